Context: an optimization exercise on an open-source flow, tuned for small area, a short achievable clock period and few clock cycles. The choices shown serve that exercise and are no tape-out recipe. RTL that was checked went through simulation tests only; none was proved equivalent to the original. Runs are listed by start time; runs that overlapped did not see each other's results, and the first one shown may already differ from the original design. Some runs may be left out. An edit can pass the tests and still lose a function that they never use. No functional check of the RTL was part of runs 5 to 12, 15, 18 to 22, 24 and 26. No activity file was given, so power comes from the tool's default toggle rates.

<file path="design/flow/config.mk">
export PLATFORM = sky130hd
export DESIGN_NAME = circular_deque
export DESIGN_NICKNAME = circular_deque
export VERILOG_FILES = /design/flow/design.v
export SDC_FILE = /design/flow/constraint.sdc
export NUM_CORES = 4
export LEC_CHECK = 0
export CAP_MARGIN = 20
export CORE_MARGIN = 2
export CORE_UTILIZATION = 40
export SLEW_MARGIN = 20
</file>
<file path="design/flow/run.sh">
#!/bin/bash
# synth_recipe.tcl (not shown) runs the flow's synth.tcl, then flattens the netlist and writes it again
# the make line also repeats each setting of config.mk as NAME=value (left out here)
make -C /OpenROAD-flow-scripts/flow DESIGN_CONFIG=/design/flow/config.mk WORK_HOME=/design/flow/orfs CLKGATE_MAP_FILE= SYNTH_SCRIPT=/design/flow/synth_recipe.tcl finish
</file>
<file path="design/flow/constraint.sdc">
create_clock -name core_clock -period 4.5 [get_ports {clk_i}]
set_input_delay 0.9000 -clock core_clock [delete_from_list [all_inputs] [get_ports {clk_i}]]
set_output_delay 0.9000 -clock core_clock [all_outputs]
set_load 0.01 [all_outputs]
</file>
<file path="design/flow/design.v">
package cdq_pkg;
  localparam int unsigned DATA_W    = 32;
  localparam int unsigned OP_W      = 2;
  localparam int unsigned DEPTH_DEF = 16;
  typedef enum logic [OP_W-1:0] {
    OP_PUSH_REAR  = 2'd0,
    OP_PUSH_FRONT = 2'd1,
    OP_POP_FRONT  = 2'd2,
    OP_POP_REAR   = 2'd3
  } op_e;
  typedef enum logic {
    ST_IDLE = 1'b0,
    ST_EXEC = 1'b1
  } state_e;
  typedef struct packed {
    logic capture;   
    logic commit;    
  } cdq_cmd_t;
endpackage
module cdq_ctrl (
  input  logic              clk_i,
  input  logic              rst_ni,
  input  logic              in_valid_i,
  output logic              in_ready_o,
  output logic              out_valid_o,
  input  logic              out_ready_i,
  output cdq_pkg::cdq_cmd_t cmd_o
);
  cdq_pkg::state_e state_q;
  cdq_pkg::state_e state_d;
  logic   out_valid_q, out_valid_d;
  logic   out_free;
  assign out_free = !out_valid_q || out_ready_i;
  always_comb begin
    state_d = state_q;
    case (state_q)
      cdq_pkg::ST_IDLE: begin
        if (in_valid_i) state_d = cdq_pkg::ST_EXEC;
      end
      cdq_pkg::ST_EXEC: begin
        if (out_free) state_d = cdq_pkg::ST_IDLE;
      end
      default: state_d = cdq_pkg::ST_IDLE;
    endcase
  end
  always_comb begin
    in_ready_o    = 1'b0;
    cmd_o.capture = 1'b0;
    cmd_o.commit  = 1'b0;
    case (state_q)
      cdq_pkg::ST_IDLE: begin
        in_ready_o    = 1'b1;
        cmd_o.capture = in_valid_i;
      end
      cdq_pkg::ST_EXEC: begin
        cmd_o.commit = out_free;
      end
      default: ;
    endcase
  end
  always_comb begin
    out_valid_d = out_valid_q;
    if (cmd_o.commit) out_valid_d = 1'b1;
    else if (out_ready_i) out_valid_d = 1'b0;
  end
  always_ff @(posedge clk_i or negedge rst_ni) begin
    if (!rst_ni) begin
      state_q     <= cdq_pkg::ST_IDLE;
      out_valid_q <= 1'b0;
    end else begin
      state_q     <= state_d;
      out_valid_q <= out_valid_d;
    end
  end
  assign out_valid_o = out_valid_q;
endmodule
module cdq_datapath #(
  parameter int unsigned DEPTH = cdq_pkg::DEPTH_DEF
) (
  input  logic                             clk_i,
  input  logic                             rst_ni,
  input  cdq_pkg::cdq_cmd_t                cmd_i,
  input  logic [cdq_pkg::OP_W-1:0]         operation_i,
  input  logic signed [cdq_pkg::DATA_W-1:0] push_value_i,
  output logic                             status_o,
  output logic signed [cdq_pkg::DATA_W-1:0] popped_value_o,
  output logic                             is_full_o,
  output logic                             is_empty_o
);
  localparam int unsigned AW = (DEPTH > 1) ? $clog2(DEPTH) : 1;
  localparam logic [AW-1:0] LAST = AW'(DEPTH - 1);
  logic [cdq_pkg::DATA_W-1:0] ring_mem [DEPTH];
  logic [AW-1:0]     head_q, head_d, tail_q, tail_d;
  logic              empty_q, empty_d;
  cdq_pkg::op_e               op_q;
  logic [cdq_pkg::DATA_W-1:0] val_q;
  logic [cdq_pkg::DATA_W-1:0] rd_q;
  logic              status_q;
  logic [cdq_pkg::DATA_W-1:0] popped_q;
  logic              full_out_q, empty_out_q;
  logic [AW-1:0]     head_nx, head_pv, tail_nx, tail_pv, tail_d_nx, rd_addr, wr_addr;
  logic              full_now, full_after, is_push, refused, wr_en;
  logic [cdq_pkg::DATA_W-1:0] popped;
  assign head_nx   = (head_q == LAST) ? '0 : head_q + 1'b1;
  assign head_pv   = (head_q == '0) ? LAST : head_q - 1'b1;
  assign tail_nx   = (tail_q == LAST) ? '0 : tail_q + 1'b1;
  assign tail_pv   = (tail_q == '0) ? LAST : tail_q - 1'b1;
  assign tail_d_nx = (tail_d == LAST) ? '0 : tail_d + 1'b1;
  assign full_now   = !empty_q && (tail_nx == head_q);
  assign full_after = !empty_d && (tail_d_nx == head_d);
  assign is_push    = (op_q == cdq_pkg::OP_PUSH_REAR) || (op_q == cdq_pkg::OP_PUSH_FRONT);
  assign rd_addr    = (cdq_pkg::op_e'(operation_i) == cdq_pkg::OP_POP_FRONT) ? head_q : tail_q;
  always_comb begin
    head_d  = head_q;
    tail_d  = tail_q;
    empty_d = empty_q;
    refused = 1'b0;
    wr_en   = 1'b0;
    wr_addr = tail_nx;
    popped  = '0;
    if (is_push) begin
      if (full_now) begin
        refused = 1'b1;
      end else if (empty_q) begin
        head_d  = '0;
        tail_d  = '0;
        empty_d = 1'b0;
        wr_en   = 1'b1;
        wr_addr = '0;
      end else if (op_q == cdq_pkg::OP_PUSH_REAR) begin
        tail_d  = tail_nx;
        wr_en   = 1'b1;
        wr_addr = tail_nx;
      end else begin
        head_d  = head_pv;
        wr_en   = 1'b1;
        wr_addr = head_pv;
      end
    end else begin
      if (empty_q) begin
        refused = 1'b1;
      end else begin
        popped = rd_q;
        if (head_q == tail_q) begin
          head_d  = '0;
          tail_d  = '0;
          empty_d = 1'b1;
        end else if (op_q == cdq_pkg::OP_POP_FRONT) begin
          head_d = head_nx;
        end else begin
          tail_d = tail_pv;
        end
      end
    end
  end
  always_ff @(posedge clk_i) begin
    if (cmd_i.commit && wr_en) ring_mem[wr_addr] <= val_q;
    if (cmd_i.capture) rd_q <= ring_mem[rd_addr];
  end
  always_ff @(posedge clk_i) begin
    if (cmd_i.capture) begin
      op_q  <= cdq_pkg::op_e'(operation_i);
      val_q <= push_value_i;
    end
    if (cmd_i.commit) begin
      status_q    <= refused;
      popped_q    <= popped;
      full_out_q  <= full_after;
      empty_out_q <= empty_d;
    end
  end
  always_ff @(posedge clk_i or negedge rst_ni) begin
    if (!rst_ni) begin
      head_q  <= '0;
      tail_q  <= '0;
      empty_q <= 1'b1;
    end else if (cmd_i.commit) begin
      head_q  <= head_d;
      tail_q  <= tail_d;
      empty_q <= empty_d;
    end
  end
  assign status_o       = status_q;
  assign popped_value_o = popped_q;
  assign is_full_o      = full_out_q;
  assign is_empty_o     = empty_out_q;
endmodule
module circular_deque #(
  parameter int unsigned DEPTH = cdq_pkg::DEPTH_DEF
) (
  input  logic                              clk_i,
  input  logic                              rst_ni,
  input  logic                              req_valid_i,
  output logic                              req_ready_o,
  input  logic [cdq_pkg::OP_W-1:0]          req_operation_i,
  input  logic signed [cdq_pkg::DATA_W-1:0] req_push_value_i,
  output logic                              rsp_valid_o,
  input  logic                              rsp_ready_i,
  output logic                              rsp_status_o,
  output logic signed [cdq_pkg::DATA_W-1:0] rsp_popped_value_o,
  output logic                              rsp_is_full_o,
  output logic                              rsp_is_empty_o
);
  cdq_pkg::cdq_cmd_t cmd;
  cdq_ctrl u_ctrl (
    .clk_i       (clk_i),
    .rst_ni      (rst_ni),
    .in_valid_i  (req_valid_i),
    .in_ready_o  (req_ready_o),
    .out_valid_o (rsp_valid_o),
    .out_ready_i (rsp_ready_i),
    .cmd_o       (cmd)
  );
  cdq_datapath #(
    .DEPTH (DEPTH)
  ) u_datapath (
    .clk_i          (clk_i),
    .rst_ni         (rst_ni),
    .cmd_i          (cmd),
    .operation_i    (req_operation_i),
    .push_value_i   (req_push_value_i),
    .status_o       (rsp_status_o),
    .popped_value_o (rsp_popped_value_o),
    .is_full_o      (rsp_is_full_o),
    .is_empty_o     (rsp_is_empty_o)
  );
endmodule
</file>
==> results of run 1 <==
synthesized netlist by cell type (5+ instances only):
cell      count
inv_1        12
nand2_1      90
a31oi_1      39
mux4_2      128
nor2_1       33
a211oi_1     34
buf_1        17
clkbuf_1     43
nor3_1        6
a21oi_1      17
nor2b_1       6
xnor2_1       8
edfxtp_1    613
dfrtp_1      10
and2_1       64
ha_1          5
o21ai_0      22
buf_2         7
power breakdown:
part           internal (mW)  switching [mW]  leakage, nW  total (mW)
logic                   2.20            2.80         2.42        4.99
registers               7.42           0.450         5.70        7.87
clock network           3.04            2.14        0.995        5.18
total                   12.7            5.39         9.11        18.0
final cells by class:
cell class / count / area [sq um]
sequential: 624 / 18680
timing repair buffer: 130 / 1374
inverter: 13 / 48.80
tap: 782 / 978.4
clock inverter: 36 / 301.5
fill: 5049 / 31620
multi-input combinational: 518 / 5385
clock buffer: 78 / 1739
state kept, by name, summed over array words and instances (netlist names):
register                cells
u_datapath.ring_mem       512
u_datapath.popped_q        32
u_datapath.rd_q            32
u_datapath.val_q           32
u_datapath.head_q           4
u_datapath.tail_q           4
u_datapath.op_q             2
u_ctrl.out_valid_q          1
u_ctrl.state_q              1
u_datapath.empty_out_q      1
u_datapath.empty_q          1
u_datapath.full_out_q       1
u_datapath.status_q         1
placed cells by master, fill, tap and decap left out, types with 12 or more instances in the layout:
master | synthesis | routed
edfxtp_1 | 613 | 613
and2_1 | 64 | 64
o21ai_0 | 22 | 22
inv_1 | 12 | 12
mux4_2 | 128 | 128
nor2_4 | 0 | 16
a31oi_1 | 39 | 39
buf_12 | 0 | 17
a211oi_1 | 34 | 34
clkbuf_16 | 0 | 68
a21oi_1 | 17 | 14
nor2_1 | 33 | 17
clkinv_1 | 1 | 20
nand2_1 | 90 | 90
clkdlybuf4s50_1 | 0 | 74
buf_4 | 0 | 39
how the worst min path moves through the flow:
stage | depth (start not counted) | endpoint | from
6_report | 1 | u_datapath.popped_q[9] | u_datapath.rd_q[9]
2_1_floorplan | 1 | u_datapath.popped_q[0] | u_datapath.rd_q[0]
3_5_place_dp | 1 | u_datapath.popped_q[9] | u_datapath.rd_q[9]
4_1_cts | 1 | u_datapath.popped_q[9] | u_datapath.rd_q[9]
5_1_grt | 1 | u_datapath.popped_q[10] | u_datapath.rd_q[10]
3_3_place_gp | 2 | u_ctrl.out_valid_q | u_ctrl.out_valid_q
metal layers:
layer | share of wire [%] | global-route usage [%] | vias to the layer above
met1 | 44 | 23.33 | 6266
met2 | 49 | 27.23 | 306
li1 | - | - | 5235
met3 | 5.0 | 2.858 | 71
met4 | 1.9 | 4.944 | 0
met5 | 0 | 0 | -
cell families after synthesis:
kind of cell               count (synthesis)  share of synthesized area [%]
muxes                                    134                          12.18
xor gates and xnor gates                  13                         0.5323
AOI/OAI and AO/OA                        143                          4.016
and+or+nand+nor                          223                          4.512
adders and majority gates                  5                         0.2584
DFF                                      624                          77.18
buffers and inverters                     81                          1.323
==> key figures, run 1 <==
Critical path
  – Stages on worst setup path: 9
  – Startpoint types: flip-flop
  – Reg-to-reg slack, setup: 0.42 ns
  – Worst reg2reg path depth: 9
  – Crit path max fanout: 19
  – Critical Path Max Stage Delay: 0.67 ns
  – Crit Path Category: reg -> reg
  – Buf/Inv on CP: 1
  – Crit path capture: u_datapath.ring_mem[14][17]
  – Slowest stage cell, crit path: or4_1
  – Critical path startpoint: u_datapath.tail_q[0]
  – CP delay by family, top: simple AND/OR/NAND/NOR gates
  – FF-to-FF End: u_datapath.ring_mem[14][17]
  – Arr. time, crit path: 4.36 ns
  – CP cell instances: ha_1 -> xor3_1 -> or4_1 -> o21ai_2 -> nor2_1 -> o22ai_1 -> nand2_1 -> nor2_4 -> buf_12
  – FF-to-FF Start: u_datapath.tail_q[0]
  – Crit end category: flip-flop
  – Worst endpoint required time: 4.78 ns

Cells and area
  – Non-filler cells, final: 2181
  – Post-layout net count: 1396
  – Ratio of cells with drive above 1 in the final layout: 21.66%
  – Design Area, Final: 28510 sq um
  – Util after Layout: 47.41%
  – Area growth syn-to-layout: 17.77%
  – N_diodes: 0

Floorplan
  – DIE AREA: 62510 sq um
  – Site row count: 90
  – Chip Width: 250.0 microns
  – I/O pins: 75
  – Die Height: 250.0 microns
  – Core footprint: 60130 sq um
  – Initial Util: 40.26%

Logic synthesis
  – Mapped Nets: 1266
  – FF+latch count, synth: 624
  – Synth Instances: 1223
  – Synth warn: 2
  – Post-synth top area share: 76.04%
  – Count of cell types in the netlist: 62
  – Post-synth top area cell: edfxtp_1
  – Register area share after synthesis: 77.18%
  – Number of synthesized flops with an enable pin: 613
  – Top cells by area, synth: edfxtp_1 (76%), mux4_2 (12%), and2_1 (1.7%), nand2_1 (1.4%), a211oi_1 (1.1%)
  – Mapped Area: 24210 sq um
  – Top_reg_cell synth: edfxtp_1
  – Avg Inst Size Synth: 19.79 sq um
  – Synth async-reset ratio: 1.763%

STA
  – Max_slew headroom: 49.69%
  – Min Tclk post-route: 4.079 ns
  – Fmax: 245.1 MHz
  – Hold Vio Cnt, Final: 0
  – Pins Over Slew Limit: 0
  – RSZ-0062 raised after global routing: no
  – WHS: 0.5148 ns
  – # setup viols final: 0
  – Worst Tran Pin Value: 0.7546 ns
  – Period utilization: 90.65%
  – Setup Total Neg Slack: 0 ns
  – Final setup margin: 0.4208 ns
  – Final Skew: 0.02606 ns

CTS
  – Clock buffer depth: 3
  – Clock Latency Late Sink: 0.59 ns
  – Post_cts resized: 0
  – Post-CTS setup buffer count: 0
  – CTS tree: built
  – CTS Buf Count: 66
  – H-tree depth: 3
  – Clock slew at reported path FFs: 0.06 ns
  – CTS Root Cell: clkbuf_16
  – # hold bufs at CTS: 0
  – Sink Count: 624

Routing
  – Per-cell routed wire length: 23.60 microns
  – Via count: 11880
  – Post-route ant nets: 0
  – Vias per inst: 5.446
  – DRC Markers: 0
  – First-pass DRT Iterations: 5
  – Routed wire length: 51.47 mm
  – Initial DRC Count: 1222

Power
  – Leakage power: 9.112 nW
  – Pwr Density: 633.1 nW/um^2
  – Worst vdd ir: 0.0003195 V
  – Design Power: 18.05 mW

Global route
  – First-pass GRT wire length: 78.19 mm
  – Initial antenna violation count: 1
  – Vias in the first global route: 12330
  – Largest net degree at the start of global routing: 49
  – GRT overflow: 0
  – Total track usage: 16.74%

Placement
  – # placed instances: 2067
  – IO buf count: 74
  – Final HPWL from detailed placement: 29.03 mm
  – GP Congestion: 0.8570
  – Placed Area: 26470 sq um
  – Worst slack, placed: 0.4584 ns

Outcome
  – Status: complete, no violations

Hold path
  – Hold WC Path Type: reg -> reg

Job
  – Max-Cap Viols: 0
Testbench counts, summed over its fixed seeds: cycles 32,008.
==> run 2: changes to the inputs <==
==> design/flow/design.v (replaced) <==
package cdq_pkg;
  localparam int unsigned DATA_W    = 32;
  localparam int unsigned OP_W      = 2;
  localparam int unsigned DEPTH_DEF = 16;
  typedef enum logic [OP_W-1:0] {
    OP_PUSH_REAR  = 2'd0,
    OP_PUSH_FRONT = 2'd1,
    OP_POP_FRONT  = 2'd2,
    OP_POP_REAR   = 2'd3
  } op_e;
endpackage
module circular_deque #(
  parameter int unsigned DEPTH = cdq_pkg::DEPTH_DEF
) (
  input  logic                              clk_i,
  input  logic                              rst_ni,
  input  logic                              req_valid_i,
  output logic                              req_ready_o,
  input  logic [cdq_pkg::OP_W-1:0]          req_operation_i,
  input  logic signed [cdq_pkg::DATA_W-1:0] req_push_value_i,
  output logic                              rsp_valid_o,
  input  logic                              rsp_ready_i,
  output logic                              rsp_status_o,
  output logic signed [cdq_pkg::DATA_W-1:0] rsp_popped_value_o,
  output logic                              rsp_is_full_o,
  output logic                              rsp_is_empty_o
);
  localparam int unsigned DW = cdq_pkg::DATA_W;
  localparam int unsigned AW = 4;
  logic [DW-1:0] ring_mem [16];
  logic [AW-1:0] h_q, t_q, hm1_q, tm1_q;
  logic [4:0]    cnt_q;
  logic          full_q, empty_q;
  logic          ready_q;
  logic          p_v_q, p_pop_q, p_st_q, p_full_q, p_empty_q;
  logic [AW-1:0] p_addr_q;
  logic          o_v_q, o_st_q, o_full_q, o_empty_q;
  logic [DW-1:0] o_val_q;
  logic          s_v_q, s_st_q, s_full_q, s_empty_q;
  logic [DW-1:0] s_val_q;
  logic accept, is_push, front_op, ok, wr_en;
  logic [AW-1:0] wr_addr;
  logic [DW-1:0] p_val;
  logic o_free, p_to_o, p_to_s, s_to_o, p_leave, p_v_d, s_v_d;
  assign accept   = req_valid_i && ready_q;
  assign is_push  = !req_operation_i[1];
  assign front_op = req_operation_i[0] ^ req_operation_i[1];  
  assign ok       = is_push ? !full_q : !empty_q;
  assign wr_en    = accept && is_push && !full_q;
  assign wr_addr  = req_operation_i[0] ? hm1_q : t_q;
  always_ff @(posedge clk_i) begin
    if (wr_en) ring_mem[wr_addr] <= req_push_value_i;
  end
  always_ff @(posedge clk_i or negedge rst_ni) begin
    if (!rst_ni) begin
      h_q     <= '0;
      hm1_q   <= '1;
      t_q     <= '0;
      tm1_q   <= '1;
      cnt_q   <= '0;
      full_q  <= 1'b0;
      empty_q <= 1'b1;
    end else if (accept && ok) begin
      if (is_push) begin
        cnt_q   <= cnt_q + 5'd1;
        full_q  <= (cnt_q == 5'd15);
        empty_q <= 1'b0;
      end else begin
        cnt_q   <= cnt_q - 5'd1;
        full_q  <= 1'b0;
        empty_q <= (cnt_q == 5'd1);
      end
      if (front_op) begin
        if (is_push) begin
          h_q   <= hm1_q;
          hm1_q <= hm1_q - 4'd1;
        end else begin
          h_q   <= h_q + 4'd1;
          hm1_q <= h_q;
        end
      end else begin
        if (is_push) begin
          t_q   <= t_q + 4'd1;
          tm1_q <= t_q;
        end else begin
          t_q   <= tm1_q;
          tm1_q <= tm1_q - 4'd1;
        end
      end
    end
  end
  always_ff @(posedge clk_i) begin
    if (accept) begin
      p_pop_q   <= !is_push && !empty_q;
      p_addr_q  <= req_operation_i[0] ? tm1_q : h_q;
      p_st_q    <= !ok;
      p_full_q  <= is_push ? (full_q || cnt_q == 5'd15) : 1'b0;
      p_empty_q <= is_push ? 1'b0 : (empty_q || cnt_q == 5'd1);
    end
  end
  assign p_val = p_pop_q ? ring_mem[p_addr_q] : '0;
  assign o_free  = !o_v_q || rsp_ready_i;
  assign s_to_o  = o_free && s_v_q;
  assign p_to_o  = o_free && !s_v_q && p_v_q;
  assign p_to_s  = p_v_q && (s_v_q ? o_free : !o_free);
  assign p_leave = p_to_o || p_to_s;
  assign p_v_d   = accept || (p_v_q && !p_leave);
  assign s_v_d   = p_to_s || (s_v_q && !s_to_o);
  always_ff @(posedge clk_i or negedge rst_ni) begin
    if (!rst_ni) begin
      p_v_q   <= 1'b0;
      o_v_q   <= 1'b0;
      s_v_q   <= 1'b0;
      ready_q <= 1'b1;
    end else begin
      p_v_q   <= p_v_d;
      s_v_q   <= s_v_d;
      o_v_q   <= s_to_o || p_to_o || (o_v_q && !rsp_ready_i);
      ready_q <= !(p_v_d && s_v_d);
    end
  end
  always_ff @(posedge clk_i) begin
    if (s_to_o) begin
      o_st_q    <= s_st_q;
      o_val_q   <= s_val_q;
      o_full_q  <= s_full_q;
      o_empty_q <= s_empty_q;
    end else if (p_to_o) begin
      o_st_q    <= p_st_q;
      o_val_q   <= p_val;
      o_full_q  <= p_full_q;
      o_empty_q <= p_empty_q;
    end
    if (p_to_s) begin
      s_st_q    <= p_st_q;
      s_val_q   <= p_val;
      s_full_q  <= p_full_q;
      s_empty_q <= p_empty_q;
    end
  end
  assign req_ready_o        = ready_q;
  assign rsp_valid_o        = o_v_q;
  assign rsp_status_o       = o_st_q;
  assign rsp_popped_value_o = o_val_q;
  assign rsp_is_full_o      = o_full_q;
  assign rsp_is_empty_o     = o_empty_q;
endmodule
==> run 2 against run 1 <==
Still clean. Sequential power is 0.6% lower. Clock skew is 0.0022 ns lower. Power is 2.7% lower. Clock power is 4% lower. Critical path type is now in -> reg.
==> key figures, run 2 <==
Critical path
  – Slowest stage cell, crit path: clkdlybuf4s50_1
  – Crit Path Category: in -> reg
  – Worst endpoint required time: 4.78 ns
  – Startpoint types: input port
  – Arr. time, crit path: 3.28 ns
  – Critical Path Max Stage Delay: 0.79 ns
  – FF-to-FF End: ring_mem[4][21]
  – FF-to-FF Start: ready_q
  – Worst reg2reg path depth: 6
  – Buf/Inv on CP: 2
  – Crit path max fanout: 21
  – CP delay by family, top: buffers and inverters
  – Reg-to-reg slack, setup: 1.77 ns
  – Crit end category: flip-flop
  – CP cell instances: clkdlybuf4s50_1 -> o32ai_1 -> nand2_1 -> nor2_4 -> buf_4

STA
  – Pins Over Slew Limit: 0
  – Final Skew: 0.02389 ns
  – Fmax: 333.7 MHz
  – Hold Vio Cnt, Final: 0
  – Worst Tran Pin Value: 0.9859 ns
  – RSZ-0062 raised after global routing: no
  – Period utilization: 66.59%
  – Final setup margin: 1.503 ns
  – # setup viols final: 0
  – Max_slew headroom: 33.97%
  – Min Tclk post-route: 2.997 ns
  – Setup Total Neg Slack: 0 ns

Logic synthesis
  – Commonest cells in the netlist: edfxtp_1 (590), mux4_2 (96), nand2_1 (69)
  – Avg Inst Size Synth: 19.70 sq um
  – Mapped Nets: 1293
  – Mapped Area: 24510 sq um
  – Synth warn: 1
  – Cell with the most instances after synthesis: edfxtp_1
  – Synth async-reset ratio: 4.348%
  – Synth Instances: 1244
  – Post-synth top area cell: edfxtp_1
  – Top cells by area, synth: edfxtp_1 (72%), mux4_2 (8.8%), mux2i_1 (2.6%), dfrtp_1 (1.7%), mux4_1 (1.7%)
  – Post-synth top area share: 72.29%
  – Number of synthesized flops with an enable pin: 590
  – Register area share after synthesis: 75.42%
  – FF+latch count, synth: 621
  – Count of cell types in the netlist: 51
  – Top_reg_cell synth: edfxtp_1

Placement
  – GP Congestion: 0.7526
  – Worst slack, placed: 0.8654 ns
  – Final HPWL from detailed placement: 29.66 mm
  – IO buf count: 74
  – Placed Area: 26430 sq um

Floorplan
  – Site row count: 90
  – Chip Width: 251.5 microns
  – Die Height: 251.5 microns
  – DIE AREA: 63270 sq um
  – I/O pins: 75
  – Core footprint: 60470 sq um
  – Initial Util: 40.53%

CTS
  – CTS Buf Count: 66
  – Post-CTS setup buffer count: 0
  – Clock slew at reported path FFs: 0.06 ns
  – Post_cts resized: 0
  – CTS tree: built
  – H-tree depth: 3
  – CTS Root Cell: clkbuf_16
  – Clock buffer depth: 3
  – # hold bufs at CTS: 0
  – Sink Count: 621
  – Clock Latency Late Sink: 0.60 ns

Routing
  – DRC Markers: 0
  – Post-route ant nets: 0
  – Initial DRC Count: 796
  – Vias per inst: 5.462
  – First-pass DRT Iterations: 5
  – Routed wire length: 51.09 mm
  – Via count: 12020
  – Per-cell routed wire length: 23.22 microns

Power
  – Leakage power: 9.326 nW
  – Design Power: 17.56 mW
  – Worst vdd ir: 0.0004748 V
  – Pwr Density: 617.9 nW/um^2

Global route
  – First-pass GRT wire length: 78.61 mm
  – Largest net degree at the start of global routing: 55
  – Vias in the first global route: 12770
  – Initial antenna violation count: 2
  – GRT overflow: 0
  – Total track usage: 16.56%

Cells and area
  – Most common cell after layout, fill and taps aside: edfxtp_1
  – N_diodes: 0
  – Largest register FFs: 512
  – Largest Register: ring_mem
  – Util after Layout: 47.01%
  – Area growth syn-to-layout: 15.97%
  – Design Area, Final: 28420 sq um
  – Ratio of cells with drive above 1 in the final layout: 20.38%
  – Fillers: 4960
  – Most frequent cells in the layout: edfxtp_1 (590), mux4_2 (96), clkdlybuf4s50_1 (74)
  – Post-layout net count: 1416
  – Biggest regs: ring_mem x512, o_val_q x32, s_val_q x32

Hold path
  – Beginning of the worst hold path: p_addr_q[3]
  – Hold WC Path Type: reg -> reg
  – Hold depth: 2

Outcome
  – Status: complete, no violations

Job
  – Max-Cap Viols: 0
==> run 2: how the worst max path moves through the flow <==
| stage | start | to | slack, ns | depth (start not counted) |
|---|---|---|---|---|
| final | req_operation_i[0] | ring_mem[4][21] | 1.50 | 5 |
| after global routing | req_operation_i[0] | ring_mem[4][15] | 1.31 | 5 |
| after CTS | req_valid_i | ring_mem[4][15] | 1.50 | 7 |
| after detailed placement | req_valid_i | ring_mem[4][25] | 0.87 | 7 |
| after global placement | req_valid_i | ring_mem[4][25] | 0.82 | 7 |
| after floorplan | req_valid_i | ring_mem[0][0] | 1.02 | 5 |
==> run 2: metrics by stage <==
| stage | instances | hold slack (ns) |
|---|---|---|
| finish | 2200 | 0.4484 |
| global route | 2200 | 0.4705 |
| CTS | 2200 | 0.4510 |
| detailed placement | 2081 | 0.4407 |
| global placement | 2081 | 0.4317 |
| floorplan | 1244 | 0.4152 |
==> run 2: cell families after synthesis <==
logic type | Yosys count | share of synthesized area, %
AOI/OAI and AO/OA | 121 | 3.926
and+or+nand+nor | 217 | 4.451
DFF | 621 | 75.42
buffers and inverters | 85 | 1.894
muxes | 184 | 13.57
adders and majority gates | 11 | 0.5615
xor gates and xnor gates | 5 | 0.1787
==> run 2: per-layer routing <==
metal / track usage [%] / share of wire (%) / up-vias
met4: 5.170 / 1.8 / 4
met5: 0 / 0.051 / -
met2: 27.58 / 50 / 274
met1: 22.29 / 44 / 6326
li1: - / - / 5352
met3: 2.868 / 4.6 / 61
==> run 2: area by class of cell <==
cell class / instances / area (sq um) / share of cell area, %
timing repair buffer: 124 / 1204 / 4.235
clock inverter: 37 / 237.7 / 0.8363
clock buffer: 82 / 1754 / 6.171
sequential: 621 / 18500 / 65.08
multi-input combinational: 538 / 5693 / 20.03
inverter: 16 / 60.06 / 0.2113
tap: 782 / 978.4 / 3.442
==> run 2: where the power goes <==
group          leakage (nW)  internal (mW)  switching [mW]
registers              5.72           7.23           0.584
logic                  2.64           2.31            2.46
clock network         0.968           2.84            2.14
==> run 2: worst reg2reg max path: stages, from the launching register on <==
cell and delay [ns]:
dfstp_2 0.52, nand2_1 0.05, buf_4 0.17, nor3_1 0.47, nand2_1 0.38, nor2_4 0.50
buf_4 0.33
Testbench counts for the RTL of run 2, summed over its fixed seeds: cycles 16,016.
==> run 3: changes to the inputs <==
--- a/design/flow/config.mk
+++ b/design/flow/config.mk
@@ -10,2 +10,3 @@
 export CORE_UTILIZATION = 40
+export SETUP_SLACK_MARGIN = 2.7
 export SLEW_MARGIN = 20
==> run 3 against run 2 <==
Wire length is 45% higher. Clock skew is 0.0035 ns lower. Synthesized area stayed put. Sequential power is 2% lower. Combinational power is 63% higher. Critical path depth is 6 higher. Register-to-register slack better by 0.51 ns. First-iteration DRC count is 97% higher. Worst setup slack better by 0.76 ns. Sequential cell count stayed put. Non-clock buffer count is 219 higher.
==> key figures, run 3 <==
STA
  – Final setup margin: 2.264 ns
  – Fmax: 447.3 MHz
  – Final Skew: 0.02039 ns
  – Pins Over Slew Limit: 0
  – RSZ-0062 raised after global routing: yes
  – # setup viols final: 0
  – Setup Total Neg Slack: 0 ns
  – Hold Vio Cnt, Final: 0
  – Max_slew headroom: 48.80%
  – Min Tclk post-route: 2.236 ns
  – Worst Tran Pin Value: 0.7656 ns
  – Period utilization: 49.68%

Logic synthesis
  – Main combinational cell family by area after synthesis: multiplexers
  – Commonest cells in the netlist: edfxtp_1 (590), mux4_2 (96), nand2_1 (69)
  – Avg Inst Size Synth: 19.70 sq um
  – Cell with the most instances after synthesis: edfxtp_1
  – Xor/xnor share of the synthesized area: 0.1787%
  – Post-synth top area share: 72.29%
  – Top cells by area, synth: edfxtp_1 (72%), mux4_2 (8.8%), mux2i_1 (2.6%), dfrtp_1 (1.7%), mux4_1 (1.7%)
  – Synth warn: 1
  – Post-synthesis simple-gate area fraction: 4.451%
  – Number of synthesized flops with an enable pin: 590
  – Mapped Area: 24510 sq um
  – Adder-cell share of the synthesized area: 0.5615%
  – Multiplexer share of the synthesized area: 13.57%
  – Register area share after synthesis: 75.42%
  – Post-synth top area cell: edfxtp_1
  – Synth async-reset ratio: 4.348%
  – Mapped Nets: 1293
  – Complex-gate fraction of the synthesized area: 3.926%
  – Top_reg_cell synth: edfxtp_1
  – FF+latch count, synth: 621
  – Count of cell types in the netlist: 51
  – Synth Instances: 1244

Routing
  – DRC Markers: 0
  – First-pass DRT Iterations: 7
  – Initial DRC Count: 1572
  – Vias per inst: 5.842
  – Post-route ant nets: 0
  – Per-cell routed wire length: 30.49 microns
  – Routed wire length: 73.98 mm
  – Via count: 14170

Power
  – Worst vdd ir: 0.0003120 V
  – Leakage power: 11.44 nW
  – Pwr Density: 627.4 nW/um^2

Cells and area
  – Largest register FFs: 512
  – Most common cell after layout, fill and taps aside: edfxtp_1
  – Ratio of cells with drive above 1 in the final layout: 39.66%
  – Non-filler cells, final: 2426
  – Post-layout net count: 1643
  – Fillers: 4408
  – N_diodes: 0
  – Largest Register: ring_mem
  – Design Area, Final: 33230 sq um
  – Most frequent cells in the layout: edfxtp_1 (590), mux4_2 (109), clkbuf_16 (77)
  – Biggest regs: ring_mem x512, o_val_q x32, s_val_q x32
  – Area growth syn-to-layout: 35.58%

Floorplan
  – Core footprint: 60470 sq um
  – Initial Util: 40.53%
  – Die Height: 251.5 microns
  – DIE AREA: 63270 sq um
  – I/O pins: 75
  – Chip Width: 251.5 microns
  – Site row count: 90

Hold path
  – Hold WC Path Type: reg -> reg
  – Hold depth: 2

CTS
  – CTS Root Cell: clkbuf_16
  – CTS tree: built
  – Sink Count: 621
  – Clock Latency Late Sink: 0.60 ns
  – CTS Buf Count: 67
  – Clock buffer depth: 3
  – H-tree depth: 3
  – Clock slew at reported path FFs: 0.06 ns

Critical path
  – Crit end category: flip-flop
  – CP delay by family, top: buffers and inverters
  – Slowest stage cell, crit path: dlygate4sd2_1
  – Arr. time, crit path: 2.53 ns
  – Worst endpoint required time: 4.80 ns
  – Stages on worst setup path: 11
  – Crit Path Category: in -> reg
  – Crit path max fanout: 6
  – Most used cell, CP: buf_12
  – Buf/Inv on CP: 7
  – Startpoint types: input port
  – CP cell instances: dlygate4sd2_1 -> nand2_8 -> nor3_4 -> buf_12 -> buf_12 -> nand2_8 -> buf_4 -> buf_12 -> nor2_4 -> buf_6 -> buf_12
  – Worst reg2reg path depth: 10
  – Critical Path Max Stage Delay: 0.29 ns

Placement
  – Final HPWL from detailed placement: 29.18 mm
  – IO buf count: 74
  – GP Congestion: 0.7555
  – Worst slack, placed: 0.7715 ns
  – Placed Area: 26430 sq um
  – # placed instances: 2064

Global route
  – Largest net degree at the start of global routing: 40
  – GRT overflow: 0
  – Total track usage: 22.78%
  – Vias in the first global route: 14220
  – First-pass GRT wire length: 101.5 mm
  – Initial antenna violation count: 1

Job
  – Max-Cap Viols: 0

Outcome
  – Status: complete, no violations
[run 3: final timing paths]
path	from	end	slack (ns)
min in group asynchronous	rst_ni	full_q	0.69
hold reg to reg	p_addr_q[0]	flip-flop	0.46
setup / recovery	req_valid_i	ring_mem[11][31]	2.26
setup reg to reg	ready_q	ring_mem[11][31]	2.28
max in group asynchronous	rst_ni	hm1_q[1]	3.49
hold / removal	p_addr_q[0]	flip-flop	0.46
[run 3: logic make-up (layout without fill, tap and decap cells)]
logic type | Yosys count | after routing
multiplexers | 184 | 184
flip-flops | 621 | 621
AO/OA/AOI/OAI | 121 | 123
XOR/XNOR | 5 | 5
buffers and inverters | 85 | 478
AND/OR/NAND/NOR | 217 | 222
adder cells (fa/ha/maj) | 11 | 11
[run 3: area by class of cell]
type	count	area (sq um)	share of cell area (%)
tap	782	978.4	2.944
inverter	16	76.32	0.2297
multi-input combinational	545	6342	19.09
timing repair buffer	343	5215	15.69
clock buffer	83	1779	5.354
clock inverter	36	337.8	1.017
sequential	621	18500	55.68
[run 3: power breakdown]
| group | switching [mW] | leakage (nW) | internal, mW |
|---|---|---|---|
| Clock | 2.27 | 1.03 | 3.11 |
| Combinational | 3.78 | 4.69 | 4.00 |
| Sequential | 0.463 | 5.72 | 7.23 |
[run 3: what timing repair did]
| item | in CTS | in global routing |
|---|---|---|
| pin swaps | 69 | 45 |
| gates cloned | 61 | 9 |
| hold buffers | 0 | 0 |
| resized for setup | 411 | 74 |
| endpoints found under the setup margin | 723 | 661 |
| setup buffers | 142 | 31 |
[run 3: through the flow]
step	util [%]	power, mW	hold slack (ns)
CTS	53.57	20.27	0.4537
floorplan	-	11.36	0.4151
finish	54.95	20.85	0.4609
global route	54.95	21.60	0.4943
global placement	43.64	12.72	0.4345
detailed placement	43.70	12.81	0.4398
[run 3: worst register-to-register path, delay by kind of cell, from the launching register on]
family	cells	cell delay, ns
flip-flops	1	0.59
AND/OR/NAND/NOR	4	0.48
buffers and inverters	6	0.85
[run 3: layer usage]
metal	global-route usage [%]	wire, microns	vias up	part of all wire, %
met3	4.766	5556	164	7.5
met5	0	9	-	0.012
met1	29.92	29350	7514	40
met4	8.793	2910	2	3.9
met2	37.39	36150	640	49
li1	-	-	5852	-
==> run 4: changes to the inputs <==
--- a/design/flow/config.mk
+++ b/design/flow/config.mk
@@ -10,3 +10,3 @@
 export CORE_UTILIZATION = 40
-export SETUP_SLACK_MARGIN = 2.7
+export SETUP_SLACK_MARGIN = 2.0
 export SLEW_MARGIN = 20
==> run 4 against run 3 <==
Clock power fell by 3%. Final cell count fell by 8.7%. Still clean. Critical path type is now reg -> out. Power fell by 13%. Largest cell class unchanged. Synthesized cell count did not move. Maximum frequency fell by 8.5%.
==> key figures, run 4 <==
Outcome
  – Status: complete, no violations

STA
  – Final Skew: 0.02151 ns
  – Hold Vio Cnt, Final: 0
  – Worst Tran Pin Value: 0.9340 ns
  – WHS: 0.4427 ns
  – # setup viols final: 0
  – Setup Total Neg Slack: 0 ns
  – RSZ-0062 raised after global routing: yes
  – Max_slew headroom: 37.54%
  – Fmax: 409.2 MHz
  – Pins Over Slew Limit: 0
  – Min Tclk post-route: 2.444 ns
  – Period utilization: 54.31%

Logic synthesis
  – Synth Instances: 1244
  – Number of synthesized flops with an enable pin: 590
  – Post-synth top area cell: edfxtp_1
  – Avg Inst Size Synth: 19.70 sq um
  – Top cells by area, synth: edfxtp_1 (72%), mux4_2 (8.8%), mux2i_1 (2.6%), dfrtp_1 (1.7%), mux4_1 (1.7%)
  – Register area share after synthesis: 75.42%
  – Mapped Area: 24510 sq um
  – Synth warn: 1
  – Synth async-reset ratio: 4.348%
  – Top_reg_cell synth: edfxtp_1
  – Cell with the most instances after synthesis: edfxtp_1
  – Commonest cells in the netlist: edfxtp_1 (590), mux4_2 (96), nand2_1 (69)
  – FF+latch count, synth: 621
  – Post-synth top area share: 72.29%
  – Count of cell types in the netlist: 51
  – Mapped Nets: 1293

Power
  – Switching part of the total: 29.84%
  – Seq pwr share: 42.7%
  – Clock Power Share: 29.0%
  – Comb pwr share: 28.3%
  – Net load switching power: 5.385 mW
  – Worst vdd ir: 0.0002849 V
  – Pwr Density: 623.0 nW/um^2
  – Pint: 12.66 mW
  – Leakage power: 9.562 nW

Placement
  – GP Congestion: 0.7706
  – Placed Area: 26430 sq um
  – Final HPWL from detailed placement: 30.08 mm
  – IO buf count: 74

Critical path
  – CP delay by family, top: buffers and inverters
  – CP cell instances: clkdlybuf4s50_1
  – Crit Path Category: reg -> out
  – Arr. time, crit path: 1.54 ns
  – Crit path max fanout: 1
  – Slowest stage cell, crit path: clkdlybuf4s50_1
  – Crit end category: primary output
  – Worst endpoint required time: 3.60 ns
  – Critical Path Max Stage Delay: 0.56 ns
  – Startpoint types: flip-flop
  – Buf/Inv on CP: 1

Routing
  – Routed wire length: 54.70 mm
  – Post-route ant nets: 0
  – Vias per inst: 5.547
  – First-pass DRT Iterations: 5
  – DRC Markers: 0
  – Via count: 12280
  – Per-cell routed wire length: 24.71 microns
  – Initial DRC Count: 1219

Cells and area
  – Most frequent cells in the layout: edfxtp_1 (590), mux4_2 (96), clkdlybuf4s50_1 (71)
  – Most common cell after layout, fill and taps aside: edfxtp_1
  – Ratio of cells with drive above 1 in the final layout: 22.14%
  – Post-layout net count: 1431
  – Largest Register: ring_mem
  – Design Area, Final: 28970 sq um
  – Biggest regs: ring_mem x512, o_val_q x32, s_val_q x32
  – Area growth syn-to-layout: 18.19%
  – N_diodes: 0
  – Largest register FFs: 512

CTS
  – Clock Latency Late Sink: 0.60 ns
  – Clock slew at reported path FFs: 0.06 ns
  – CTS tree: built
  – Sink Count: 621
  – CTS Root Cell: clkbuf_16
  – Clock buffer depth: 3
  – CTS Buf Count: 66
  – # hold bufs at CTS: 0
  – H-tree depth: 3

Job
  – Max-Cap Viols: 0

Global route
  – Initial antenna violation count: 0
  – Vias in the first global route: 12660
  – Largest net degree at the start of global routing: 53
  – First-pass GRT wire length: 81.39 mm
  – GRT overflow: 0
  – Total track usage: 17.50%

Hold path
  – Hold WC Path Type: reg -> reg

Floorplan
  – Core footprint: 60470 sq um
  – Site row count: 90
  – Chip Width: 251.5 microns
  – DIE AREA: 63270 sq um
  – Die Height: 251.5 microns
  – Initial Util: 40.53%
  – I/O pins: 75
-- run 4: cell counts after synthesis --
No cell type changed its count.
-- run 4: power groups by stage --
stage	registers, mW	clock network (mW)	logic (mW)
after floorplan	7.64	0	3.48
after global routing	7.78	5.56	5.53
after detailed placement	7.89	0	4.84
final	7.71	5.22	5.12
after CTS	7.71	5.34	5.13
after global placement	7.88	0	4.79
-- run 4: area by class of cell --
| cell class | instances | area (sq um) |
|---|---|---|
| tap | 782 | 978.4 |
| fill | 4867 | 31500 |
| multi-input combinational | 541 | 5853 |
| inverter | 16 | 60.06 |
| clock inverter | 31 | 285.3 |
| sequential | 621 | 18500 |
| timing repair buffer | 136 | 1499 |
| clock buffer | 87 | 1794 |
-- run 4: path summary, 6_finish.rpt --
check                                 start                      to  slack [ns]  cells past startpoint
min in group asynchronous            rst_ni                cnt_q[0]        0.69                      2
worst min register to register  p_addr_q[0]               flip-flop        0.44                      2
worst max register to register    flip-flop              o_val_q[6]        2.12                      5
max in group asynchronous            rst_ni                tm1_q[0]        3.49                      2
worst min-delay path            p_addr_q[0]               flip-flop        0.44                      2
worst max-delay path            o_val_q[12]  rsp_popped_value_o[12]        2.06                      1
-- run 4: routing by layer --
metal / global-route usage (%) / share of wire, % / up-vias
met4: 5.034 / 1.8 / 0
met5: 0 / 0 / -
met3: 2.899 / 5.1 / 68
met1: 24.13 / 44 / 6459
li1: - / - / 5389
met2: 28.82 / 49 / 366
-- run 4: stage by stage --
| step | std cells | util [%] | power [mW] | worst slack [ns] |
|---|---|---|---|---|
| floorplan | 1244 | - | 11.12 | 1.890 |
| global placement | 2067 | 43.67 | 12.67 | 0.8244 |
| detailed placement | 2068 | 43.71 | 12.73 | 0.9059 |
| CTS | 2210 | 47.75 | 18.18 | 1.956 |
| global route | 2214 | 47.90 | 18.87 | 1.986 |
| finish | 2214 | 47.90 | 18.05 | 2.056 |
-- run 4: timing repair --
action,CTS,global route
cloned,4,1
setup buffers,20,3
endpoints found under the setup margin,534,190
pin swaps,12,2
gates resized for setup,17,4
-- run 4: cell families after synthesis --
group / synth area share [%]
compound gates: 3.926
buf+inv: 1.894
fa+ha+maj: 0.5615
xor+xnor: 0.1787
simple gates: 4.451
flops: 75.42
mux: 13.57
==> run 5: changes to the inputs <==
--- a/design/flow/design.v
+++ b/design/flow/design.v
@@ -28,10 +28,10 @@
   localparam int unsigned DW = cdq_pkg::DATA_W;
-  localparam int unsigned AW = 4;
-  logic [DW-1:0] ring_mem [16];
-  logic [AW-1:0] h_q, t_q, hm1_q, tm1_q;
-  logic [4:0]    cnt_q;
-  logic          full_q, empty_q;
-  logic          ready_q;
-  logic          p_v_q, p_pop_q, p_st_q, p_full_q, p_empty_q;
-  logic [AW-1:0] p_addr_q;
+  localparam int unsigned N  = 16;
+  logic [DW-1:0] ring_mem [N];
+  logic [3:0] h_q, t_q;
+  logic [4:0] cnt_q;
+  logic       full_q, empty_q;
+  logic       ready_q;
+  logic         p_v_q, p_st_q, p_full_q, p_empty_q;
+  logic [N-1:0] p_sel_q;
   logic          o_v_q, o_st_q, o_full_q, o_empty_q;
@@ -40,14 +40,30 @@
   logic [DW-1:0] s_val_q;
-  logic accept, is_push, front_op, ok, wr_en;
-  logic [AW-1:0] wr_addr;
+  logic [N-1:0] dec_h, dec_t, wr_en, rd_sel;
+  logic op_pr, op_pf, op_qf, op_qr, accept, ok;
   logic [DW-1:0] p_val;
   logic o_free, p_to_o, p_to_s, s_to_o, p_leave, p_v_d, s_v_d;
-  assign accept   = req_valid_i && ready_q;
-  assign is_push  = !req_operation_i[1];
-  assign front_op = req_operation_i[0] ^ req_operation_i[1];  
-  assign ok       = is_push ? !full_q : !empty_q;
-  assign wr_en    = accept && is_push && !full_q;
-  assign wr_addr  = req_operation_i[0] ? hm1_q : t_q;
+  always_comb begin
+    for (int i = 0; i < N; i++) begin
+      dec_h[i] = (h_q == 4'(i));
+      dec_t[i] = (t_q == 4'(i));
+    end
+  end
+  assign op_pr  = (req_operation_i == cdq_pkg::OP_PUSH_REAR);
+  assign op_pf  = (req_operation_i == cdq_pkg::OP_PUSH_FRONT);
+  assign op_qf  = (req_operation_i == cdq_pkg::OP_POP_FRONT);
+  assign op_qr  = (req_operation_i == cdq_pkg::OP_POP_REAR);
+  assign accept = req_valid_i && ready_q;
+  assign ok     = req_operation_i[1] ? !empty_q : !full_q;
+  always_comb begin
+    for (int i = 0; i < N; i++) begin
+      wr_en[i]  = accept && !full_q &&
+                  ((op_pr && dec_t[i]) || (op_pf && dec_h[(i + 1) % N]));
+      rd_sel[i] = !empty_q &&
+                  ((op_qf && dec_h[i]) || (op_qr && dec_t[(i + 1) % N]));
+    end
+  end
   always_ff @(posedge clk_i) begin
-    if (wr_en) ring_mem[wr_addr] <= req_push_value_i;
+    for (int i = 0; i < N; i++) begin
+      if (wr_en[i]) ring_mem[i] <= req_push_value_i;
+    end
   end
@@ -56,5 +72,3 @@
       h_q     <= '0;
-      hm1_q   <= '1;
       t_q     <= '0;
-      tm1_q   <= '1;
       cnt_q   <= '0;
@@ -63,3 +77,3 @@
     end else if (accept && ok) begin
-      if (is_push) begin
+      if (!req_operation_i[1]) begin
         cnt_q   <= cnt_q + 5'd1;
@@ -72,19 +86,8 @@
       end
-      if (front_op) begin
-        if (is_push) begin
-          h_q   <= hm1_q;
-          hm1_q <= hm1_q - 4'd1;
-        end else begin
-          h_q   <= h_q + 4'd1;
-          hm1_q <= h_q;
-        end
-      end else begin
-        if (is_push) begin
-          t_q   <= t_q + 4'd1;
-          tm1_q <= t_q;
-        end else begin
-          t_q   <= tm1_q;
-          tm1_q <= tm1_q - 4'd1;
-        end
-      end
+      case (req_operation_i)
+        cdq_pkg::OP_PUSH_REAR:  t_q <= t_q + 4'd1;
+        cdq_pkg::OP_PUSH_FRONT: h_q <= h_q - 4'd1;
+        cdq_pkg::OP_POP_FRONT:  h_q <= h_q + 4'd1;
+        default:                t_q <= t_q - 4'd1;
+      endcase
     end
@@ -93,10 +96,12 @@
     if (accept) begin
-      p_pop_q   <= !is_push && !empty_q;
-      p_addr_q  <= req_operation_i[0] ? tm1_q : h_q;
+      p_sel_q   <= rd_sel;
       p_st_q    <= !ok;
-      p_full_q  <= is_push ? (full_q || cnt_q == 5'd15) : 1'b0;
-      p_empty_q <= is_push ? 1'b0 : (empty_q || cnt_q == 5'd1);
+      p_full_q  <= !req_operation_i[1] && (full_q || cnt_q == 5'd15);
+      p_empty_q <= req_operation_i[1] && (empty_q || cnt_q == 5'd1);
     end
   end
-  assign p_val = p_pop_q ? ring_mem[p_addr_q] : '0;
+  always_comb begin
+    p_val = '0;
+    for (int i = 0; i < N; i++) p_val = p_val | ({DW{p_sel_q[i]}} & ring_mem[i]);
+  end
   assign o_free  = !o_v_q || rsp_ready_i;
==> run 5 against run 4 <==
Critical path depth is the same. Via count up 0.16%. Worst setup slack better by 0.0062 ns. Final area decreased by 6.7%. Core utilization hardly changed. Sequential cell count down 1. Critical endpoint is now rsp_is_full_o. Largest power group unchanged.
==> key figures, run 5 <==
Outcome
  – Status: complete, no violations

Floorplan
  – DIE AREA: 59270 sq um
  – Die Height: 243.4 microns
  – Core footprint: 56500 sq um
  – Initial Util: 40.59%
  – Chip Width: 243.4 microns
  – Site row count: 87
  – I/O pins: 75

Critical path
  – Startpoint types: flip-flop
  – Buf/Inv on CP: 1
  – CP delay by family, top: buffers and inverters
  – Crit end category: primary output
  – Crit Path Category: reg -> out
  – Crit path max fanout: 1
  – Arr. time, crit path: 1.54 ns
  – Slowest stage cell, crit path: clkdlybuf4s50_1
  – CP cell instances: clkdlybuf4s50_1
  – Worst endpoint required time: 3.60 ns
  – Critical Path Max Stage Delay: 0.55 ns

Routing
  – Routed wire length: 54.74 mm
  – Vias per inst: 5.806
  – Post-route ant nets: 0
  – Initial DRC Count: 1270
  – First-pass DRT Iterations: 6
  – DRC Markers: 0
  – Per-cell routed wire length: 25.83 microns
  – Via count: 12300

CTS
  – Sink Count: 620
  – Clock Latency Late Sink: 0.62 ns
  – Clock slew at reported path FFs: 0.06 ns
  – CTS tree: built
  – Clock buffer depth: 3
  – CTS Root Cell: clkbuf_16
  – # hold bufs at CTS: 0
  – H-tree depth: 2
  – CTS Buf Count: 61

Logic synthesis
  – Main combinational cell family by area after synthesis: compound AO/OA/AOI/OAI gates
  – Synth warn: 2
  – Avg Inst Size Synth: 18.84 sq um
  – Post-synth top area share: 78.69%
  – Multiplexer share of the synthesized area: 1.915%
  – Synth async-reset ratio: 3.065%
  – Post-synth top area cell: edfxtp_1
  – Post-synthesis simple-gate area fraction: 3.164%
  – FF+latch count, synth: 620
  – Commonest cells in the netlist: edfxtp_1 (601), a221oi_1 (128), a22o_1 (128)
  – Xor/xnor share of the synthesized area: 0.4583%
  – Top_reg_cell synth: edfxtp_1
  – Mapped Area: 22930 sq um
  – Synth Instances: 1217
  – Number of synthesized flops with an enable pin: 601
  – Count of cell types in the netlist: 39
  – Mapped Nets: 1275
  – Top cells by area, synth: edfxtp_1 (79%), a221oi_1 (4.9%), a22o_1 (4.9%), dfrtp_1 (1.9%), mux2_2 (1.7%)
  – Register area share after synthesis: 80.78%
  – Adder-cell share of the synthesized area: 1.091%
  – Cell with the most instances after synthesis: edfxtp_1
  – Complex-gate fraction of the synthesized area: 10.97%

STA
  – Worst Tran Pin Value: 0.9448 ns
  – Pins Over Slew Limit: 0
  – Min Tclk post-route: 2.438 ns
  – # setup viols final: 0
  – RSZ-0062 raised after global routing: no
  – Final Skew: 0.01641 ns
  – Fmax: 410.2 MHz
  – Setup Total Neg Slack: 0 ns
  – Period utilization: 54.17%
  – Hold Vio Cnt, Final: 0
  – Max_slew headroom: 36.78%

Cells and area
  – N_diodes: 0
  – Util after Layout: 47.86%
  – Area growth syn-to-layout: 17.90%
  – Largest register FFs: 512
  – Most frequent cells in the layout: edfxtp_1 (601), a22o_1 (128), a221oi_1 (128)
  – Ratio of cells with drive above 1 in the final layout: 15.33%
  – Post-layout net count: 1373
  – Biggest regs: ring_mem x512, o_val_q x32, s_val_q x32
  – Largest Register: ring_mem
  – Most common cell after layout, fill and taps aside: edfxtp_1

Global route
  – Vias in the first global route: 12420
  – Largest net degree at the start of global routing: 36
  – First-pass GRT wire length: 81.25 mm
  – Met3 Use GR: 3.349%
  – Met1 usage: 25.58%
  – Total track usage: 18.37%
  – Initial antenna violation count: 1
  – M2 GR Usage: 30.30%
  – GRT overflow: 0
  – Layer carrying the most global-route usage: met2

Power
  – Leakage power: 8.355 nW
  – Pwr Density: 547.2 nW/um^2
  – Worst vdd ir: 0.0003178 V

Placement
  – GP Congestion: 0.7917
  – Final HPWL from detailed placement: 28.38 mm
  – IO buf count: 74

Hold path
  – Hold WC Path Type: reg -> reg

Job
  – Max-Cap Viols: 0
[run 5: changes by cell type after synthesis, moves of 28 or more]
cell / change
clkbuf_1: +29
nand4_1: +28
and3_1: -30
mux4_2: -96
nand3_1: +48
a22o_1: +128
mux2i_1: -60
nand2_1: -56
a221oi_1: +126
a211o_1: -28
a32o_1: -29
[run 5: kinds of logic (layout without fill, tap and decap cells)]
| family | count (synthesis) | count (layout) |
|---|---|---|
| AOI/OAI and AO/OA | 299 | 299 |
| and+or+nand+nor | 136 | 136 |
| xor gates and xnor gates | 12 | 12 |
| adders and majority gates | 20 | 20 |
| buffers and inverters | 91 | 237 |
| DFF | 620 | 620 |
| muxes | 39 | 39 |
[run 5: layout make-up]
class | instances | area (sq um)
Clock inverter | 40 | 321.6
Tap cell | 756 | 945.9
Sequential cell | 620 | 18530
Multi-Input combinational cell | 506 | 4447
Inverter | 13 | 56.30
Timing Repair Buffer | 113 | 1157
Fill cell | 4616 | 29460
Clock buffer | 71 | 1585
[run 5: worst paths after layout]
| path | depth (start not counted) | slack, ns | to | start |
|---|---|---|---|---|
| min reg2reg | 0 | 0.46 | s_st_q | p_st_q |
| max reg2reg | 4 | 2.12 | ring_mem[0][16] | h_q[2] |
| min | 0 | 0.46 | s_st_q | p_st_q |
| min in group asynchronous | 1 | 0.80 | o_v_q | rst_ni |
| max | 1 | 2.06 | rsp_is_full_o | o_full_q |
| max in group asynchronous | 1 | 3.14 | t_q[0] | rst_ni |
[run 5: per-stage QoR]
stage	instances	worst slack, ns	total power [mW]	area (sq um)	hold WS [ns]
after floorplan	1217	1.889	8.895	23440	0.4222
after global placement	2004	0.9340	9.969	24980	0.4313
after detailed placement	2004	0.8780	10.03	24980	0.4449
after CTS	2116	2.015	14.92	26980	0.4620
after global routing	2119	2.002	15.38	27040	0.4673
final	2119	2.062	14.80	27040	0.4559
[run 5: power breakdown]
group | switching [mW] | internal, mW
Clock | 2.10 | 2.79
Sequential | 0.189 | 6.94
Combinational | 1.87 | 0.918
Total | 4.16 | 10.6
[run 5: what timing repair did]
action | in CTS | in global routing
setup buffers | 1 | 3
pin swaps | 1 | 0
resized for setup | 19 | 14
setup endpoints to repair | 556 | 192
[run 5: routing by layer]
metal  routed length [microns]  vias to the layer above
met1                     24080                     6488
li1                          -                     5330
met3                      3356                       71
met5                        10                        -
met2                     26350                      411
met4                       944                        2
==> run 6: changes to the inputs <==
--- a/design/flow/config.mk
+++ b/design/flow/config.mk
@@ -9,3 +9,4 @@
 export CORE_MARGIN = 2
-export CORE_UTILIZATION = 40
+export CORE_UTILIZATION = 60
+export CTS_BUF_LIST = sky130_fd_sc_hd__clkbuf_8
 export SETUP_SLACK_MARGIN = 2.0
==> run 6 against run 5 <==
Core utilization grew 22 points. Clock power is 17% lower. Worst setup slack improved by 0.0030 ns. Hold slack improved by 0.0030 ns. Critical path type is now reg -> reg. Critical endpoint is now o_val_q[0].
==> key figures, run 6 <==
Logic synthesis
  – FF+latch count, synth: 620
  – Number of synthesized flops with an enable pin: 601
  – Synth warn: 2
  – Mapped Area: 22930 sq um
  – Cell with the most instances after synthesis: edfxtp_1
  – Count of cell types in the netlist: 39
  – Commonest cells in the netlist: edfxtp_1 (601), a221oi_1 (128), a22o_1 (128)
  – Avg Inst Size Synth: 18.84 sq um
  – Register area share after synthesis: 80.78%
  – Top cells by area, synth: edfxtp_1 (79%), a221oi_1 (4.9%), a22o_1 (4.9%), dfrtp_1 (1.9%), mux2_2 (1.7%)
  – Post-synth top area share: 78.69%
  – Top_reg_cell synth: edfxtp_1
  – Post-synth top area cell: edfxtp_1
  – Synth async-reset ratio: 3.065%
  – Synth Instances: 1217
  – Mapped Nets: 1275

Power
  – Switching part of the total: 29.32%
  – Pwr Density: 526.9 nW/um^2
  – Worst vdd ir: 0.0003729 V
  – Clock Power Share: 29.1%
  – Seq pwr share: 51.1%
  – Pint: 9.865 mW
  – Net load switching power: 4.092 mW
  – Leakage power: 8.397 nW
  – Comb pwr share: 19.8%

CTS
  – Clock Latency Late Sink: 0.65 ns
  – Clock slew at reported path FFs: 0.06 ns
  – CTS Buf Count: 94
  – Sink Count: 620
  – H-tree depth: 3
  – CTS Root Cell: clkbuf_8
  – CTS tree: built
  – Clock buffer depth: 3
  – # hold bufs at CTS: 0

Critical path
  – Arr. time, crit path: 2.83 ns
  – Crit Path Category: reg -> reg
  – Critical Path Max Stage Delay: 0.51 ns
  – Slowest stage cell, crit path: a221oi_1
  – Crit path max fanout: 22
  – Startpoint types: flip-flop
  – Reg-to-reg slack, setup: 2.07 ns
  – CP delay by family, top: compound AO/OA/AOI/OAI gates
  – Buf/Inv on CP: 1
  – Worst endpoint required time: 4.89 ns
  – CP cell instances: buf_4 -> a22o_1 -> a221oi_1 -> nand4_1 -> mux2_2
  – Crit end category: flip-flop

Cells and area
  – Non-filler cells, final: 1940
  – Largest Register: ring_mem
  – Util after Layout: 70.32%
  – Area growth syn-to-layout: 15.49%
  – Post-layout net count: 1413
  – N_diodes: 0
  – Biggest regs: ring_mem x512, o_val_q x32, s_val_q x32
  – Largest register FFs: 512
  – Most common cell after layout, fill and taps aside: edfxtp_1
  – Most frequent cells in the layout: edfxtp_1 (601), a22o_1 (128), a221oi_1 (128)
  – Ratio of cells with drive above 1 in the final layout: 17.00%

Placement
  – GP Congestion: 0.7999
  – Final HPWL from detailed placement: 27.17 mm
  – IO buf count: 74
  – # placed instances: 1761

Routing
  – Per-cell routed wire length: 27.61 microns
  – DRC Markers: 0
  – Post-route ant nets: 0
  – First-pass DRT Iterations: 6
  – Vias per inst: 6.441
  – Routed wire length: 53.56 mm
  – Initial DRC Count: 1245
  – Via count: 12500

Floorplan
  – Site row count: 71
  – Die Height: 199.5 microns
  – I/O pins: 75
  – Chip Width: 199.5 microns
  – Core footprint: 37670 sq um
  – Initial Util: 60.89%
  – DIE AREA: 39800 sq um

Global route
  – Largest net degree at the start of global routing: 36
  – Vias in the first global route: 12580
  – First-pass GRT wire length: 78.80 mm
  – GRT overflow: 0
  – Total track usage: 27.70%
  – Initial antenna violation count: 0

STA
  – Setup Total Neg Slack: 0 ns
  – # setup viols final: 0
  – Pins Over Slew Limit: 0
  – Max_slew headroom: 37.38%
  – Period utilization: 54.10%
  – Min Tclk post-route: 2.435 ns
  – RSZ-0062 raised after global routing: no
  – Worst Tran Pin Value: 0.9363 ns
  – Hold Vio Cnt, Final: 0
  – Fmax: 410.7 MHz
  – Final Skew: 0.02450 ns

Hold path
  – Hold WC Path Type: reg -> reg

Outcome
  – Status: complete, no violations

Job
  – Max-Cap Viols: 0
## run 6: path summary, 6_finish.rpt
check,start,end,depth (start not counted)
max,p_sel_q[9],o_val_q[0],5
min,p_empty_q,s_empty_q,0
max reg2reg,p_sel_q[9],o_val_q[0],5
min reg2reg,p_empty_q,s_empty_q,0
max in group asynchronous,rst_ni,t_q[3],1
min in group asynchronous,rst_ni,cnt_q[0],1
## run 6: repair_timing
item,CTS,global route
setup buffers,4,5
endpoints found under the setup margin,510,254
pin swaps,1,1
gates resized for setup,12,13
endpoints found under the hold margin,0,0
## run 6: cell type report
type | count | area (sq um)
inverters | 13 | 56.30
repair buffers | 120 | 1180
clock inverters | 71 | 289.0
flip-flops and latches | 620 | 18530
clock buffers | 99 | 1363
well taps | 511 | 639.4
fillers | 2461 | 11180
multi-input cells | 506 | 4434
## run 6: cells by family after synthesis
group	after synthesis	share of synthesized area (%)
adder cells (fa/ha/maj)	20	1.091
multiplexers	39	1.915
flip-flops	620	80.78
XOR/XNOR	12	0.4583
buffers and inverters	91	1.626
AND/OR/NAND/NOR	136	3.164
AO/OA/AOI/OAI	299	10.97
## run 6: metal layers
metal | part of all wire [%] | global-route usage [%] | up-vias
met4 | 2.5 | 9.684 | 0
met3 | 7.1 | 4.996 | 90
met1 | 42 | 39.30 | 6438
met5 | 0 | 0 | -
met2 | 48 | 43.85 | 544
li1 | - | - | 5424
## run 6: power groups by stage
| stage | clock network [mW] | logic, mW | registers (mW) |
|---|---|---|---|
| floorplan | 0 | 1.64 | 7.25 |
| global placement | 0 | 2.68 | 7.25 |
| detailed placement | 0 | 2.70 | 7.26 |
| CTS | 4.15 | 2.75 | 7.13 |
| global route | 4.38 | 2.94 | 7.17 |
| finish | 4.07 | 2.76 | 7.13 |
## run 6: stage by stage
stage               hold WS (ns)  setup slack, ns  instance area, sq um  total power, mW
global route              0.4717            2.001                 26490            14.50
CTS                       0.4598            2.016                 26400            14.03
floorplan                 0.4222            1.889                 23440            8.895
detailed placement        0.4453           0.9590                 24690            9.967
global placement          0.4390            1.007                 24690            9.927
finish                    0.4589            2.065                 26490            13.96
## run 6: worst reg2reg max path, cell delays in order, from the launching register on
cell,delay [ns]
edfxtp_1,0.45
buf_4,0.29
a22o_1,0.27
a221oi_1,0.51
nand4_1,0.32
mux2_2,0.35
==> run 7: changes to the inputs <==
--- a/design/flow/config.mk
+++ b/design/flow/config.mk
@@ -11,3 +11,3 @@
 export CTS_BUF_LIST = sky130_fd_sc_hd__clkbuf_8
-export SETUP_SLACK_MARGIN = 2.0
+export SETUP_SLACK_MARGIN = 2.4
 export SLEW_MARGIN = 20
==> run 7 against run 6 <==
Via count is 5.2% higher. Synthesized area stayed put. Critical path depth is 4 lower. Synthesized cell count stayed put. Maximum frequency is 11% higher. Power is 5.0% higher. Wire length is 9.2% higher. Die area stayed put. Count of clock-buffer cells in the layout is 3 lower. Critical endpoint is now req_ready_o. First-iteration DRC count is 16% higher. Final area is 4.7% higher. Register-to-register slack better by 0.38 ns.
==> key figures, run 7 <==
CTS
  – Sink Count: 620
  – CTS Root Cell: clkbuf_8
  – CTS tree: built
  – Clock buffer depth: 3
  – H-tree depth: 3
  – # hold bufs at CTS: 0
  – CTS Buf Count: 93
  – Clock slew at reported path FFs: 0.06 ns
  – Clock Latency Late Sink: 0.66 ns

Routing
  – DRC Markers: 0
  – Per-cell routed wire length: 29.20 microns
  – Routed wire length: 58.49 mm
  – Post-route ant nets: 0
  – Via count: 13150
  – Initial DRC Count: 1442
  – First-pass DRT Iterations: 7
  – Vias per inst: 6.566

Logic synthesis
  – Synth async-reset ratio: 3.065%
  – Synth warn: 2
  – Mapped Area: 22930 sq um
  – Post-synth top area share: 78.69%
  – Post-synthesis simple-gate area fraction: 3.164%
  – Register area share after synthesis: 80.78%
  – Xor/xnor share of the synthesized area: 0.4583%
  – Cell with the most instances after synthesis: edfxtp_1
  – Count of cell types in the netlist: 39
  – Multiplexer share of the synthesized area: 1.915%
  – Mapped Nets: 1275
  – Number of synthesized flops with an enable pin: 601
  – Commonest cells in the netlist: edfxtp_1 (601), a221oi_1 (128), a22o_1 (128)
  – Main combinational cell family by area after synthesis: compound AO/OA/AOI/OAI gates
  – Top_reg_cell synth: edfxtp_1
  – Complex-gate fraction of the synthesized area: 10.97%
  – Post-synth top area cell: edfxtp_1
  – Avg Inst Size Synth: 18.84 sq um
  – Synth Instances: 1217
  – Adder-cell share of the synthesized area: 1.091%
  – FF+latch count, synth: 620
  – Top cells by area, synth: edfxtp_1 (79%), a221oi_1 (4.9%), a22o_1 (4.9%), dfrtp_1 (1.9%), mux2_2 (1.7%)

Power
  – Leakage power: 8.969 nW
  – Pwr Density: 528.3 nW/um^2
  – Worst vdd ir: 0.0003786 V
  – Design Power: 14.65 mW

Floorplan
  – Core footprint: 37670 sq um
  – Die Height: 199.5 microns
  – DIE AREA: 39800 sq um
  – Initial Util: 60.89%
  – Site row count: 71
  – Chip Width: 199.5 microns
  – I/O pins: 75

STA
  – Fmax: 456.5 MHz
  – Hold Vio Cnt, Final: 0
  – Worst Tran Pin Value: 0.8696 ns
  – RSZ-0062 raised after global routing: yes
  – Pins Over Slew Limit: 0
  – # setup viols final: 0
  – Max_slew headroom: 41.84%
  – Final Skew: 0.02551 ns
  – Min Tclk post-route: 2.190 ns
  – Setup Total Neg Slack: 0 ns
  – Period utilization: 48.68%

Critical path
  – Crit path max fanout: 2
  – Reg-to-reg slack, setup: 2.45 ns
  – CP cell instances: buf_6
  – Critical Path Max Stage Delay: 0.55 ns
  – Worst endpoint required time: 3.60 ns
  – Arr. time, crit path: 1.29 ns
  – Buf/Inv on CP: 1
  – Startpoint types: flip-flop
  – CP delay by family, top: flip-flops
  – Slowest stage cell, crit path: dfstp_2
  – Crit end category: primary output
  – Crit Path Category: reg -> out

Global route
  – Vias in the first global route: 12880
  – Total track usage: 28.99%
  – First-pass GRT wire length: 82.18 mm
  – Largest net degree at the start of global routing: 37
  – GRT overflow: 0
  – Initial antenna violation count: 1

Cells and area
  – Post-layout net count: 1478
  – N_diodes: 0
  – Register area: 18530 sq um
  – Area growth syn-to-layout: 20.97%
  – Area of the multi-input gates: 4673 sq um
  – Biggest regs: ring_mem x512, o_val_q x32, s_val_q x32
  – Largest Register: ring_mem
  – Ratio of cells with drive above 1 in the final layout: 25.54%
  – Fillers: 2273
  – Largest register FFs: 512
  – Most frequent cells in the layout: edfxtp_1 (601), a22o_1 (128), a221oi_1 (116)
  – Most common cell after layout, fill and taps aside: edfxtp_1

Job
  – Max-Cap Viols: 0

Placement
  – IO buf count: 74
  – GP Congestion: 0.8252
  – Final HPWL from detailed placement: 27.51 mm

Hold path
  – Hold WC Path Type: reg -> reg

Outcome
  – Status: complete, no violations
==> run 7: cell types whose count changed in the layout (fill, tap and decap cells not counted), sizes merged <==
cell	previous run	this run
a21o	1	2
and2	5	6
buf	46	140
bufinv	0	2
clkbuf	99	103
clkdlybuf4s50	70	35
clkinv	36	27
dlygate4sd2	3	1
dlymetal6s2s	1	0
inv	45	52
or2	3	4
==> run 7: repair_timing <==
action                                  in CTS  in global routing
setup buffers                               46                 15
pin swaps                                    7                  9
endpoints found under the setup margin     650                563
cloned                                       8                  9
gates resized for setup                    223                 41
==> run 7: logic make-up after synthesis <==
| logic type | count (synthesis) |
|---|---|
| compound gates | 299 |
| xor+xnor | 12 |
| fa+ha+maj | 20 |
| buf+inv | 91 |
| flops | 620 |
| mux | 39 |
| simple gates | 136 |
==> run 7: power breakdown <==
part | internal (mW) | switching (mW)
clock network | 2.09 | 2.06
registers | 6.93 | 0.237
logic | 1.26 | 2.08
==> run 7: worst register-to-register path: stages, from the launching register on <==
cell and delay (ns):
edfxtp_1 0.48, buf_6 0.26, a22o_1 0.26, a221oi_1 0.22, nand4_1 0.27, mux2_2 0.34
==> run 7: per-stage QoR <==
step	instance area [sq um]	setup slack, ns	utilization, %	hold WS (ns)	cells
3_5_place_dp	24680	0.9809	65.53	0.4439	1758
5_1_grt	27740	2.276	73.65	0.4643	2003
3_3_place_gp	24680	1.037	65.53	0.4411	1758
4_1_cts	27200	2.283	72.22	0.4581	1979
2_1_floorplan	23490	1.896	-	0.4222	1217
6_report	27740	2.310	73.65	0.4571	2003
==> run 7: cell type report <==
cell class	count	share of cell area [%]
clock buffer	96	4.763
clock inverter	71	1.240
inverter	13	0.2030
multi-input combinational	509	16.85
sequential	620	66.78
tap	511	2.305
timing repair buffer	183	7.866
==> run 7: final timing paths <==
check | from | endpoint | depth (start not counted)
max in group asynchronous | rst_ni | t_q[0] | 1
min | p_empty_q | s_empty_q | 0
max | ready_q | req_ready_o | 1
min reg2reg | p_empty_q | s_empty_q | 0
min in group asynchronous | rst_ni | cnt_q[2] | 1
max reg2reg | p_sel_q[2] | o_val_q[18] | 5
==> run 7: routing by layer <==
metal  part of all wire, %  GRT usage (%)  vias up
li1                      -              -     5573
met1                    41          40.97     6822
met2                    49          47.13      678
met3                   7.7          5.367       79
met4                   2.1          7.764        0
met5                     0              0        -
==> run 8: changes to the inputs <==
--- a/design/flow/config.mk
+++ b/design/flow/config.mk
@@ -9,4 +9,5 @@
 export CORE_MARGIN = 2
-export CORE_UTILIZATION = 60
+export CORE_UTILIZATION = 70
 export CTS_BUF_LIST = sky130_fd_sc_hd__clkbuf_8
+export CTS_CLUSTER_SIZE = 16
 export SETUP_SLACK_MARGIN = 2.4
==> run 8 against run 7 <==
Hold slack gained 0.0048 ns. Final cell count shrank 3.2%. Worst setup slack lost 0.062 ns. Count of clock-buffer cells in the layout grew 1. Clock power shrank 1%. Wire length grew 8.7%.
==> key figures, run 8 <==
Logic synthesis
  – Mapped Area: 22930 sq um
  – FF+latch count, synth: 620
  – Post-synth top area share: 78.69%
  – Mapped Nets: 1275
  – Post-synth top area cell: edfxtp_1
  – Synth warn: 2
  – Number of synthesized flops with an enable pin: 601
  – Register area share after synthesis: 80.78%
  – Top cells by area, synth: edfxtp_1 (79%), a221oi_1 (4.9%), a22o_1 (4.9%), dfrtp_1 (1.9%), mux2_2 (1.7%)
  – Synth async-reset ratio: 3.065%
  – Commonest cells in the netlist: edfxtp_1 (601), a221oi_1 (128), a22o_1 (128)
  – Count of cell types in the netlist: 39
  – Avg Inst Size Synth: 18.84 sq um
  – Synth Instances: 1217
  – Cell with the most instances after synthesis: edfxtp_1
  – Top_reg_cell synth: edfxtp_1

Placement
  – Placed Area: 24600 sq um
  – IO buf count: 74
  – Final HPWL from detailed placement: 28.00 mm
  – GP Congestion: 0.8172

Power
  – Pwr Density: 527.1 nW/um^2
  – Design Power: 14.62 mW
  – Leakage power: 8.949 nW
  – Worst vdd ir: 0.0005002 V

Global route
  – GRT overflow: 0
  – Largest net degree at the start of global routing: 37
  – First-pass GRT wire length: 78.50 mm
  – Total track usage: 32.13%
  – Initial antenna violation count: 1
  – Vias in the first global route: 12890

CTS
  – CTS Root Cell: clkbuf_8
  – CTS Buf Count: 93
  – H-tree depth: 3
  – Clock buffer depth: 3
  – CTS tree: built
  – Clock Latency Late Sink: 0.67 ns
  – Clock slew at reported path FFs: 0.07 ns
  – Sink Count: 620

Critical path
  – Worst endpoint required time: 4.84 ns
  – Startpoint types: input port
  – Crit Path Category: in -> reg
  – Crit end category: flip-flop
  – CP cell instances: clkdlybuf4s50_1 -> nand2_1 -> or2_4 -> buf_4 -> a21oi_4 -> buf_12 -> clkbuf_16
  – Arr. time, crit path: 2.60 ns
  – Slowest stage cell, crit path: clkdlybuf4s50_1
  – Crit path max fanout: 16
  – Critical Path Max Stage Delay: 0.46 ns

STA
  – # setup viols final: 0
  – Fmax: 444.0 MHz
  – Final Skew: 0.03196 ns
  – Max_slew headroom: 40.71%
  – Setup Total Neg Slack: 0 ns
  – Worst Tran Pin Value: 0.8866 ns
  – Hold Vio Cnt, Final: 0
  – RSZ-0062 raised after global routing: yes
  – Period utilization: 50.05%
  – Pins Over Slew Limit: 0
  – Min Tclk post-route: 2.252 ns

Floorplan
  – Core footprint: 32370 sq um
  – Die Height: 185 microns
  – Site row count: 66
  – Chip Width: 185 microns
  – I/O pins: 75
  – Initial Util: 70.84%
  – DIE AREA: 34230 sq um

Cells and area
  – Ratio of cells with drive above 1 in the final layout: 25.48%
  – Design Area, Final: 27740 sq um
  – Largest register FFs: 512
  – Most frequent cells in the layout: edfxtp_1 (601), a22o_1 (128), a221oi_1 (111)
  – Fillers: 1427
  – Biggest regs: ring_mem x512, o_val_q x32, s_val_q x32
  – Area growth syn-to-layout: 20.97%
  – Most common cell after layout, fill and taps aside: edfxtp_1
  – Register area: 18530 sq um
  – Post-layout net count: 1484
  – Area of the multi-input gates: 4643 sq um
  – Largest Register: ring_mem
  – Util after Layout: 85.70%

Routing
  – Routed wire length: 63.57 mm
  – Via count: 14000
  – Vias per inst: 7.221
  – DRC Markers: 0
  – Per-cell routed wire length: 32.79 microns
  – Initial DRC Count: 2074
  – First-pass DRT Iterations: 8
  – Post-route ant nets: 0

Outcome
  – Status: complete, no violations

Job
  – Max-Cap Viols: 0

Hold path
  – Hold WC Path Type: reg -> reg
==> run 8: cell counts after synthesis <==
Identical to the previous run, type by type.
==> run 8: where the power goes <==
part           switching [mW]  internal, mW
combinational            2.14          1.23
clock                    2.10          1.99
sequential              0.237          6.93
==> run 8: final timing paths <==
kind                                   from               end  slack [ns]  depth (start not counted)
worst max-delay path            req_valid_i  ring_mem[14][29]        2.25                          7
worst min-delay path                 p_st_q            s_st_q        0.46                          0
worst max register to register  p_sel_q[10]        o_val_q[1]        2.27                          5
worst min register to register       p_st_q            s_st_q        0.46                          0
max in group asynchronous            rst_ni            t_q[0]        3.20                          1
min in group asynchronous            rst_ni          cnt_q[2]        0.74                          1
==> run 8: layout make-up <==
cell class	count	share of cell area, %
tap	442	1.994
clock buffer	97	4.812
multi-input combinational	509	16.74
clock inverter	67	1.001
antenna	2	0.01804
sequential	620	66.78
timing repair buffer	189	8.457
inverter	13	0.2030
==> run 8: repair_timing <==
item	in CTS	in global routing
hold buffers	0	0
cloned	3	26
hold endpoints to repair	0	0
setup endpoints to repair	681	488
pin swaps	8	9
gates resized for setup	207	41
setup buffers	24	30
==> run 8: cells by family (layout without fill, tap and decap cells) <==
| group | count (synthesis) | in the layout | synth area share [%] |
|---|---|---|---|
| other | 0 | 2 | 0 |
| DFF | 620 | 620 | 80.78 |
| buffers and inverters | 91 | 366 | 1.626 |
| AOI/OAI and AO/OA | 299 | 300 | 10.97 |
| and+or+nand+nor | 136 | 138 | 3.164 |
| muxes | 39 | 39 | 1.915 |
| adders and majority gates | 20 | 20 | 1.091 |
| xor gates and xnor gates | 12 | 12 | 0.4583 |
==> run 8: metrics by stage <==
step,hold slack [ns],setup slack (ns),instances
6_report,0.4620,2.248,1939
3_3_place_gp,0.4328,1.063,1690
2_1_floorplan,0.4222,1.896,1217
3_5_place_dp,0.4415,0.9544,1690
4_1_cts,0.4582,2.276,1881
5_1_grt,0.4723,2.225,1938
==> run 8: layer usage <==
metal	GRT usage (%)	vias to the layer above	part of all wire, %
li1	-	5577	-
met1	45.81	6966	35
met2	49.42	1259	47
met3	7.098	200	12
met4	12.92	0	4.9
met5	0	-	0
==> run 8: critical path, delay by kind of cell <==
kind	cells	cell delay (ns)
simple gates	2	0.50
compound gates	1	0.16
buf+inv	4	1.03
==> run 9: changes to the inputs <==
--- a/design/flow/config.mk
+++ b/design/flow/config.mk
@@ -9,6 +9,4 @@
 export CORE_MARGIN = 2
-export CORE_UTILIZATION = 70
-export CTS_BUF_LIST = sky130_fd_sc_hd__clkbuf_8
-export CTS_CLUSTER_SIZE = 16
-export SETUP_SLACK_MARGIN = 2.4
+export CORE_UTILIZATION = 60
+export SETUP_SLACK_MARGIN = 2.5
 export SLEW_MARGIN = 20
==> run 9 against run 8 <==
Register-to-register slack improved by 0.10 ns. Wire length fell by 0.75%. First-iteration DRC count fell by 21%. Via count fell by 6.0%. Synthesized cell count did not move. Sequential power barely moved.
==> key figures, run 9 <==
Floorplan
  – Core footprint: 37670 sq um
  – DIE AREA: 39800 sq um
  – Chip Width: 199.5 microns
  – I/O pins: 75
  – Site row count: 71
  – Initial Util: 60.89%
  – Die Height: 199.5 microns

Critical path
  – Arr. time, crit path: 1.25 ns
  – Crit end category: primary output
  – CP delay by family, top: flip-flops
  – Startpoint types: flip-flop
  – Crit path max fanout: 2
  – CP cell instances: buf_6
  – Critical Path Max Stage Delay: 0.54 ns
  – Slowest stage cell, crit path: dfstp_2
  – Worst endpoint required time: 3.60 ns
  – Buf/Inv on CP: 1
  – Crit Path Category: reg -> out

Cells and area
  – Register area: 18530 sq um
  – N_diodes: 0
  – Largest register FFs: 512
  – Ratio of cells with drive above 1 in the final layout: 29.40%
  – Most common cell after layout, fill and taps aside: edfxtp_1
  – Design Area, Final: 28670 sq um
  – Fillers: 2171
  – Area of the multi-input gates: 5116 sq um
  – Biggest regs: ring_mem x512, o_val_q x32, s_val_q x32
  – Largest Register: ring_mem
  – Util after Layout: 76.12%
  – Area growth syn-to-layout: 25.03%
  – Most frequent cells in the layout: edfxtp_1 (601), a22o_1 (127), clkbuf_16 (77)
  – Post-layout net count: 1471

Logic synthesis
  – Count of cell types in the netlist: 39
  – Synth warn: 2
  – Number of synthesized flops with an enable pin: 601
  – Post-synth top area cell: edfxtp_1
  – Cell with the most instances after synthesis: edfxtp_1
  – Top_reg_cell synth: edfxtp_1
  – Mapped Nets: 1275
  – Top cells by area, synth: edfxtp_1 (79%), a221oi_1 (4.9%), a22o_1 (4.9%), dfrtp_1 (1.9%), mux2_2 (1.7%)
  – Avg Inst Size Synth: 18.84 sq um
  – Commonest cells in the netlist: edfxtp_1 (601), a221oi_1 (128), a22o_1 (128)
  – FF+latch count, synth: 620
  – Register area share after synthesis: 80.78%
  – Mapped Area: 22930 sq um
  – Synth Instances: 1217
  – Post-synth top area share: 78.69%
  – Synth async-reset ratio: 3.065%

Power
  – Seq pwr share: 46.3%
  – Pint: 10.95 mW
  – Design Power: 15.54 mW
  – Comb pwr share: 24.8%
  – Worst vdd ir: 0.0004293 V
  – Net load switching power: 4.587 mW
  – Clock Power Share: 28.9%
  – Pwr Density: 541.8 nW/um^2
  – Switching part of the total: 29.53%
  – Leakage power: 9.232 nW

Hold path
  – Hold WC Path Type: reg -> reg

Routing
  – Routed wire length: 63.10 mm
  – DRC Markers: 0
  – Via count: 13160
  – Post-route ant nets: 0
  – Vias per inst: 6.716
  – Initial DRC Count: 1645
  – Per-cell routed wire length: 32.19 microns
  – First-pass DRT Iterations: 5

STA
  – Worst Tran Pin Value: 0.9363 ns
  – RSZ-0062 raised after global routing: yes
  – Pins Over Slew Limit: 0
  – Final Skew: 0.01644 ns
  – Min Tclk post-route: 2.150 ns
  – Period utilization: 47.77%
  – Hold Vio Cnt, Final: 0
  – Setup Total Neg Slack: 0 ns
  – # setup viols final: 0
  – Max_slew headroom: 37.38%
  – Fmax: 465.2 MHz

Placement
  – IO buf count: 74
  – Placed Area: 24690 sq um
  – Final HPWL from detailed placement: 27.15 mm
  – GP Congestion: 0.8300

Job
  – Max-Cap Viols: 0

Global route
  – Largest net degree at the start of global routing: 33
  – Total track usage: 29.03%
  – First-pass GRT wire length: 81.94 mm
  – GRT overflow: 0
  – Vias in the first global route: 12480
  – Initial antenna violation count: 0

CTS
  – Clock Latency Late Sink: 0.62 ns
  – # hold bufs at CTS: 0
  – CTS tree: built
  – CTS Root Cell: clkbuf_16
  – Clock slew at reported path FFs: 0.06 ns
  – H-tree depth: 2
  – Sink Count: 620
  – Clock buffer depth: 3
  – CTS Buf Count: 58

Outcome
  – Status: complete, no violations
==> run 9: layer usage <==
metal | vias to the layer above | GRT usage [%] | wire length (microns) | share of wire [%]
li1 | 5526 | - | - | -
met1 | 6818 | 41.62 | 25160 | 40
met2 | 720 | 46.44 | 30310 | 48
met3 | 100 | 4.692 | 5723 | 9.1
met4 | 0 | 9.108 | 1900 | 3.0
met5 | - | 0 | 0 | 0
==> run 9: power groups by stage <==
stage	Sequential, mW	Clock [mW]	Combinational (mW)
CTS	7.14	4.52	3.09
finish	7.20	4.49	3.85
floorplan	7.25	0	1.72
global placement	7.27	0	2.66
global route	7.23	4.74	4.02
detailed placement	7.29	0	2.69
==> run 9: final cells by class <==
cell class | count | share of cell area, %
inverter | 13 | 0.1964
timing repair buffer | 211 | 9.247
clock inverter | 21 | 0.5149
tap | 511 | 2.230
multi-input combinational | 509 | 17.84
sequential | 620 | 64.61
clock buffer | 75 | 5.359
==> run 9: metrics by stage <==
step           instances  setup WS [ns]  hold WS, ns
2_1_floorplan       1217          1.896       0.4222
3_3_place_gp        1756         0.7843       0.4347
3_5_place_dp        1756         0.6909       0.4350
4_1_cts             1896          2.330       0.4508
5_1_grt             1960          2.317       0.4765
6_report            1960          2.350       0.4489
==> run 9: repair_timing <==
action / CTS / global route
setup buffers: 35 / 40
gates cloned: 9 / 24
endpoints found under the setup margin: 712 / 595
pin swaps: 12 / 27
resized for setup: 248 / 123
hold endpoints to repair: 0 / 0
==> run 9: kinds of logic (layout without fill, tap and decap cells) <==
kind of cell / Yosys count / after routing / share of synthesized area, %
xor gates and xnor gates: 12 / 12 / 0.4583
and+or+nand+nor: 136 / 138 / 3.164
DFF: 620 / 620 / 80.78
adders and majority gates: 20 / 20 / 1.091
muxes: 39 / 39 / 1.915
buffers and inverters: 91 / 320 / 1.626
AOI/OAI and AO/OA: 299 / 300 / 10.97
==> run 9: worst register-to-register path, cell delays in order (launching register included) <==
cell and delay (ns):
edfxtp_1 0.50, buf_4 0.21, clkbuf_16 0.19, a221oi_4 0.29, nand4_1 0.32, mux2_4 0.36
==> run 9: path summary, 6_finish.rpt <==
check                                start     endpoint  slack (ns)  cells after the start
worst max-delay path               ready_q  req_ready_o        2.35                      1
worst min-delay path             p_empty_q    s_empty_q        0.45                      0
worst max register to register  p_sel_q[9]   o_val_q[7]        2.37                      5
worst min register to register   p_empty_q    s_empty_q        0.45                      0
max in group asynchronous           rst_ni       t_q[3]        3.12                      1
min in group asynchronous           rst_ni     cnt_q[1]        0.81                      1
==> run 10: changes to the inputs <==
--- a/design/flow/design.v
+++ b/design/flow/design.v
@@ -33,13 +33,7 @@
   logic       full_q, empty_q;
-  logic       ready_q;
-  logic         p_v_q, p_st_q, p_full_q, p_empty_q;
-  logic [N-1:0] p_sel_q;
   logic          o_v_q, o_st_q, o_full_q, o_empty_q;
   logic [DW-1:0] o_val_q;
-  logic          s_v_q, s_st_q, s_full_q, s_empty_q;
-  logic [DW-1:0] s_val_q;
   logic [N-1:0] dec_h, dec_t, wr_en, rd_sel;
-  logic op_pr, op_pf, op_qf, op_qr, accept, ok;
-  logic [DW-1:0] p_val;
-  logic o_free, p_to_o, p_to_s, s_to_o, p_leave, p_v_d, s_v_d;
+  logic op_pr, op_pf, op_qf, op_qr, ready, accept, ok;
+  logic [DW-1:0] rd_val;
   always_comb begin
@@ -54,3 +48,4 @@
   assign op_qr  = (req_operation_i == cdq_pkg::OP_POP_REAR);
-  assign accept = req_valid_i && ready_q;
+  assign ready  = !o_v_q || rsp_ready_i;
+  assign accept = req_valid_i && ready;
   assign ok     = req_operation_i[1] ? !empty_q : !full_q;
@@ -63,2 +58,6 @@
     end
+  end
+  always_comb begin
+    rd_val = '0;
+    for (int i = 0; i < N; i++) rd_val = rd_val | ({DW{rd_sel[i]}} & ring_mem[i]);
   end
@@ -94,32 +93,7 @@
   end
-  always_ff @(posedge clk_i) begin
-    if (accept) begin
-      p_sel_q   <= rd_sel;
-      p_st_q    <= !ok;
-      p_full_q  <= !req_operation_i[1] && (full_q || cnt_q == 5'd15);
-      p_empty_q <= req_operation_i[1] && (empty_q || cnt_q == 5'd1);
-    end
-  end
-  always_comb begin
-    p_val = '0;
-    for (int i = 0; i < N; i++) p_val = p_val | ({DW{p_sel_q[i]}} & ring_mem[i]);
-  end
-  assign o_free  = !o_v_q || rsp_ready_i;
-  assign s_to_o  = o_free && s_v_q;
-  assign p_to_o  = o_free && !s_v_q && p_v_q;
-  assign p_to_s  = p_v_q && (s_v_q ? o_free : !o_free);
-  assign p_leave = p_to_o || p_to_s;
-  assign p_v_d   = accept || (p_v_q && !p_leave);
-  assign s_v_d   = p_to_s || (s_v_q && !s_to_o);
   always_ff @(posedge clk_i or negedge rst_ni) begin
     if (!rst_ni) begin
-      p_v_q   <= 1'b0;
-      o_v_q   <= 1'b0;
-      s_v_q   <= 1'b0;
-      ready_q <= 1'b1;
+      o_v_q <= 1'b0;
     end else begin
-      p_v_q   <= p_v_d;
-      s_v_q   <= s_v_d;
-      o_v_q   <= s_to_o || p_to_o || (o_v_q && !rsp_ready_i);
-      ready_q <= !(p_v_d && s_v_d);
+      o_v_q <= accept || (o_v_q && !rsp_ready_i);
     end
@@ -127,21 +101,10 @@
   always_ff @(posedge clk_i) begin
-    if (s_to_o) begin
-      o_st_q    <= s_st_q;
-      o_val_q   <= s_val_q;
-      o_full_q  <= s_full_q;
-      o_empty_q <= s_empty_q;
-    end else if (p_to_o) begin
-      o_st_q    <= p_st_q;
-      o_val_q   <= p_val;
-      o_full_q  <= p_full_q;
-      o_empty_q <= p_empty_q;
-    end
-    if (p_to_s) begin
-      s_st_q    <= p_st_q;
-      s_val_q   <= p_val;
-      s_full_q  <= p_full_q;
-      s_empty_q <= p_empty_q;
+    if (accept) begin
+      o_st_q    <= !ok;
+      o_val_q   <= rd_val;
+      o_full_q  <= !req_operation_i[1] && (full_q || cnt_q == 5'd15);
+      o_empty_q <= req_operation_i[1] && (empty_q || cnt_q == 5'd1);
     end
   end
-  assign req_ready_o        = ready_q;
+  assign req_ready_o        = ready;
   assign rsp_valid_o        = o_v_q;
--- a/design/flow/config.mk
+++ b/design/flow/config.mk
@@ -10,3 +10,4 @@
 export CORE_UTILIZATION = 60
-export SETUP_SLACK_MARGIN = 2.5
+export CTS_BUF_LIST = sky130_fd_sc_hd__clkbuf_8
+export SETUP_SLACK_MARGIN = 2.4
 export SLEW_MARGIN = 20
==> run 10 against run 9 <==
Sequential cell count down 57. Clock skew up 0.015 ns. Maximum frequency down 9.9%. Combinational power down 22%. Synthesized cell count up 12%. First-iteration DRC count up 1.7%. Power down 15%. Count of clock-buffer cells in the layout up 15. Non-clock buffer count up 62. Largest cell class unchanged. Largest power group unchanged.
==> key figures, run 10 <==
Critical path
  – FF-to-FF End: o_val_q[9]
  – Crit path max fanout: 8
  – CP cell instances: buf_6 -> ha_4 -> buf_4 -> nand4b_4 -> buf_12 -> buf_12 -> a21oi_1 -> a2111oi_4 -> and4_1 -> nand4_1
  – Reg-to-reg slack, setup: 2.11 ns
  – Worst endpoint required time: 4.89 ns
  – Most used cell, CP: buf_12
  – Crit Path Category: reg -> reg
  – Crit end category: flip-flop
  – Worst reg2reg path depth: 10
  – Startpoint types: flip-flop
  – FF-to-FF Start: h_q[0]
  – Arr. time, crit path: 2.77 ns
  – Slowest stage cell, crit path: dfrtp_2
  – CP delay by family, top: buffers and inverters
  – Critical Path Max Stage Delay: 0.43 ns
  – Buf/Inv on CP: 4

Hold path
  – Hold depth: 1
  – Worst hold endpoint: cnt_q[3]
  – Hold WC Path Type: reg -> reg
  – Beginning of the worst hold path: cnt_q[3]

STA
  – Hold Vio Cnt, Final: 0
  – Setup Total Neg Slack: 0 ns
  – Fmax: 419.1 MHz
  – WHS: 0.5026 ns
  – Final setup margin: 2.114 ns
  – Final Skew: 0.03184 ns
  – # setup viols final: 0
  – Pins Over Slew Limit: 0
  – Min Tclk post-route: 2.386 ns
  – Worst Tran Pin Value: 0.7748 ns
  – Period utilization: 53.02%
  – Max_slew headroom: 48.19%
  – RSZ-0062 raised after global routing: yes

Routing
  – Via count: 14480
  – First-pass DRT Iterations: 5
  – DRC Markers: 0
  – Vias per inst: 6.693
  – Post-route ant nets: 0
  – Initial DRC Count: 1673
  – Per-cell routed wire length: 30.13 microns
  – Routed wire length: 65.20 mm

Logic synthesis
  – Synth warn: 2
  – Cell with the most instances after synthesis: edfxtp_1
  – FF+latch count, synth: 563
  – Top cells by area, synth: edfxtp_1 (74%), a22oi_1 (3.3%), nand2b_1 (2.8%), a21oi_1 (2.7%), dfrtp_1 (1.7%)
  – Post-synth top area share: 74.48%
  – Mapped Area: 22050 sq um
  – Register area share after synthesis: 76.30%
  – Synth Instances: 1357
  – Commonest cells in the netlist: edfxtp_1 (547), a21oi_1 (120), nand2b_1 (98)
  – Top_reg_cell synth: edfxtp_1
  – Number of synthesized flops with an enable pin: 547
  – Synth async-reset ratio: 2.842%
  – Post-synth top area cell: edfxtp_1
  – Mapped Nets: 1413
  – Count of cell types in the netlist: 45
  – Avg Inst Size Synth: 16.25 sq um

Job
  – Max-Cap Viols: 0

Placement
  – GP Congestion: 0.8022
  – IO buf count: 74
  – Worst slack, placed: 0.4612 ns
  – # placed instances: 1862
  – Final HPWL from detailed placement: 30.26 mm
  – Placed Area: 23990 sq um

Floorplan
  – DIE AREA: 38310 sq um
  – Initial Util: 60.53%
  – I/O pins: 75
  – Site row count: 70
  – Chip Width: 195.7 microns
  – Die Height: 195.7 microns
  – Core footprint: 36430 sq um

Power
  – Seq pwr share: 48.2%
  – Worst vdd ir: 0.0003557 V
  – Design Power: 13.28 mW
  – Pint: 9.431 mW
  – Net load switching power: 3.850 mW
  – Pwr Density: 466.3 nW/um^2
  – Leakage power: 9.405 nW
  – Switching part of the total: 28.99%
  – Comb pwr share: 22.5%
  – Clock Power Share: 29.3%

Cells and area
  – Ratio of cells with drive above 1 in the final layout: 29.73%
  – Area growth syn-to-layout: 29.13%
  – Util after Layout: 78.17%
  – Biggest regs: ring_mem x512, o_val_q x32, cnt_q x5
  – Non-filler cells, final: 2164
  – Largest Register: ring_mem
  – Post-layout net count: 1683
  – Most frequent cells in the layout: edfxtp_1 (547), nand2b_1 (97), a22oi_1 (93)
  – Most common cell after layout, fill and taps aside: edfxtp_1
  – Largest register FFs: 512
  – Design Area, Final: 28480 sq um

Outcome
  – Status: complete, no violations

Global route
  – Vias in the first global route: 14210
  – First-pass GRT wire length: 93.42 mm
  – GRT overflow: 0
  – Total track usage: 34.17%
  – Largest net degree at the start of global routing: 39
  – Initial antenna violation count: 2

CTS
  – Clock slew at reported path FFs: 0.06 ns
  – Clock buffer depth: 3
  – CTS tree: built
  – Sink Count: 563
  – CTS Buf Count: 89
  – CTS Root Cell: clkbuf_8
  – Clock Latency Late Sink: 0.67 ns
  – H-tree depth: 3
run 10: cell types whose count changed in the layout (fill, tap and decap cells not counted), sizes merged, moves of 28 or more:
cell     delta
buf        +83
mux2       -36
nand3b     +31
a22o       -96
a2111oi    +32
a22oi      +97
a21oi      +96
a221oi     -96
and4       +31
nand2      +28
edfxtp     -54
nand2b     +95
run 10: final cells by class:
type	count	area, sq um
antenna	1	2.502
clock buffer	90	1239
clock inverter	69	319.1
fill	1999	7955
inverter	11	66.31
multi-input combinational	689	6188
sequential	563	16840
tap	468	585.6
timing repair buffer	273	3236
run 10: cell families after synthesis:
logic type / after synthesis / share of synthesized area [%]
multiplexers: 3 / 0.1929
XOR/XNOR: 12 / 0.4765
buffers and inverters: 107 / 2.360
AND/OR/NAND/NOR: 323 / 9.230
flip-flops: 563 / 76.30
adder cells (fa/ha/maj): 18 / 1.021
AO/OA/AOI/OAI: 331 / 10.42
run 10: how the worst max path moves through the flow:
stage	from	end	slack, ns	cells after the start
floorplan	rsp_ready_i	ring_mem[1][0]	1.73	5
global placement	req_operation_i[0]	o_val_q[9]	0.46	8
detailed placement	req_operation_i[0]	o_val_q[9]	0.46	8
CTS	h_q[0]	o_val_q[0]	2.17	11
global route	h_q[0]	o_val_q[30]	2.09	11
finish	h_q[0]	o_val_q[9]	2.11	10
run 10: power groups by stage:
stage                     combinational (mW)  clock [mW]  sequential [mW]
final                                   2.99        3.90             6.40
after CTS                               2.83        3.92             6.38
after floorplan                         1.25           0             6.40
after global placement                  1.97           0             6.48
after global routing                    3.12        4.17             6.42
after detailed placement                2.01           0             6.49
run 10: layer usage:
| layer | vias to the layer above | track usage (%) | routed length [microns] |
|---|---|---|---|
| met3 | 210 | 8.733 | 7025 |
| met1 | 7283 | 46.13 | 24830 |
| met5 | - | 0 | 0 |
| li1 | 6037 | - | - |
| met4 | 0 | 15.68 | 2900 |
| met2 | 953 | 53.11 | 30440 |
run 10: repair_timing:
item                                    4_1_cts  5_1_grt
setup buffers                               112       12
hold buffers                                  0        0
endpoints found under the setup margin      596      289
resized for setup                           429       48
pin swaps                                    88       37
cloned                                       17        1
run 10: worst reg2reg max path: stages, from the launching register on:
cell and delay, ns:
dfrtp_2 0.43, buf_6 0.13, ha_4 0.17, buf_4 0.15, nand4b_4 0.16, buf_12 0.13
buf_12 0.13, a21oi_1 0.11, a2111oi_4 0.36, and4_1 0.27, nand4_1 0.08
==> run 11: changes to the inputs <==
--- a/design/flow/design.v
+++ b/design/flow/design.v
@@ -35,2 +35,5 @@
   logic [DW-1:0] o_val_q;
+  logic          s_v_q, s_st_q, s_full_q, s_empty_q;
+  logic [DW-1:0] s_val_q;
+  logic          ready_q;
   logic [N-1:0] dec_h, dec_t, wr_en, rd_sel;
@@ -38,2 +41,3 @@
   logic [DW-1:0] rd_val;
+  logic r_st, r_full, r_empty, o_free, s_to_o, r_to_o, r_to_s, s_v_d;
   always_comb begin
@@ -48,3 +52,3 @@
   assign op_qr  = (req_operation_i == cdq_pkg::OP_POP_REAR);
-  assign ready  = !o_v_q || rsp_ready_i;
+  assign ready  = ready_q;
   assign accept = req_valid_i && ready;
@@ -93,7 +97,19 @@
   end
+  assign r_st    = !ok;
+  assign r_full  = !req_operation_i[1] && (full_q || cnt_q == 5'd15);
+  assign r_empty = req_operation_i[1] && (empty_q || cnt_q == 5'd1);
+  assign o_free = !o_v_q || rsp_ready_i;
+  assign s_to_o = o_free && s_v_q;
+  assign r_to_o = o_free && !s_v_q && accept;
+  assign r_to_s = accept && (s_v_q ? o_free : !o_free);
+  assign s_v_d  = r_to_s || (s_v_q && !s_to_o);
   always_ff @(posedge clk_i or negedge rst_ni) begin
     if (!rst_ni) begin
-      o_v_q <= 1'b0;
+      o_v_q   <= 1'b0;
+      s_v_q   <= 1'b0;
+      ready_q <= 1'b1;
     end else begin
-      o_v_q <= accept || (o_v_q && !rsp_ready_i);
+      o_v_q   <= s_to_o || r_to_o || (o_v_q && !rsp_ready_i);
+      s_v_q   <= s_v_d;
+      ready_q <= !s_v_d;
     end
@@ -101,7 +117,18 @@
   always_ff @(posedge clk_i) begin
-    if (accept) begin
-      o_st_q    <= !ok;
+    if (s_to_o) begin
+      o_st_q    <= s_st_q;
+      o_val_q   <= s_val_q;
+      o_full_q  <= s_full_q;
+      o_empty_q <= s_empty_q;
+    end else if (r_to_o) begin
+      o_st_q    <= r_st;
       o_val_q   <= rd_val;
-      o_full_q  <= !req_operation_i[1] && (full_q || cnt_q == 5'd15);
-      o_empty_q <= req_operation_i[1] && (empty_q || cnt_q == 5'd1);
+      o_full_q  <= r_full;
+      o_empty_q <= r_empty;
+    end
+    if (r_to_s) begin
+      s_st_q    <= r_st;
+      s_val_q   <= rd_val;
+      s_full_q  <= r_full;
+      s_empty_q <= r_empty;
     end
==> run 11 against run 10 <==
Power up 20%. Global-route usage decreased by 3.9 points. Critical endpoint is now o_val_q[8]. Synthesized area rose by 5.6%. Synthesized cell count fell by 1.4%. Final area rose by 4.6%. Sequential share of layout area increased by 1.1 points. Largest power group unchanged. Sequential cell count rose by 37.
==> key figures, run 11 <==
Outcome
  – Status: complete, no violations

Logic synthesis
  – Count of cell types in the netlist: 51
  – Mapped Nets: 1397
  – FF+latch count, synth: 600
  – Commonest cells in the netlist: edfxtp_1 (582), a22oi_1 (157), nand2_1 (77)
  – Register area share after synthesis: 76.98%
  – Top_reg_cell synth: edfxtp_1
  – Post-synth top area share: 75.04%
  – Synth async-reset ratio: 3.000%
  – Mapped Area: 23290 sq um
  – Number of synthesized flops with an enable pin: 582
  – Avg Inst Size Synth: 17.41 sq um
  – Cell with the most instances after synthesis: edfxtp_1
  – Post-synth top area cell: edfxtp_1
  – Synth Instances: 1338
  – Top cells by area, synth: edfxtp_1 (75%), a22oi_1 (5.1%), a41oi_2 (2.1%), a221oi_2 (1.9%), dfrtp_1 (1.7%)
  – Synth warn: 2

Routing
  – DRC Markers: 0
  – Post-route ant nets: 0
  – Via count: 13990
  – M1 wire length: 25.79 mm
  – Initial DRC Count: 1650
  – Met2 WL: 30.03 mm
  – Per-cell routed wire length: 28.84 microns
  – DR WL met3: 4.814 mm
  – Routed wire length: 62.56 mm
  – Max layer used: met5
  – First-pass DRT Iterations: 5
  – Vias per inst: 6.449

Power
  – Worst vdd ir: 0.0004419 V
  – Leakage power: 9.622 nW
  – Comb pwr share: 28.2%
  – Switching part of the total: 30.66%
  – Pint: 11.05 mW
  – Pwr Density: 534.9 nW/um^2
  – Clock Power Share: 25.8%
  – Net load switching power: 4.886 mW
  – Seq pwr share: 46.0%

Floorplan
  – Die Height: 201.0 microns
  – Initial Util: 60.55%
  – I/O pins: 75
  – DIE AREA: 40410 sq um
  – Core footprint: 38470 sq um
  – Site row count: 72
  – Chip Width: 201.0 microns

CTS
  – CTS Buf Count: 93
  – Sink Count: 600
  – Clock Latency Late Sink: 0.69 ns
  – CTS tree: built
  – Clock buffer depth: 3
  – CTS Root Cell: clkbuf_8
  – Clock slew at reported path FFs: 0.06 ns
  – H-tree depth: 3

Cells and area
  – Most common cell after layout, fill and taps aside: edfxtp_1
  – Largest register FFs: 512
  – Biggest regs: ring_mem x512, o_val_q x32, s_val_q x32
  – N_diodes: 0
  – Most frequent cells in the layout: edfxtp_1 (582), clkbuf_8 (96), a22oi_1 (92)
  – Register area: 17950 sq um
  – Ratio of cells with drive above 1 in the final layout: 36.77%
  – Post-layout net count: 1642
  – Fillers: 2149
  – Design Area, Final: 29790 sq um
  – Largest Register: ring_mem
  – Non-filler cells, final: 2169
  – Area of the multi-input gates: 6633 sq um
  – Area growth syn-to-layout: 27.91%

Critical path
  – Crit path max fanout: 59
  – Critical path startpoint: rsp_ready_i
  – Crit path capture: o_val_q[8]
  – Worst endpoint required time: 4.89 ns
  – Arr. time, crit path: 2.69 ns
  – FF-to-FF Start: h_q[1]
  – FF-to-FF End: o_val_q[24]
  – Worst reg2reg path depth: 11
  – Reg-to-reg slack, setup: 2.21 ns
  – Startpoint types: input port
  – Crit Path Category: in -> reg
  – Crit end category: flip-flop

Placement
  – Final HPWL from detailed placement: 30.59 mm
  – Worst slack, placed: 0.7776 ns
  – # placed instances: 1892
  – GP Congestion: 0.7865
  – IO buf count: 74
  – Placed Area: 25470 sq um

STA
  – Setup Total Neg Slack: 0 ns
  – Hold Vio Cnt, Final: 0
  – RSZ-0062 raised after global routing: yes
  – Pins Over Slew Limit: 0
  – Worst Tran Pin Value: 0.8632 ns
  – Fmax: 434.8 MHz
  – WHS: 0.5333 ns
  – Max_slew headroom: 42.27%
  – Period utilization: 51.11%
  – Final setup margin: 2.200 ns
  – Min Tclk post-route: 2.300 ns
  – Final Skew: 0.04078 ns
  – # setup viols final: 0

Global route
  – Largest net degree at the start of global routing: 60
  – GRT overflow: 0
  – Total track usage: 30.24%
  – First-pass GRT wire length: 88.95 mm
  – Vias in the first global route: 13720
  – Initial antenna violation count: 1

Hold path
  – Beginning of the worst hold path: s_full_q
  – Hold WC Path Type: reg -> reg

Job
  – Max-Cap Viols: 0
[run 11: changes by cell type after synthesis, moves of 29 or more]
cell	before	now
nand3b_1	31	0
nand2_1	41	77
a21oi_1	120	23
a221oi_2	0	29
nand2b_1	98	5
nand3_1	26	58
a41oi_2	0	30
a2111oi_0	32	1
a22oi_1	97	157
edfxtp_1	547	582
and3_1	2	33
[run 11: cell type report]
class | instances | share of cell area, %
Sequential cell | 600 | 60.26
Multi-Input combinational cell | 646 | 22.26
Tap cell | 518 | 2.175
Timing Repair Buffer | 229 | 9.533
Inverter | 13 | 0.2730
Clock buffer | 95 | 4.389
Clock inverter | 68 | 1.105
[run 11: power by group through the flow]
stage	Clock (mW)	Sequential [mW]	Combinational, mW
after detailed placement	0	7.44	3.29
after floorplan	0	7.33	2.14
after global routing	4.39	7.37	4.72
final	4.11	7.33	4.50
after global placement	0	7.43	3.22
after CTS	4.14	7.32	4.02
[run 11: repair_timing]
item                       4_1_cts  5_1_grt
hold buffers                     0        0
setup endpoints to repair      694      641
gates resized for setup        394       84
setup buffers                   69       25
pin swaps                       63       84
cloned                          15        5
[run 11: kinds of logic after synthesis]
| logic type | share of synthesized area, % |
|---|---|
| DFF | 76.98 |
| AOI/OAI and AO/OA | 11.82 |
| and+or+nand+nor | 7.328 |
| buffers and inverters | 2.057 |
| adders and majority gates | 1.128 |
| xor gates and xnor gates | 0.4512 |
| muxes | 0.2310 |
[run 11: worst min path at each step]
stage	cells past startpoint	slack (ns)	endpoint
2_1_floorplan	2	0.48	full_q
4_1_cts	2	0.54	o_full_q
3_5_place_dp	2	0.51	full_q
6_report	2	0.53	o_full_q
3_3_place_gp	2	0.51	full_q
5_1_grt	2	0.56	o_full_q
[run 11: routing by layer]
metal	GRT usage, %	vias up
li1	-	5995
met1	42.83	7161
met2	47.17	700
met3	6.120	129
met4	11.19	2
met5	0	-
[run 11: critical path, stage by stage]
cell and delay [ns]:
clkdlybuf4s50_1 0.46, nand2b_1 0.18, ha_2 0.27, clkinv_4 0.21
buf_12 0.26, nor2_1 0.24, a41oi_2 0.05
[run 11: metrics by stage]
stage	utilization, %	total power, mW
after detailed placement	66.20	10.73
after CTS	75.29	15.49
after global placement	66.20	10.65
after floorplan	-	9.474
final	77.45	15.94
after global routing	77.45	16.48
==> run 12: changes to the inputs <==
--- a/design/flow/design.v
+++ b/design/flow/design.v
@@ -33,11 +33,11 @@
   logic       full_q, empty_q;
+  logic       ready_q;   
+  logic         p_v_q, p_st_q, p_full_q, p_empty_q;
+  logic [N-1:0] p_sel_q;
   logic          o_v_q, o_st_q, o_full_q, o_empty_q;
   logic [DW-1:0] o_val_q;
-  logic          s_v_q, s_st_q, s_full_q, s_empty_q;
-  logic [DW-1:0] s_val_q;
-  logic          ready_q;
   logic [N-1:0] dec_h, dec_t, wr_en, rd_sel;
-  logic op_pr, op_pf, op_qf, op_qr, ready, accept, ok;
-  logic [DW-1:0] rd_val;
-  logic r_st, r_full, r_empty, o_free, s_to_o, r_to_o, r_to_s, s_v_d;
+  logic op_pr, op_pf, op_qf, op_qr, accept, ok;
+  logic [DW-1:0] p_val;
+  logic o_free, p_to_o, p_v_d, o_v_d, ready;
   always_comb begin
@@ -52,3 +52,2 @@
   assign op_qr  = (req_operation_i == cdq_pkg::OP_POP_REAR);
-  assign ready  = ready_q;
   assign accept = req_valid_i && ready;
@@ -62,6 +61,2 @@
     end
-  end
-  always_comb begin
-    rd_val = '0;
-    for (int i = 0; i < N; i++) rd_val = rd_val | ({DW{rd_sel[i]}} & ring_mem[i]);
   end
@@ -97,19 +92,28 @@
   end
-  assign r_st    = !ok;
-  assign r_full  = !req_operation_i[1] && (full_q || cnt_q == 5'd15);
-  assign r_empty = req_operation_i[1] && (empty_q || cnt_q == 5'd1);
+  always_ff @(posedge clk_i) begin
+    if (accept) begin
+      p_sel_q   <= rd_sel;
+      p_st_q    <= !ok;
+      p_full_q  <= !req_operation_i[1] && (full_q || cnt_q == 5'd15);
+      p_empty_q <= req_operation_i[1] && (empty_q || cnt_q == 5'd1);
+    end
+  end
+  always_comb begin
+    p_val = '0;
+    for (int i = 0; i < N; i++) p_val = p_val | ({DW{p_sel_q[i]}} & ring_mem[i]);
+  end
   assign o_free = !o_v_q || rsp_ready_i;
-  assign s_to_o = o_free && s_v_q;
-  assign r_to_o = o_free && !s_v_q && accept;
-  assign r_to_s = accept && (s_v_q ? o_free : !o_free);
-  assign s_v_d  = r_to_s || (s_v_q && !s_to_o);
+  assign p_to_o = p_v_q && o_free;
+  assign ready  = ready_q || rsp_ready_i;
+  assign p_v_d  = accept || (p_v_q && !o_free);
+  assign o_v_d  = p_to_o || (o_v_q && !rsp_ready_i);
   always_ff @(posedge clk_i or negedge rst_ni) begin
     if (!rst_ni) begin
+      p_v_q   <= 1'b0;
       o_v_q   <= 1'b0;
-      s_v_q   <= 1'b0;
       ready_q <= 1'b1;
     end else begin
-      o_v_q   <= s_to_o || r_to_o || (o_v_q && !rsp_ready_i);
-      s_v_q   <= s_v_d;
-      ready_q <= !s_v_d;
+      p_v_q   <= p_v_d;
+      o_v_q   <= o_v_d;
+      ready_q <= !(p_v_d && o_v_d);
     end
@@ -117,18 +121,7 @@
   always_ff @(posedge clk_i) begin
-    if (s_to_o) begin
-      o_st_q    <= s_st_q;
-      o_val_q   <= s_val_q;
-      o_full_q  <= s_full_q;
-      o_empty_q <= s_empty_q;
-    end else if (r_to_o) begin
-      o_st_q    <= r_st;
-      o_val_q   <= rd_val;
-      o_full_q  <= r_full;
-      o_empty_q <= r_empty;
-    end
-    if (r_to_s) begin
-      s_st_q    <= r_st;
-      s_val_q   <= rd_val;
-      s_full_q  <= r_full;
-      s_empty_q <= r_empty;
+    if (p_to_o) begin
+      o_st_q    <= p_st_q;
+      o_val_q   <= p_val;
+      o_full_q  <= p_full_q;
+      o_empty_q <= p_empty_q;
     end
==> run 12 against run 11 <==
Still clean on timing, DRC and antenna. Sequential power shrank 12%. Final cell count is 15% lower. Final area fell by 15%. Sequential share of layout area grew 8.8 points. Sequential cell count is 16 lower. Power fell by 24%. Maximum frequency rose by 0.70%.
==> key figures, run 12 <==
Outcome
  – Status: complete, no violations

Critical path
  – Crit Path Category: reg -> out
  – Crit end category: primary output
  – Startpoint types: flip-flop
  – CP delay by family, top: flip-flops
  – Critical Path Max Stage Delay: 0.53 ns
  – Buf/Inv on CP: 1
  – Crit path max fanout: 2
  – CP cell instances: or2_4 -> buf_6
  – Slowest stage cell, crit path: dfstp_2
  – Arr. time, crit path: 1.38 ns
  – Worst endpoint required time: 3.60 ns

STA
  – Period utilization: 50.76%
  – RSZ-0062 raised after global routing: yes
  – Min Tclk post-route: 2.284 ns
  – Pins Over Slew Limit: 0
  – Fmax: 437.8 MHz
  – Final setup margin: 2.216 ns
  – Worst Tran Pin Value: 0.8609 ns
  – # setup viols final: 0
  – Final Skew: 0.02837 ns
  – Max_slew headroom: 42.43%
  – Hold Vio Cnt, Final: 0
  – Setup Total Neg Slack: 0 ns

CTS
  – Clock Latency Late Sink: 0.65 ns
  – # hold bufs at CTS: 0
  – CTS Root Cell: clkbuf_8
  – H-tree depth: 3
  – CTS tree: built
  – Sink Count: 584
  – Clock slew at reported path FFs: 0.06 ns
  – CTS Buf Count: 91
  – Clock buffer depth: 3

Logic synthesis
  – Mapped Area: 21370 sq um
  – Synth async-reset ratio: 3.082%
  – Multiplexer share of the synthesized area: 0.2518%
  – Top_reg_cell synth: edfxtp_1
  – Post-synth top area share: 79.55%
  – Complex-gate fraction of the synthesized area: 12.11%
  – Synth warn: 2
  – Post-synth top area cell: edfxtp_1
  – Top cells by area, synth: edfxtp_1 (80%), a221oi_1 (5.2%), a22o_1 (5.2%), dfrtp_1 (1.9%), clkbuf_1 (1.1%)
  – Avg Inst Size Synth: 19.01 sq um
  – Commonest cells in the netlist: edfxtp_1 (566), a221oi_1 (128), a22o_1 (128)
  – Synth Instances: 1124
  – Xor/xnor share of the synthesized area: 0.4919%
  – Main combinational cell family by area after synthesis: compound AO/OA/AOI/OAI gates
  – Mapped Nets: 1179
  – FF+latch count, synth: 584
  – Adder-cell share of the synthesized area: 0.9955%
  – Register area share after synthesis: 81.67%
  – Post-synthesis simple-gate area fraction: 3.080%
  – Number of synthesized flops with an enable pin: 566
  – Cell with the most instances after synthesis: edfxtp_1
  – Count of cell types in the netlist: 43

Global route
  – GRT overflow: 0
  – Initial antenna violation count: 0
  – Vias in the first global route: 12140
  – First-pass GRT wire length: 76.76 mm
  – Largest net degree at the start of global routing: 36
  – Total track usage: 29.22%

Cells and area
  – Non-filler cells, final: 1845
  – Most common cell after layout, fill and taps aside: edfxtp_1
  – Largest Register: ring_mem
  – Area growth syn-to-layout: 18.25%
  – Design Area, Final: 25270 sq um
  – Largest register FFs: 512
  – N_diodes: 0
  – Post-layout net count: 1368
  – Most frequent cells in the layout: edfxtp_1 (566), a22o_1 (128), a221oi_1 (128)
  – Biggest regs: ring_mem x512, o_val_q x32, p_sel_q x16
  – Ratio of cells with drive above 1 in the final layout: 21.03%

Routing
  – First-pass DRT Iterations: 6
  – Via count: 12170
  – Routed wire length: 54.09 mm
  – Vias per inst: 6.594
  – Per-cell routed wire length: 29.32 microns
  – DRC Markers: 0
  – Post-route ant nets: 0
  – Initial DRC Count: 1425

Placement
  – GP Congestion: 0.7720
  – Placed Area: 22980 sq um
  – Worst slack, placed: 0.6568 ns
  – IO buf count: 74
  – # placed instances: 1630
  – Final HPWL from detailed placement: 26.04 mm

Power
  – Worst vdd ir: 0.0003835 V
  – Pint: 8.866 mW
  – Clock Power Share: 33.0%
  – Seq pwr share: 53.4%
  – Net load switching power: 3.198 mW
  – Comb pwr share: 13.6%
  – Leakage power: 8.249 nW
  – Pwr Density: 477.5 nW/um^2
  – Design Power: 12.06 mW
  – Switching part of the total: 26.51%

Floorplan
  – Site row count: 69
  – Initial Util: 60.51%
  – Die Height: 192.7 microns
  – DIE AREA: 37140 sq um
  – Core footprint: 35310 sq um
  – I/O pins: 75
  – Chip Width: 192.7 microns

Hold path
  – Hold WC Path Type: reg -> reg

Job
  – Max-Cap Viols: 0
run 12: repair_timing:
item / 4_1_cts / 5_1_grt
gates cloned: 5 / 5
pin swaps: 11 / 6
setup endpoints to repair: 597 / 404
setup buffers: 29 / 12
gates resized for setup: 200 / 12
run 12: cell families after synthesis:
kind of cell	after synthesis
xor+xnor	12
buf+inv	79
fa+ha+maj	17
compound gates	304
simple gates	123
mux	5
flops	584
run 12: cell type report:
cell class	count	area [sq um]
timing repair inverter	1	8.758
inverter	12	65.06
sequential	584	17450
timing repair buffer	159	1574
clock inverter	69	320.3
multi-input combinational	464	3964
fill	2198	10040
tap	461	576.8
clock buffer	95	1308
run 12: final timing paths:
check	startpoint	to	slack (ns)	depth (start not counted)
max in group asynchronous	rst_ni	h_q[2]	3.20	1
setup reg to reg	h_q[1]	ring_mem[4][26]	2.47	6
min in group asynchronous	rst_ni	o_v_q	0.74	1
hold / removal	p_empty_q	o_empty_q	0.43	0
hold reg to reg	p_empty_q	o_empty_q	0.43	0
setup / recovery	ready_q	req_ready_o	2.22	2
run 12: metrics by stage:
step	hold WS [ns]	util (%)
global placement	0.4157	64.99
floorplan	0.4003	-
CTS	0.4277	70.78
global route	0.4413	71.55
finish	0.4294	71.55
detailed placement	0.4117	65.07
run 12: metal layers:
metal	routed length [microns]	global-route usage, %
met1	21930	40.62
met2	26390	46.87
met3	4448	5.819
met4	1318	9.865
met5	0	0
run 12: power by group through the flow:
stage	clock network, mW	registers, mW	logic (mW)
2_1_floorplan	0	6.53	0.885
3_3_place_gp	0	6.54	1.44
3_5_place_dp	0	6.55	1.46
4_1_cts	4.04	6.44	1.57
5_1_grt	4.29	6.47	1.74
6_report	3.98	6.44	1.64
==> run 13: changes to the inputs <==
--- a/design/flow/design.v
+++ b/design/flow/design.v
@@ -33,3 +33,3 @@
   logic       full_q, empty_q;
-  logic       ready_q;   
+  logic       busy_q;   
   logic         p_v_q, p_st_q, p_full_q, p_empty_q;
@@ -106,3 +106,3 @@
   assign p_to_o = p_v_q && o_free;
-  assign ready  = ready_q || rsp_ready_i;
+  assign ready  = !busy_q || rsp_ready_i;
   assign p_v_d  = accept || (p_v_q && !o_free);
@@ -113,3 +113,3 @@
       o_v_q   <= 1'b0;
-      ready_q <= 1'b1;
+      busy_q  <= 1'b0;
     end else begin
@@ -117,3 +117,3 @@
       o_v_q   <= o_v_d;
-      ready_q <= !(p_v_d && o_v_d);
+      busy_q  <= p_v_d && o_v_d;
     end
==> run 13 against run 12 <==
Sequential power hardly changed. Final cell count is 2.3% lower. Still clean. Register-to-register slack worse by 0.03 ns. Maximum frequency decreased by 0.33%. Sequential share of layout area up 1.6 points. Via count decreased by 3.3%. Synthesized cell count is 0.36% lower. Final area shrank 2.3%.
==> key figures, run 13 <==
Outcome
  – Status: complete, no violations

Routing
  – First-pass DRT Iterations: 6
  – Per-cell routed wire length: 28.32 microns
  – DRC Markers: 0
  – Initial DRC Count: 1256
  – Post-route ant nets: 0
  – Routed wire length: 51.04 mm
  – Via count: 11770
  – Vias per inst: 6.531

Critical path
  – CP cell instances: buf_6 -> and2b_4 -> inv_4 -> buf_6
  – FF-to-FF Start: h_q[3]
  – Critical Path Max Stage Delay: 0.25 ns
  – Crit end category: primary output
  – Slowest stage cell, crit path: and2b_4
  – Crit path max fanout: 3
  – Worst endpoint required time: 3.60 ns
  – Worst reg2reg path depth: 4
  – Critical path startpoint: rsp_ready_i
  – Startpoint types: input port
  – FF-to-FF End: ring_mem[9][1]
  – Reg-to-reg slack, setup: 2.44 ns
  – Most used cell, CP: buf_6
  – Crit Path Category: in -> out
  – Arr. time, crit path: 1.39 ns

Logic synthesis
  – Post-synth top area cell: edfxtp_1
  – Number of synthesized flops with an enable pin: 566
  – Mapped Nets: 1175
  – Mapped Area: 21420 sq um
  – Count of cell types in the netlist: 41
  – Synth warn: 2
  – Cell with the most instances after synthesis: edfxtp_1
  – Commonest cells in the netlist: edfxtp_1 (566), a221oi_1 (128), a22o_1 (128)
  – Register area share after synthesis: 81.46%
  – Avg Inst Size Synth: 19.12 sq um
  – Synth async-reset ratio: 3.082%
  – Post-synth top area share: 79.36%
  – FF+latch count, synth: 584
  – Synth Instances: 1120
  – Top_reg_cell synth: edfxtp_1
  – Top cells by area, synth: edfxtp_1 (79%), a221oi_1 (5.2%), a22o_1 (5.2%), dfrtp_1 (2.0%), clkbuf_1 (1.1%)

Global route
  – Largest net degree at the start of global routing: 33
  – GRT overflow: 0
  – Vias in the first global route: 11720
  – First-pass GRT wire length: 74.46 mm
  – Total track usage: 28.03%
  – Initial antenna violation count: 0

Hold path
  – Worst hold endpoint: o_empty_q
  – Beginning of the worst hold path: p_empty_q
  – Hold depth: 0
  – Hold WC Path Type: reg -> reg

Placement
  – IO buf count: 74
  – GP Congestion: 0.8357
  – Final HPWL from detailed placement: 25.67 mm

Cells and area
  – N_diodes: 0
  – Largest register FFs: 512
  – Most frequent cells in the layout: edfxtp_1 (566), a22o_1 (128), a221oi_1 (128)
  – Area growth syn-to-layout: 15.29%
  – Post-layout net count: 1321
  – Ratio of cells with drive above 1 in the final layout: 17.97%
  – Most common cell after layout, fill and taps aside: edfxtp_1
  – Util after Layout: 69.76%
  – Biggest regs: ring_mem x512, o_val_q x32, p_sel_q x16
  – Largest Register: ring_mem

STA
  – # setup viols final: 0
  – Period utilization: 50.92%
  – Hold Vio Cnt, Final: 0
  – RSZ-0062 raised after global routing: yes
  – Pins Over Slew Limit: 0
  – Max_slew headroom: 40.40%
  – Fmax: 436.4 MHz
  – Worst Tran Pin Value: 0.8940 ns
  – Min Tclk post-route: 2.292 ns
  – Setup Total Neg Slack: 0 ns
  – Final Skew: 0.02146 ns

Floorplan
  – DIE AREA: 37220 sq um
  – Site row count: 69
  – Core footprint: 35400 sq um
  – Initial Util: 60.51%
  – Chip Width: 192.9 microns
  – Die Height: 192.9 microns
  – I/O pins: 75

CTS
  – Clock buffer depth: 3
  – Clock slew at reported path FFs: 0.06 ns
  – Sink Count: 584
  – CTS Root Cell: clkbuf_8
  – # hold bufs at CTS: 0
  – CTS tree: built
  – CTS Buf Count: 90
  – H-tree depth: 3
  – Clock Latency Late Sink: 0.65 ns

Power
  – Worst vdd ir: 0.0004114 V
  – Pwr Density: 479.4 nW/um^2
  – Leakage power: 7.983 nW

Job
  – Max-Cap Viols: 0
[run 13: through the flow]
| step | hold WS [ns] | instance area (sq um) | worst slack [ns] | power [mW] | std cells |
|---|---|---|---|---|---|
| 2_1_floorplan | 0.4003 | 21660 | 1.510 | 7.389 | 1120 |
| 3_3_place_gp | 0.4047 | 22980 | 0.8369 | 7.953 | 1625 |
| 3_5_place_dp | 0.4149 | 22980 | 0.7279 | 7.974 | 1625 |
| 4_1_cts | 0.4265 | 24590 | 2.201 | 11.90 | 1798 |
| 5_1_grt | 0.4467 | 24690 | 2.192 | 12.28 | 1802 |
| 6_report | 0.4215 | 24690 | 2.208 | 11.84 | 1802 |
[run 13: logic make-up after synthesis]
family                     after synthesis  synth area share, %
AOI/OAI and AO/OA                      296                12.00
xor gates and xnor gates                12               0.4907
adders and majority gates               18                1.040
buffers and inverters                   77                1.396
DFF                                    584                81.46
muxes                                    9               0.4556
and+or+nand+nor                        124                3.155
[run 13: worst max-delay path by stage]
stage / end / slack (ns)
2_1_floorplan: ring_mem[4][0] / 1.51
3_3_place_gp: ring_mem[4][14] / 0.84
3_5_place_dp: ring_mem[4][26] / 0.73
4_1_cts: req_ready_o / 2.20
5_1_grt: req_ready_o / 2.19
6_report: req_ready_o / 2.21
[run 13: final cells by class]
cell class	instances	area, sq um
clock buffers	93	1280
clock inverters	74	322.8
fillers	2327	10700
inverters	11	61.31
multi-input cells	459	3884
flip-flops and latches	584	17450
well taps	461	576.8
repair buffers	120	1121
[run 13: power breakdown]
| group | total [mW] | switching (mW) | leakage (nW) | internal (mW) |
|---|---|---|---|---|
| clock network | 3.92 | 1.99 | 0.932 | 1.93 |
| registers | 6.44 | 0.155 | 5.27 | 6.29 |
| logic | 1.48 | 0.988 | 1.78 | 0.492 |
| total | 11.8 | 3.13 | 7.98 | 8.71 |
[run 13: timing repair]
item | in CTS | in global routing
setup buffers | 5 | 2
gates cloned | 1 | 2
endpoints found under the setup margin | 590 | 231
gates resized for setup | 194 | 12
pin swaps | 3 | 2
[run 13: routing by layer]
layer | track usage, % | up-vias | wire length, microns
met1 | 38.88 | 6029 | 20900
li1 | - | 5085 | -
met4 | 9.470 | 0 | 1179
met5 | 0 | - | 0
met3 | 4.778 | 83 | 3894
met2 | 45.89 | 571 | 25060
[run 13: critical path, delay by kind of cell]
| family | cells | cell delay (ns) |
|---|---|---|
| and+or+nand+nor | 1 | 0.25 |
| buffers and inverters | 3 | 0.24 |
Testbench counts for the RTL of run 13, summed over its fixed seeds: cycles 16,016.
==> run 14: changes to the inputs <==
==> design/flow/flow/run.sh (new file) <==
#!/bin/bash
# The standard layout (standard.sh), with one logic-preserving netlist
# rewrite between synthesis and floorplan (flow/eco.tcl) and the port
# buffers inserted as buf_4 cells. Each tool's output goes to its own log.
set -euo pipefail
export BUFFER_PORTS_ARGS="-buffer_cell sky130_fd_sc_hd__buf_4"
bash standard.sh synth > synth.log 2>&1
export RES=$PWD/orfs/results/$FLOW_PLATFORM/circular_deque/base
openroad -no_init -exit flow/eco.tcl > eco.log 2>&1
bash standard.sh > layout.log 2>&1
==> design/flow/flow/eco.tcl (new file) <==
# Logic-preserving rewrite of the synthesized netlist: req_ready_o is
# !busy_q | rsp_ready_i. Synthesis maps it as and2b(A_N=rsp_ready_i, B=busy_q)
# followed by an inverter, which puts rsp_ready_i through two inverting
# stages inside the and2b. Drive the port instead from an or2b
# (X = A | !B_N) with A = rsp_ready_i, B_N = busy_q, and leave the original
# gates driving the internal loads.
read_db $::env(RES)/1_synth.odb
set db [ord::get_db]
set block [[$db getChip] getBlock]
proc out_iterm {net} {
  foreach it [$net getITerms] { if {[$it isOutputSignal]} { return $it } }
  return ""
}
set port_net [$block findNet req_ready_o]
set rsp_net  [$block findNet rsp_ready_i]
set busy_net [$block findNet busy_q]
set ok 0
if {$port_net ne "NULL" && $rsp_net ne "NULL" && $busy_net ne "NULL"} {
  set drv [out_iterm $port_net]
  if {$drv ne ""} {
    set inv [$drv getInst]
    puts "ECO: req_ready_o driven by [$inv getName] [[$inv getMaster] getName]"
    if {[string match "*__inv_*" [[$inv getMaster] getName]] || [string match "*__clkinv_*" [[$inv getMaster] getName]]} {
      set n1 [[$inv findITerm A] getNet]
      set d1 [out_iterm $n1]
      if {$d1 ne ""} {
        set g [$d1 getInst]
        puts "ECO: inverter input driven by [$g getName] [[$g getMaster] getName]"
        if {[string match "*__and2b_*" [[$g getMaster] getName]] &&
            [[[$g findITerm A_N] getNet] getName] eq "rsp_ready_i" &&
            [[[$g findITerm B] getNet] getName] eq "busy_q"} {
          set ok 1
        }
      }
    }
  }
}
if {$ok} {
  set int_net [odb::dbNet_create $block req_ready_int]
  foreach it [$port_net getITerms] {
    $it disconnect
    $it connect $int_net
  }
  set m [$db findMaster sky130_fd_sc_hd__or2b_2]
  set new [odb::dbInst_create $block $m eco_req_ready]
  [$new findITerm A] connect $rsp_net
  [$new findITerm B_N] connect $busy_net
  [$new findITerm X] connect $port_net
  puts "ECO: applied"
} else {
  puts "ECO: pattern not found, netlist left unchanged"
}
write_db $::env(RES)/1_synth.odb
==> design/flow/standard.sh (new file) <==
#!/bin/bash
# synth_recipe.tcl (not shown) runs the flow's synth.tcl, then flattens the netlist and writes it again
# the make line also repeats each setting of config.mk as NAME=value (left out here)
make -C /OpenROAD-flow-scripts/flow DESIGN_CONFIG=/design/flow/config.mk WORK_HOME=/design/flow/orfs CLKGATE_MAP_FILE= SYNTH_SCRIPT=/design/flow/synth_recipe.tcl "${@:-finish}"
--- a/design/flow/config.mk
+++ b/design/flow/config.mk
@@ -10,3 +10,5 @@
 export CORE_UTILIZATION = 60
-export CTS_BUF_LIST = sky130_fd_sc_hd__clkbuf_8
+export CTS_BUF_LIST = sky130_fd_sc_hd__clkbuf_16
+export CTS_CLUSTER_DIAMETER = 60
+export CTS_CLUSTER_SIZE = 30
 export SETUP_SLACK_MARGIN = 2.4
removed: design/flow/run.sh
==> run 14 against run 13 <==
Final cell count down 5.3%. Core utilization fell by 0.60 points. Clock skew is 0.0092 ns higher. Non-clock buffer count grew 2. Clock power is 1% lower. Synthesized cell count about the same. Final area down 0.87%. Combinational power is essentially flat. Critical endpoint unchanged. Highest routed layer unchanged.
==> key figures, run 14 <==
Floorplan
  – Die Height: 193.0 microns
  – Core footprint: 35400 sq um
  – Chip Width: 193.0 microns
  – Site row count: 69
  – DIE AREA: 37240 sq um
  – Initial Util: 60.53%
  – I/O pins: 75

Placement
  – Final HPWL from detailed placement: 26.54 mm
  – GP Congestion: 0.8209
  – IO buf count: 74
  – # placed instances: 1628

Cells and area
  – Area growth syn-to-layout: 14.25%
  – Largest Register: ring_mem
  – Most common cell after layout, fill and taps aside: edfxtp_1
  – Biggest regs: ring_mem x512, o_val_q x32, p_sel_q x16
  – Fillers: 2296
  – Most frequent cells in the layout: edfxtp_1 (566), a22o_1 (128), a221oi_1 (128)
  – Ratio of cells with drive above 1 in the final layout: 18.31%
  – Non-filler cells, final: 1707
  – Largest register FFs: 512
  – Post-layout net count: 1271

Critical path
  – Startpoint types: input port
  – Crit path max fanout: 3
  – Arr. time, crit path: 1.35 ns
  – Most used cell, CP: buf_6
  – CP cell instances: buf_6 -> or2b_4 -> buf_6
  – Reg-to-reg slack, setup: 2.46 ns
  – FF-to-FF Start: h_q[0]
  – Crit path capture: req_ready_o
  – Slowest stage cell, crit path: or2b_4
  – Critical path startpoint: rsp_ready_i
  – Worst reg2reg path depth: 5
  – Crit end category: primary output
  – Crit Path Category: in -> out
  – Worst endpoint required time: 3.60 ns
  – FF-to-FF End: ring_mem[5][4]
  – Critical Path Max Stage Delay: 0.24 ns

CTS
  – Sink Count: 584
  – Clock buffer depth: 3
  – Clock slew at reported path FFs: 0.07 ns
  – Clock Latency Late Sink: 0.55 ns
  – CTS tree: built
  – CTS Root Cell: clkbuf_16
  – CTS Buf Count: 37
  – H-tree depth: 2

Routing
  – Per-cell routed wire length: 29.74 microns
  – DRC Markers: 0
  – Post-route ant nets: 0
  – First-pass DRT Iterations: 5
  – Vias per inst: 6.733
  – Initial DRC Count: 1284
  – Routed wire length: 50.76 mm
  – Via count: 11490

Hold path
  – Hold WC Path Type: in -> async

Power
  – Leakage power: 7.820 nW
  – Net load switching power: 3.051 mW
  – Pint: 8.731 mW
  – Seq pwr share: 54.5%
  – Switching part of the total: 25.90%
  – Comb pwr share: 12.6%
  – Pwr Density: 481.3 nW/um^2
  – Clock Power Share: 32.9%
  – Worst vdd ir: 0.0003291 V

STA
  – Hold Vio Cnt, Final: 0
  – Max_slew headroom: 60.49%
  – Period utilization: 50.04%
  – Setup Total Neg Slack: 0 ns
  – Min Tclk post-route: 2.252 ns
  – # setup viols final: 0
  – Worst Tran Pin Value: 0.5927 ns
  – Pins Over Slew Limit: 0
  – Final Skew: 0.03062 ns
  – Fmax: 444.1 MHz
  – RSZ-0062 raised after global routing: yes

Job
  – Max-Cap Viols: 0

Global route
  – Initial antenna violation count: 1
  – First-pass GRT wire length: 73.46 mm
  – GRT overflow: 0
  – Vias in the first global route: 11300
  – Largest net degree at the start of global routing: 33
  – Total track usage: 27.52%

Logic synthesis
  – Synth Instances: 1121
  – Avg Inst Size Synth: 19.11 sq um
  – Mapped Area: 21430 sq um
  – Mapped Nets: 1176
  – Synth warn: 2

Outcome
  – Status: complete, no violations
==> run 14: per-layer routing <==
layer  vias up  part of all wire, %  global-route usage, %  wire [microns]
li1       4967                    -                      -               -
met1      5973                   43                  40.31           21660
met2       479                   49                  45.40           24980
met3        75                  6.2                  3.367            3169
met4         0                  1.9                  5.944             960
met5         -                    0                      0               0
==> run 14: critical path, delay by kind of cell <==
| kind | cells | cell delay [ns] |
|---|---|---|
| buffers and inverters | 2 | 0.21 |
| and+or+nand+nor | 1 | 0.24 |
==> run 14: worst min path at each step <==
stage	to	slack, ns	depth (start not counted)
detailed placement	o_full_q	0.41	0
global placement	o_st_q	0.41	0
floorplan	o_empty_q	0.40	0
CTS	h_q[1]	0.24	1
finish	p_v_q	0.24	1
global route	p_v_q	0.25	1
==> run 14: cell type report <==
cell class	count	area [sq um]	area share, %
tap	461	576.8	2.356
multi-input combinational	460	3890	15.89
timing repair buffer	122	1117	4.564
clock buffer	39	975.9	3.987
clock inverter	29	407.9	1.666
inverter	11	61.31	0.2504
antenna	1	2.502	0.01022
sequential	584	17450	71.28
==> run 14: repair_timing <==
item / 4_1_cts / 5_1_grt
cloned: 0 / 1
hold buffers: 0 / 0
endpoints found under the setup margin: 481 / 266
gates resized for setup: 21 / 15
pin swaps: 6 / 0
hold endpoints to repair: 0 / 0
setup buffers: 9 / 0
==> run 14: power groups by stage <==
stage / logic [mW] / registers [mW] / clock network [mW]
CTS: 1.47 / 6.42 / 3.91
global placement: 1.41 / 6.53 / 0
global route: 1.59 / 6.45 / 4.10
finish: 1.48 / 6.42 / 3.88
floorplan: 0.875 / 6.52 / 0
detailed placement: 1.43 / 6.54 / 0
==> run 14: through the flow <==
step                area [sq um]  worst slack [ns]  total power [mW]  utilization [%]  hold WS [ns]
floorplan                  21670             1.540             7.390                -        0.4003
global placement           22850             1.345             7.948            64.54        0.4085
detailed placement         22850             1.293             7.972            64.54        0.4073
CTS                        24410             2.248             11.80            68.95        0.2392
global route               24480             2.236             12.14            69.16        0.2522
finish                     24480             2.248             11.78            69.16        0.2438
==> run 15: changes to the inputs <==
--- a/design/flow/design.v
+++ b/design/flow/design.v
@@ -31,10 +31,9 @@
   logic [3:0] h_q, t_q;
-  logic [4:0] cnt_q;
   logic       full_q, empty_q;
+  logic [3:0] occ;   
   logic       busy_q;   
-  logic         p_v_q, p_st_q, p_full_q, p_empty_q;
-  logic [N-1:0] p_sel_q;
+  logic p_v_q, p_st_q, p_qf_q, p_qr_q;
   logic          o_v_q, o_st_q, o_full_q, o_empty_q;
   logic [DW-1:0] o_val_q;
-  logic [N-1:0] dec_h, dec_t, wr_en, rd_sel;
+  logic [N-1:0] dec_h, dec_t, wr_en, p_sel;
   logic op_pr, op_pf, op_qf, op_qr, accept, ok;
@@ -48,2 +47,3 @@
   end
+  assign occ    = t_q - h_q;
   assign op_pr  = (req_operation_i == cdq_pkg::OP_PUSH_REAR);
@@ -58,4 +58,3 @@
                   ((op_pr && dec_t[i]) || (op_pf && dec_h[(i + 1) % N]));
-      rd_sel[i] = !empty_q &&
-                  ((op_qf && dec_h[i]) || (op_qr && dec_t[(i + 1) % N]));
+      p_sel[i]  = (p_qf_q && dec_h[(i + 1) % N]) || (p_qr_q && dec_t[i]);
     end
@@ -71,3 +70,2 @@
       t_q     <= '0;
-      cnt_q   <= '0;
       full_q  <= 1'b0;
@@ -76,9 +74,7 @@
       if (!req_operation_i[1]) begin
-        cnt_q   <= cnt_q + 5'd1;
-        full_q  <= (cnt_q == 5'd15);
+        full_q  <= (occ == 4'd15);
         empty_q <= 1'b0;
       end else begin
-        cnt_q   <= cnt_q - 5'd1;
         full_q  <= 1'b0;
-        empty_q <= (cnt_q == 5'd1);
+        empty_q <= (occ == 4'd1);
       end
@@ -94,6 +90,5 @@
     if (accept) begin
-      p_sel_q   <= rd_sel;
-      p_st_q    <= !ok;
-      p_full_q  <= !req_operation_i[1] && (full_q || cnt_q == 5'd15);
-      p_empty_q <= req_operation_i[1] && (empty_q || cnt_q == 5'd1);
+      p_st_q <= !ok;
+      p_qf_q <= op_qf && !empty_q;
+      p_qr_q <= op_qr && !empty_q;
     end
@@ -102,3 +97,3 @@
     p_val = '0;
-    for (int i = 0; i < N; i++) p_val = p_val | ({DW{p_sel_q[i]}} & ring_mem[i]);
+    for (int i = 0; i < N; i++) p_val = p_val | ({DW{p_sel[i]}} & ring_mem[i]);
   end
@@ -124,4 +119,4 @@
       o_val_q   <= p_val;
-      o_full_q  <= p_full_q;
-      o_empty_q <= p_empty_q;
+      o_full_q  <= full_q;
+      o_empty_q <= empty_q;
     end
--- a/design/flow/flow/eco.tcl
+++ b/design/flow/flow/eco.tcl
@@ -3,5 +3,5 @@
 # followed by an inverter, which puts rsp_ready_i through two inverting
-# stages inside the and2b. Drive the port instead from an or2b
-# (X = A | !B_N) with A = rsp_ready_i, B_N = busy_q, and leave the original
-# gates driving the internal loads.
+# stages inside the and2b. Drive the port instead from
+# nand2(!rsp_ready_i, busy_q), with the inverter on rsp_ready_i its own cell,
+# and leave the original gates driving the internal loads.
 read_db $::env(RES)/1_synth.odb
@@ -43,7 +43,10 @@
   }
-  set m [$db findMaster sky130_fd_sc_hd__or2b_2]
-  set new [odb::dbInst_create $block $m eco_req_ready]
-  [$new findITerm A] connect $rsp_net
-  [$new findITerm B_N] connect $busy_net
-  [$new findITerm X] connect $port_net
+  set rsp_n [odb::dbNet_create $block rsp_ready_n]
+  set inv2 [odb::dbInst_create $block [$db findMaster sky130_fd_sc_hd__inv_2] eco_rsp_ready_n]
+  [$inv2 findITerm A] connect $rsp_net
+  [$inv2 findITerm Y] connect $rsp_n
+  set new [odb::dbInst_create $block [$db findMaster sky130_fd_sc_hd__nand2_2] eco_req_ready]
+  [$new findITerm A] connect $rsp_n
+  [$new findITerm B] connect $busy_net
+  [$new findITerm Y] connect $port_net
   puts "ECO: applied"
==> run 15 against run 14 <==
Sequential power up 2%. Die area down 1.5%. Wire length up 22%. Still clean. Clock power down 15%. Hold slack worse by 0.12 ns. Synthesized area down 1.6%. Non-clock buffer count up 112. Clock skew down 0.0077 ns. Sequential cell count down 21. Critical path depth up 5. Critical endpoint is now o_val_q[22]. Maximum frequency down 2.7%.
==> key figures, run 15 <==
Outcome
  – Status: complete, no violations

STA
  – RSZ-0062 raised after global routing: yes
  – Setup Total Neg Slack: 0 ns
  – Hold Vio Cnt, Final: 0
  – Min Tclk post-route: 2.315 ns
  – Max_slew headroom: 59.16%
  – Final Skew: 0.02290 ns
  – Pins Over Slew Limit: 0
  – Period utilization: 51.44%
  – WHS: 0.1246 ns
  – Worst Tran Pin Value: 0.6072 ns
  – Fmax: 432.0 MHz
  – # setup viols final: 0

Cells and area
  – Largest Register: ring_mem
  – Post-layout net count: 1487
  – Area growth syn-to-layout: 24.02%
  – Most common cell after layout, fill and taps aside: edfxtp_1
  – Ratio of cells with drive above 1 in the final layout: 31.18%
  – Most frequent cells in the layout: edfxtp_1 (550), buf_4 (165), a22o_1 (94)
  – Largest register FFs: 512
  – Biggest regs: ring_mem x512, o_val_q x32

CTS
  – Sink Count: 563
  – H-tree depth: 1
  – Clock Latency Late Sink: 0.62 ns
  – Clock buffer depth: 3
  – Clock slew at reported path FFs: 0.10 ns
  – # hold bufs at CTS: 0
  – CTS tree: built
  – CTS Buf Count: 31
  – CTS Root Cell: clkbuf_16

Floorplan
  – Core footprint: 34540 sq um
  – Die Height: 191.5 microns
  – Site row count: 68
  – Chip Width: 191.5 microns
  – I/O pins: 75
  – DIE AREA: 36670 sq um
  – Initial Util: 61.07%

Logic synthesis
  – Synth async-reset ratio: 2.309%
  – Count of cell types in the netlist: 45
  – Register area share after synthesis: 79.84%
  – Number of synthesized flops with an enable pin: 550
  – Top_reg_cell synth: edfxtp_1
  – Top cells by area, synth: edfxtp_1 (78%), a22o_1 (4.0%), o21ai_0 (2.4%), a22oi_1 (2.3%), nand4_1 (2.1%)
  – Cell with the most instances after synthesis: edfxtp_1
  – Post-synth top area cell: edfxtp_1
  – Synth Instances: 1223
  – Synth warn: 2
  – Post-synth top area share: 78.30%
  – Mapped Area: 21090 sq um
  – Mapped Nets: 1279
  – Commonest cells in the netlist: edfxtp_1 (550), o21ai_0 (100), a22o_1 (96)
  – FF+latch count, synth: 563
  – Avg Inst Size Synth: 17.25 sq um

Critical path
  – Crit Path Category: reg -> reg
  – Arr. time, crit path: 2.61 ns
  – Startpoint types: flip-flop
  – CP cell instances: buf_4 -> ha_4 -> nand2_8 -> o22ai_4 -> buf_12 -> a22o_1 -> nor3_2 -> nand4_1
  – Worst endpoint required time: 4.79 ns
  – Critical Path Max Stage Delay: 0.47 ns
  – Critical path startpoint: t_q[0]
  – FF-to-FF Start: t_q[0]
  – Crit end category: flip-flop
  – CP delay by family, top: simple AND/OR/NAND/NOR gates
  – Slowest stage cell, crit path: dfrtp_2
  – Crit path max fanout: 6
  – Buf/Inv on CP: 2

Power
  – Worst vdd ir: 0.0004503 V
  – Clock Power Share: 23.0%
  – Pwr Density: 544.9 nW/um^2
  – Net load switching power: 4.650 mW
  – Switching part of the total: 32.62%
  – Pint: 9.606 mW
  – Seq pwr share: 45.7%
  – Leakage power: 8.539 nW
  – Comb pwr share: 31.2%

Global route
  – Total track usage: 32.99%
  – Initial antenna violation count: 1
  – Vias in the first global route: 12570
  – First-pass GRT wire length: 86.01 mm
  – Largest net degree at the start of global routing: 33
  – GRT overflow: 0

Routing
  – DRC Markers: 0
  – Post-route ant nets: 0
  – Via count: 13350
  – M1 wire length: 23.96 mm
  – Routed wire length: 61.73 mm
  – Initial DRC Count: 1656
  – Per-cell routed wire length: 32.28 microns
  – Vias per inst: 6.984
  – Max layer used: met4
  – DR WL met3: 6.717 mm
  – Met2 WL: 29.12 mm
  – First-pass DRT Iterations: 6

Placement
  – IO buf count: 74
  – Final HPWL from detailed placement: 31.16 mm
  – GP Congestion: 0.8289

Job
  – Max-Cap Viols: 0

Hold path
  – Hold WC Path Type: in -> async
==> run 15: area by class of cell <==
| type | count | area [sq um] |
|---|---|---|
| clock inverter | 27 | 339.1 |
| clock buffer | 31 | 775.7 |
| timing repair buffer | 234 | 2272 |
| multi-input combinational | 590 | 5274 |
| antenna | 1 | 2.502 |
| fill | 2023 | 8382 |
| sequential | 563 | 16860 |
| inverter | 11 | 71.32 |
| tap | 455 | 569.3 |
==> run 15: repair_timing <==
action	4_1_cts	5_1_grt
setup endpoints to repair	497	218
pin swaps	31	39
hold endpoints to repair	0	0
resized for setup	144	91
gates cloned	13	4
setup buffers	86	35
==> run 15: kinds of logic after synthesis <==
logic type               count (synthesis)  share of synthesized area [%]
buffers and inverters                   84                          1.631
adder cells (fa/ha/maj)                 18                          1.103
multiplexers                             1                        0.04745
AO/OA/AOI/OAI                          360                          11.77
XOR/XNOR                                11                         0.4567
AND/OR/NAND/NOR                        186                          5.149
flip-flops                             563                          79.84
==> run 15: per-layer routing <==
metal  GRT usage (%)  up-vias
met2           51.99      909
met5               0        -
met3           5.838      141
li1                -     5506
met4           9.675        0
met1           47.91     6798
==> run 15: path summary, 6_finish.rpt <==
kind,to,slack (ns),cells after the start
max,o_val_q[22],2.19,8
min,o_v_q,0.12,1
max reg2reg,o_val_q[22],2.19,8
min reg2reg,o_st_q,0.43,0
max in group asynchronous,empty_q,4.14,1
min in group core_clock,o_st_q,0.43,0
==> run 15: through the flow <==
stage | instances | cell area (sq um) | total power [mW] | setup slack [ns] | utilization (%)
floorplan | 1223 | 21450 | 8.196 | 1.927 | -
CTS | 1872 | 25360 | 13.65 | 2.272 | 73.42
detailed placement | 1715 | 22690 | 9.488 | 1.434 | 65.67
global placement | 1710 | 22580 | 9.420 | 1.172 | 65.38
global route | 1911 | 26160 | 14.66 | 2.192 | 75.73
finish | 1912 | 26160 | 14.26 | 2.185 | 75.74
==> run 15: power by group through the flow <==
stage	registers (mW)	logic (mW)	clock network [mW]
2_1_floorplan	6.60	1.60	0
4_1_cts	6.50	3.85	3.30
5_1_grt	6.55	4.65	3.46
6_report	6.52	4.45	3.28
3_3_place_gp	6.64	2.78	0
3_5_place_dp	6.65	2.84	0
==> run 15: worst reg2reg max path: stages (launching register included) <==
cell and delay [ns]:
dfrtp_2 0.47, buf_4 0.17, ha_4 0.22, nand2_8 0.12, o22ai_4 0.19, buf_12 0.22
a22o_1 0.21, nor3_2 0.16, nand4_1 0.24
==> run 16: changes to the inputs <==
--- a/design/flow/design.v
+++ b/design/flow/design.v
@@ -31,9 +31,10 @@
   logic [3:0] h_q, t_q;
+  logic [4:0] cnt_q;
   logic       full_q, empty_q;
-  logic [3:0] occ;   
   logic       busy_q;   
-  logic p_v_q, p_st_q, p_qf_q, p_qr_q;
+  logic         p_v_q, p_st_q, p_full_q, p_empty_q;
+  logic [N-1:0] p_sel_q;
   logic          o_v_q, o_st_q, o_full_q, o_empty_q;
   logic [DW-1:0] o_val_q;
-  logic [N-1:0] dec_h, dec_t, wr_en, p_sel;
+  logic [N-1:0] dec_h, dec_t, wr_en, rd_sel;
   logic op_pr, op_pf, op_qf, op_qr, accept, ok;
@@ -47,3 +48,2 @@
   end
-  assign occ    = t_q - h_q;
   assign op_pr  = (req_operation_i == cdq_pkg::OP_PUSH_REAR);
@@ -58,3 +58,4 @@
                   ((op_pr && dec_t[i]) || (op_pf && dec_h[(i + 1) % N]));
-      p_sel[i]  = (p_qf_q && dec_h[(i + 1) % N]) || (p_qr_q && dec_t[i]);
+      rd_sel[i] = !empty_q &&
+                  ((op_qf && dec_h[i]) || (op_qr && dec_t[(i + 1) % N]));
     end
@@ -70,2 +71,3 @@
       t_q     <= '0;
+      cnt_q   <= '0;
       full_q  <= 1'b0;
@@ -74,7 +76,9 @@
       if (!req_operation_i[1]) begin
-        full_q  <= (occ == 4'd15);
+        cnt_q   <= cnt_q + 5'd1;
+        full_q  <= (cnt_q == 5'd15);
         empty_q <= 1'b0;
       end else begin
+        cnt_q   <= cnt_q - 5'd1;
         full_q  <= 1'b0;
-        empty_q <= (occ == 4'd1);
+        empty_q <= (cnt_q == 5'd1);
       end
@@ -90,5 +94,6 @@
     if (accept) begin
-      p_st_q <= !ok;
-      p_qf_q <= op_qf && !empty_q;
-      p_qr_q <= op_qr && !empty_q;
+      p_sel_q   <= rd_sel;
+      p_st_q    <= !ok;
+      p_full_q  <= !req_operation_i[1] && (full_q || cnt_q == 5'd15);
+      p_empty_q <= req_operation_i[1] && (empty_q || cnt_q == 5'd1);
     end
@@ -97,3 +102,3 @@
     p_val = '0;
-    for (int i = 0; i < N; i++) p_val = p_val | ({DW{p_sel[i]}} & ring_mem[i]);
+    for (int i = 0; i < N; i++) p_val = p_val | ({DW{p_sel_q[i]}} & ring_mem[i]);
   end
@@ -119,4 +124,4 @@
       o_val_q   <= p_val;
-      o_full_q  <= full_q;
-      o_empty_q <= empty_q;
+      o_full_q  <= p_full_q;
+      o_empty_q <= p_empty_q;
     end
==> run 16 against run 15 <==
Still clean. Maximum frequency rose by 10%. Synthesized cell count shrank 8.3%. Core utilization fell by 6.8 points. Register-to-register slack gained 0.32 ns. Synthesized area is 1.6% higher. Global-route usage decreased by 4.9 points. Clock power grew 15%. First-iteration DRC count down 31%. Die area grew 1.6%. Hold slack improved by 0.055 ns. Sequential share of layout area increased by 7.1 points.
==> key figures, run 16 <==
Placement
  – IO buf count: 74
  – GP Congestion: 0.8136
  – Final HPWL from detailed placement: 27.78 mm
  – # placed instances: 1630

Critical path
  – Startpoint types: input port
  – Crit end category: primary output
  – Worst endpoint required time: 3.60 ns
  – Crit Path Category: in -> out
  – Buf/Inv on CP: 3
  – Critical Path Max Stage Delay: 0.11 ns
  – Arr. time, crit path: 1.20 ns
  – CP cell instances: buf_8 -> inv_2 -> nand2_2 -> buf_6
  – Slowest stage cell, crit path: buf_6
  – Crit path max fanout: 3
  – CP delay by family, top: buffers and inverters

STA
  – Period utilization: 46.58%
  – Fmax: 477.1 MHz
  – # setup viols final: 0
  – Min Tclk post-route: 2.096 ns
  – RSZ-0062 raised after global routing: yes
  – Setup Total Neg Slack: 0 ns
  – Max_slew headroom: 59.61%
  – Pins Over Slew Limit: 0
  – Worst Tran Pin Value: 0.6058 ns
  – Hold Vio Cnt, Final: 0
  – Final Skew: 0.03730 ns

Cells and area
  – Largest Register: ring_mem
  – Non-filler cells, final: 1713
  – Area growth syn-to-layout: 13.90%
  – Post-layout net count: 1278
  – Ratio of cells with drive above 1 in the final layout: 19.09%
  – N_diodes: 0
  – Biggest regs: ring_mem x512, o_val_q x32, p_sel_q x16
  – Most common cell after layout, fill and taps aside: edfxtp_1
  – Largest register FFs: 512
  – Fillers: 2324
  – Most frequent cells in the layout: edfxtp_1 (566), a22o_1 (128), a221oi_1 (128)

CTS
  – Clock Latency Late Sink: 0.57 ns
  – CTS Buf Count: 37
  – Clock slew at reported path FFs: 0.09 ns
  – H-tree depth: 2
  – Sink Count: 584
  – Clock buffer depth: 3
  – CTS tree: built
  – CTS Root Cell: clkbuf_16
  – # hold bufs at CTS: 0

Routing
  – DRC Markers: 0
  – Per-cell routed wire length: 29.77 microns
  – Vias per inst: 6.717
  – Routed wire length: 50.99 mm
  – Via count: 11510
  – First-pass DRT Iterations: 5
  – Initial DRC Count: 1137
  – Post-route ant nets: 0

Logic synthesis
  – Synth warn: 2
  – Mapped Nets: 1177
  – Avg Inst Size Synth: 19.10 sq um
  – Synth Instances: 1122
  – Mapped Area: 21430 sq um

Floorplan
  – Site row count: 69
  – DIE AREA: 37240 sq um
  – Core footprint: 35400 sq um
  – I/O pins: 75
  – Die Height: 193.0 microns
  – Chip Width: 193.0 microns
  – Initial Util: 60.54%

Global route
  – GRT overflow: 0
  – Largest net degree at the start of global routing: 33
  – Total track usage: 28.05%
  – Vias in the first global route: 11510
  – First-pass GRT wire length: 74.38 mm
  – Initial antenna violation count: 1

Power
  – Worst vdd ir: 0.0003627 V
  – Leakage power: 7.805 nW
  – Pwr Density: 477.9 nW/um^2

Hold path
  – Hold WC Path Type: in -> async

Job
  – Max-Cap Viols: 0

Outcome
  – Status: complete, no violations
run 16: report_power, final:
part | internal, mW | total [mW] | switching (mW)
Clock | 1.86 | 3.77 | 1.91
Combinational | 0.487 | 1.47 | 0.981
Sequential | 6.27 | 6.43 | 0.155
Total | 8.62 | 11.7 | 3.04
run 16: timing repair:
| action | 4_1_cts | 5_1_grt |
|---|---|---|
| endpoints found under the setup margin | 415 | 257 |
| resized for setup | 32 | 13 |
| gates cloned | 0 | 0 |
| pin swaps | 3 | 3 |
| setup buffers | 7 | 8 |
run 16: per-stage QoR:
step	worst slack [ns]	power, mW	area, sq um	hold slack (ns)	utilization [%]
2_1_floorplan	1.540	7.391	21670	0.4003	-
3_3_place_gp	1.334	7.945	22790	0.4080	64.39
3_5_place_dp	1.282	7.967	22790	0.4099	64.39
4_1_cts	2.398	11.71	24310	0.1754	68.67
5_1_grt	2.388	12.06	24410	0.1781	68.95
6_report	2.404	11.66	24410	0.1796	68.95
run 16: cell type report:
cell class	instances	area [sq um]	share of cell area, %
clock buffers	39	975.9	3.999
clock inverters	29	366.6	1.502
inverters	12	65.06	0.2666
multi-input cells	460	3889	15.93
flip-flops and latches	584	17450	71.49
well taps	461	576.8	2.363
repair buffers	128	1086	4.450
run 16: worst paths after layout:
| path | startpoint | to | slack, ns | depth (start not counted) |
|---|---|---|---|---|
| max reg2reg | p_sel_q[7] | o_val_q[0] | 2.51 | 4 |
| min reg2reg | p_full_q | o_full_q | 0.41 | 0 |
| max in group asynchronous | rst_ni | empty_q | 4.02 | 1 |
| min in group core_clock | p_full_q | o_full_q | 0.41 | 0 |
| min | rst_ni | o_v_q | 0.18 | 1 |
| max | rsp_ready_i | req_ready_o | 2.40 | 4 |
run 16: per-layer routing:
metal,part of all wire [%],global-route usage [%]
met4,2.7,8.188
met2,49,46.59
met5,0.031,0
met1,41,39.17
met3,6.7,4.362
Testbench counts for the RTL of run 16, summed over its fixed seeds: cycles 16,016.
==> run 17: changes to the inputs <==
--- a/design/flow/config.mk
+++ b/design/flow/config.mk
@@ -13,3 +13,3 @@
 export CTS_CLUSTER_SIZE = 30
-export SETUP_SLACK_MARGIN = 2.4
+export SETUP_SLACK_MARGIN = 2.55
 export SLEW_MARGIN = 20
==> run 17 against run 16 <==
Via count grew 3.1%. Combinational power grew 14%. Largest cell class unchanged. Clock skew is 0.0076 ns lower. Clock power is essentially flat. Still clean on timing, DRC and antenna. Final cell count grew 2.2%. Maximum frequency fell by 0.12%. Sequential share of layout area shrank 2.9 points. Final area is 4.2% higher. Synthesized area unchanged. Non-clock buffer count up 40.
==> key figures, run 17 <==
CTS
  – Clock slew at reported path FFs: 0.08 ns
  – CTS Root Cell: clkbuf_16
  – H-tree depth: 2
  – CTS Buf Count: 37
  – CTS tree: built
  – Clock buffer depth: 3
  – Sink Count: 584
  – Clock Latency Late Sink: 0.55 ns

Routing
  – Post-route ant nets: 0
  – Via count: 11870
  – First-pass DRT Iterations: 5
  – Initial DRC Count: 1433
  – Per-cell routed wire length: 30.46 microns
  – Routed wire length: 53.33 mm
  – Vias per inst: 6.776
  – DRC Markers: 0

STA
  – RSZ-0062 raised after global routing: yes
  – Max_slew headroom: 58.49%
  – # setup viols final: 0
  – Hold Vio Cnt, Final: 0
  – Setup Total Neg Slack: 0 ns
  – Period utilization: 46.64%
  – Final setup margin: 2.401 ns
  – Fmax: 476.5 MHz
  – Worst Tran Pin Value: 0.6226 ns
  – Final Skew: 0.02974 ns
  – Pins Over Slew Limit: 0
  – Min Tclk post-route: 2.099 ns

Floorplan
  – DIE AREA: 37240 sq um
  – Chip Width: 193.0 microns
  – Die Height: 193.0 microns
  – I/O pins: 75
  – Initial Util: 60.54%
  – Site row count: 69
  – Core footprint: 35400 sq um

Critical path
  – Crit end category: primary output
  – Startpoint types: input port
  – Worst endpoint required time: 3.60 ns
  – Crit path max fanout: 4
  – Reg-to-reg slack, setup: 2.56 ns
  – Crit Path Category: in -> out
  – Worst reg2reg path depth: 10
  – Arr. time, crit path: 1.20 ns
  – FF-to-FF Start: busy_q
  – FF-to-FF End: ring_mem[11][17]

Cells and area
  – Ratio of cells with drive above 1 in the final layout: 22.56%
  – Non-filler cells, final: 1751
  – Post-layout net count: 1319
  – Most frequent cells in the layout: edfxtp_1 (566), a22o_1 (128), a221oi_1 (125)
  – Biggest regs: ring_mem x512, o_val_q x32, p_sel_q x16
  – Area growth syn-to-layout: 18.70%
  – Largest register FFs: 512
  – N_diodes: 0
  – Most common cell after layout, fill and taps aside: edfxtp_1
  – Util after Layout: 71.86%
  – Largest Register: ring_mem

Logic synthesis
  – Synth Instances: 1122
  – Mapped Nets: 1177
  – Avg Inst Size Synth: 19.10 sq um
  – Synth warn: 2
  – Mapped Area: 21430 sq um

Power
  – Pwr Density: 467.0 nW/um^2
  – Design Power: 11.88 mW
  – Worst vdd ir: 0.0003628 V
  – Leakage power: 8.223 nW

Global route
  – First-pass GRT wire length: 76.27 mm
  – Initial antenna violation count: 0
  – Vias in the first global route: 11750
  – Total track usage: 28.79%
  – Largest net degree at the start of global routing: 33
  – GRT overflow: 0

Placement
  – IO buf count: 74
  – # placed instances: 1631
  – Worst slack, placed: 1.041 ns
  – GP Congestion: 0.8296
  – Final HPWL from detailed placement: 27.12 mm

Job
  – Max-Cap Viols: 0

Outcome
  – Status: complete, no violations

Hold path
  – Hold WC Path Type: in -> async
[run 17: area by class of cell]
class | instances | area (sq um)
clock buffers | 37 | 925.9
clock inverters | 28 | 387.9
fillers | 2178 | 9962
inverters | 12 | 67.56
multi-input cells | 461 | 4023
flip-flops and latches | 584 | 17450
well taps | 461 | 576.8
repair buffers | 168 | 2003
[run 17: what timing repair did]
item	CTS	global route
pin swaps	10	5
endpoints found under the setup margin	553	325
gates resized for setup	97	43
setup buffers	36	7
cloned	6	6
hold buffers	0	0
[run 17: how the worst max path moves through the flow]
stage	start	to	depth (start not counted)
floorplan	rsp_ready_i	ring_mem[4][0]	5
global placement	rsp_ready_i	ring_mem[13][27]	6
detailed placement	rsp_ready_i	ring_mem[13][27]	6
CTS	rsp_ready_i	req_ready_o	4
global route	rsp_ready_i	req_ready_o	4
finish	rsp_ready_i	req_ready_o	4
[run 17: where the power goes]
group	leakage, nW	switching [mW]	internal, mW	total, mW
combinational	2.32	1.05	0.631	1.68
sequential	5.26	0.175	6.27	6.45
clock	0.641	1.93	1.82	3.75
[run 17: critical path, stage by stage]
cell     delay (ns)
buf_8          0.10
inv_2          0.04
nand2_2        0.04
buf_6          0.11
[run 17: per-stage QoR]
| stage | instance area (sq um) | hold WS (ns) |
|---|---|---|
| after floorplan | 21670 | 0.4003 |
| after global placement | 22840 | 0.4028 |
| after detailed placement | 22840 | 0.4112 |
| after CTS | 25020 | 0.2274 |
| after global routing | 25430 | 0.2405 |
| final | 25430 | 0.2360 |
[run 17: per-layer routing]
| metal | global-route usage [%] | wire length [microns] | vias to the layer above |
|---|---|---|---|
| met4 | 6.002 | 1193 | 0 |
| met2 | 48.07 | 25860 | 554 |
| met5 | 0 | 0 | - |
| met3 | 4.018 | 3935 | 75 |
| met1 | 41.31 | 22340 | 6165 |
| li1 | - | - | 5071 |
==> run 18: changes to the inputs <==
--- a/design/flow/design.v
+++ b/design/flow/design.v
@@ -31,6 +31,6 @@
   logic [3:0] h_q, t_q;
-  logic [4:0] cnt_q;
   logic       full_q, empty_q;
+  logic [3:0] occ;   
   logic       busy_q;   
-  logic         p_v_q, p_st_q, p_full_q, p_empty_q;
+  logic         p_v_q, p_st_q;
   logic [N-1:0] p_sel_q;
@@ -48,2 +48,3 @@
   end
+  assign occ    = t_q - h_q;
   assign op_pr  = (req_operation_i == cdq_pkg::OP_PUSH_REAR);
@@ -71,3 +72,2 @@
       t_q     <= '0;
-      cnt_q   <= '0;
       full_q  <= 1'b0;
@@ -76,9 +76,7 @@
       if (!req_operation_i[1]) begin
-        cnt_q   <= cnt_q + 5'd1;
-        full_q  <= (cnt_q == 5'd15);
+        full_q  <= (occ == 4'd15);
         empty_q <= 1'b0;
       end else begin
-        cnt_q   <= cnt_q - 5'd1;
         full_q  <= 1'b0;
-        empty_q <= (cnt_q == 5'd1);
+        empty_q <= (occ == 4'd1);
       end
@@ -96,4 +94,2 @@
       p_st_q    <= !ok;
-      p_full_q  <= !req_operation_i[1] && (full_q || cnt_q == 5'd15);
-      p_empty_q <= req_operation_i[1] && (empty_q || cnt_q == 5'd1);
     end
@@ -124,4 +120,4 @@
       o_val_q   <= p_val;
-      o_full_q  <= p_full_q;
-      o_empty_q <= p_empty_q;
+      o_full_q  <= full_q;
+      o_empty_q <= empty_q;
     end
--- a/design/flow/config.mk
+++ b/design/flow/config.mk
@@ -13,3 +13,3 @@
 export CTS_CLUSTER_SIZE = 30
-export SETUP_SLACK_MARGIN = 2.55
+export SETUP_SLACK_MARGIN = 2.4
 export SLEW_MARGIN = 20
==> run 18 against run 17 <==
Sequential power decreased by 1%. Final cell count decreased by 3.1%. Critical path depth decreased by 1. Count of clock-buffer cells in the layout unchanged. Die area decreased by 1.6%. Clock power decreased by 6.7%. Worst setup slack got worse by 0.068 ns. Non-clock buffer count decreased by 30. Sequential cell count decreased by 7. Synthesized area decreased by 1.6%. Sequential share of layout area increased by 2.4 points. Maximum frequency decreased by 3.1%. Highest routed layer unchanged.
==> key figures, run 18 <==
Outcome
  – Status: complete, no violations

STA
  – Final setup margin: 2.334 ns
  – Pins Over Slew Limit: 0
  – RSZ-0062 raised after global routing: yes
  – Hold Vio Cnt, Final: 0
  – Fmax: 461.6 MHz
  – Period utilization: 48.14%
  – # setup viols final: 0
  – Max_slew headroom: 56.37%
  – WHS: 0.1969 ns
  – Min Tclk post-route: 2.166 ns
  – Final Skew: 0.01633 ns
  – Worst Tran Pin Value: 0.6545 ns
  – Setup Total Neg Slack: 0 ns

Floorplan
  – Initial Util: 61.04%
  – I/O pins: 75
  – Die Height: 191.5 microns
  – Core footprint: 34540 sq um
  – Site row count: 68
  – DIE AREA: 36660 sq um
  – Chip Width: 191.5 microns

Critical path
  – FF-to-FF Start: t_q[0]
  – Worst reg2reg path depth: 5
  – FF-to-FF End: ring_mem[0][21]
  – Slowest stage cell, crit path: nand2b_4
  – CP cell instances: buf_6 -> nand2b_4 -> buf_6
  – Critical Path Max Stage Delay: 0.15 ns
  – Crit end category: primary output
  – Crit Path Category: in -> out
  – Reg-to-reg slack, setup: 2.40 ns
  – Most used cell, CP: buf_6
  – CP delay by family, top: buffers and inverters
  – Arr. time, crit path: 1.27 ns
  – Worst endpoint required time: 3.60 ns
  – Startpoint types: input port
  – Crit path max fanout: 3
  – Buf/Inv on CP: 2
  – Critical path startpoint: rsp_ready_i

Cells and area
  – Most common cell after layout, fill and taps aside: edfxtp_1
  – Area growth syn-to-layout: 15.33%
  – Post-layout net count: 1271
  – N_diodes: 0
  – Most frequent cells in the layout: edfxtp_1 (564), a22o_1 (128), a221oi_1 (128)
  – Largest register FFs: 512
  – Largest Register: ring_mem
  – Biggest regs: ring_mem x512, o_val_q x32, p_sel_q x16
  – Fillers: 2192
  – Util after Layout: 70.40%
  – Ratio of cells with drive above 1 in the final layout: 20.29%

Logic synthesis
  – Multiplexer share of the synthesized area: 0.09495%
  – Mapped Area: 21080 sq um
  – Top cells by area, synth: edfxtp_1 (80%), a221oi_1 (5.3%), a22o_1 (5.3%), dfrtp_1 (1.4%), nand3_1 (1.2%)
  – Register area share after synthesis: 81.88%
  – Avg Inst Size Synth: 18.99 sq um
  – Cell with the most instances after synthesis: edfxtp_1
  – Adder-cell share of the synthesized area: 1.044%
  – Synth warn: 2
  – Post-synth top area share: 80.33%
  – Synth async-reset ratio: 2.253%
  – Number of synthesized flops with an enable pin: 564
  – Post-synth top area cell: edfxtp_1
  – Complex-gate fraction of the synthesized area: 11.87%
  – Synth Instances: 1110
  – Main combinational cell family by area after synthesis: compound AO/OA/AOI/OAI gates
  – Count of cell types in the netlist: 35
  – Mapped Nets: 1165
  – Commonest cells in the netlist: edfxtp_1 (564), a221oi_1 (128), a22o_1 (128)
  – Top_reg_cell synth: edfxtp_1
  – Post-synthesis simple-gate area fraction: 3.121%
  – Xor/xnor share of the synthesized area: 0.4569%
  – FF+latch count, synth: 577

Routing
  – Routed wire length: 51.13 mm
  – Vias per inst: 6.777
  – DRC Markers: 0
  – Via count: 11500
  – Initial DRC Count: 1273
  – Post-route ant nets: 0
  – First-pass DRT Iterations: 5
  – Per-cell routed wire length: 30.13 microns

CTS
  – CTS Root Cell: clkbuf_16
  – # hold bufs at CTS: 0
  – Clock buffer depth: 3
  – H-tree depth: 2
  – CTS tree: built
  – Clock slew at reported path FFs: 0.08 ns
  – CTS Buf Count: 36
  – Clock Latency Late Sink: 0.54 ns
  – Sink Count: 577

Placement
  – Worst slack, placed: 1.379 ns
  – GP Congestion: 0.8402
  – IO buf count: 74
  – Final HPWL from detailed placement: 26.13 mm

Global route
  – Vias in the first global route: 11230
  – First-pass GRT wire length: 74.38 mm
  – Largest net degree at the start of global routing: 36
  – Initial antenna violation count: 0
  – GRT overflow: 0
  – Total track usage: 28.45%

Job
  – Max-Cap Viols: 0

Power
  – Pwr Density: 477.4 nW/um^2
  – Worst vdd ir: 0.0005673 V
  – Design Power: 11.61 mW
  – Leakage power: 7.699 nW

Hold path
  – Hold WC Path Type: in -> async
==> run 18: timing repair <==
item,4_1_cts,5_1_grt
cloned,1,0
endpoints found under the setup margin,498,308
gates resized for setup,32,19
pin swaps,9,0
setup buffers,23,8
==> run 18: final cells by class <==
type                    count  area, sq um  share of cell area [%]
multi-input cells         452         3900                   16.04
well taps                 455        569.3                   2.341
inverters                  11        65.06                  0.2676
flip-flops and latches    577        17260                   70.99
clock buffers              37        925.9                   3.808
repair buffers            138         1304                   5.361
clock inverters            27        290.3                   1.194
==> run 18: cells by family after synthesis <==
| kind of cell | Yosys count |
|---|---|
| compound gates | 299 |
| xor+xnor | 11 |
| fa+ha+maj | 17 |
| buf+inv | 82 |
| flops | 577 |
| mux | 2 |
| simple gates | 122 |
==> run 18: report_power, final <==
group / internal (mW) / leakage [nW] / switching, mW
logic: 0.574 / 1.91 / 1.16
registers: 6.20 / 5.19 / 0.169
clock network: 1.67 / 0.602 / 1.84
total: 8.45 / 7.70 / 3.16
==> run 18: per-stage QoR <==
| step | area [sq um] | std cells |
|---|---|---|
| after CTS | 24160 | 1689 |
| final | 24320 | 1697 |
| after floorplan | 21520 | 1110 |
| after detailed placement | 22570 | 1601 |
| after global routing | 24320 | 1697 |
| after global placement | 22570 | 1601 |
==> run 18: worst max-delay path by stage <==
stage / endpoint / slack [ns] / cells past startpoint
2_1_floorplan: ring_mem[0][0] / 1.91 / 7
3_3_place_gp: ring_mem[13][25] / 1.42 / 7
3_5_place_dp: ring_mem[13][25] / 1.38 / 7
4_1_cts: ring_mem[2][21] / 2.34 / 4
5_1_grt: req_ready_o / 2.32 / 3
6_report: req_ready_o / 2.33 / 3
==> run 18: metal layers <==
| layer | vias up | share of wire, % | track usage [%] |
|---|---|---|---|
| li1 | 4930 | - | - |
| met1 | 5928 | 42 | 41.97 |
| met2 | 555 | 48 | 45.64 |
| met3 | 87 | 7.0 | 3.470 |
| met4 | 0 | 2.8 | 7.811 |
| met5 | - | 0 | 0 |
==> run 19: changes to the inputs <==
--- a/design/flow/config.mk
+++ b/design/flow/config.mk
@@ -10,5 +10,5 @@
 export CORE_UTILIZATION = 60
-export CTS_BUF_LIST = sky130_fd_sc_hd__clkbuf_16
-export CTS_CLUSTER_DIAMETER = 60
-export CTS_CLUSTER_SIZE = 30
+export CTS_BUF_LIST = sky130_fd_sc_hd__clkbuf_8 sky130_fd_sc_hd__clkbuf_16
+export CTS_CLUSTER_DIAMETER = 50
+export CTS_CLUSTER_SIZE = 20
 export SETUP_SLACK_MARGIN = 2.4
==> run 19 against run 18 <==
First-iteration DRC count rose by 3.1%. Largest power group unchanged. Largest cell class unchanged. Global-route usage rose by 0.57 points. Final area rose by 1.3%. Clock skew rose by 0.0042 ns. Still clean on timing, DRC and antenna. Combinational power rose by 3%. Highest routed layer unchanged. Worst setup slack improved by 0.018 ns.
==> key figures, run 19 <==
Critical path
  – Crit path max fanout: 3
  – Crit Path Category: in -> out
  – Crit end category: primary output
  – Slowest stage cell, crit path: nand2b_4
  – Worst endpoint required time: 3.60 ns
  – Arr. time, crit path: 1.25 ns
  – Most used cell, CP: buf_6
  – Startpoint types: input port
  – CP cell instances: buf_6 -> nand2b_4 -> buf_6
  – Critical Path Max Stage Delay: 0.14 ns

Routing
  – First-pass DRT Iterations: 7
  – Per-cell routed wire length: 30.13 microns
  – Initial DRC Count: 1312
  – Routed wire length: 51.92 mm
  – Post-route ant nets: 0
  – Vias per inst: 6.829
  – DRC Markers: 0
  – Via count: 11770

Global route
  – GRT overflow: 0
  – Vias in the first global route: 11370
  – Largest net degree at the start of global routing: 36
  – Total track usage: 29.02%
  – First-pass GRT wire length: 75.25 mm
  – Initial antenna violation count: 1

Logic synthesis
  – Avg Inst Size Synth: 18.99 sq um
  – Post-synth top area share: 80.33%
  – FF+latch count, synth: 577
  – Mapped Area: 21080 sq um
  – Cell with the most instances after synthesis: edfxtp_1
  – Top_reg_cell synth: edfxtp_1
  – Register area share after synthesis: 81.88%
  – Synth warn: 2
  – Number of synthesized flops with an enable pin: 564
  – Top cells by area, synth: edfxtp_1 (80%), a221oi_1 (5.3%), a22o_1 (5.3%), dfrtp_1 (1.4%), nand3_1 (1.2%)
  – Post-synth top area cell: edfxtp_1
  – Count of cell types in the netlist: 35
  – Synth async-reset ratio: 2.253%
  – Synth Instances: 1110
  – Mapped Nets: 1165
  – Commonest cells in the netlist: edfxtp_1 (564), a221oi_1 (128), a22o_1 (128)

STA
  – Min Tclk post-route: 2.149 ns
  – Period utilization: 47.75%
  – Fmax: 465.4 MHz
  – WHS: 0.1534 ns
  – Final setup margin: 2.351 ns
  – Pins Over Slew Limit: 0
  – Hold Vio Cnt, Final: 0
  – Final Skew: 0.02057 ns
  – Setup Total Neg Slack: 0 ns
  – Max_slew headroom: 56.00%
  – RSZ-0062 raised after global routing: yes
  – Worst Tran Pin Value: 0.6601 ns
  – # setup viols final: 0

CTS
  – Clock buffer depth: 3
  – CTS tree: built
  – Sink Count: 577
  – H-tree depth: 2
  – # hold bufs at CTS: 0
  – Clock slew at reported path FFs: 0.07 ns
  – CTS Buf Count: 44
  – Clock Latency Late Sink: 0.58 ns
  – CTS Root Cell: clkbuf_16

Placement
  – # placed instances: 1601
  – Worst slack, placed: 1.379 ns
  – IO buf count: 74
  – Final HPWL from detailed placement: 26.13 mm
  – GP Congestion: 0.8402

Job
  – Max-Cap Viols: 0

Cells and area
  – Largest register FFs: 512
  – Ratio of cells with drive above 1 in the final layout: 21.64%
  – Largest Register: ring_mem
  – Most frequent cells in the layout: edfxtp_1 (564), a22o_1 (128), a221oi_1 (128), buf_4 (128), clkbuf_16 (45)
  – Area growth syn-to-layout: 16.86%
  – Most common cell after layout, fill and taps aside: edfxtp_1
  – Biggest regs: ring_mem x512, o_val_q x32, p_sel_q x16
  – Post-layout net count: 1292
  – Non-filler cells, final: 1723

Power
  – Seq pwr share: 52.8%
  – Comb pwr share: 14.8%
  – Worst vdd ir: 0.0004861 V
  – Pwr Density: 491.0 nW/um^2
  – Switching part of the total: 27.02%
  – Clock Power Share: 32.5%
  – Leakage power: 7.859 nW
  – Pint: 8.828 mW
  – Net load switching power: 3.269 mW
  – Design Power: 12.10 mW

Floorplan
  – I/O pins: 75
  – Die Height: 191.5 microns
  – Core footprint: 34540 sq um
  – DIE AREA: 36660 sq um
  – Chip Width: 191.5 microns
  – Initial Util: 61.04%
  – Site row count: 68

Hold path
  – Hold WC Path Type: in -> async

Outcome
  – Status: complete, no violations
## run 19: final timing paths
| check | slack, ns | to | startpoint | depth (start not counted) |
|---|---|---|---|---|
| setup / recovery | 2.35 | req_ready_o | rsp_ready_i | 3 |
| hold / removal | 0.15 | t_q[0] | rst_ni | 1 |
| setup reg to reg | 2.40 | ring_mem[8][23] | t_q[0] | 5 |
| hold reg to reg | 0.42 | o_st_q | p_st_q | 0 |
| max in group asynchronous | 4.11 | empty_q | rst_ni | 1 |
| min in group core_clock | 0.42 | o_st_q | p_st_q | 0 |
## run 19: routing by layer
metal | global-route usage, % | up-vias | part of all wire (%)
met5 | 0 | - | 0
li1 | - | 4981 | -
met3 | 4.975 | 92 | 7.4
met4 | 8.521 | 0 | 2.7
met2 | 46.11 | 564 | 48
met1 | 41.94 | 6129 | 42
## run 19: kinds of logic (layout without fill, tap and decap cells)
group                    Yosys count  count (layout)  synth area share [%]
other                              0               2                     0
AND/OR/NAND/NOR                  122             122                 3.121
flip-flops                       577             577                 81.88
buffers and inverters             82             237                 1.537
multiplexers                       2               2               0.09495
XOR/XNOR                          11              11                0.4569
adder cells (fa/ha/maj)           17              17                 1.044
AO/OA/AOI/OAI                    299             300                 11.87
## run 19: final cells by class
type	count	area, sq um
flip-flops and latches	577	17260
fillers	2146	9905
multi-input cells	452	3926
repair buffers	151	1371
clock buffers	45	1126
well taps	455	569.3
clock inverters	30	312.8
inverters	11	65.06
diodes	2	5.005
## run 19: power by group through the flow
stage / clock network (mW) / registers, mW / logic [mW]
after floorplan: 0 / 6.44 / 1.04
after global placement: 0 / 6.48 / 1.59
after detailed placement: 0 / 6.49 / 1.59
after CTS: 3.98 / 6.36 / 1.68
after global routing: 4.17 / 6.40 / 1.90
final: 3.93 / 6.38 / 1.79
## run 19: critical path: cells and delay by family
kind | cells | cell delay [ns]
buffers and inverters | 2 | 0.21
AND/OR/NAND/NOR | 1 | 0.14
## run 19: repair_timing
| item | 4_1_cts | 5_1_grt |
|---|---|---|
| pin swaps | 9 | 0 |
| gates cloned | 1 | 0 |
| setup endpoints to repair | 498 | 382 |
| setup buffers | 29 | 15 |
| gates resized for setup | 33 | 23 |
## run 19: through the flow
stage                     cell area, sq um  utilization, %
after floorplan                      21520               -
after global placement               22570           65.33
after detailed placement             22570           65.33
after CTS                            24400           70.65
after global routing                 24640           71.32
final                                24640           71.33
==> run 20: changes to the inputs <==
--- a/design/flow/flow/eco.tcl
+++ b/design/flow/flow/eco.tcl
@@ -1,5 +1,5 @@
 # Logic-preserving rewrite of the synthesized netlist: req_ready_o is
-# !busy_q | rsp_ready_i. Synthesis maps it as and2b(A_N=rsp_ready_i, B=busy_q)
-# followed by an inverter, which puts rsp_ready_i through two inverting
-# stages inside the and2b. Drive the port instead from
+# !busy_q | rsp_ready_i. Synthesis maps it as nand2b(A_N=rsp_ready_i,
+# B=busy_q), or as and2b with the same inputs followed by an inverter; both
+# put rsp_ready_i through the slow inverted input of the b-cell. Drive the port instead from
 # nand2(!rsp_ready_i, busy_q), with the inverter on rsp_ready_i its own cell,
@@ -17,2 +17,11 @@
 set ok 0
+proc net_of {inst pin} {
+  set it [$inst findITerm $pin]
+  if {$it eq "NULL" || [$it getNet] eq "NULL"} { return "" }
+  return [[$it getNet] getName]
+}
+proc is_rsp_and_not_busy {g} {
+  # and2b / nand2b with A_N = rsp_ready_i and B = busy_q
+  return [expr {[net_of $g A_N] eq "rsp_ready_i" && [net_of $g B] eq "busy_q"}]
+}
 if {$port_net ne "NULL" && $rsp_net ne "NULL" && $busy_net ne "NULL"} {
@@ -20,13 +29,13 @@
   if {$drv ne ""} {
-    set inv [$drv getInst]
-    puts "ECO: req_ready_o driven by [$inv getName] [[$inv getMaster] getName]"
-    if {[string match "*__inv_*" [[$inv getMaster] getName]] || [string match "*__clkinv_*" [[$inv getMaster] getName]]} {
-      set n1 [[$inv findITerm A] getNet]
-      set d1 [out_iterm $n1]
+    set g [$drv getInst]
+    set gm [[$g getMaster] getName]
+    puts "ECO: req_ready_o driven by [$g getName] $gm"
+    if {[string match "*__nand2b_*" $gm] && [is_rsp_and_not_busy $g]} {
+      set ok 1
+    } elseif {[string match "*__inv_*" $gm] || [string match "*__clkinv_*" $gm]} {
+      set d1 [out_iterm [[$g findITerm A] getNet]]
       if {$d1 ne ""} {
-        set g [$d1 getInst]
-        puts "ECO: inverter input driven by [$g getName] [[$g getMaster] getName]"
-        if {[string match "*__and2b_*" [[$g getMaster] getName]] &&
-            [[[$g findITerm A_N] getNet] getName] eq "rsp_ready_i" &&
-            [[[$g findITerm B] getNet] getName] eq "busy_q"} {
+        set g1 [$d1 getInst]
+        puts "ECO: inverter input driven by [$g1 getName] [[$g1 getMaster] getName]"
+        if {[string match "*__and2b_*" [[$g1 getMaster] getName]] && [is_rsp_and_not_busy $g1]} {
           set ok 1
--- a/design/flow/config.mk
+++ b/design/flow/config.mk
@@ -10,5 +10,5 @@
 export CORE_UTILIZATION = 60
-export CTS_BUF_LIST = sky130_fd_sc_hd__clkbuf_8 sky130_fd_sc_hd__clkbuf_16
-export CTS_CLUSTER_DIAMETER = 50
-export CTS_CLUSTER_SIZE = 20
+export CTS_BUF_LIST = sky130_fd_sc_hd__clkbuf_16
+export CTS_CLUSTER_DIAMETER = 60
+export CTS_CLUSTER_SIZE = 30
 export SETUP_SLACK_MARGIN = 2.4
==> run 20 against run 19 <==
Still clean on timing, DRC and antenna. Worst setup slack improved by 0.062 ns. Synthesized cell count increased by 0.18%. Die area about the same. First-iteration DRC count increased by 5.4%. Critical endpoint unchanged.
==> key figures, run 20 <==
Cells and area
  – Largest register FFs: 512
  – Most common cell after layout, fill and taps aside: edfxtp_1
  – Largest Register: ring_mem
  – Design Area, Final: 24440 sq um
  – Biggest regs: ring_mem x512, o_val_q x32, p_sel_q x16
  – Post-layout net count: 1275
  – N_diodes: 0
  – Most frequent cells in the layout: edfxtp_1 (564), a22o_1 (128), a221oi_1 (128)
  – Area growth syn-to-layout: 15.88%
  – Ratio of cells with drive above 1 in the final layout: 21.27%
  – Fillers: 2210

Placement
  – IO buf count: 74
  – Placed Area: 22550 sq um
  – GP Congestion: 0.8420
  – Final HPWL from detailed placement: 26.66 mm

STA
  – Fmax: 479.3 MHz
  – Worst Tran Pin Value: 0.6648 ns
  – RSZ-0062 raised after global routing: yes
  – Final Skew: 0.02680 ns
  – Max_slew headroom: 55.68%
  – Setup Total Neg Slack: 0 ns
  – WHS: 0.1987 ns
  – Pins Over Slew Limit: 0
  – # setup viols final: 0
  – Period utilization: 46.37%
  – Min Tclk post-route: 2.086 ns
  – Hold Vio Cnt, Final: 0

Global route
  – First-pass GRT wire length: 75.29 mm
  – Largest net degree at the start of global routing: 36
  – Initial antenna violation count: 0
  – GRT overflow: 0
  – Vias in the first global route: 11420
  – Total track usage: 28.82%

Logic synthesis
  – Avg Inst Size Synth: 18.97 sq um
  – Mapped Nets: 1167
  – Mapped Area: 21090 sq um
  – Synth Instances: 1112
  – Synth warn: 2

Routing
  – Post-route ant nets: 0
  – Routed wire length: 51.70 mm
  – Initial DRC Count: 1383
  – First-pass DRT Iterations: 8
  – Via count: 11640
  – Per-cell routed wire length: 30.39 microns
  – Vias per inst: 6.843
  – DRC Markers: 0

Job
  – Max-Cap Viols: 0

CTS
  – Clock Latency Late Sink: 0.56 ns
  – Sink Count: 577
  – Clock slew at reported path FFs: 0.08 ns
  – # hold bufs at CTS: 0
  – CTS Root Cell: clkbuf_16
  – CTS tree: built
  – CTS Buf Count: 36
  – H-tree depth: 2
  – Clock buffer depth: 3

Floorplan
  – Core footprint: 34540 sq um
  – Initial Util: 61.07%
  – Site row count: 68
  – I/O pins: 75
  – Chip Width: 191.5 microns
  – DIE AREA: 36670 sq um
  – Die Height: 191.5 microns

Critical path
  – FF-to-FF End: ring_mem[5][8]
  – Reg-to-reg slack, setup: 2.41 ns
  – FF-to-FF Start: t_q[1]
  – Startpoint types: input port
  – Worst endpoint required time: 3.60 ns
  – Arr. time, crit path: 1.19 ns
  – Worst reg2reg path depth: 6
  – Crit Path Category: in -> out
  – Crit end category: primary output
  – Crit path max fanout: 4

Power
  – Design Power: 11.84 mW
  – Worst vdd ir: 0.0004510 V
  – Leakage power: 7.731 nW
  – Pwr Density: 484.4 nW/um^2

Hold path
  – Hold WC Path Type: in -> async

Outcome
  – Status: complete, no violations
run 20: changes by cell type in the layout (fill, tap and decap cells not counted), moves of 4 or more:
cell / change
clkinv_8: +4
buf_6: +4
buf_4: -14
nand3_2: +5
nand3_1: -4
clkbuf_16: -8
run 20: worst max path at each step:
stage                 from         endpoint  cells past startpoint
2_1_floorplan  rsp_ready_i   ring_mem[0][0]                      7
3_3_place_gp   rsp_ready_i   ring_mem[5][9]                      7
3_5_place_dp   rsp_ready_i   ring_mem[5][9]                      7
4_1_cts             t_q[1]  ring_mem[0][25]                      6
5_1_grt             t_q[1]   ring_mem[5][1]                      6
6_report       rsp_ready_i      req_ready_o                      4
run 20: metrics by stage:
stage	std cells	utilization [%]	setup WS (ns)
after detailed placement	1605	65.27	1.312
after floorplan	1112	-	1.940
after global routing	1701	70.76	2.370
after CTS	1699	70.39	2.283
after global placement	1605	65.27	1.349
final	1701	70.76	2.414
run 20: report_power, final:
part	internal, mW	switching, mW
logic	0.614	1.17
clock network	1.79	1.89
registers	6.20	0.174
run 20: per-layer routing:
layer | track usage, % | vias up | wire [microns]
li1 | - | 4942 | -
met1 | 42.54 | 6060 | 21660
met2 | 46.00 | 561 | 24950
met3 | 4.021 | 77 | 3906
met4 | 7.574 | 0 | 1182
met5 | 0 | - | 0
run 20: final cells by class:
type | instances | area, sq um | area share [%]
Inverter | 12 | 73.82 | 0.3020
Multi-Input combinational cell | 455 | 3983 | 16.29
Clock buffer | 37 | 925.9 | 3.788
Sequential cell | 577 | 17260 | 70.62
Timing Repair Buffer | 138 | 1261 | 5.160
Clock inverter | 27 | 367.9 | 1.505
Tap cell | 455 | 569.3 | 2.329
run 20: timing repair:
item | in CTS | in global routing
setup endpoints to repair | 493 | 398
setup buffers | 27 | 2
gates resized for setup | 38 | 24
cloned | 3 | 0
pin swaps | 9 | 0
run 20: critical path, cell delays in order:
cell      delay (ns)
buf_8           0.10
clkinv_4        0.03
nand2_2         0.03
buf_6           0.11
==> run 21: changes to the inputs <==
--- a/design/flow/config.mk
+++ b/design/flow/config.mk
@@ -7,2 +7,3 @@
 export LEC_CHECK = 0
+export ABC_AREA = 1
 export CAP_MARGIN = 20
==> run 21 against run 20 <==
Sequential cell count is the same. Non-clock buffer count shrank 12. Combinational power hardly changed. Power rose by 0.65%. Final cell count increased by 31%. Core utilization down 0.88 points. Clock power grew 2%. Critical endpoint unchanged. Largest cell class unchanged. Largest power group unchanged.
==> key figures, run 21 <==
Routing
  – Vias per inst: 5.873
  – First-pass DRT Iterations: 7
  – Per-cell routed wire length: 23.88 microns
  – DRC Markers: 0
  – Initial DRC Count: 1503
  – Routed wire length: 53.15 mm
  – Post-route ant nets: 0
  – Via count: 13070

Power
  – Clock Power Share: 31.6%
  – Seq pwr share: 53.3%
  – Net load switching power: 3.419 mW
  – Switching part of the total: 28.68%
  – Pint: 8.499 mW
  – Comb pwr share: 15.1%
  – Leakage power: 8.531 nW
  – Worst vdd ir: 0.0005105 V
  – Pwr Density: 469.2 nW/um^2

Global route
  – First-pass GRT wire length: 78.29 mm
  – Total track usage: 28.30%
  – Vias in the first global route: 12560
  – GRT overflow: 0
  – Initial antenna violation count: 0
  – Largest net degree at the start of global routing: 33

STA
  – Max_slew headroom: 29.80%
  – Pins Over Slew Limit: 0
  – Hold Vio Cnt, Final: 0
  – WHS: 0.1488 ns
  – Min Tclk post-route: 2.119 ns
  – Fmax: 471.9 MHz
  – Final Skew: 0.02699 ns
  – Period utilization: 47.09%
  – RSZ-0062 raised after global routing: yes
  – Worst Tran Pin Value: 1.053 ns
  – Setup Total Neg Slack: 0 ns
  – # setup viols final: 0

Cells and area
  – Area growth syn-to-layout: 15.46%
  – Ratio of cells with drive above 1 in the final layout: 15.07%
  – Largest register FFs: 512
  – Most common cell after layout, fill and taps aside: nand2_1
  – Non-filler cells, final: 2226
  – N_diodes: 0
  – Most frequent cells in the layout: nand2_1 (605), edfxtp_1 (564), nand4_1 (130)
  – Design Area, Final: 25400 sq um
  – Util after Layout: 69.89%
  – Largest Register: ring_mem
  – Post-layout net count: 1783
  – Biggest regs: ring_mem x512, o_val_q x32, p_sel_q x16

Critical path
  – Crit Path Category: in -> out
  – Worst reg2reg path depth: 5
  – Arr. time, crit path: 1.22 ns
  – Startpoint types: input port
  – Worst endpoint required time: 3.60 ns
  – Crit path max fanout: 2
  – Crit end category: primary output

Outcome
  – Status: complete, no violations

Logic synthesis
  – Avg Inst Size Synth: 13.50 sq um
  – FF+latch count, synth: 577
  – Synth async-reset ratio: 2.253%
  – Mapped Nets: 1685
  – Top cells by area, synth: edfxtp_1 (77%), nand2_1 (10%), nand4_1 (3.7%), nand3_1 (1.5%), dfrtp_1 (1.4%)
  – Synth Instances: 1630
  – Post-synth top area cell: edfxtp_1
  – Cell with the most instances after synthesis: nand2_1
  – Commonest cells in the netlist: nand2_1 (606), edfxtp_1 (564), nand4_1 (130)
  – Mapped Area: 22000 sq um
  – Count of cell types in the netlist: 28
  – Post-synth top area share: 76.98%
  – Number of synthesized flops with an enable pin: 564
  – Register area share after synthesis: 78.47%
  – Top_reg_cell synth: edfxtp_1
  – Synth warn: 2

CTS
  – CTS Root Cell: clkbuf_16
  – Sink Count: 577
  – H-tree depth: 2
  – CTS Buf Count: 38
  – CTS tree: built
  – Clock slew at reported path FFs: 0.08 ns
  – Clock buffer depth: 3
  – Clock Latency Late Sink: 0.59 ns
  – # hold bufs at CTS: 0

Floorplan
  – Core footprint: 36350 sq um
  – I/O pins: 75
  – Initial Util: 60.53%
  – Site row count: 70
  – Die Height: 195.5 microns
  – Chip Width: 195.5 microns
  – DIE AREA: 38210 sq um

Placement
  – GP Congestion: 0.8396
  – IO buf count: 74
  – # placed instances: 2137
  – Placed Area: 23650 sq um
  – Final HPWL from detailed placement: 27.88 mm

Hold path
  – Hold WC Path Type: in -> async

Job
  – Max-Cap Viols: 0
==> run 21: changes by cell type in the layout (fill, tap and decap cells not counted), moves of 16 or more <==
cell	before	now
nand2_1	5	605
a22o_1	128	0
nand4_1	36	130
nor2_1	7	74
inv_1	6	22
a221oi_1	128	0
==> run 21: worst max-delay path, stage by stage <==
cell and delay [ns]:
buf_12 0.11, inv_12 0.05, nand2_8 0.04, buf_6 0.12
==> run 21: final cells by class <==
cell class                      instances  area, sq um
Sequential cell                       577        17270
Fill cell                            2505        10950
Multi-Input combinational cell        955         4853
Timing Repair Buffer                  126         1199
Clock buffer                           38        950.9
Tap cell                              468        585.6
Clock inverter                         32        391.6
Inverter                               30        156.4
==> run 21: what timing repair did <==
item / CTS / global route
pin swaps: 8 / 2
setup endpoints to repair: 503 / 228
setup buffers: 16 / 2
gates resized for setup: 33 / 12
gates cloned: 1 / 0
==> run 21: cells by family after synthesis <==
family	share of synthesized area [%]
and+or+nand+nor	17.36
DFF	78.47
buffers and inverters	2.076
AOI/OAI and AO/OA	0.8190
adders and majority gates	1.001
xor gates and xnor gates	0.2787
==> run 21: worst paths after layout <==
| kind | startpoint | end | slack, ns |
|---|---|---|---|
| max in group asynchronous | rst_ni | empty_q | 4.12 |
| min in group core_clock | p_st_q | o_st_q | 0.43 |
| hold reg to reg | p_st_q | o_st_q | 0.43 |
| setup reg to reg | h_q[0] | ring_mem[1][0] | 2.45 |
| setup / recovery | rsp_ready_i | req_ready_o | 2.38 |
| hold / removal | rst_ni | t_q[0] | 0.15 |
==> run 21: metrics by stage <==
stage | worst slack (ns) | power [mW]
2_1_floorplan | 2.034 | 7.565
3_3_place_gp | 1.452 | 8.147
3_5_place_dp | 1.410 | 8.172
4_1_cts | 2.380 | 11.95
5_1_grt | 2.367 | 12.34
6_report | 2.381 | 11.92
==> run 21: per-layer routing <==
metal / wire [microns] / vias up / track usage, %
met5: 0 / - / 0
met4: 1398 / 0 / 9.980
met3: 3509 / 78 / 3.696
met2: 25780 / 523 / 45.79
met1: 22470 / 6477 / 40.30
li1: - / 5996 / -
==> run 21: power by group through the flow <==
stage | logic, mW | registers, mW | clock network (mW)
floorplan | 1.16 | 6.40 | 0
global placement | 1.69 | 6.45 | 0
detailed placement | 1.71 | 6.46 | 0
CTS | 1.78 | 6.35 | 3.83
global route | 1.96 | 6.38 | 4.01
finish | 1.80 | 6.35 | 3.77
==> run 22: changes to the inputs <==
--- a/design/flow/design.v
+++ b/design/flow/design.v
@@ -35,7 +35,8 @@
   logic         p_v_q, p_st_q;
-  logic [N-1:0] p_sel_q;
+  logic         p_pop_q;    
+  logic [3:0]   p_addr_q;   
   logic          o_v_q, o_st_q, o_full_q, o_empty_q;
   logic [DW-1:0] o_val_q;
-  logic [N-1:0] dec_h, dec_t, wr_en, rd_sel;
-  logic op_pr, op_pf, op_qf, op_qr, accept, ok;
+  logic [N-1:0] dec_h, dec_t, wr_en, p_sel;
+  logic op_pr, op_pf, accept, ok;
   logic [DW-1:0] p_val;
@@ -51,4 +52,2 @@
   assign op_pf  = (req_operation_i == cdq_pkg::OP_PUSH_FRONT);
-  assign op_qf  = (req_operation_i == cdq_pkg::OP_POP_FRONT);
-  assign op_qr  = (req_operation_i == cdq_pkg::OP_POP_REAR);
   assign accept = req_valid_i && ready;
@@ -59,4 +58,3 @@
                   ((op_pr && dec_t[i]) || (op_pf && dec_h[(i + 1) % N]));
-      rd_sel[i] = !empty_q &&
-                  ((op_qf && dec_h[i]) || (op_qr && dec_t[(i + 1) % N]));
+      p_sel[i]  = p_pop_q && (p_addr_q == 4'(i));
     end
@@ -92,3 +90,4 @@
     if (accept) begin
-      p_sel_q   <= rd_sel;
+      p_pop_q   <= req_operation_i[1] && !empty_q;
+      p_addr_q  <= req_operation_i[0] ? t_q - 4'd1 : h_q;
       p_st_q    <= !ok;
@@ -98,3 +97,3 @@
     p_val = '0;
-    for (int i = 0; i < N; i++) p_val = p_val | ({DW{p_sel_q[i]}} & ring_mem[i]);
+    for (int i = 0; i < N; i++) p_val = p_val | ({DW{p_sel[i]}} & ring_mem[i]);
   end
--- a/design/flow/config.mk
+++ b/design/flow/config.mk
@@ -7,3 +7,2 @@
 export LEC_CHECK = 0
-export ABC_AREA = 1
 export CAP_MARGIN = 20
==> run 22 against run 21 <==
Maximum frequency decreased by 2.8%. Wire length rose by 2.2%. Synthesized area is 0.30% lower. Final area up 2.6%. Final cell count decreased by 14%. Count of clock-buffer cells in the layout down 1. First-iteration DRC count down 21%. Non-clock buffer count increased by 47. Sequential power increased by 0.9%.
==> key figures, run 22 <==
CTS
  – Sink Count: 566
  – Clock buffer depth: 3
  – CTS tree: built
  – CTS Root Cell: clkbuf_16
  – Clock slew at reported path FFs: 0.08 ns
  – H-tree depth: 2
  – CTS Buf Count: 37
  – Clock Latency Late Sink: 0.57 ns

Cells and area
  – Area of the multi-input gates: 5335 sq um
  – Largest register FFs: 512
  – Largest Register: ring_mem
  – Area growth syn-to-layout: 18.82%
  – Biggest regs: ring_mem x512, o_val_q x32
  – Design Area, Final: 26060 sq um
  – Ratio of cells with drive above 1 in the final layout: 24.72%
  – Non-filler cells, final: 1916
  – Most common cell after layout, fill and taps aside: edfxtp_1
  – Register area: 16940 sq um
  – Most frequent cells in the layout: edfxtp_1 (553), mux2i_1 (161), buf_4 (122)
  – Util after Layout: 71.87%
  – N_diodes: 0
  – Fillers: 2289
  – Post-layout net count: 1478

Routing
  – Routed wire length: 54.32 mm
  – Via count: 12070
  – M1 wire length: 22.28 mm
  – DR WL met3: 3.898 mm
  – Vias per inst: 6.299
  – Post-route ant nets: 0
  – Met2 WL: 26.80 mm
  – Initial DRC Count: 1182
  – First-pass DRT Iterations: 5
  – DRC Markers: 0
  – Max layer used: met4
  – Per-cell routed wire length: 28.35 microns

Placement
  – GP Congestion: 0.7799
  – Worst slack, placed: 1.307 ns
  – Final HPWL from detailed placement: 29.34 mm
  – IO buf count: 74
  – # placed instances: 1786
  – Placed Area: 23430 sq um

Hold path
  – Hold WC Path Type: in -> async

Critical path
  – Crit path max fanout: 15
  – FF-to-FF Start: p_addr_q[3]
  – Arr. time, crit path: 2.46 ns
  – Startpoint types: flip-flop
  – Crit end category: flip-flop
  – Slowest stage cell, crit path: edfxtp_1
  – Worst reg2reg path depth: 7
  – Crit Path Category: reg -> reg
  – Worst endpoint required time: 4.78 ns
  – Critical path startpoint: p_addr_q[3]
  – CP cell instances: buf_4 -> buf_4 -> nand4_1 -> buf_6 -> nor2_1 -> nor4_4 -> nand3_1
  – Reg-to-reg slack, setup: 2.32 ns
  – FF-to-FF End: o_val_q[4]
  – Crit path capture: o_val_q[4]
  – Most used cell, CP: buf_4
  – Critical Path Max Stage Delay: 0.46 ns

STA
  – WHS: 0.1808 ns
  – Fmax: 458.6 MHz
  – Setup Total Neg Slack: 0 ns
  – Period utilization: 48.46%
  – RSZ-0062 raised after global routing: yes
  – Final setup margin: 2.319 ns
  – Worst Tran Pin Value: 0.5963 ns
  – Min Tclk post-route: 2.181 ns
  – Hold Vio Cnt, Final: 0
  – Pins Over Slew Limit: 0
  – Final Skew: 0.02255 ns
  – Max_slew headroom: 60.25%
  – # setup viols final: 0

Floorplan
  – Die Height: 195.2 microns
  – Site row count: 70
  – I/O pins: 75
  – DIE AREA: 38100 sq um
  – Chip Width: 195.2 microns
  – Initial Util: 60.49%
  – Core footprint: 36260 sq um

Logic synthesis
  – Synth Instances: 1273
  – Mapped Area: 21930 sq um
  – Mapped Nets: 1328
  – Synth warn: 2
  – Avg Inst Size Synth: 17.23 sq um

Global route
  – First-pass GRT wire length: 79.30 mm
  – GRT overflow: 0
  – Largest net degree at the start of global routing: 48
  – Vias in the first global route: 12060
  – Total track usage: 28.98%
  – Initial antenna violation count: 0

Outcome
  – Status: complete, no violations

Power
  – Design Power: 12.65 mW
  – Worst vdd ir: 0.0003858 V
  – Pwr Density: 485.4 nW/um^2
  – Leakage power: 9.146 nW

Job
  – Max-Cap Viols: 0
==> run 22: worst min path at each step <==
| stage | start | endpoint | slack [ns] | cells past startpoint |
|---|---|---|---|---|
| 3_3_place_gp | p_st_q | o_st_q | 0.43 | 0 |
| 2_1_floorplan | p_st_q | o_st_q | 0.40 | 0 |
| 4_1_cts | rst_ni | p_v_q | 0.16 | 1 |
| 5_1_grt | rst_ni | o_v_q | 0.17 | 1 |
| 3_5_place_dp | p_st_q | o_st_q | 0.43 | 0 |
| 6_report | rst_ni | p_v_q | 0.18 | 1 |
==> run 22: what timing repair did <==
action / CTS / global route
hold buffers: 0 / 0
gates cloned: 7 / 1
pin swaps: 32 / 33
resized for setup: 77 / 54
endpoints found under the setup margin: 536 / 347
setup buffers: 52 / 6
==> run 22: area by class of cell <==
cell class              instances  area share (%)
flip-flops and latches        566           64.98
multi-input cells             633           20.47
repair buffers                173           7.077
clock buffers                  37           3.553
well taps                     468           2.247
clock inverters                27           1.368
inverters                      12          0.3025
==> run 22: worst max-delay path, delay by kind of cell, from the launching register on <==
kind,cells,cell delay [ns]
buf+inv,3,0.62
flops,1,0.46
simple gates,4,0.81
==> run 22: layer usage <==
| layer | track usage [%] | up-vias |
|---|---|---|
| li1 | - | 5308 |
| met1 | 40.37 | 6150 |
| met2 | 48.11 | 525 |
| met3 | 4.421 | 86 |
| met4 | 8.651 | 0 |
| met5 | 0 | - |
==> run 22: where the power goes <==
part           total (mW)  switching [mW]  internal [mW]
clock                3.68            1.85           1.83
sequential           6.41           0.226           6.19
combinational        2.55            1.48           1.08
==> run 23: changes to the inputs <==
--- a/design/flow/design.v
+++ b/design/flow/design.v
@@ -31,12 +31,11 @@
   logic [3:0] h_q, t_q;
+  logic [4:0] cnt_q;
   logic       full_q, empty_q;
-  logic [3:0] occ;   
   logic       busy_q;   
-  logic         p_v_q, p_st_q;
-  logic         p_pop_q;    
-  logic [3:0]   p_addr_q;   
+  logic         p_v_q, p_st_q, p_full_q, p_empty_q;
+  logic [N-1:0] p_sel_q;
   logic          o_v_q, o_st_q, o_full_q, o_empty_q;
   logic [DW-1:0] o_val_q;
-  logic [N-1:0] dec_h, dec_t, wr_en, p_sel;
-  logic op_pr, op_pf, accept, ok;
+  logic [N-1:0] dec_h, dec_t, wr_en, rd_sel;
+  logic op_pr, op_pf, op_qf, op_qr, accept, ok;
   logic [DW-1:0] p_val;
@@ -49,5 +48,6 @@
   end
-  assign occ    = t_q - h_q;
   assign op_pr  = (req_operation_i == cdq_pkg::OP_PUSH_REAR);
   assign op_pf  = (req_operation_i == cdq_pkg::OP_PUSH_FRONT);
+  assign op_qf  = (req_operation_i == cdq_pkg::OP_POP_FRONT);
+  assign op_qr  = (req_operation_i == cdq_pkg::OP_POP_REAR);
   assign accept = req_valid_i && ready;
@@ -58,3 +58,4 @@
                   ((op_pr && dec_t[i]) || (op_pf && dec_h[(i + 1) % N]));
-      p_sel[i]  = p_pop_q && (p_addr_q == 4'(i));
+      rd_sel[i] = !empty_q &&
+                  ((op_qf && dec_h[i]) || (op_qr && dec_t[(i + 1) % N]));
     end
@@ -70,2 +71,3 @@
       t_q     <= '0;
+      cnt_q   <= '0;
       full_q  <= 1'b0;
@@ -74,7 +76,9 @@
       if (!req_operation_i[1]) begin
-        full_q  <= (occ == 4'd15);
+        cnt_q   <= cnt_q + 5'd1;
+        full_q  <= (cnt_q == 5'd15);
         empty_q <= 1'b0;
       end else begin
+        cnt_q   <= cnt_q - 5'd1;
         full_q  <= 1'b0;
-        empty_q <= (occ == 4'd1);
+        empty_q <= (cnt_q == 5'd1);
       end
@@ -90,5 +94,6 @@
     if (accept) begin
-      p_pop_q   <= req_operation_i[1] && !empty_q;
-      p_addr_q  <= req_operation_i[0] ? t_q - 4'd1 : h_q;
+      p_sel_q   <= rd_sel;
       p_st_q    <= !ok;
+      p_full_q  <= !req_operation_i[1] && (full_q || cnt_q == 5'd15);
+      p_empty_q <= req_operation_i[1] && (empty_q || cnt_q == 5'd1);
     end
@@ -97,3 +102,3 @@
     p_val = '0;
-    for (int i = 0; i < N; i++) p_val = p_val | ({DW{p_sel[i]}} & ring_mem[i]);
+    for (int i = 0; i < N; i++) p_val = p_val | ({DW{p_sel_q[i]}} & ring_mem[i]);
   end
@@ -119,4 +124,4 @@
       o_val_q   <= p_val;
-      o_full_q  <= full_q;
-      o_empty_q <= empty_q;
+      o_full_q  <= p_full_q;
+      o_empty_q <= p_empty_q;
     end
--- a/design/flow/config.mk
+++ b/design/flow/config.mk
@@ -9,3 +9,3 @@
 export CORE_MARGIN = 2
-export CORE_UTILIZATION = 60
+export CORE_UTILIZATION = 68
 export CTS_BUF_LIST = sky130_fd_sc_hd__clkbuf_16
==> run 23 against run 22 <==
Power down 8.0%. Largest cell class unchanged. Clock power grew 2%. Final area down 6.5%. Sequential share of layout area rose by 6.6 points. Register-to-register slack better by 0.13 ns. Critical path type is now in -> out. Die area shrank 14%.
==> key figures, run 23 <==
CTS
  – Clock slew at reported path FFs: 0.09 ns
  – Sink Count: 584
  – Clock Latency Late Sink: 0.55 ns
  – CTS Buf Count: 34
  – Clock buffer depth: 3
  – CTS tree: built
  – CTS Root Cell: clkbuf_16
  – H-tree depth: 2

Placement
  – Final HPWL from detailed placement: 26.55 mm
  – IO buf count: 74
  – GP Congestion: 0.8143

Global route
  – GRT overflow: 0
  – Vias in the first global route: 11610
  – Initial antenna violation count: 0
  – Total track usage: 30.79%
  – Largest net degree at the start of global routing: 36
  – First-pass GRT wire length: 74.00 mm

Logic synthesis
  – Synth Instances: 1122
  – Synth warn: 2
  – Mapped Area: 21430 sq um
  – Avg Inst Size Synth: 19.10 sq um
  – Mapped Nets: 1177

Power
  – Leakage power: 7.815 nW
  – Worst vdd ir: 0.0003965 V
  – Pwr Density: 477.8 nW/um^2

Routing
  – Vias per inst: 7.142
  – DRC Markers: 0
  – Via count: 11740
  – Per-cell routed wire length: 30.45 microns
  – Initial DRC Count: 1468
  – Post-route ant nets: 0
  – First-pass DRT Iterations: 7
  – Routed wire length: 50.04 mm

STA
  – Final Skew: 0.02173 ns
  – Hold Vio Cnt, Final: 0
  – Setup Total Neg Slack: 0 ns
  – Worst Tran Pin Value: 0.6838 ns
  – Period utilization: 46.60%
  – Pins Over Slew Limit: 0
  – Fmax: 476.9 MHz
  – WHS: 0.2021 ns
  – Max_slew headroom: 54.42%
  – RSZ-0062 raised after global routing: yes
  – # setup viols final: 0
  – Min Tclk post-route: 2.097 ns

Cells and area
  – Area growth syn-to-layout: 13.72%
  – Largest register FFs: 512
  – Largest Register: ring_mem
  – Most frequent cells in the layout: edfxtp_1 (566), a22o_1 (128), a221oi_1 (128)
  – Fillers: 1591
  – Post-layout net count: 1276
  – Ratio of cells with drive above 1 in the final layout: 18.68%
  – Biggest regs: ring_mem x512, o_val_q x32, p_sel_q x16
  – N_diodes: 0
  – Most common cell after layout, fill and taps aside: edfxtp_1

Floorplan
  – Die Height: 181.5 microns
  – Chip Width: 181.5 microns
  – Initial Util: 69.50%
  – Site row count: 64
  – DIE AREA: 32950 sq um
  – I/O pins: 75
  – Core footprint: 30830 sq um

Job
  – Max-Cap Viols: 0

Critical path
  – Crit Path Category: in -> out
  – Crit path max fanout: 4
  – Startpoint types: input port
  – Worst endpoint required time: 3.60 ns
  – Arr. time, crit path: 1.20 ns
  – Crit end category: primary output

Hold path
  – Hold WC Path Type: in -> async

Outcome
  – Status: complete, no violations
## run 23: critical path, stage by stage
cell	delay, ns
buf_8	0.10
inv_2	0.04
nand2_2	0.04
buf_6	0.11
## run 23: routing by layer
| layer | GRT usage, % | up-vias | share of wire [%] |
|---|---|---|---|
| li1 | - | 4968 | - |
| met1 | 43.94 | 6083 | 40 |
| met2 | 50.84 | 594 | 49 |
| met3 | 4.914 | 90 | 8.5 |
| met4 | 8.163 | 0 | 2.2 |
| met5 | 0 | - | 0 |
## run 23: area by class of cell
cell class | instances | area [sq um] | share of cell area (%)
Tap cell | 396 | 495.5 | 2.033
Timing Repair Buffer | 128 | 1140 | 4.678
Multi-Input combinational cell | 461 | 3909 | 16.04
Inverter | 12 | 65.06 | 0.2670
Sequential cell | 584 | 17450 | 71.60
Clock buffer | 37 | 925.9 | 3.800
Clock inverter | 25 | 385.4 | 1.581
## run 23: report_power, final
part	total [mW]	internal [mW]	switching, mW
logic	1.48	0.489	0.989
registers	6.43	6.27	0.155
clock network	3.74	1.85	1.89
## run 23: worst paths after layout
path | depth (start not counted) | slack (ns) | start | endpoint
max | 4 | 2.40 | rsp_ready_i | req_ready_o
min | 1 | 0.20 | rst_ni | p_v_q
max reg2reg | 5 | 2.45 | h_q[0] | ring_mem[7][26]
min reg2reg | 0 | 0.43 | p_st_q | o_st_q
max in group asynchronous | 1 | 4.02 | rst_ni | empty_q
min in group core_clock | 0 | 0.43 | p_st_q | o_st_q
## run 23: repair_timing
| item | 4_1_cts | 5_1_grt |
|---|---|---|
| cloned | 1 | 0 |
| resized for setup | 12 | 14 |
| setup buffers | 12 | 7 |
| endpoints found under the setup margin | 472 | 409 |
| pin swaps | 6 | 5 |
| hold buffers | 0 | 0 |
## run 23: through the flow
step           worst slack [ns]  std cells  utilization, %  power (mW)  area [sq um]
6_report                  2.403       1643           79.04       11.64         24370
5_1_grt                   2.352       1643           79.04       11.99         24370
4_1_cts                   2.164       1636           78.71       11.62         24260
3_5_place_dp              1.223       1561           73.85       7.954         22770
3_3_place_gp              1.265       1561           73.85       7.918         22770
2_1_floorplan             1.540       1122               -       7.391         21670
Testbench counts for the RTL of run 23, summed over its fixed seeds: cycles 16,016.
==> run 24: changes to the inputs <==
--- a/design/flow/design.v
+++ b/design/flow/design.v
@@ -38,2 +38,4 @@
   logic [DW-1:0] o_val_q;
+  logic          s_v_q, s_st_q, s_full_q, s_empty_q;
+  logic [DW-1:0] s_val_q;
   logic [N-1:0] dec_h, dec_t, wr_en, rd_sel;
@@ -41,3 +43,3 @@
   logic [DW-1:0] p_val;
-  logic o_free, p_to_o, p_v_d, o_v_d, ready;
+  logic o_free, p_to_o, p_to_s, s_to_o, p_leave, p_v_d, s_v_d;
   always_comb begin
@@ -52,3 +54,3 @@
   assign op_qr  = (req_operation_i == cdq_pkg::OP_POP_REAR);
-  assign accept = req_valid_i && ready;
+  assign accept = req_valid_i && !busy_q;
   assign ok     = req_operation_i[1] ? !empty_q : !full_q;
@@ -104,7 +106,9 @@
   end
-  assign o_free = !o_v_q || rsp_ready_i;
-  assign p_to_o = p_v_q && o_free;
-  assign ready  = !busy_q || rsp_ready_i;
-  assign p_v_d  = accept || (p_v_q && !o_free);
-  assign o_v_d  = p_to_o || (o_v_q && !rsp_ready_i);
+  assign o_free  = !o_v_q || rsp_ready_i;
+  assign s_to_o  = o_free && s_v_q;
+  assign p_to_o  = o_free && !s_v_q && p_v_q;
+  assign p_to_s  = p_v_q && (s_v_q ? o_free : !o_free);
+  assign p_leave = p_to_o || p_to_s;
+  assign p_v_d   = accept || (p_v_q && !p_leave);
+  assign s_v_d   = p_to_s || (s_v_q && !s_to_o);
   always_ff @(posedge clk_i or negedge rst_ni) begin
@@ -113,2 +117,3 @@
       o_v_q   <= 1'b0;
+      s_v_q   <= 1'b0;
       busy_q  <= 1'b0;
@@ -116,4 +121,5 @@
       p_v_q   <= p_v_d;
-      o_v_q   <= o_v_d;
-      busy_q  <= p_v_d && o_v_d;
+      s_v_q   <= s_v_d;
+      o_v_q   <= s_to_o || p_to_o || (o_v_q && !rsp_ready_i);
+      busy_q  <= p_v_d && s_v_d;
     end
@@ -121,3 +127,8 @@
   always_ff @(posedge clk_i) begin
-    if (p_to_o) begin
+    if (s_to_o) begin
+      o_st_q    <= s_st_q;
+      o_val_q   <= s_val_q;
+      o_full_q  <= s_full_q;
+      o_empty_q <= s_empty_q;
+    end else if (p_to_o) begin
       o_st_q    <= p_st_q;
@@ -127,4 +138,10 @@
     end
+    if (p_to_s) begin
+      s_st_q    <= p_st_q;
+      s_val_q   <= p_val;
+      s_full_q  <= p_full_q;
+      s_empty_q <= p_empty_q;
+    end
   end
-  assign req_ready_o        = ready;
+  assign req_ready_o        = !busy_q;
   assign rsp_valid_o        = o_v_q;
--- a/design/flow/config.mk
+++ b/design/flow/config.mk
@@ -9,3 +9,3 @@
 export CORE_MARGIN = 2
-export CORE_UTILIZATION = 68
+export CORE_UTILIZATION = 50
 export CTS_BUF_LIST = sky130_fd_sc_hd__clkbuf_16
@@ -13,3 +13,3 @@
 export CTS_CLUSTER_SIZE = 30
-export SETUP_SLACK_MARGIN = 2.4
+export SETUP_SLACK_MARGIN = 2.5
 export SLEW_MARGIN = 20
==> run 24 against run 23 <==
First-iteration DRC count increased by 1.3%. Final cell count rose by 19%. Clock power up 3%. Combinational power increased by 110%. Maximum frequency down 1.0%. Power increased by 21%. Worst setup slack got worse by 0.022 ns. Register-to-register slack better by 0.03 ns. Count of clock-buffer cells in the layout increased by 4. Synthesized cell count grew 8.5%.
==> key figures, run 24 <==
Hold path
  – Hold WC Path Type: in -> async

Critical path
  – Slowest stage cell, crit path: edfxtp_1
  – Crit Path Category: reg -> out
  – Crit path max fanout: 1
  – CP cell instances: buf_6
  – Worst endpoint required time: 3.60 ns
  – Buf/Inv on CP: 1
  – Startpoint types: flip-flop
  – Critical Path Max Stage Delay: 0.47 ns
  – CP delay by family, top: flip-flops
  – Crit end category: primary output
  – Arr. time, crit path: 1.22 ns

Logic synthesis
  – Top_reg_cell synth: edfxtp_1
  – Mapped Area: 22930 sq um
  – Top cells by area, synth: edfxtp_1 (79%), a221oi_1 (4.9%), a22o_1 (4.9%), dfrtp_1 (2.0%), mux2_2 (1.7%)
  – Number of synthesized flops with an enable pin: 601
  – FF+latch count, synth: 620
  – Synth Instances: 1217
  – Cell with the most instances after synthesis: edfxtp_1
  – Commonest cells in the netlist: edfxtp_1 (601), a221oi_1 (128), a22o_1 (128)
  – Post-synth top area cell: edfxtp_1
  – Post-synth top area share: 78.69%
  – Avg Inst Size Synth: 18.85 sq um
  – Count of cell types in the netlist: 40
  – Mapped Nets: 1275
  – Register area share after synthesis: 80.77%
  – Synth warn: 2
  – Synth async-reset ratio: 3.065%

Floorplan
  – Core footprint: 45280 sq um
  – Site row count: 78
  – I/O pins: 75
  – DIE AREA: 47600 sq um
  – Die Height: 218.2 microns
  – Initial Util: 50.65%
  – Chip Width: 218.2 microns

Job
  – Max-Cap Viols: 0

STA
  – WHS: 0.1885 ns
  – Setup Total Neg Slack: 0 ns
  – Fmax: 472.0 MHz
  – Max_slew headroom: 54.79%
  – Hold Vio Cnt, Final: 0
  – Pins Over Slew Limit: 0
  – Period utilization: 47.08%
  – RSZ-0062 raised after global routing: yes
  – Final Skew: 0.02513 ns
  – Worst Tran Pin Value: 0.6782 ns
  – # setup viols final: 0
  – Min Tclk post-route: 2.119 ns
  – Final setup margin: 2.381 ns

CTS
  – # hold bufs at CTS: 0
  – Clock slew at reported path FFs: 0.10 ns
  – CTS tree: built
  – Sink Count: 620
  – Clock buffer depth: 3
  – CTS Root Cell: clkbuf_16
  – Clock Latency Late Sink: 0.59 ns
  – CTS Buf Count: 38
  – H-tree depth: 2

Power
  – Design Power: 14.13 mW
  – Pwr Density: 519.9 nW/um^2
  – Leakage power: 8.491 nW
  – Worst vdd ir: 0.0004452 V

Global route
  – GRT overflow: 0
  – Largest net degree at the start of global routing: 38
  – Total track usage: 23.46%
  – First-pass GRT wire length: 80.99 mm
  – Vias in the first global route: 12200
  – Initial antenna violation count: 0

Routing
  – Vias per inst: 6.261
  – Via count: 12270
  – DRC Markers: 0
  – First-pass DRT Iterations: 5
  – Initial DRC Count: 1487
  – Per-cell routed wire length: 28.46 microns
  – Post-route ant nets: 0
  – Routed wire length: 55.78 mm

Cells and area
  – Most common cell after layout, fill and taps aside: edfxtp_1
  – Design Area, Final: 27180 sq um
  – Fillers: 3234
  – Largest Register: ring_mem
  – Largest register FFs: 512
  – Ratio of cells with drive above 1 in the final layout: 26.99%
  – Most frequent cells in the layout: edfxtp_1 (601), a22o_1 (128), a221oi_1 (87)
  – Area growth syn-to-layout: 18.53%
  – N_diodes: 0
  – Post-layout net count: 1388
  – Biggest regs: ring_mem x512, o_val_q x32, s_val_q x32

Placement
  – Final HPWL from detailed placement: 29.01 mm
  – Worst slack, placed: 1.352 ns
  – IO buf count: 74
  – GP Congestion: 0.8063
  – Placed Area: 24680 sq um

Outcome
  – Status: complete, no violations
## run 24: path summary, 6_finish.rpt
path / start / end / slack (ns) / cells past startpoint
max: o_val_q[9] / rsp_popped_value_o[9] / 2.38 / 1
min: rst_ni / cnt_q[4] / 0.19 / 1
max reg2reg: p_sel_q[11] / o_val_q[1] / 2.48 / 6
min reg2reg: p_empty_q / s_empty_q / 0.46 / 0
max in group asynchronous: rst_ni / empty_q / 4.03 / 1
min in group core_clock: p_empty_q / s_empty_q / 0.46 / 0
## run 24: metrics by stage
stage | cells | util (%)
after global placement | 1849 | 54.50
final | 1960 | 60.03
after floorplan | 1217 | -
after global routing | 1960 | 60.03
after CTS | 1950 | 59.10
after detailed placement | 1849 | 54.50
## run 24: final cells by class
cell class / instances / area (sq um) / area share [%]
flip-flops and latches: 620 / 18530 / 68.15
multi-input cells: 508 / 4960 / 18.25
repair buffers: 146 / 1534 / 5.643
clock buffers: 41 / 1026 / 3.774
well taps: 600 / 750.7 / 2.762
clock inverters: 29 / 311.5 / 1.146
inverters: 15 / 70.07 / 0.2578
repair inverters: 1 / 5.005 / 0.01841
## run 24: routing by layer
layer | vias up | track usage [%] | part of all wire, % | routed length, microns
met2 | 416 | 38.73 | 49 | 27270
met1 | 6427 | 33.68 | 44 | 24470
li1 | 5356 | - | - | -
met3 | 72 | 2.380 | 5.3 | 2946
met5 | - | 0 | 0 | 0
met4 | 0 | 6.281 | 1.9 | 1087
## run 24: report_power, final
part	internal [mW]	switching (mW)	leakage, nW
Clock	1.78	2.06	0.654
Sequential	6.91	0.240	5.54
Combinational	1.15	2.00	2.29
## run 24: what timing repair did
item | 4_1_cts | 5_1_grt
gates resized for setup | 102 | 78
endpoints found under the hold margin | 0 | 0
cloned | 4 | 1
setup buffers | 27 | 9
endpoints found under the setup margin | 615 | 428
pin swaps | 10 | 11
## run 24: cell families after synthesis
family,count (synthesis),synth area share [%]
flops,620,80.77
compound gates,300,10.99
simple gates,134,3.142
buf+inv,92,1.637
mux,39,1.915
fa+ha+maj,20,1.091
xor+xnor,12,0.4583
==> run 25: changes to the inputs <==
--- a/design/flow/design.v
+++ b/design/flow/design.v
@@ -38,4 +38,2 @@
   logic [DW-1:0] o_val_q;
-  logic          s_v_q, s_st_q, s_full_q, s_empty_q;
-  logic [DW-1:0] s_val_q;
   logic [N-1:0] dec_h, dec_t, wr_en, rd_sel;
@@ -43,3 +41,3 @@
   logic [DW-1:0] p_val;
-  logic o_free, p_to_o, p_to_s, s_to_o, p_leave, p_v_d, s_v_d;
+  logic o_free, p_to_o, p_v_d, o_v_d, ready;
   always_comb begin
@@ -54,3 +52,3 @@
   assign op_qr  = (req_operation_i == cdq_pkg::OP_POP_REAR);
-  assign accept = req_valid_i && !busy_q;
+  assign accept = req_valid_i && ready;
   assign ok     = req_operation_i[1] ? !empty_q : !full_q;
@@ -106,9 +104,7 @@
   end
-  assign o_free  = !o_v_q || rsp_ready_i;
-  assign s_to_o  = o_free && s_v_q;
-  assign p_to_o  = o_free && !s_v_q && p_v_q;
-  assign p_to_s  = p_v_q && (s_v_q ? o_free : !o_free);
-  assign p_leave = p_to_o || p_to_s;
-  assign p_v_d   = accept || (p_v_q && !p_leave);
-  assign s_v_d   = p_to_s || (s_v_q && !s_to_o);
+  assign o_free = !o_v_q || rsp_ready_i;
+  assign p_to_o = p_v_q && o_free;
+  assign ready  = !busy_q || rsp_ready_i;
+  assign p_v_d  = accept || (p_v_q && !o_free);
+  assign o_v_d  = p_to_o || (o_v_q && !rsp_ready_i);
   always_ff @(posedge clk_i or negedge rst_ni) begin
@@ -117,3 +113,2 @@
       o_v_q   <= 1'b0;
-      s_v_q   <= 1'b0;
       busy_q  <= 1'b0;
@@ -121,5 +116,4 @@
       p_v_q   <= p_v_d;
-      s_v_q   <= s_v_d;
-      o_v_q   <= s_to_o || p_to_o || (o_v_q && !rsp_ready_i);
-      busy_q  <= p_v_d && s_v_d;
+      o_v_q   <= o_v_d;
+      busy_q  <= p_v_d && o_v_d;
     end
@@ -127,8 +121,3 @@
   always_ff @(posedge clk_i) begin
-    if (s_to_o) begin
-      o_st_q    <= s_st_q;
-      o_val_q   <= s_val_q;
-      o_full_q  <= s_full_q;
-      o_empty_q <= s_empty_q;
-    end else if (p_to_o) begin
+    if (p_to_o) begin
       o_st_q    <= p_st_q;
@@ -138,10 +127,4 @@
     end
-    if (p_to_s) begin
-      s_st_q    <= p_st_q;
-      s_val_q   <= p_val;
-      s_full_q  <= p_full_q;
-      s_empty_q <= p_empty_q;
-    end
   end
-  assign req_ready_o        = !busy_q;
+  assign req_ready_o        = ready;
   assign rsp_valid_o        = o_v_q;
--- a/design/flow/config.mk
+++ b/design/flow/config.mk
@@ -13,3 +13,3 @@
 export CTS_CLUSTER_SIZE = 30
-export SETUP_SLACK_MARGIN = 2.5
+export SETUP_SLACK_MARGIN = 2.4
 export SLEW_MARGIN = 20
==> run 25 against run 24 <==
Final cell count down 9.0%. Synthesized area is 6.6% lower. Maximum frequency grew 1.1%. Power fell by 18%. Core utilization fell by 2.0 points. Global-route usage hardly changed. Clock skew rose by 0.0067 ns. Sequential cell count shrank 36. Worst setup slack better by 0.023 ns. Count of clock-buffer cells in the layout fell by 5. Synthesized cell count down 7.8%. Critical path type is now in -> out.
==> key figures, run 25 <==
Critical path
  – Crit end category: primary output
  – Crit Path Category: in -> out
  – CP delay by family, top: buffers and inverters
  – Worst endpoint required time: 3.60 ns
  – Crit path max fanout: 4
  – CP cell instances: buf_8 -> inv_2 -> nand2_2 -> buf_6
  – Buf/Inv on CP: 3
  – Arr. time, crit path: 1.20 ns
  – Slowest stage cell, crit path: buf_6
  – Critical Path Max Stage Delay: 0.11 ns
  – Startpoint types: input port

Routing
  – Post-route ant nets: 0
  – Via count: 11550
  – DRC Markers: 0
  – Vias per inst: 6.475
  – Per-cell routed wire length: 29.02 microns
  – Routed wire length: 51.77 mm
  – Initial DRC Count: 1259
  – First-pass DRT Iterations: 5

Power
  – Switching part of the total: 26.47%
  – Comb pwr share: 12.8%
  – Pint: 8.521 mW
  – Pwr Density: 474.0 nW/um^2
  – Seq pwr share: 55.5%
  – Clock Power Share: 31.7%
  – Worst vdd ir: 0.0004082 V
  – Net load switching power: 3.067 mW
  – Leakage power: 7.762 nW

CTS
  – # hold bufs at CTS: 0
  – CTS tree: built
  – CTS Root Cell: clkbuf_16
  – Sink Count: 584
  – H-tree depth: 2
  – Clock Latency Late Sink: 0.58 ns
  – CTS Buf Count: 35
  – Clock slew at reported path FFs: 0.09 ns
  – Clock buffer depth: 3

Placement
  – IO buf count: 74
  – # placed instances: 1704
  – Worst slack, placed: 1.398 ns
  – Placed Area: 22910 sq um
  – GP Congestion: 0.8241
  – Final HPWL from detailed placement: 27.18 mm

STA
  – Min Tclk post-route: 2.096 ns
  – Hold Vio Cnt, Final: 0
  – Period utilization: 46.57%
  – Max_slew headroom: 59.68%
  – Fmax: 477.1 MHz
  – Setup Total Neg Slack: 0 ns
  – RSZ-0062 raised after global routing: yes
  – Pins Over Slew Limit: 0
  – # setup viols final: 0
  – Worst Tran Pin Value: 0.6048 ns
  – Final setup margin: 2.404 ns
  – Final Skew: 0.03185 ns

Logic synthesis
  – Avg Inst Size Synth: 19.10 sq um
  – Synth Instances: 1122
  – Mapped Area: 21430 sq um
  – Synth warn: 2
  – Mapped Nets: 1177

Cells and area
  – Area of the multi-input gates: 3895 sq um
  – Post-layout net count: 1273
  – Most common cell after layout, fill and taps aside: edfxtp_1
  – Area growth syn-to-layout: 14.08%
  – Util after Layout: 58.02%
  – Design Area, Final: 24450 sq um
  – Ratio of cells with drive above 1 in the final layout: 18.55%
  – Largest register FFs: 512
  – Fillers: 3104
  – N_diodes: 0
  – Biggest regs: ring_mem x512, o_val_q x32, p_sel_q x16
  – Largest Register: ring_mem
  – Most frequent cells in the layout: edfxtp_1 (566), a22o_1 (128), a221oi_1 (128)
  – Non-filler cells, final: 1784
  – Register area: 17450 sq um

Floorplan
  – DIE AREA: 44530 sq um
  – Site row count: 75
  – Chip Width: 211.0 microns
  – I/O pins: 75
  – Core footprint: 42130 sq um
  – Initial Util: 50.86%
  – Die Height: 211.0 microns

Global route
  – GRT overflow: 0
  – Largest net degree at the start of global routing: 33
  – Initial antenna violation count: 0
  – Total track usage: 23.47%
  – Vias in the first global route: 11380
  – First-pass GRT wire length: 75.15 mm

Hold path
  – Hold WC Path Type: in -> async

Job
  – Max-Cap Viols: 0

Outcome
  – Status: complete, no violations
run 25: final timing paths:
check | cells after the start | slack, ns | to | startpoint
setup / recovery | 4 | 2.40 | req_ready_o | rsp_ready_i
hold / removal | 1 | 0.17 | o_v_q | rst_ni
setup reg to reg | 6 | 2.50 | ring_mem[14][1] | busy_q
hold reg to reg | 0 | 0.43 | o_st_q | p_st_q
max in group asynchronous | 1 | 4.03 | empty_q | rst_ni
min in group core_clock | 0 | 0.43 | o_st_q | p_st_q
run 25: cell type report:
cell class,count,share of cell area [%]
sequential,584,71.37
timing repair buffer,125,4.438
tap,539,2.759
inverter,12,0.2661
clock inverter,28,1.546
multi-input combinational,460,15.93
clock buffer,36,3.685
run 25: worst reg2reg max path, cell delays in order (launching register included):
cell,delay [ns]
dfrtp_1,0.39
and2b_4,0.22
inv_4,0.09
nand3b_1,0.08
buf_4,0.28
a21oi_4,0.18
buf_6,0.41
run 25: through the flow:
stage          total power [mW]  hold slack (ns)
6_report                  11.59           0.1745
5_1_grt                   11.99           0.1750
4_1_cts                   11.64           0.1589
3_5_place_dp              7.973           0.4104
3_3_place_gp              7.962           0.4177
2_1_floorplan             7.391           0.4003
run 25: what timing repair did:
item	4_1_cts	5_1_grt
pin swaps	4	2
cloned	0	0
endpoints found under the setup margin	490	415
resized for setup	26	13
setup buffers	13	3
endpoints found under the hold margin	0	0
run 25: power by group through the flow:
stage | sequential (mW) | combinational [mW] | clock [mW]
floorplan | 6.52 | 0.875 | 0
global placement | 6.55 | 1.41 | 0
detailed placement | 6.56 | 1.41 | 0
CTS | 6.42 | 1.47 | 3.75
global route | 6.46 | 1.60 | 3.93
finish | 6.43 | 1.48 | 3.68
run 25: routing by layer:
metal,vias up,share of wire (%),track usage (%)
li1,4959,-,-
met1,6013,42,33.70
met2,509,48,38.08
met3,71,7.1,3.479
met4,0,2.1,6.119
met5,-,0,0
Testbench counts for the RTL of run 25, summed over its fixed seeds: cycles 16,016.
==> run 26: changes to the inputs <==
--- a/design/flow/design.v
+++ b/design/flow/design.v
@@ -93,3 +93,3 @@
   always_ff @(posedge clk_i) begin
-    if (accept) begin
+    if (ready) begin
       p_sel_q   <= rd_sel;
@@ -121,3 +121,3 @@
   always_ff @(posedge clk_i) begin
-    if (p_to_o) begin
+    if (o_free) begin
       o_st_q    <= p_st_q;
==> run 26 against run 25 <==
Still clean on timing, DRC and antenna. Sequential power is 2% higher. Hold slack better by 0.017 ns. Core utilization is 0.16 points higher. Final cell count is 0.34% lower. Register-to-register slack worse by 0.06 ns. Power is 7.5% higher. Critical path type unchanged. Largest power group unchanged.
==> key figures, run 26 <==
Global route
  – Largest net degree at the start of global routing: 33
  – Initial antenna violation count: 0
  – Total track usage: 23.16%
  – GRT overflow: 0
  – First-pass GRT wire length: 74.31 mm
  – Vias in the first global route: 11090

Job
  – Max-Cap Viols: 0

Power
  – Pwr Density: 508.1 nW/um^2
  – Switching part of the total: 28.18%
  – Seq pwr share: 52.9%
  – Leakage power: 7.828 nW
  – Net load switching power: 3.510 mW
  – Worst vdd ir: 0.0005247 V
  – Comb pwr share: 17.8%
  – Pint: 8.945 mW
  – Clock Power Share: 29.3%

Critical path
  – Crit Path Category: in -> out
  – Buf/Inv on CP: 3
  – CP delay by family, top: buffers and inverters
  – Slowest stage cell, crit path: buf_6
  – Critical Path Max Stage Delay: 0.11 ns
  – CP cell instances: buf_8 -> clkinv_4 -> nand2_2 -> buf_6
  – Arr. time, crit path: 1.18 ns
  – Crit path max fanout: 3
  – Stages on worst setup path: 4
  – FF-to-FF Start: busy_q
  – Crit end category: primary output
  – Worst endpoint required time: 3.60 ns
  – Critical path startpoint: rsp_ready_i
  – Worst reg2reg path depth: 6
  – Startpoint types: input port

STA
  – Min Tclk post-route: 2.085 ns
  – RSZ-0062 raised after global routing: yes
  – Pins Over Slew Limit: 0
  – Period utilization: 46.33%
  – # setup viols final: 0
  – Fmax: 479.7 MHz
  – Final Skew: 0.02690 ns
  – WHS: 0.1918 ns
  – Max_slew headroom: 59.57%
  – Worst Tran Pin Value: 0.6065 ns
  – Setup Total Neg Slack: 0 ns
  – Hold Vio Cnt, Final: 0

Floorplan
  – DIE AREA: 44510 sq um
  – Die Height: 211.0 microns
  – Core footprint: 42130 sq um
  – Chip Width: 211.0 microns
  – Site row count: 75
  – I/O pins: 75
  – Initial Util: 50.84%

Logic synthesis
  – Mapped Area: 21420 sq um
  – Synth warn: 2
  – Synth Instances: 1120
  – Avg Inst Size Synth: 19.12 sq um
  – Mapped Nets: 1175

Routing
  – Post-route ant nets: 0
  – Vias per inst: 6.422
  – Via count: 11420
  – Routed wire length: 51.27 mm
  – Initial DRC Count: 1218
  – Per-cell routed wire length: 28.84 microns
  – DRC Markers: 0
  – First-pass DRT Iterations: 5

CTS
  – Clock Latency Late Sink: 0.58 ns
  – H-tree depth: 2
  – # hold bufs at CTS: 0
  – CTS Buf Count: 34
  – Clock buffer depth: 3
  – CTS tree: built
  – Clock slew at reported path FFs: 0.09 ns
  – Sink Count: 584
  – CTS Root Cell: clkbuf_16

Hold path
  – Hold WC Path Type: in -> async

Placement
  – GP Congestion: 0.7907
  – Placed Area: 22910 sq um
  – Final HPWL from detailed placement: 26.94 mm
  – # placed instances: 1704
  – IO buf count: 74

Cells and area
  – Post-layout net count: 1268
  – Largest Register: ring_mem
  – Non-filler cells, final: 1778
  – Most common cell after layout, fill and taps aside: edfxtp_1
  – Design Area, Final: 24510 sq um
  – Register area: 17450 sq um
  – Largest register FFs: 512
  – Area of the multi-input gates: 3881 sq um
  – N_diodes: 0
  – Util after Layout: 58.18%
  – Ratio of cells with drive above 1 in the final layout: 18.16%
  – Fillers: 3073
  – Biggest regs: ring_mem x512, o_val_q x32, p_sel_q x16
  – Most frequent cells in the layout: edfxtp_1 (566), a22o_1 (128), a221oi_1 (127)
  – Area growth syn-to-layout: 14.44%

Outcome
  – Status: complete, no violations
[run 26: path summary, 6_finish.rpt]
check,to,slack [ns]
max,req_ready_o,2.42
min,h_q[1],0.19
max reg2reg,ring_mem[11][25],2.44
min reg2reg,o_st_q,0.45
max in group asynchronous,empty_q,4.04
min in group core_clock,o_st_q,0.45
[run 26: power by group through the flow]
stage	logic, mW	clock network [mW]	registers (mW)
2_1_floorplan	1.21	0	6.73
3_3_place_gp	2.13	0	6.71
5_1_grt	2.38	3.89	6.63
4_1_cts	2.21	3.72	6.59
6_report	2.22	3.65	6.59
3_5_place_dp	2.14	0	6.72
[run 26: metrics by stage]
step | power (mW) | worst slack, ns
floorplan | 7.947 | 1.447
global placement | 8.849 | 1.161
detailed placement | 8.867 | 1.115
CTS | 12.52 | 2.404
global route | 12.91 | 2.388
finish | 12.46 | 2.415
[run 26: area by class of cell]
| cell class | instances | area share [%] |
|---|---|---|
| Tap cell | 539 | 2.751 |
| Timing Repair Buffer | 123 | 4.747 |
| Multi-Input combinational cell | 457 | 15.83 |
| Sequential cell | 584 | 71.18 |
| Inverter | 13 | 0.3216 |
| Clock buffer | 37 | 3.777 |
| Clock inverter | 25 | 1.388 |
[run 26: per-layer routing]
metal | wire length (microns) | GRT usage, % | up-vias
li1 | - | - | 4944
met5 | 0 | 0 | -
met1 | 22720 | 34.57 | 5965
met3 | 3395 | 3.122 | 76
met4 | 1102 | 5.682 | 0
met2 | 24050 | 36.60 | 433
[run 26: timing repair]
item                       CTS  global route
pin swaps                    5             3
resized for setup           28            25
cloned                       0             1
setup endpoints to repair  516           376
setup buffers               10             1
[run 26: worst register-to-register path, delay by kind of cell (launching register included)]
| family | cells | cell delay [ns] |
|---|---|---|
| flip-flops | 1 | 0.40 |
| AND/OR/NAND/NOR | 3 | 0.67 |
| buffers and inverters | 3 | 0.69 |
==> run 27: changes to the inputs <==
--- a/design/flow/design.v
+++ b/design/flow/design.v
@@ -93,3 +93,3 @@
   always_ff @(posedge clk_i) begin
-    if (ready) begin
+    if (accept) begin
       p_sel_q   <= rd_sel;
@@ -121,3 +121,3 @@
   always_ff @(posedge clk_i) begin
-    if (o_free) begin
+    if (p_to_o) begin
       o_st_q    <= p_st_q;
--- a/design/flow/flow/eco.tcl
+++ b/design/flow/flow/eco.tcl
@@ -5,3 +5,3 @@
 # nand2(!rsp_ready_i, busy_q), with the inverter on rsp_ready_i its own cell,
-# and leave the original gates driving the internal loads.
+# and drive the internal loads from a second such nand2.
 read_db $::env(RES)/1_synth.odb
@@ -60,2 +60,11 @@
   [$new findITerm Y] connect $port_net
+  # the internal loads get their own copy of the same gate; the original
+  # driver is removed
+  set old [[out_iterm $int_net] getInst]
+  [out_iterm $int_net] disconnect
+  odb::dbInst_destroy $old
+  set new2 [odb::dbInst_create $block [$db findMaster sky130_fd_sc_hd__nand2_2] eco_req_ready_int]
+  [$new2 findITerm A] connect $rsp_n
+  [$new2 findITerm B] connect $busy_net
+  [$new2 findITerm Y] connect $int_net
   puts "ECO: applied"
==> run 27 against run 26 <==
Core utilization grew 0.11 points. Synthesized area is essentially flat. First-iteration DRC count grew 18%. Highest routed layer unchanged. Final area grew 0.19%. Still clean on timing, DRC and antenna. Count of clock-buffer cells in the layout is the same.
==> key figures, run 27 <==
Cells and area
  – Util after Layout: 58.29%
  – Most common cell after layout, fill and taps aside: edfxtp_1
  – Most frequent cells in the layout: edfxtp_1 (566), a22o_1 (128), a221oi_1 (128)
  – Largest Register: ring_mem
  – Area growth syn-to-layout: 14.60%
  – Largest register FFs: 512
  – Ratio of cells with drive above 1 in the final layout: 19.12%
  – Post-layout net count: 1284
  – Biggest regs: ring_mem x512, o_val_q x32, p_sel_q x16

Routing
  – Per-cell routed wire length: 29.80 microns
  – DRC Markers: 0
  – Vias per inst: 6.468
  – Post-route ant nets: 0
  – Routed wire length: 53.50 mm
  – Via count: 11610
  – Initial DRC Count: 1438
  – First-pass DRT Iterations: 5

CTS
  – CTS Root Cell: clkbuf_16
  – CTS Buf Count: 35
  – Clock Latency Late Sink: 0.58 ns
  – Sink Count: 584
  – Clock slew at reported path FFs: 0.08 ns
  – # hold bufs at CTS: 0
  – CTS tree: built
  – H-tree depth: 2
  – Clock buffer depth: 3

Global route
  – Initial antenna violation count: 1
  – Vias in the first global route: 11480
  – First-pass GRT wire length: 77.67 mm
  – GRT overflow: 0
  – Largest net degree at the start of global routing: 33
  – Total track usage: 24.32%

STA
  – Worst Tran Pin Value: 1.061 ns
  – Hold Vio Cnt, Final: 0
  – Pins Over Slew Limit: 0
  – Period utilization: 46.60%
  – Final setup margin: 2.403 ns
  – Max_slew headroom: 29.26%
  – Min Tclk post-route: 2.097 ns
  – RSZ-0062 raised after global routing: yes
  – # setup viols final: 0
  – Setup Total Neg Slack: 0 ns
  – Final Skew: 0.03107 ns
  – Fmax: 476.9 MHz

Power
  – Leakage power: 7.837 nW
  – Worst vdd ir: 0.0003021 V
  – Pwr Density: 467.7 nW/um^2

Critical path
  – Startpoint types: input port
  – Worst endpoint required time: 3.60 ns
  – Arr. time, crit path: 1.20 ns
  – Worst reg2reg path depth: 4
  – Crit path capture: req_ready_o
  – Crit path max fanout: 3
  – Reg-to-reg slack, setup: 2.49 ns
  – FF-to-FF End: ring_mem[2][12]
  – Critical path startpoint: rsp_ready_i
  – FF-to-FF Start: h_q[2]
  – Crit end category: primary output
  – Crit Path Category: in -> out

Floorplan
  – Initial Util: 50.86%
  – Chip Width: 211.0 microns
  – DIE AREA: 44530 sq um
  – Site row count: 75
  – I/O pins: 75
  – Die Height: 211.0 microns
  – Core footprint: 42130 sq um

Logic synthesis
  – Avg Inst Size Synth: 19.10 sq um
  – Synth Instances: 1122
  – Synth warn: 2
  – Mapped Nets: 1177
  – Mapped Area: 21430 sq um

Placement
  – Final HPWL from detailed placement: 28.57 mm
  – IO buf count: 74
  – GP Congestion: 0.8052
  – Worst slack, placed: 1.356 ns

Outcome
  – Status: complete, no violations

Job
  – Max-Cap Viols: 0

Hold path
  – Hold WC Path Type: in -> async
run 27: cell type report:
type	instances	area [sq um]
Timing Repair Buffer	135	1240
Inverter	11	61.31
Clock inverter	26	275.3
Tap cell	539	674.4
Fill cell	3099	17570
Multi-Input combinational cell	462	3933
Antenna cell	1	2.502
Clock buffer	37	925.9
Sequential cell	584	17450
run 27: stage by stage:
step / cells / area (sq um) / power (mW) / hold slack (ns)
6_report: 1795 / 24560 / 11.49 / 0.1936
5_1_grt: 1795 / 24560 / 11.89 / 0.1920
4_1_cts: 1789 / 24440 / 11.53 / 0.1840
2_1_floorplan: 1122 / 21700 / 7.395 / 0.4003
3_5_place_dp: 1705 / 22920 / 7.982 / 0.4118
3_3_place_gp: 1703 / 22870 / 7.960 / 0.4128
run 27: worst min-delay path by stage:
stage | start | to | slack [ns] | cells past startpoint
after floorplan | p_empty_q | o_empty_q | 0.40 | 0
after global placement | p_empty_q | o_empty_q | 0.41 | 0
after detailed placement | p_empty_q | o_empty_q | 0.41 | 0
after CTS | rst_ni | h_q[0] | 0.18 | 1
after global routing | rst_ni | o_v_q | 0.19 | 1
final | rst_ni | o_v_q | 0.19 | 1
run 27: power breakdown:
part	leakage [nW]	switching, mW	total (mW)	internal (mW)
Sequential	5.27	0.168	6.44	6.27
Clock	0.591	1.92	3.54	1.62
Combinational	1.98	0.995	1.51	0.517
Total	7.84	3.08	11.5	8.41
run 27: routing by layer:
metal / vias to the layer above / GRT usage, % / routed length, microns
li1: 4983 / - / -
met1: 6132 / 35.15 / 23130
met2: 430 / 39.53 / 25940
met3: 65 / 3.539 / 3355
met4: 0 / 5.755 / 1073
met5: - / 0 / 0
run 27: timing repair:
| item | CTS | global route |
|---|---|---|
| setup buffers | 20 | 4 |
| gates resized for setup | 36 | 13 |
| setup endpoints to repair | 440 | 215 |
| pin swaps | 12 | 3 |
| gates cloned | 1 | 1 |
run 27: critical path, stage by stage:
cell     delay (ns)
buf_8          0.10
inv_4          0.04
nand2_2        0.04
buf_6          0.11
Testbench counts for the RTL of run 27, summed over its fixed seeds: cycles 16,016.
==> run 28: changes to the inputs <==
--- a/design/flow/flow/eco.tcl
+++ b/design/flow/flow/eco.tcl
@@ -5,3 +5,3 @@
 # nand2(!rsp_ready_i, busy_q), with the inverter on rsp_ready_i its own cell,
-# and drive the internal loads from a second such nand2.
+# and leave the original gates driving the internal loads.
 read_db $::env(RES)/1_synth.odb
@@ -60,11 +60,2 @@
   [$new findITerm Y] connect $port_net
-  # the internal loads get their own copy of the same gate; the original
-  # driver is removed
-  set old [[out_iterm $int_net] getInst]
-  [out_iterm $int_net] disconnect
-  odb::dbInst_destroy $old
-  set new2 [odb::dbInst_create $block [$db findMaster sky130_fd_sc_hd__nand2_2] eco_req_ready_int]
-  [$new2 findITerm A] connect $rsp_n
-  [$new2 findITerm B] connect $busy_net
-  [$new2 findITerm Y] connect $int_net
   puts "ECO: applied"
--- a/design/flow/config.mk
+++ b/design/flow/config.mk
@@ -12,3 +12,3 @@
 export CTS_CLUSTER_DIAMETER = 60
-export CTS_CLUSTER_SIZE = 30
+export CTS_CLUSTER_SIZE = 36
 export SETUP_SLACK_MARGIN = 2.4
==> run 28 against run 27 <==
Hold slack got worse by 0.019 ns. Still clean on timing, DRC and antenna. Synthesized area about the same. Highest routed layer unchanged. Sequential power about the same. Largest power group unchanged. Register-to-register slack about the same. Core utilization decreased by 0.27 points.
==> key figures, run 28 <==
Outcome
  – Status: complete, no violations

Floorplan
  – DIE AREA: 44530 sq um
  – Site row count: 75
  – I/O pins: 75
  – Chip Width: 211.0 microns
  – Core footprint: 42130 sq um
  – Initial Util: 50.86%
  – Die Height: 211.0 microns

Critical path
  – Crit Path Category: in -> out
  – Crit path max fanout: 4
  – Worst reg2reg path depth: 6
  – Worst endpoint required time: 3.60 ns
  – Crit end category: primary output
  – Reg-to-reg slack, setup: 2.50 ns
  – Arr. time, crit path: 1.20 ns
  – Startpoint types: input port

Logic synthesis
  – Mapped Area: 21430 sq um
  – Synth warn: 2
  – Synth Instances: 1122
  – Avg Inst Size Synth: 19.10 sq um
  – Mapped Nets: 1177

CTS
  – CTS Buf Count: 35
  – Clock Latency Late Sink: 0.58 ns
  – CTS tree: built
  – H-tree depth: 2
  – # hold bufs at CTS: 0
  – Sink Count: 584
  – Clock slew at reported path FFs: 0.09 ns
  – Clock buffer depth: 3
  – CTS Root Cell: clkbuf_16

Cells and area
  – Post-layout net count: 1273
  – Most frequent cells in the layout: edfxtp_1 (566), a22o_1 (128), a221oi_1 (128)
  – Ratio of cells with drive above 1 in the final layout: 18.55%
  – Biggest regs: ring_mem x512, o_val_q x32, p_sel_q x16
  – Largest Register: ring_mem
  – Area growth syn-to-layout: 14.08%
  – Most common cell after layout, fill and taps aside: edfxtp_1
  – N_diodes: 0
  – Largest register FFs: 512
  – Design Area, Final: 24450 sq um

Hold path
  – Hold WC Path Type: in -> async

Global route
  – Total track usage: 23.47%
  – GRT overflow: 0
  – First-pass GRT wire length: 75.15 mm
  – Largest net degree at the start of global routing: 33
  – Initial antenna violation count: 0
  – Vias in the first global route: 11380

Power
  – Worst vdd ir: 0.0004082 V
  – Leakage power: 7.762 nW
  – Clock Power Share: 31.7%
  – Seq pwr share: 55.5%
  – Pwr Density: 474.0 nW/um^2
  – Pint: 8.521 mW
  – Switching part of the total: 26.47%
  – Comb pwr share: 12.8%
  – Net load switching power: 3.067 mW

Routing
  – Via count: 11550
  – First-pass DRT Iterations: 5
  – Routed wire length: 51.77 mm
  – Per-cell routed wire length: 29.02 microns
  – Initial DRC Count: 1259
  – Vias per inst: 6.475
  – Post-route ant nets: 0
  – DRC Markers: 0

STA
  – # setup viols final: 0
  – Worst Tran Pin Value: 0.6048 ns
  – Fmax: 477.1 MHz
  – RSZ-0062 raised after global routing: yes
  – Max_slew headroom: 59.68%
  – Final Skew: 0.03185 ns
  – Setup Total Neg Slack: 0 ns
  – Min Tclk post-route: 2.096 ns
  – Pins Over Slew Limit: 0
  – Hold Vio Cnt, Final: 0
  – Period utilization: 46.57%

Placement
  – IO buf count: 74
  – GP Congestion: 0.8241
  – Final HPWL from detailed placement: 27.18 mm
  – Placed Area: 22910 sq um

Job
  – Max-Cap Viols: 0
run 28: metrics by stage:
stage / cells / hold WS (ns) / setup slack [ns] / util [%] / total power [mW]
floorplan: 1122 / 0.4003 / 1.540 / - / 7.391
global placement: 1704 / 0.4177 / 1.438 / 54.37 / 7.962
detailed placement: 1704 / 0.4104 / 1.398 / 54.37 / 7.973
CTS: 1781 / 0.1589 / 2.400 / 57.85 / 11.64
global route: 1784 / 0.1750 / 2.385 / 58.02 / 11.99
finish: 1784 / 0.1745 / 2.404 / 58.02 / 11.59
run 28: power groups by stage:
stage | clock network [mW] | logic [mW] | registers [mW]
2_1_floorplan | 0 | 0.875 | 6.52
3_3_place_gp | 0 | 1.41 | 6.55
3_5_place_dp | 0 | 1.41 | 6.56
4_1_cts | 3.75 | 1.47 | 6.42
5_1_grt | 3.93 | 1.60 | 6.46
6_report | 3.68 | 1.48 | 6.43
run 28: area by class of cell:
cell class	count	area [sq um]
fill	3104	17690
sequential	584	17450
multi-input combinational	460	3895
timing repair buffer	125	1085
clock buffer	36	900.9
tap	539	674.4
clock inverter	28	377.9
inverter	12	65.06
run 28: repair_timing:
item,CTS,global route
resized for setup,26,13
endpoints found under the setup margin,490,415
setup buffers,13,3
hold endpoints to repair,0,0
pin swaps,4,2
run 28: metal layers:
metal,wire (microns),vias to the layer above,global-route usage [%]
li1,-,4959,-
met1,21980,6013,33.70
met2,24990,509,38.08
met3,3701,71,3.479
met4,1095,0,6.119
met5,0,-,0
run 28: worst max-delay path, stage by stage:
cell and delay, ns:
buf_8 0.10, inv_2 0.04, nand2_2 0.04, buf_6 0.11
run 28: worst paths after layout:
kind | startpoint | to
max | rsp_ready_i | req_ready_o
min | rst_ni | o_v_q
max reg2reg | busy_q | ring_mem[14][1]
min reg2reg | p_st_q | o_st_q
max in group asynchronous | rst_ni | empty_q
min in group core_clock | p_st_q | o_st_q
==> run 29: changes to the inputs <==
--- a/design/flow/config.mk
+++ b/design/flow/config.mk
@@ -11,4 +11,4 @@
 export CTS_BUF_LIST = sky130_fd_sc_hd__clkbuf_16
-export CTS_CLUSTER_DIAMETER = 60
-export CTS_CLUSTER_SIZE = 36
+export CTS_CLUSTER_DIAMETER = 70
+export CTS_CLUSTER_SIZE = 30
 export SETUP_SLACK_MARGIN = 2.4
==> run 29 against run 28 <==
Still clean on timing, DRC and antenna. Sequential share of layout area up 0.12 points. Non-clock buffer count up 3. Global-route usage up 0.21 points. Die area unchanged. First-iteration DRC count up 8.1%. Sequential power about the same. Via count up 0.53%. Critical path type unchanged. Largest cell class unchanged.
==> key figures, run 29 <==
Outcome
  – Status: complete, no violations

Floorplan
  – I/O pins: 75
  – Site row count: 75
  – Die Height: 211.0 microns
  – Chip Width: 211.0 microns
  – Core footprint: 42130 sq um
  – Initial Util: 50.86%
  – DIE AREA: 44530 sq um

Routing
  – Routed wire length: 52.06 mm
  – Vias per inst: 6.513
  – Post-route ant nets: 0
  – Initial DRC Count: 1361
  – DRC Markers: 0
  – First-pass DRT Iterations: 5
  – Via count: 11610
  – Per-cell routed wire length: 29.20 microns

STA
  – Pins Over Slew Limit: 0
  – Hold Vio Cnt, Final: 0
  – Worst Tran Pin Value: 0.6139 ns
  – Final Skew: 0.02827 ns
  – Max_slew headroom: 59.07%
  – Min Tclk post-route: 2.095 ns
  – # setup viols final: 0
  – Period utilization: 46.57%
  – RSZ-0062 raised after global routing: yes
  – Setup Total Neg Slack: 0 ns
  – Fmax: 477.2 MHz

Cells and area
  – Largest register FFs: 512
  – Biggest regs: ring_mem x512, o_val_q x32, p_sel_q x16
  – Ratio of cells with drive above 1 in the final layout: 18.33%
  – Most common cell after layout, fill and taps aside: edfxtp_1
  – Post-layout net count: 1275
  – Largest Register: ring_mem
  – Area growth syn-to-layout: 13.89%
  – Non-filler cells, final: 1783
  – Most frequent cells in the layout: edfxtp_1 (566), a22o_1 (128), a221oi_1 (128)
  – N_diodes: 0

CTS
  – CTS Buf Count: 34
  – # hold bufs at CTS: 0
  – Sink Count: 584
  – Clock Latency Late Sink: 0.58 ns
  – CTS Root Cell: clkbuf_16
  – Clock buffer depth: 3
  – Clock slew at reported path FFs: 0.10 ns
  – CTS tree: built
  – H-tree depth: 2

Critical path
  – Startpoint types: input port
  – Worst endpoint required time: 3.60 ns
  – CP delay by family, top: buffers and inverters
  – Critical Path Max Stage Delay: 0.11 ns
  – CP cell instances: buf_8 -> inv_2 -> nand2_2 -> buf_6
  – Arr. time, crit path: 1.20 ns
  – Slowest stage cell, crit path: buf_6
  – Buf/Inv on CP: 3
  – Crit end category: primary output
  – Crit Path Category: in -> out
  – Crit path max fanout: 4

Power
  – Pwr Density: 467.9 nW/um^2
  – Leakage power: 7.752 nW
  – Worst vdd ir: 0.0003444 V

Logic synthesis
  – Synth warn: 2
  – Synth Instances: 1122
  – Mapped Nets: 1177
  – Mapped Area: 21430 sq um
  – Avg Inst Size Synth: 19.10 sq um

Placement
  – IO buf count: 74
  – Final HPWL from detailed placement: 27.18 mm
  – GP Congestion: 0.8241
  – # placed instances: 1704

Global route
  – Initial antenna violation count: 0
  – Largest net degree at the start of global routing: 33
  – Vias in the first global route: 11480
  – First-pass GRT wire length: 75.76 mm
  – GRT overflow: 0
  – Total track usage: 23.68%

Job
  – Max-Cap Viols: 0

Hold path
  – Hold WC Path Type: in -> async
==> run 29: final cells by class <==
| type | count | area [sq um] |
|---|---|---|
| clock inverters | 23 | 271.5 |
| fillers | 3107 | 17730 |
| well taps | 539 | 674.4 |
| inverters | 12 | 65.06 |
| repair buffers | 128 | 1124 |
| flip-flops and latches | 584 | 17450 |
| clock buffers | 37 | 925.9 |
| multi-input cells | 460 | 3895 |
==> run 29: where the power goes <==
part	leakage [nW]	internal, mW	switching, mW	total [mW]
clock network	0.582	1.61	1.89	3.50
registers	5.27	6.27	0.159	6.43
logic	1.90	0.499	0.994	1.49
total	7.75	8.37	3.04	11.4
==> run 29: what timing repair did <==
| action | CTS | global route |
|---|---|---|
| endpoints found under the setup margin | 491 | 354 |
| resized for setup | 29 | 14 |
| setup buffers | 16 | 3 |
| pin swaps | 4 | 2 |
==> run 29: path summary, 6_finish.rpt <==
check | startpoint | endpoint | slack, ns | cells after the start
setup / recovery | rsp_ready_i | req_ready_o | 2.40 | 4
max in group asynchronous | rst_ni | empty_q | 4.05 | 1
min in group core_clock | p_st_q | o_st_q | 0.43 | 0
hold reg to reg | p_st_q | o_st_q | 0.43 | 0
hold / removal | rst_ni | t_q[1] | 0.18 | 1
setup reg to reg | p_sel_q[12] | o_val_q[15] | 2.46 | 4
==> run 29: per-layer routing <==
layer | wire (microns) | share of wire, % | vias to the layer above | GRT usage, %
met5 | 0 | 0 | - | 0
met4 | 985 | 1.9 | 0 | 5.585
met3 | 3471 | 6.7 | 68 | 3.999
met2 | 25130 | 48 | 456 | 38.35
met1 | 22470 | 43 | 6134 | 33.97
li1 | - | - | 4955 | -
==> run 29: metrics by stage <==
stage               worst slack [ns]  total power [mW]  cell area (sq um)  hold WS [ns]  utilization (%)
floorplan                      1.540             7.391              21670        0.4003                -
global placement               1.438             7.962              22910        0.4177            54.37
detailed placement             1.398             7.973              22910        0.4104            54.37
CTS                            2.400             11.48              24330        0.1570            57.74
global route                   2.385             11.83              24400        0.1762            57.92
finish                         2.405             11.42              24400        0.1767            57.92

==> what the ideal ports hide <==
The flow's constraints put no driver on any port. The routed layouts listed below were extracted and timed again, unchanged, in two steps.
Step 1 (the two cells are an assumption about what drives the block):
set clk [get_ports {clk_i}]
set_driving_cell -lib_cell sky130_fd_sc_hd__clkbuf_16 $clk
set_driving_cell -lib_cell sky130_fd_sc_hd__buf_2 [delete_from_list [all_inputs] $clk]
Step 2 moves the port delays by t, midway between the first and last clock arrival at a register: inputs arrive t later, outputs are due t later. That takes back most of the time a late clock gives input paths.
a / b / c = ideal / step 1 / step 2; a / b = the first two.
| run | t (ns) | setup WS [ns] | hold slack, ns | worst setup path at the end | cell pins on the clock port's net |
|---|---|---|---|---|---|
| run 1 | 0.639 | 0.421 / 0.421 / 0.421 | 0.515 / 0.515 / 0.515 | register to register | 1 |
| run 2 | 0.647 | 1.503 / 1.529 / 0.883 | 0.448 / 0.448 / 0.448 | input to register | 1 |
| run 3 | 0.651 | 2.264 / 2.234 / 1.650 | 0.461 / 0.461 / 0.461 | input to register | 1 |
| run 4 | 0.652 | 2.056 / 1.997 / 1.454 | 0.443 / 0.443 / 0.443 | input to register | 1 |
| run 5 | 0.665 | 2.062 / 2.009 / 1.441 | 0.456 / 0.456 / 0.456 | input to register | 1 |
| run 6 | 0.693 | 2.065 / 2.016 / 1.410 | 0.459 / 0.459 / 0.459 | input to register | 1 |
| run 7 | 0.698 | 2.310 / 2.259 / 1.679 | 0.457 / 0.457 / 0.457 | input to register | 1 |
| run 8 | 0.703 | 2.248 / 2.251 / 1.565 | 0.462 / 0.462 / 0.462 | input to register | 1 |
| run 9 | 0.669 | 2.350 / 2.291 / 1.885 | 0.449 / 0.449 / 0.449 | input to register | 1 |
| run 10 | 0.710 | 2.114 / 2.114 / 1.436 | 0.503 / 0.503 / 0.503 | input to register | 1 |
| run 11 | 0.717 | 2.200 / 2.212 / 1.507 | 0.533 / 0.533 / 0.533 | input to register | 1 |
| run 12 | 0.688 | 2.216 / 2.163 / 1.758 | 0.429 / 0.429 / 0.429 | input to register | 1 |
| run 13 | 0.688 | 2.208 / 2.177 / 1.747 | 0.422 / 0.422 / 0.422 | input to register | 1 |
| run 14 | 0.585 | 2.248 / 2.216 / 1.929 | 0.244 / 0.215 / 0.426 | input to register | 1 |
| run 15 | 0.661 | 2.185 / 2.185 / 1.912 | 0.125 / 0.094 / 0.431 | input to register | 1 |
| run 16 | 0.606 | 2.404 / 2.366 / 1.892 | 0.180 / 0.157 / 0.405 | input to register | 1 |
| run 17 | 0.585 | 2.401 / 2.363 / 1.910 | 0.236 / 0.209 / 0.429 | input to register | 1 |
| run 18 | 0.583 | 2.334 / 2.287 / 1.865 | 0.197 / 0.166 / 0.416 | input to register | 1 |
| run 19 | 0.628 | 2.351 / 2.307 / 1.869 | 0.153 / 0.121 / 0.425 | input to register | 1 |
| run 20 | 0.600 | 2.414 / 2.374 / 1.876 | 0.199 / 0.166 / 0.430 | input to register | 1 |
| run 21 | 0.633 | 2.381 / 2.336 / 1.844 | 0.149 / 0.121 / 0.433 | input to register | 1 |
| run 22 | 0.611 | 2.319 / 2.319 / 1.904 | 0.181 / 0.149 / 0.442 | input to register | 1 |
| run 23 | 0.597 | 2.403 / 2.359 / 1.864 | 0.202 / 0.173 / 0.431 | input to register | 1 |
| run 24 | 0.635 | 2.381 / 2.322 / 1.934 | 0.189 / 0.153 / 0.460 | input to register | 1 |
| run 25 | 0.619 | 2.404 / 2.366 / 1.847 | 0.174 / 0.146 / 0.431 | input to register | 1 |
| run 26 | 0.621 | 2.415 / 2.377 / 1.806 | 0.192 / 0.162 / 0.451 | input to register | 1 |
| run 27 | 0.622 | 2.403 / 2.365 / 1.834 | 0.194 / 0.160 / 0.423 | input to register | 1 |
| run 28 | 0.619 | 2.404 / 2.366 / 1.847 | 0.174 / 0.146 / 0.431 | input to register | 1 |
| run 29 | 0.624 | 2.405 / 2.367 / 1.843 | 0.177 / 0.150 / 0.434 | input to register | 1 |
After both steps setup and hold are still met in every run listed. The setup slack of run 11, which loses most, moves by +0.012 ns with the drivers and by -0.693 ns with both steps.
